What follows belongs to an exercise in optimizing a design on an open flow for small area and a short achievable clock period; a production flow would make more cautious choices.
At most, simulation tests tie the RTL to the original design; equivalence was not proved.
The runs stand in the order in which they began. Some may have run side by side, so a run need not build on the results above it, and the first need not be the original design.
The series may have gaps, and a smaller design here may also do less where the tests do not look.
Only the layout flow was run in runs 3 to 8, 13, 14, 21 to 24 and 26 to 30; the RTL was not checked for function there.
Power and IR drop assume default switching activity.

<file path="flow/run.sh">
#!/bin/bash
# synth_recipe.tcl (not shown) runs the flow's synth.tcl, then flattens the netlist and writes it again
# the make line also repeats each setting of config.mk as NAME=value (left out here)
make -C /OpenROAD-flow-scripts/flow DESIGN_CONFIG=/design/flow/config.mk WORK_HOME=/design/flow/orfs CLKGATE_MAP_FILE= SYNTH_SCRIPT=/design/flow/synth_recipe.tcl finish
</file>
<file path="flow/config.mk">
export PLATFORM = sky130hd
export DESIGN_NAME = gfx_wbs_top
export DESIGN_NICKNAME = gfx_wbs_top
export VERILOG_FILES = /design/flow/design.v
export SDC_FILE = /design/flow/constraint.sdc
export NUM_CORES = 4
export LEC_CHECK = 0
export CAP_MARGIN = 20
export CORE_MARGIN = 2
export CORE_UTILIZATION = 40
export SLEW_MARGIN = 20
</file>
<file path="flow/constraint.sdc">
create_clock -name core_clock -period 6.0 [get_ports {wbs_clk_i}]
set_input_delay 1.2000 -clock core_clock [delete_from_list [all_inputs] [get_ports {wbs_clk_i}]]
set_output_delay 1.2000 -clock core_clock [all_outputs]
set_load 0.01 [all_outputs]
</file>
<file path="flow/design.v">
package gfx_reg_pkg;
  typedef enum logic [8-1:0]
  {
    CONTROL       = 8'h00,
    STATUS        = 8'h04,
    TARGET_BASE   = 8'h08,
    TARGET_SIZE_X = 8'h0C,
    TARGET_SIZE_Y = 8'h10,
    DEST_X        = 8'h14,
    DEST_Y        = 8'h18,
    COLOR0        = 8'h1C,
    ALPHA         = 8'h20
  } gfx_reg_e;
  localparam int POINT_W = 16;
  localparam int CTRL_DEPTH_LSB = 0;
  localparam int CTRL_DEPTH_W   = 2;
  localparam int CTRL_BLEND_BIT = 2;
  localparam int CTRL_RECT_BIT  = 8;
  localparam int CTRL_LINE_BIT  = 9;
  localparam int CTRL_POINT_BIT = 10;
  typedef struct packed
  {
    logic [15:0] count;
    logic [14:0] reserved;
    logic        busy;
  } gfx_status_t;
endpackage
package gfx_ctrl_pkg;
  typedef enum logic
  {
    IDLE = 1'b0,
    BUSY = 1'b1
  } gfx_seq_state_e;
  typedef enum logic [1:0]
  {
    NONE  = 2'd0,
    RECT  = 2'd1,
    LINE  = 2'd2,
    POINT = 2'd3
  } gfx_draw_cmd_e;
endpackage
module gfx_wb_slave
(
  input  logic                     wbs_clk_i,
  input  logic                     rst_i,
  input  logic                     cs_i,
  input  logic                     cyc_i,
  input  logic                     stb_i,
  input  logic                     we_i,
  input  logic [3:0]               sel_i,
  input  logic [8-1:0]    adr_i,
  input  logic [32-1:0]   dat_i,
  output logic                     ack_o,
  output logic                     err_o,
  output logic [32-1:0]   dat_o,
  output gfx_reg_pkg::gfx_reg_e    rd_adr_o,
  input  logic [32-1:0]   rd_dat_i,
  output logic                     enq_valid_o,
  input  logic                     enq_ready_i,
  output logic [8-1:0]    enq_adr_o,
  output logic [32-1:0]   enq_dat_o
);
  logic                   acc;
  logic                   acc32;
  logic                   wr_acc;
  logic                   rd_acc;
  logic                   rd_ack_q;
  logic [32-1:0] rd_dat_q;
  logic [8-1:0]  word_adr;
  assign acc    = cs_i & cyc_i & stb_i;
  assign acc32  = (sel_i == 4'hF);
  assign wr_acc = acc & acc32 & we_i;
  assign rd_acc = acc & acc32 & ~we_i;
  assign word_adr = {adr_i[8-1:2], 2'b00};
  assign rd_adr_o = gfx_reg_pkg::gfx_reg_e'(word_adr);
  assign enq_valid_o = wr_acc;
  assign enq_adr_o   = word_adr;
  assign enq_dat_o   = dat_i;
  always_ff @(posedge wbs_clk_i)
  begin
    if (rst_i)
      rd_ack_q <= 1'b0;
    else
      rd_ack_q <= rd_acc & ~rd_ack_q;
  end
  always_ff @(posedge wbs_clk_i)
  begin
    rd_dat_q <= rd_dat_i;
  end
  assign ack_o = (wr_acc & enq_ready_i) | (rd_ack_q & rd_acc);
  assign err_o = acc & ~acc32;
  assign dat_o = rd_ack_q ? rd_dat_q : '0;
endmodule
module gfx_instr_fifo
#(
  parameter int ADDR_W = 4
)
(
  input  logic            wbs_clk_i,
  input  logic            rst_i,
  input  logic                   enq_valid_i,
  output logic                   enq_ready_o,
  input  logic [8-1:0]  enq_adr_i,
  input  logic [32-1:0] enq_dat_i,
  output logic                   deq_valid_o,
  input  logic                   deq_ready_i,
  output logic [8-1:0]  deq_adr_o,
  output logic [32-1:0] deq_dat_o,
  output logic [ADDR_W:0] count_o
);
  localparam int DEPTH = 2 ** ADDR_W;
  logic [8-1:0]  adr_mem [DEPTH];
  logic [32-1:0] dat_mem [DEPTH];
  logic [ADDR_W-1:0]      wr_ptr;
  logic [ADDR_W-1:0]      rd_ptr;
  logic                   push;
  logic                   pop;
  assign enq_ready_o = (count_o != (ADDR_W+1)'(DEPTH));
  assign deq_valid_o = (count_o != '0);
  assign push = enq_valid_i & enq_ready_o;
  assign pop  = deq_valid_o & deq_ready_i;
  assign deq_adr_o = adr_mem[rd_ptr];
  assign deq_dat_o = dat_mem[rd_ptr];
  always_ff @(posedge wbs_clk_i)
  begin
    if (push)
    begin
      adr_mem[wr_ptr] <= enq_adr_i;
      dat_mem[wr_ptr] <= enq_dat_i;
    end
  end
  always_ff @(posedge wbs_clk_i)
  begin
    if (rst_i)
    begin
      wr_ptr  <= '0;
      rd_ptr  <= '0;
      count_o <= '0;
    end
    else
    begin
      if (push)
        wr_ptr <= wr_ptr + 1'b1;
      if (pop)
        rd_ptr <= rd_ptr + 1'b1;
      case ({push, pop})
        2'b10:   count_o <= count_o + 1'b1;
        2'b01:   count_o <= count_o - 1'b1;
        default: count_o <= count_o;
      endcase
    end
  end
endmodule
module gfx_reg_file
(
  input  logic                                    wbs_clk_i,
  input  logic                                    rst_i,
  input  logic                                    deq_valid_i,
  output logic                                    deq_ready_o,
  input  logic [8-1:0]                   deq_adr_i,
  input  logic [32-1:0]                  deq_dat_i,
  input  logic                                    drain_ready_i,
  input  gfx_reg_pkg::gfx_reg_e                   rd_adr_i,
  output logic [32-1:0]                  rd_dat_o,
  input  logic                                    busy_i,
  input  logic [4:0]                   fifo_count_i,
  output logic                                    cmd_active_o,
  output gfx_ctrl_pkg::gfx_draw_cmd_e             draw_cmd_o,
  output logic [32-1:0]                  target_base_o,
  output logic [gfx_reg_pkg::POINT_W-1:0]         target_size_x_o,
  output logic [gfx_reg_pkg::POINT_W-1:0]         target_size_y_o,
  output logic [32-1:0]                  dest_x_o,
  output logic [32-1:0]                  dest_y_o,
  output logic [32-1:0]                  color0_o,
  output logic [7:0]                              global_alpha_o,
  output logic [gfx_reg_pkg::CTRL_DEPTH_W-1:0]    color_depth_o,
  output logic                                    blending_enable_o
);
  logic [32-1:0] control_reg;
  logic [32-1:0] target_base_reg;
  logic [32-1:0] target_size_x_reg;
  logic [32-1:0] target_size_y_reg;
  logic [32-1:0] dest_x_reg;
  logic [32-1:0] dest_y_reg;
  logic [32-1:0] color0_reg;
  logic [32-1:0] alpha_reg;
  gfx_reg_pkg::gfx_status_t status;
  assign deq_ready_o = drain_ready_i;
  always_ff @(posedge wbs_clk_i)
  begin
    if (rst_i)
    begin
      control_reg       <= 32'h0000_0001;
      target_base_reg   <= '0;
      target_size_x_reg <= '0;
      target_size_y_reg <= '0;
      dest_x_reg        <= '0;
      dest_y_reg        <= '0;
      color0_reg        <= '0;
      alpha_reg         <= 32'hffff_ffff;
    end
    else
    begin
      control_reg[gfx_reg_pkg::CTRL_POINT_BIT:gfx_reg_pkg::CTRL_RECT_BIT] <= '0;
      if (deq_valid_i & deq_ready_o)
      begin
        case (deq_adr_i)
          gfx_reg_pkg::CONTROL:       control_reg       <= deq_dat_i;
          gfx_reg_pkg::TARGET_BASE:   target_base_reg   <= deq_dat_i;
          gfx_reg_pkg::TARGET_SIZE_X: target_size_x_reg <= deq_dat_i;
          gfx_reg_pkg::TARGET_SIZE_Y: target_size_y_reg <= deq_dat_i;
          gfx_reg_pkg::DEST_X:        dest_x_reg        <= deq_dat_i;
          gfx_reg_pkg::DEST_Y:        dest_y_reg        <= deq_dat_i;
          gfx_reg_pkg::COLOR0:        color0_reg        <= deq_dat_i;
          gfx_reg_pkg::ALPHA:         alpha_reg         <= deq_dat_i;
          default:       ;
        endcase
      end
    end
  end
  assign cmd_active_o = |control_reg[gfx_reg_pkg::CTRL_POINT_BIT:gfx_reg_pkg::CTRL_RECT_BIT];
  always_comb
  begin
    if (control_reg[gfx_reg_pkg::CTRL_RECT_BIT])
      draw_cmd_o = gfx_ctrl_pkg::RECT;
    else if (control_reg[gfx_reg_pkg::CTRL_LINE_BIT])
      draw_cmd_o = gfx_ctrl_pkg::LINE;
    else if (control_reg[gfx_reg_pkg::CTRL_POINT_BIT])
      draw_cmd_o = gfx_ctrl_pkg::POINT;
    else
      draw_cmd_o = gfx_ctrl_pkg::NONE;
  end
  always_comb
  begin
    status          = '0;
    status.busy     = busy_i;
    status.count    = 16'(fifo_count_i);
  end
  always_comb
  begin
    case (rd_adr_i)
      gfx_reg_pkg::CONTROL:       rd_dat_o = control_reg;
      gfx_reg_pkg::STATUS:        rd_dat_o = status;
      gfx_reg_pkg::TARGET_BASE:   rd_dat_o = target_base_reg;
      gfx_reg_pkg::TARGET_SIZE_X: rd_dat_o = target_size_x_reg;
      gfx_reg_pkg::TARGET_SIZE_Y: rd_dat_o = target_size_y_reg;
      gfx_reg_pkg::DEST_X:        rd_dat_o = dest_x_reg;
      gfx_reg_pkg::DEST_Y:        rd_dat_o = dest_y_reg;
      gfx_reg_pkg::COLOR0:        rd_dat_o = color0_reg;
      gfx_reg_pkg::ALPHA:         rd_dat_o = alpha_reg;
      default:       rd_dat_o = '0;
    endcase
  end
  assign target_base_o     = target_base_reg;
  assign target_size_x_o   = target_size_x_reg[gfx_reg_pkg::POINT_W-1:0];
  assign target_size_y_o   = target_size_y_reg[gfx_reg_pkg::POINT_W-1:0];
  assign dest_x_o          = dest_x_reg;
  assign dest_y_o          = dest_y_reg;
  assign color0_o          = color0_reg;
  assign global_alpha_o    = alpha_reg[7:0];
  assign color_depth_o     = control_reg[gfx_reg_pkg::CTRL_DEPTH_LSB +: gfx_reg_pkg::CTRL_DEPTH_W];
  assign blending_enable_o = control_reg[gfx_reg_pkg::CTRL_BLEND_BIT];
endmodule
module gfx_cmd_sequencer
(
  input  logic                         wbs_clk_i,
  input  logic                         rst_i,
  input  gfx_ctrl_pkg::gfx_draw_cmd_e  draw_cmd_i,
  input  logic                         cmd_active_i,
  input  logic                         pipeline_ack_i,
  output logic                         drain_ready_o,
  output logic                         busy_o,
  input  logic                         writer_sint_i,
  input  logic                         reader_sint_i,
  output logic                         inta_o
);
  gfx_ctrl_pkg::gfx_seq_state_e state;
  always_ff @(posedge wbs_clk_i)
  begin
    if (rst_i)
      state <= gfx_ctrl_pkg::IDLE;
    else
    begin
      case (state)
        gfx_ctrl_pkg::IDLE:
        begin
          if (draw_cmd_i != gfx_ctrl_pkg::NONE)
            state <= gfx_ctrl_pkg::BUSY;
        end
        gfx_ctrl_pkg::BUSY:
        begin
          if (pipeline_ack_i)
            state <= gfx_ctrl_pkg::IDLE;
        end
      endcase
    end
  end
  assign busy_o = (state == gfx_ctrl_pkg::BUSY);
  assign drain_ready_o = (state == gfx_ctrl_pkg::IDLE) & ~cmd_active_i;
  always_ff @(posedge wbs_clk_i)
  begin
    if (rst_i)
      inta_o <= 1'b0;
    else
      inta_o <= writer_sint_i | reader_sint_i;
  end
endmodule
module gfx_wbs_top
(
  input  logic                                  wbs_clk_i,
  input  logic                                  rst_i,
  input  logic                                  cs_i,
  input  logic                                  cyc_i,
  input  logic                                  stb_i,
  input  logic                                  we_i,
  input  logic [3:0]                            sel_i,
  input  logic [8-1:0]                 adr_i,
  input  logic [32-1:0]                dat_i,
  output logic                                  ack_o,
  output logic                                  err_o,
  output logic [32-1:0]                dat_o,
  input  logic                                  pipeline_ack_i,
  input  logic                                  writer_sint_i,
  input  logic                                  reader_sint_i,
  output logic                                  inta_o,
  output logic [32-1:0]                target_base_o,
  output logic [gfx_reg_pkg::POINT_W-1:0]       target_size_x_o,
  output logic [gfx_reg_pkg::POINT_W-1:0]       target_size_y_o,
  output logic [32-1:0]                dest_x_o,
  output logic [32-1:0]                dest_y_o,
  output logic [32-1:0]                color0_o,
  output logic [7:0]                            global_alpha_o,
  output logic [gfx_reg_pkg::CTRL_DEPTH_W-1:0]  color_depth_o,
  output logic                                  blending_enable_o,
  output logic                                  rect_write_o,
  output logic                                  line_write_o,
  output logic                                  point_write_o
);
  gfx_reg_pkg::gfx_reg_e  rd_adr;
  logic [32-1:0] rd_dat;
  logic [4:0]  fifo_count;
  logic                   cmd_active;
  logic                   busy;
  logic                   drain_ready;
  gfx_ctrl_pkg::gfx_draw_cmd_e draw_cmd;
  logic                   enq_valid;
  logic                   enq_ready;
  logic [8-1:0]  enq_adr;
  logic [32-1:0] enq_dat;
  logic                   deq_valid;
  logic                   deq_ready;
  logic [8-1:0]  deq_adr;
  logic [32-1:0] deq_dat;
  gfx_wb_slave u_wb_slave
  (
    .wbs_clk_i (wbs_clk_i),
    .rst_i     (rst_i),
    .cs_i      (cs_i),
    .cyc_i     (cyc_i),
    .stb_i     (stb_i),
    .we_i      (we_i),
    .sel_i     (sel_i),
    .adr_i     (adr_i),
    .dat_i     (dat_i),
    .ack_o     (ack_o),
    .err_o     (err_o),
    .dat_o     (dat_o),
    .rd_adr_o  (rd_adr),
    .rd_dat_i  (rd_dat),
    .enq_valid_o (enq_valid),
    .enq_ready_i (enq_ready),
    .enq_adr_o   (enq_adr),
    .enq_dat_o   (enq_dat)
  );
  gfx_instr_fifo #(.ADDR_W(4)) u_instr_fifo
  (
    .wbs_clk_i (wbs_clk_i),
    .rst_i     (rst_i),
    .enq_valid_i (enq_valid),
    .enq_ready_o (enq_ready),
    .enq_adr_i   (enq_adr),
    .enq_dat_i   (enq_dat),
    .deq_valid_o (deq_valid),
    .deq_ready_i (deq_ready),
    .deq_adr_o   (deq_adr),
    .deq_dat_o   (deq_dat),
    .count_o   (fifo_count)
  );
  gfx_reg_file u_reg_file
  (
    .wbs_clk_i         (wbs_clk_i),
    .rst_i             (rst_i),
    .deq_valid_i       (deq_valid),
    .deq_ready_o       (deq_ready),
    .deq_adr_i         (deq_adr),
    .deq_dat_i         (deq_dat),
    .drain_ready_i     (drain_ready),
    .rd_adr_i          (rd_adr),
    .rd_dat_o          (rd_dat),
    .busy_i            (busy),
    .fifo_count_i      (fifo_count),
    .cmd_active_o      (cmd_active),
    .draw_cmd_o        (draw_cmd),
    .target_base_o     (target_base_o),
    .target_size_x_o   (target_size_x_o),
    .target_size_y_o   (target_size_y_o),
    .dest_x_o          (dest_x_o),
    .dest_y_o          (dest_y_o),
    .color0_o          (color0_o),
    .global_alpha_o    (global_alpha_o),
    .color_depth_o     (color_depth_o),
    .blending_enable_o (blending_enable_o)
  );
  gfx_cmd_sequencer u_cmd_sequencer
  (
    .wbs_clk_i      (wbs_clk_i),
    .rst_i          (rst_i),
    .draw_cmd_i     (draw_cmd),
    .cmd_active_i   (cmd_active),
    .pipeline_ack_i (pipeline_ack_i),
    .drain_ready_o  (drain_ready),
    .busy_o         (busy),
    .writer_sint_i  (writer_sint_i),
    .reader_sint_i  (reader_sint_i),
    .inta_o         (inta_o)
  );
  assign rect_write_o  = (draw_cmd == gfx_ctrl_pkg::RECT);
  assign line_write_o  = (draw_cmd == gfx_ctrl_pkg::LINE);
  assign point_write_o = (draw_cmd == gfx_ctrl_pkg::POINT);
endmodule
</file>
==> flow_summary_export.csv, run 1 <==
group,metric,value,unit
status,run_status,"no timing/DRC/antenna violations",
sta,tightest_slew,1111,ps
sta,fin_crit,4495,ps
sta,period_share,0.7491,
critical_path,worst_ep_required_time,4800,ps
critical_path,reg2reg_depth,8,
yosys,ys_ff_latch,916,
sta,skew,20.57,ps
floorplanning,die_h,307.9,um
global_routing,grt_max_degree,162,
critical_path,crit_buf_inv,4,
cts,cts-resized-gates,0,
hold_path,holdPathEnd,"u_wb_slave.rd_dat_q[19]",
route,wire_per_inst,25.45,um
sta,tns,0,ps
global_routing,antenna_found_initial,5,
critical_path,end_kind,"output port",
critical_path,startpoint_type,"input pin",
floorplanning,start_util,0.4035,
global_routing,grt.overflow.total,0,
critical_path,path_class,"in -> out",
hold_path,whs_path_depth,2,
yosys,syn_inst,2276,
yosys,synthSimpleGateAreaFrac,0.07873,
cts,clk_pin_slew,60,ps
critical_path,crit_chain,"clkdlybuf4s50_1 -> and4_1 -> nand4_1 -> nor3b_1 -> buf_4 -> inv_1 -> nand2_1 -> clkdlybuf4s50_1",
cts,htree_levels,3,
critical_path,reg2reg_to,"u_reg_file.color0_reg[18]",
yosys,netlist-cell-type-count,54,
yosys,ys_warn_count,4,
critical_path,critPathArrivalTime,3290,ps
cts,clk_path_buf_depth,3,
place,io_buffer_count,259,
sta,maxSlewViolCount,0,
sta,setup_viol,0,
route,drc,0,
sta,fmax,222.5,MHz
power_and_ir_drop,p_per_area,359.3,nW/um^2
yosys,ys.flop_type,"edfxtp_1",
hold_path,worstHoldPathType,"reg -> reg",
place,hpwlAfterDp,56820,um
route,vias,20480,
power_and_ir_drop,cellLeakagePower,14.71,nW
floorplanning,coreArea,91520,um^2
route,firstDrtPassIters,6,
floorplanning,dieArea,94770,um^2
critical_path,crit_path_frequent_cell,"clkdlybuf4s50_1",
yosys,async_reset_ff_frac,0,
yosys,synth-xor-area-share,0.002609,
cells_and_area,nets,2557,
global_routing,grt_pass1_vias,21330,
yosys,synth_compound_area_frac,0.02531,
critical_path,slowest_delay,540,ps
critical_path,critical_path.max_fanout,8,
floorplanning,io_pins,262,
yosys,ys_seq_area_frac,0.6613,
sta,hold_slack,440.1,ps
route,viasPerCell,5.456,
cells_and_area,area_growth,18.33,%
route,final_antenna_net_count,0,
floorplanning,die_x,307.9,um
cts,cts_hold_buf,0,
sta,maxSlewHeadroom,0.2576,
cells_and_area,largest_reg_flops,512,
power_and_ir_drop,power.total,0.01570,W
cts,insertion_delay,660,ps
route,drt_wl_total,95540,um
critical_path,rrSetupSlack,1830,ps
yosys,synth_comb_area_leader,"multiplexers",
yosys,yosys.area_share.adder,0.003049,
route,drt_iter0_markers,1957,
yosys,syn-cell-area,36930,um^2
cts,post_cts_buffers,0,
sta,rsz0062_at_grt,"false",
cts,cts_buffers,95,
hold_path,min_from,"u_reg_file.alpha_reg[19]",
cells_and_area,drive_gt1_frac,0.1719,
place,place_congestion,0.7817,
cts,root_buffer,"clkbuf_16",
cells_and_area,largest_register,"u_instr_fifo.dat_mem",
critical_path,crit_slowest_cell,"clkdlybuf4s50_1",
cts,cts_tree,"built",
flow_run,cap_violations,0,
sta,hold_violations,0,
global_routing,track_usage,0.2001,
floorplanning,rows,111,
yosys,syn_area_per_cell,16.23,um^2
cells_and_area,fillCellCount,7662,
yosys,synth_edf_count,608,
yosys,synth_fp_nets,2338,
power_and_ir_drop,ir_worst_vdd,272.3,uV
cts,cts_sinks,916,
yosys,muxShareOfSynthArea,0.2014,
global_routing,grt_pass1_wl,141200,um
cells_and_area,top_regs,"u_instr_fifo.dat_mem: 512 flops, u_instr_fifo.adr_mem: 96 flops",
critical_path,path_delay_family,"buffers and inverters",
-- layout make-up --
type / instances / area [um^2] / share of cell area
multi-input cells: 1166 / 11640 / 0.2665
inverters: 6 / 22.52 / 0.0005153
flip-flops and latches: 916 / 24430 / 0.5591
clock buffers: 127 / 2664 / 0.06095
repair buffers: 310 / 3044 / 0.06966
clock inverters: 41 / 402.9 / 0.009219
well taps: 1186 / 1484 / 0.03396
diodes: 2 / 5.005 / 0.0001145
-- worst reg2reg max path, stage by stage (launching register included) --
cell and delay, ps:
dfxtp_1 480, inv_2 570, buf_4 630, or3_1 220, a41o_1 270, and4_1 420
nand3_2 700, buf_4 550, mux2i_1 200
-- cells in the mapped netlist (all sizes together) (2+ instances only) --
master,n,area (um^2)
a21boi,2,15.02
a21o,3,22.52
a21oi,5,25.02
a221oi,2,17.52
a222oi,21,210.2
a22o,2,17.52
a22oi,39,297.8
and2,35,219.0
and3b,4,35.03
and4,2,17.52
buf,94,644.4
clkbuf,94,352.8
dfxtp,308,6166
edfxtp,608,18260
ha,9,112.6
inv,6,22.52
mux2,24,270.3
mux2i,284,2843
mux4,192,4324
nand2,54,205.2
nand2b,256,1602
nand3,6,45.04
nand4,6,56.31
nor2,101,379.1
nor2b,4,25.02
nor3,14,91.34
nor3b,4,30.03
nor4,15,123.9
nor4b,3,26.28
o211ai,2,15.01
o21a,3,22.52
o21ai,51,259.0
or3,5,31.28
or4,2,15.01
xnor2,4,35.03
xor2,7,61.31
-- routing by layer --
layer	up-vias	global-route usage	routed length (um)
met5	-	0	48
met3	128	0.03704	4912
met4	8	0.04776	1796
li1	9085	-	-
met2	532	0.3374	47080
met1	10730	0.2682	41700
-- kinds of logic after synthesis --
| logic type | Yosys count |
|---|---|
| mux | 500 |
| buf+inv | 194 |
| compound gates | 134 |
| flops | 916 |
| xor+xnor | 11 |
| fa+ha+maj | 9 |
| simple gates | 512 |
-- through the flow --
stage / area [um^2] / setup WS [ps] / instances / utilization
CTS: 43700 / 1479 / 3752 / 0.4774
detailed placement: 40630 / 1497 / 3584 / 0.4439
floorplan: 36930 / 447.1 / 2276 / -
global placement: 40600 / 1459 / 3583 / 0.4436
finish: 43700 / 1505 / 3754 / 0.4775
global route: 43700 / 1386 / 3752 / 0.4774
-- worst max-delay path by stage --
stage	start	endpoint	slack (ps)	cells after the start
2_1_floorplan	sel_i[2]	u_instr_fifo.adr_mem[3][2]	450	5
3_3_place_gp	sel_i[2]	ack_o	1460	8
3_5_place_dp	sel_i[3]	ack_o	1500	8
4_1_cts	sel_i[3]	ack_o	1480	8
5_1_grt	sel_i[3]	ack_o	1390	8
6_report	sel_i[3]	ack_o	1510	8
-- layout by cell type, fill, tap and decap left out, drive strengths merged, types with 5 or more instances in the layout --
| cell type | instances |
|---|---|
| clkdlybuf4s50 | 256 |
| inv | 11 |
| nor4 | 15 |
| mux4 | 192 |
| o21ai | 51 |
| nor3 | 14 |
| nand2 | 54 |
| clkinv | 27 |
| nand3 | 6 |
| ha | 9 |
| a22oi | 39 |
| a21oi | 5 |
| mux2i | 284 |
| buf | 53 |
| a222oi | 21 |
| dfxtp | 308 |
| nand4 | 6 |
| nand2b | 256 |
| or3 | 5 |
| bufinv | 6 |
| clkbuf | 128 |
| xor2 | 7 |
| and2 | 35 |
| mux2 | 24 |
| edfxtp | 608 |
| nor2 | 101 |
-- where the power goes --
part	leakage (nW)	internal (W)	switching, W
clock	1.49	0.00337	0.00242
sequential	7.95	0.00684	0.000276
combinational	5.26	0.00136	0.00143
==> run 2: changes to the inputs <==
==> flow/design.v (replaced) <==
package gfx_reg_pkg;
  typedef enum logic [8-1:0]
  {
    CONTROL       = 8'h00,
    STATUS        = 8'h04,
    TARGET_BASE   = 8'h08,
    TARGET_SIZE_X = 8'h0C,
    TARGET_SIZE_Y = 8'h10,
    DEST_X        = 8'h14,
    DEST_Y        = 8'h18,
    COLOR0        = 8'h1C,
    ALPHA         = 8'h20
  } gfx_reg_e;
  localparam int POINT_W = 16;
  localparam int CTRL_DEPTH_LSB = 0;
  localparam int CTRL_DEPTH_W   = 2;
  localparam int CTRL_BLEND_BIT = 2;
  localparam int CTRL_RECT_BIT  = 8;
  localparam int CTRL_LINE_BIT  = 9;
  localparam int CTRL_POINT_BIT = 10;
  typedef struct packed
  {
    logic [15:0] count;
    logic [14:0] reserved;
    logic        busy;
  } gfx_status_t;
endpackage
package gfx_ctrl_pkg;
  typedef enum logic
  {
    IDLE = 1'b0,
    BUSY = 1'b1
  } gfx_seq_state_e;
  typedef enum logic [1:0]
  {
    NONE  = 2'd0,
    RECT  = 2'd1,
    LINE  = 2'd2,
    POINT = 2'd3
  } gfx_draw_cmd_e;
endpackage
module gfx_wbs_top
(
  input  logic                                  wbs_clk_i,
  input  logic                                  rst_i,
  input  logic                                  cs_i,
  input  logic                                  cyc_i,
  input  logic                                  stb_i,
  input  logic                                  we_i,
  input  logic [3:0]                            sel_i,
  input  logic [8-1:0]                 adr_i,
  input  logic [32-1:0]                dat_i,
  output logic                                  ack_o,
  output logic                                  err_o,
  output logic [32-1:0]                dat_o,
  input  logic                                  pipeline_ack_i,
  input  logic                                  writer_sint_i,
  input  logic                                  reader_sint_i,
  output logic                                  inta_o,
  output logic [32-1:0]                target_base_o,
  output logic [gfx_reg_pkg::POINT_W-1:0]       target_size_x_o,
  output logic [gfx_reg_pkg::POINT_W-1:0]       target_size_y_o,
  output logic [32-1:0]                dest_x_o,
  output logic [32-1:0]                dest_y_o,
  output logic [32-1:0]                color0_o,
  output logic [7:0]                            global_alpha_o,
  output logic [gfx_reg_pkg::CTRL_DEPTH_W-1:0]  color_depth_o,
  output logic                                  blending_enable_o,
  output logic                                  rect_write_o,
  output logic                                  line_write_o,
  output logic                                  point_write_o
);
  localparam int DEPTH = 16;
  localparam logic [2:0] R_CTRL  = 3'd0;
  localparam logic [2:0] R_ALPHA = 3'd1;
  logic       acc, acc32, wr_acc, rd_acc;
  logic [5:0] widx;
  logic       full;
  logic       push;
  logic       rd_ack_q;
  logic       rd_go;
  assign acc    = cs_i & cyc_i & stb_i;
  assign acc32  = &sel_i;
  assign wr_acc = acc & acc32 & we_i;
  assign rd_acc = acc & acc32 & ~we_i;
  assign widx   = adr_i[7:2];
  assign push  = wr_acc & ~full;
  assign ack_o = push | (rd_ack_q & rd_acc);
  assign err_o = acc & ~acc32;
  logic [3:0] enc_code;
  always_comb
  begin
    enc_code[3]   = (widx[5:4] == 2'b00) &
                    (widx[3] ? (widx[2:0] == 3'd0) : (widx[2:0] != 3'd1));
    enc_code[2:0] = widx[3] ? R_ALPHA : widx[2:0];
  end
  logic [35:0] mem [DEPTH];
  logic [3:0]  wr_ptr;
  logic [3:0]  rd_ptr;
  logic [4:0]  count;
  logic        pop;
  logic        drain_ok;
  logic [DEPTH-1:0] rd_sel;
  logic [35:0] head;
  assign full = count[4];
  assign pop  = drain_ok & (count != 5'd0);
  always_ff @(posedge wbs_clk_i)
  begin
    for (int i = 0; i < DEPTH; i++)
      if (push & (wr_ptr == 4'(i)))
        mem[i] <= {enc_code, dat_i};
  end
  always_ff @(posedge wbs_clk_i)
  begin
    if (rst_i)
    begin
      wr_ptr <= '0;
      rd_ptr <= '0;
      count  <= '0;
    end
    else
    begin
      if (push)
        wr_ptr <= wr_ptr + 1'b1;
      if (pop)
        rd_ptr <= rd_ptr + 1'b1;
      count <= count + {4'd0, push} - {4'd0, pop};
    end
  end
  always_comb
  begin
    head = '0;
    for (int i = 0; i < DEPTH; i++)
    begin
      rd_sel[i] = (rd_ptr == 4'(i));
      head = head | (mem[i] & {36{rd_sel[i]}});
    end
  end
  logic [31:11] control_hi;
  logic [7:0]  control_lo;
  logic [31:0] target_base_reg;
  logic [31:0] target_size_x_reg;
  logic [31:0] target_size_y_reg;
  logic [31:0] dest_x_reg;
  logic [31:0] dest_y_reg;
  logic [31:0] color0_reg;
  logic [31:0] alpha_n_reg;    
  logic        busy;
  logic [7:0]  wsel;
  logic [31:0] wdat;
  logic [31:0] wdat_n;
  always_comb
  begin
    for (int k = 0; k < 8; k++)
      wsel[k] = rst_i | (pop & head[35] & (head[34:32] == 3'(k)));
    wdat   = head[31:0] & {32{~rst_i}};
    wdat_n = ~head[31:0] & {32{~rst_i}};
  end
  always_ff @(posedge wbs_clk_i)
  begin
    if (wsel[R_CTRL])
    begin
      control_hi <= wdat[31:11];
      control_lo <= {wdat[7:1], wdat[0] | rst_i};
    end
    if (wsel[2]) target_base_reg   <= wdat;
    if (wsel[3]) target_size_x_reg <= wdat;
    if (wsel[4]) target_size_y_reg <= wdat;
    if (wsel[5]) dest_x_reg        <= wdat;
    if (wsel[6]) dest_y_reg        <= wdat;
    if (wsel[7]) color0_reg        <= wdat;
    if (wsel[R_ALPHA]) alpha_n_reg <= wdat_n;
  end
  logic [2:0] draw_q;
  logic       cmd_active;
  always_ff @(posedge wbs_clk_i)
  begin
    draw_q <= (wsel[R_CTRL] & ~rst_i) ? head[10:8] : 3'b000;
  end
  assign cmd_active = |draw_q;
  always_ff @(posedge wbs_clk_i)
  begin
    if (rst_i)
      busy <= 1'b0;
    else if (busy)
      busy <= ~pipeline_ack_i;
    else
      busy <= cmd_active;
  end
  assign drain_ok = ~busy & ~cmd_active;
  always_ff @(posedge wbs_clk_i)
  begin
    inta_o <= ~rst_i & (writer_sint_i | reader_sint_i);
  end
  logic [31:0] rd_mux;
  logic [31:0] rd_dat_q;
  always_comb
  begin
    case (widx)
      6'd0: rd_mux = {control_hi, draw_q, control_lo};
      6'd1: rd_mux = {11'd0, count, 15'd0, busy};
      6'd2: rd_mux = target_base_reg;
      6'd3: rd_mux = target_size_x_reg;
      6'd4: rd_mux = target_size_y_reg;
      6'd5: rd_mux = dest_x_reg;
      6'd6: rd_mux = dest_y_reg;
      6'd7: rd_mux = color0_reg;
      6'd8: rd_mux = ~alpha_n_reg;
      default: rd_mux = '0;
    endcase
  end
  assign rd_go = rd_acc & ~rd_ack_q & ~rst_i;
  always_ff @(posedge wbs_clk_i)
  begin
    rd_ack_q <= rd_go;
    rd_dat_q <= rd_go ? rd_mux : 32'd0;
  end
  assign dat_o = rd_dat_q;
  assign target_base_o     = target_base_reg;
  assign target_size_x_o   = target_size_x_reg[15:0];
  assign target_size_y_o   = target_size_y_reg[15:0];
  assign dest_x_o          = dest_x_reg;
  assign dest_y_o          = dest_y_reg;
  assign color0_o          = color0_reg;
  assign global_alpha_o    = ~alpha_n_reg[7:0];
  assign color_depth_o     = control_lo[1:0];
  assign blending_enable_o = control_lo[2];
  assign rect_write_o  = draw_q[0];
  assign line_write_o  = draw_q[1] & ~draw_q[0];
  assign point_write_o = draw_q[2] & ~draw_q[1] & ~draw_q[0];
endmodule
==> run 2 against run 1 <==
Against the previous run:
- maximum frequency is 7.4% higher
- area after synthesis decreased by 9.1%
- clock skew shrank 1.1 ps
- utilization up 0.54 points
- die area decreased by 9.0%
- synthesized cell count decreased by 13%
- worst hold slack better by 27 ps
- wire length down 1.8%
- first-iteration DRC count up 5.6%
- global-route usage up 1.4 points
- sequential power grew about 10%
- setup slack better by 310 ps
- critical endpoint is now dest_y_reg[6]
- largest cell class unchanged
==> flow_summary_export.csv, run 2 <==
group,metric,value,unit
status,run_status,"no timing/DRC/antenna violations",
yosys,yosys.area_share.adder,0.005813,
route,drt_wl_total,93820,um
power_and_ir_drop,cellLeakagePower,12.86,nW
sta,setup_viol,0,
global_routing,antenna_found_initial,4,
yosys,netlist-cell-type-count,64,
global_routing,track_usage,0.2142,
flow_run,cap_violations,0,
sta,fmax,238.9,MHz
route,wire_per_inst,27.81,um
yosys,ys_seq_area_frac,0.7717,
sta,maxSlewHeadroom,0.2563,
route,drt_iter0_markers,2066,
hold_path,whs_path_depth,1,
yosys,synth_commonest_cells,"829 x edfxtp_1, 122 x a22oi_1, 109 x nor2_1",
critical_path,end_kind,"flip-flop",
hold_path,worstHoldPathType,"reg -> reg",
critical_path,critPathArrivalTime,4480,ps
critical_path,startpoint_type,"flip-flop",
floorplanning,die_h,293.7,um
cells_and_area,final_common_cell,"edfxtp_1",
place,io_buffer_count,259,
cts,insertion_delay,650,ps
cts,cts_buffers,91,
cts,root_buffer,"clkbuf_16",
yosys,async_reset_ff_frac,0,
route,vias,19670,
cts,clk_path_buf_depth,3,
critical_path,critical_path.max_fanout,64,
yosys,synth_most_common_cell,"edfxtp_1",
yosys,synthSimpleGateAreaFrac,0.04866,
yosys,muxShareOfSynthArea,0.04050,
cts,cts_hold_buf,0,
global_routing,grt_pass1_vias,19760,
sta,fin_crit,4185,ps
critical_path,rrSetupSlack,1810,ps
cells_and_area,nets,2291,
critical_path,reg2reg_to,"dest_y_reg[6]",
cts,clk_pin_slew,60,ps
route,final_antenna_net_count,0,
cells_and_area,area_growth,19.96,%
hold_path,holdPathEnd,"rd_ack_q",
cells_and_area,largest_reg_flops,576,
route,drc,0,
yosys,ys_ff_latch,880,
cts,htree_levels,3,
place,place_congestion,0.7910,
yosys,synth_comb_area_leader,"compound AO/OA/AOI/OAI gates",
global_routing,grt_max_degree,65,
cts,cts_tree,"built",
yosys,synth-xor-area-share,0.002347,
yosys,syn_inst,1977,
yosys,syn-cell-area,33580,um^2
yosys,ys.flop_type,"edfxtp_1",
cells_and_area,layout.cells.non_filler,3374,
yosys,synth_compound_area_frac,0.1032,
critical_path,worst_ep_required_time,6300,ps
floorplanning,die_x,293.7,um
cells_and_area,fillCellCount,6872,
sta,maxSlewViolCount,0,
floorplanning,coreArea,83420,um^2
yosys,synth_edf_count,829,
route,viasPerCell,5.829,
cells_and_area,largest_register,"mem",
sta,hold_violations,0,
critical_path,r2r-start,"rd_ptr[0]",
hold_path,min_from,"rd_ack_q",
route,firstDrtPassIters,5,
place,dp.cells,3210,
global_routing,grt_pass1_wl,135100,um
cells_and_area,design_area,40280,um^2
critical_path,path_class,"reg -> reg",
critical_path,reg2reg_depth,8,
sta,rsz0062_at_grt,"false",
yosys,syn_area_per_cell,16.99,um^2
cts,post_cts_buffers,0,
cells_and_area,final_cell_mix,"829 x edfxtp_1, 256 x clkdlybuf4s50_1, 122 x a22oi_1, 96 x nor2_1, 94 x clkbuf_16",
sta,tns,0,ps
place,hpwlAfterDp,55330,um
cells_and_area,drive_gt1_frac,0.1238,
cells_and_area,antenna_cells,0,
yosys,synth_fp_nets,2045,
yosys,ys_top_cells_by_area,"edfxtp_1 74%, dfxtp_1 3.0%, a22oi_1 2.7%, mux4_2 2.6%, a221oi_1 1.8%",
power_and_ir_drop,power.total,0.01726,W
sta,period_share,0.6975,
yosys,synth_top_area_share,0.7413,
yosys,synth_top_cell_by_area,"edfxtp_1",
floorplanning,start_util,0.4025,
cts,cts-resized-gates,0,
cells_and_area,final_util,0.4829,
power_and_ir_drop,ir_worst_vdd,248.4,uV
sta,tightest_slew,1109,ps
sta,skew,19.45,ps
yosys,ys_warn_count,2,
global_routing,grt.overflow.total,0,
floorplanning,rows,106,
cts,cts_sinks,880,
floorplanning,dieArea,86280,um^2
place,dpl_cell_area,37440,um^2
floorplanning,io_pins,262,
power_and_ir_drop,p_per_area,428.4,nW/um^2
-- run 2: changes by cell type in the layout (fill, tap and decap cells not counted), sizes merged, moves of 83 or more --
cell,change
a22oi,+83
dfxtp,-257
edfxtp,+221
mux2i,-255
mux4,-153
nand2b,-250
-- run 2: stage by stage --
stage / worst slack (ps) / hold WS [ps]
final: 1815 / 467.0
after global routing: 1686 / 476.2
after CTS: 1844 / 468.5
after detailed placement: 1488 / 455.2
after global placement: 1512 / 458.8
after floorplan: 1066 / 409.0
-- run 2: power breakdown --
part	internal [W]	leakage (nW)	switching [W]
logic	0.00154	3.32	0.00248
clock network	0.00313	1.39	0.00226
registers	0.00753	8.16	0.000310
total	0.0122	12.9	0.00506
-- run 2: cell families after synthesis --
group | after synthesis
compound gates | 458
buf+inv | 197
fa+ha+maj | 15
xor+xnor | 9
mux | 85
simple gates | 333
flops | 880
-- run 2: critical path, cell delays in order, from the launching register on --
cell and delay, ps:
dfxtp_1 400, ha_4 480, buf_4 450, nand4_1 170, o21ai_0 100, a311oi_1 650, and3_1 430, a31o_2 640
buf_4 440
-- run 2: layout make-up --
type                       count  area [um^2]  area share
sequential                   880        25920      0.6435
multi-input combinational    900         6959      0.1728
timing repair buffer         322         3098     0.07691
clock buffer                 125         2509     0.06228
tap                         1080         1351     0.03355
clock inverter                39        336.6    0.008356
inverter                      28        105.1    0.002609
-- run 2: worst max path at each step --
stage                   start             to  slack [ps]  cells after the start
detailed placement   sel_i[2]     mem[5][12]        1490                      6
floorplan            sel_i[2]      mem[3][0]        1070                      4
global placement     sel_i[2]     mem[5][12]        1510                      6
finish              rd_ptr[0]  dest_y_reg[6]        1810                      8
global route        rd_ptr[0]  dest_y_reg[6]        1690                      8
CTS                 rd_ptr[0]  dest_y_reg[6]        1840                      8
-- run 2: metal layers --
metal | GRT usage | vias up | routed length (um)
met1 | 0.2801 | 10120 | 37440
met5 | 0 | - | 52
met3 | 0.05536 | 150 | 8501
met2 | 0.3547 | 907 | 45590
li1 | - | 8484 | -
met4 | 0.05898 | 8 | 2242
==> run 3: changes to the inputs <==
--- a/flow/design.v
+++ b/flow/design.v
@@ -133,5 +133,5 @@
     for (int i = 0; i < DEPTH; i++)
     begin
-      rd_sel[i] = (rd_ptr == 4'(i));
+      rd_sel[i] = (rd_ptr == 4'(i)) & ~rst_i;
       head = head | (mem[i] & {36{rd_sel[i]}});
     end
@@ -145,15 +145,13 @@
   logic [31:0] dest_y_reg;
   logic [31:0] color0_reg;
-  logic [31:0] alpha_n_reg;    
+  logic [31:0] alpha_reg;
   logic        busy;
   logic [7:0]  wsel;
   logic [31:0] wdat;
-  logic [31:0] wdat_n;
   always_comb
   begin
     for (int k = 0; k < 8; k++)
       wsel[k] = rst_i | (pop & head[35] & (head[34:32] == 3'(k)));
-    wdat   = head[31:0] & {32{~rst_i}};
-    wdat_n = ~head[31:0] & {32{~rst_i}};
+    wdat = head[31:0];
   end
   always_ff @(posedge wbs_clk_i)
@@ -170,5 +168,5 @@
     if (wsel[6]) dest_y_reg        <= wdat;
     if (wsel[7]) color0_reg        <= wdat;
-    if (wsel[R_ALPHA]) alpha_n_reg <= wdat_n;
+    if (wsel[R_ALPHA]) alpha_reg   <= wdat | {32{rst_i}};
   end
   logic [2:0] draw_q;
@@ -176,5 +174,5 @@
   always_ff @(posedge wbs_clk_i)
   begin
-    draw_q <= (wsel[R_CTRL] & ~rst_i) ? head[10:8] : 3'b000;
+    draw_q <= wsel[R_CTRL] ? head[10:8] : 3'b000;
   end
   assign cmd_active = |draw_q;
@@ -206,5 +204,5 @@
       6'd6: rd_mux = dest_y_reg;
       6'd7: rd_mux = color0_reg;
-      6'd8: rd_mux = ~alpha_n_reg;
+      6'd8: rd_mux = alpha_reg;
       default: rd_mux = '0;
     endcase
@@ -223,5 +221,5 @@
   assign dest_y_o          = dest_y_reg;
   assign color0_o          = color0_reg;
-  assign global_alpha_o    = ~alpha_n_reg[7:0];
+  assign global_alpha_o    = alpha_reg[7:0];
   assign color_depth_o     = control_lo[1:0];
   assign blending_enable_o = control_lo[2];
--- a/flow/config.mk
+++ b/flow/config.mk
@@ -9,3 +9,4 @@
 export CORE_MARGIN = 2
 export CORE_UTILIZATION = 40
+export SETUP_SLACK_MARGIN = 3
 export SLEW_MARGIN = 20
==> run 3 against run 2 <==
Against the previous run:
- largest cell class unchanged
- still clean on timing, DRC and antenna
- area after synthesis decreased by 0.95%
- non-clock buffer count increased by 167
- setup slack improved by 970 ps
- clock power increased by 4.3%
- register-to-register slack improved by 1000 ps
- synthesized cell count decreased by 5.4%
==> flow_summary_export.csv, run 3 <==
group,metric,value,unit
global_routing,grt_pass1_vias,19790,
yosys,syn_inst,1871,
power_and_ir_drop,combPwrFrac,0.158,
critical_path,crit_chain,"buf_12 -> buf_12 -> buf_16 -> nor4b_4 -> buf_4 -> a22oi_2 -> o211ai_1 -> nor4_4 -> buf_4 -> buf_4 -> buf_4 -> o31ai_4 -> buf_6 -> clkbuf_16",
critical_path,end_kind,"flip-flop",
cts,clk_pin_slew,60,ps
power_and_ir_drop,power.total,0.01573,W
yosys,syn_area_per_cell,17.78,um^2
yosys,synth_top_cell_by_area,"edfxtp_1",
cts,cts_tree,"built",
floorplanning,rows,105,
critical_path,path_class,"in -> reg",
place,hpwlAfterDp,58590,um
sta,skew,26.72,ps
power_and_ir_drop,p_per_area,367.8,nW/um^2
yosys,synth_edf_count,829,
yosys,synth_fp_nets,1939,
sta,maxSlewHeadroom,0.2838,
route,drc,0,
cells_and_area,final_cell_mix,"829 x edfxtp_1, 245 x clkdlybuf4s50_1, 179 x a22oi_1, 126 x buf_4, 104 x clkbuf_16",
route,drt_wl_total,107100,um
place,place_congestion,0.8210,
cells_and_area,final_common_cell,"edfxtp_1",
sta,hold_violations,0,
yosys,ys_seq_area_frac,0.7792,
global_routing,grt.overflow.total,0,
cells_and_area,largest_reg_flops,576,
sta,tns,0,ps
hold_path,worstHoldPathType,"reg -> reg",
route,final_antenna_net_count,0,
critical_path,slowest_delay,320,ps
power_and_ir_drop,p_int,0.01179,W
route,wire_per_inst,31.01,um
global_routing,grt_max_degree,47,
yosys,ys_warn_count,2,
power_and_ir_drop,swShare,0.2502,
cts,root_buffer,"clkbuf_16",
power_and_ir_drop,ir_worst_vdd,240.7,uV
route,viasPerCell,5.917,
cts,htree_levels,3,
power_and_ir_drop,p_switching,0.003936,W
yosys,async_reset_ff_frac,0,
yosys,synth_top_area_share,0.7485,
sta,period_share,0.5350,
cells_and_area,largest_register,"mem",
critical_path,path_delay_family,"buffers and inverters",
yosys,netlist-cell-type-count,73,
cells_and_area,antenna_cells,0,
sta,setup_viol,0,
yosys,ys_top_cells_by_area,"edfxtp_1 75%, a22oi_1 4.1%, dfxtp_1 3.1%, mux2i_1 2.1%, mux4_2 2.0%",
critical_path,worst_ep_required_time,6350,ps
route,drt_iter0_markers,2498,
global_routing,antenna_found_initial,6,
sta,fmax,311.5,MHz
global_routing,track_usage,0.2407,
global_routing,grt_use_met3,0.05486,
place,io_buffer_count,259,
flow_run,cap_violations,0,
power_and_ir_drop,cellLeakagePower,13.89,nW
floorplanning,io_pins,262,
critical_path,critPathArrivalTime,3570,ps
power_and_ir_drop,seqPwrFrac,0.484,
floorplanning,coreArea,82240,um^2
status,run_status,"no timing/DRC/antenna violations",
cells_and_area,area_growth,28.60,%
route,vias,20440,
yosys,synth_commonest_cells,"829 x edfxtp_1, 180 x a22oi_1, 75 x nor2_1",
floorplanning,die_x,292.4,um
sta,fin_crit,3210,ps
global_routing,use_met1,0.3123,
critical_path,crit_path_frequent_cell,"buf_4",
global_routing,grt_util_met2,0.3955,
critical_path,critical_path.max_fanout,7,
floorplanning,die_h,292.4,um
cells_and_area,nets,2379,
floorplanning,dieArea,85470,um^2
cts,cts_buffers,89,
cts,insertion_delay,650,ps
route,firstDrtPassIters,6,
cts,cts_hold_buf,0,
yosys,ys.flop_type,"edfxtp_1",
cts,cts_sinks,880,
yosys,syn-cell-area,33260,um^2
critical_path,crit_slowest_cell,"o31ai_4",
sta,maxSlewViolCount,0,
cells_and_area,drive_gt1_frac,0.2223,
place,dp.cells,3131,
yosys,synth_most_common_cell,"edfxtp_1",
cells_and_area,fillCellCount,6457,
cts,clk_path_buf_depth,3,
sta,tightest_slew,1072,ps
critical_path,crit_buf_inv,9,
cells_and_area,layout.cells.non_filler,3454,
global_routing,grt_busiest_layer,"met2",
sta,rsz0062_at_grt,"true",
global_routing,grt_pass1_wl,146500,um
floorplanning,start_util,0.4044,
power_and_ir_drop,clkPwrFrac,0.358,
critical_path,startpoint_type,"input pin",
yosys,ys_ff_latch,880,
## run 3: changes by cell type after synthesis, moves of 26 or more
| cell | previous run | this run |
|---|---|---|
| nand3_1 | 42 | 15 |
| a41oi_1 | 0 | 26 |
| a221oi_1 | 69 | 25 |
| nor2_1 | 109 | 75 |
| a21oi_1 | 81 | 21 |
| and2_1 | 30 | 3 |
| mux2i_1 | 29 | 71 |
| a22oi_1 | 122 | 180 |
| buf_1 | 34 | 8 |
| nand2b_1 | 6 | 35 |
## run 3: kinds of logic after synthesis
group | after synthesis | synth area share
multiplexers | 125 | 0.04992
buffers and inverters | 161 | 0.02709
flip-flops | 880 | 0.7792
adder cells (fa/ha/maj) | 15 | 0.005869
AO/OA/AOI/OAI | 392 | 0.09002
AND/OR/NAND/NOR | 289 | 0.04556
XOR/XNOR | 9 | 0.002370
## run 3: power groups by stage
stage,sequential (W),clock (W),combinational (W)
after floorplan,0.00772,0,0.000822
after global placement,0.00772,0,0.00190
after detailed placement,0.00774,0,0.00194
after CTS,0.00761,0.00570,0.00228
after global routing,0.00764,0.00594,0.00259
final,0.00761,0.00563,0.00249
## run 3: final timing paths
kind / from / end / slack (ps) / cells past startpoint
setup / recovery: rst_i / target_size_x_reg[1] / 2790 / 14
setup reg to reg: rd_ptr[0] / target_size_x_reg[1] / 2840 / 11
hold / removal: rd_ack_q / rd_ack_q / 480 / 1
hold reg to reg: rd_ack_q / rd_ack_q / 480 / 1
## run 3: cell type report
cell class	instances	area, um^2	area share
flip-flops and latches	880	25930	0.6062
multi-input cells	832	7033	0.1644
repair buffers	489	5418	0.1267
clock buffers	118	2449	0.05725
well taps	1070	1339	0.03130
clock inverters	46	530.5	0.01240
inverters	19	75.07	0.001755
## run 3: per-stage QoR
step | hold WS, ps | worst slack, ps | instance area, um^2 | util
after floorplan | 411.3 | 2256 | 33580 | -
after global placement | 462.6 | 1317 | 37340 | 0.4540
after detailed placement | 469.2 | 1280 | 37340 | 0.4540
after CTS | 475.6 | 2872 | 41890 | 0.5093
after global routing | 490.7 | 2777 | 42770 | 0.5201
final | 476.3 | 2790 | 42770 | 0.5201
## run 3: worst reg2reg max path: stages (launching register included)
cell	delay (ps)
dfxtp_2	390
inv_1	80
ha_2	270
and4bb_4	270
buf_4	150
a222oi_1	400
nand3_1	240
nor2_4	190
nand2_2	170
o31ai_4	320
buf_6	220
clkbuf_16	170
## run 3: metal layers
metal	share of wire	wire [um]	up-vias
met5	0.00033	35	-
met4	0.041	4420	6
met3	0.098	10470	231
met2	0.48	51880	1196
met1	0.38	40310	10520
li1	-	-	8487
## run 3: timing repair
| item | in CTS | in global routing |
|---|---|---|
| pin swaps | 35 | 21 |
| setup buffers | 95 | 36 |
| endpoints found under the hold margin | 0 | 0 |
| resized for setup | 147 | 44 |
| gates cloned | 12 | 16 |
| setup endpoints to repair | 1089 | 404 |
==> run 4: changes to the inputs <==
--- a/flow/design.v
+++ b/flow/design.v
@@ -133,5 +133,5 @@
     for (int i = 0; i < DEPTH; i++)
     begin
-      rd_sel[i] = (rd_ptr == 4'(i)) & ~rst_i;
+      rd_sel[i] = (rd_ptr == 4'(i));
       head = head | (mem[i] & {36{rd_sel[i]}});
     end
@@ -153,5 +153,5 @@
     for (int k = 0; k < 8; k++)
       wsel[k] = rst_i | (pop & head[35] & (head[34:32] == 3'(k)));
-    wdat = head[31:0];
+    wdat = head[31:0] & {32{~rst_i}};
   end
   always_ff @(posedge wbs_clk_i)
@@ -160,5 +160,5 @@
     begin
       control_hi <= wdat[31:11];
-      control_lo <= {wdat[7:1], wdat[0] | rst_i};
+      control_lo <= {wdat[7:1], head[0] | rst_i};
     end
     if (wsel[2]) target_base_reg   <= wdat;
@@ -168,5 +168,5 @@
     if (wsel[6]) dest_y_reg        <= wdat;
     if (wsel[7]) color0_reg        <= wdat;
-    if (wsel[R_ALPHA]) alpha_reg   <= wdat | {32{rst_i}};
+    if (wsel[R_ALPHA]) alpha_reg   <= head[31:0] | {32{rst_i}};
   end
   logic [2:0] draw_q;
@@ -174,5 +174,5 @@
   always_ff @(posedge wbs_clk_i)
   begin
-    draw_q <= wsel[R_CTRL] ? head[10:8] : 3'b000;
+    draw_q <= (wsel[R_CTRL] & ~rst_i) ? head[10:8] : 3'b000;
   end
   assign cmd_active = |draw_q;
==> flow/flow/run.sh (new file) <==
#!/bin/bash
# Standard ORFS layout with smaller port buffers, a clock tree built from
# smaller clock buffers without dummy loads, and timing repair aimed at a
# shorter period than the clock's.
set -uo pipefail
MARGIN=$(cat flow/margin.txt 2>/dev/null || echo 2.5)
bash standard.sh \
  BUFFER_PORTS_ARGS="-buffer_cell sky130_fd_sc_hd__buf_2" \
  CTS_ARGS="-sink_clustering_enable -repair_clock_nets -dont_use_dummy_load -buf_list {sky130_fd_sc_hd__clkbuf_4 sky130_fd_sc_hd__clkbuf_8}" \
  SETUP_SLACK_MARGIN=$MARGIN \
  finish > standard.log 2>&1
==> flow/flow/margin.txt (new file) <==
2.5
==> flow/standard.sh (new file) <==
#!/bin/bash
# synth_recipe.tcl (not shown) runs the flow's synth.tcl, then flattens the netlist and writes it again
# the make line also repeats each setting of config.mk as NAME=value (left out here)
make -C /OpenROAD-flow-scripts/flow DESIGN_CONFIG=/design/flow/config.mk WORK_HOME=/design/flow/orfs CLKGATE_MAP_FILE= SYNTH_SCRIPT=/design/flow/synth_recipe.tcl "${@:-finish}"
--- a/flow/config.mk
+++ b/flow/config.mk
@@ -9,4 +9,3 @@
 export CORE_MARGIN = 2
 export CORE_UTILIZATION = 40
-export SETUP_SLACK_MARGIN = 3
 export SLEW_MARGIN = 20
removed: flow/run.sh
==> run 4 against run 3 <==
Against the previous run:
- via count decreased by 1.2%
- highest routed layer unchanged
- global-route usage decreased by 2.0 points
- critical path type is now reg -> reg
- area after synthesis increased by 0.54%
- combinational power rose by 34%
- sequential cell count did not move
- non-clock buffer count decreased by 145
- total power decreased by 2.2%
- sequential share of layout area is 7.2 points higher
- clock power is 27% lower
==> flow_summary_export.csv, run 4 <==
group,metric,value,unit
status,run_status,"no timing/DRC/antenna violations",
place,place_congestion,0.8017,
yosys,synth_fp_nets,2028,
place,dpl_cell_area,35880,um^2
power_and_ir_drop,seqPwrFrac,0.516,
power_and_ir_drop,power.total,0.01538,W
sta,hold_slack,452.7,ps
yosys,ys.flop_type,"edfxtp_1",
global_routing,grt_max_degree,67,
power_and_ir_drop,ir_worst_vdd,200.8,uV
global_routing,antenna_found_initial,15,
route,firstDrtPassIters,8,
hold_path,holdPathEnd,"rd_ack_q",
yosys,netlist-cell-type-count,75,
route,drc,0,
sta,tns,0,ps
cells_and_area,largest_register,"mem",
sta,maxSlewViolCount,0,
yosys,syn-cell-area,33440,um^2
route,drt_iter0_markers,2300,
cts,root_buffer,"clkbuf_8",
sta,maxSlewHeadroom,0.1820,
yosys,ys_top_cells_by_area,"edfxtp_1 74%, a22oi_1 3.5%, dfxtp_1 3.1%, a221oi_1 2.0%, buf_4 1.4%",
cells_and_area,final_cell_mix,"829 x edfxtp_1, 259 x buf_2, 158 x a22oi_1, 142 x clkbuf_8, 75 x a221oi_1",
place,hpwlAfterDp,55280,um
cts,htree_levels,4,
global_routing,grt.overflow.total,0,
cts,clk_path_buf_depth,3,
hold_path,worstHoldPathType,"reg -> reg",
critical_path,reg2reg_depth,6,
floorplanning,die_x,293.1,um
critical_path,end_kind,"flip-flop",
cells_and_area,largest_reg_flops,576,
cells_and_area,final_common_cell,"edfxtp_1",
sta,hold_violations,0,
yosys,syn_inst,1960,
cts,cts_hold_buf,0,
floorplanning,io_pins,262,
floorplanning,die_h,293.1,um
cts,clk_pin_slew,50,ps
sta,fin_crit,3432,ps
power_and_ir_drop,combPwrFrac,0.217,
yosys,synth_edf_count,829,
yosys,ys_seq_area_frac,0.7750,
cells_and_area,area_growth,14.29,%
hold_path,min_from,"rd_ack_q",
place,dp.cells,3185,
floorplanning,coreArea,83160,um^2
route,wire_per_inst,28.79,um
floorplanning,dieArea,85930,um^2
power_and_ir_drop,clkPwrFrac,0.268,
cts,cts_tree,"built",
yosys,synth_top_area_share,0.7445,
yosys,ys_warn_count,2,
cells_and_area,drive_gt1_frac,0.2519,
sta,fmax,291.4,MHz
flow_run,cap_violations,0,
place,io_buffer_count,259,
cts,cts_sinks,880,
sta,skew,56.92,ps
yosys,async_reset_ff_frac,0,
sta,rsz0062_at_grt,"true",
critical_path,r2r-start,"rd_ptr[3]",
route,drt_wl_total,96550,um
critical_path,startpoint_type,"flip-flop",
power_and_ir_drop,p_switching,0.004594,W
sta,tightest_slew,1226,ps
yosys,synth_top_cell_by_area,"edfxtp_1",
global_routing,grt_pass1_vias,19690,
cts,insertion_delay,780,ps
global_routing,grt_pass1_wl,136700,um
floorplanning,rows,106,
power_and_ir_drop,p_int,0.01079,W
route,final_antenna_net_count,0,
critical_path,reg2reg_to,"target_size_x_reg[30]",
global_routing,track_usage,0.2206,
floorplanning,start_util,0.4021,
yosys,synth_most_common_cell,"edfxtp_1",
cells_and_area,design_area,38220,um^2
critical_path,path_class,"reg -> reg",
route,vias,20200,
cells_and_area,nets,2341,
critical_path,rrSetupSlack,2570,ps
cts,cts_buffers,142,
power_and_ir_drop,swShare,0.2987,
power_and_ir_drop,cellLeakagePower,12.55,nW
yosys,ys_ff_latch,880,
yosys,synth_commonest_cells,"829 x edfxtp_1, 158 x a22oi_1, 75 x a221oi_1",
route,viasPerCell,6.024,
critical_path,critPathArrivalTime,3920,ps
power_and_ir_drop,p_per_area,402.5,nW/um^2
sta,setup_viol,0,
critical_path,critical_path.max_fanout,41,
hold_path,whs_path_depth,1,
critical_path,worst_ep_required_time,6490,ps
sta,period_share,0.5720,
cells_and_area,layout.cells.non_filler,3353,
yosys,syn_area_per_cell,17.06,um^2
## run 4: changes by cell type after synthesis, moves of 26 or more
cell / change
a221oi_1: +50
mux2i_1: -50
a21oi_1: +34
a31oi_1: +33
buf_2: +30
a222oi_1: +29
a41oi_1: -26
mux4_2: -26
## run 4: cells by family (layout without fill, tap and decap cells)
logic type	after synthesis	in the layout	share of synthesized area
AOI/OAI and AO/OA	541	541	0.1235
xor gates and xnor gates	9	9	0.002357
adders and majority gates	15	15	0.005837
buffers and inverters	193	503	0.03308
DFF	880	880	0.7750
muxes	44	44	0.01538
other	0	2	0
and+or+nand+nor	278	279	0.04486
## run 4: worst max path at each step
stage,start,end,slack (ps)
finish,rd_ptr[3],target_size_x_reg[30],2570
global route,sel_i[2],mem[4][29],2450
CTS,rd_ptr[1],target_base_reg[6],2500
detailed placement,sel_i[2],mem[12][7],1700
global placement,sel_i[3],mem[12][7],1750
floorplan,sel_i[2],mem[11][0],2030
## run 4: power by group through the flow
stage	registers [W]	clock network (W)	logic, W
finish	0.00793	0.00412	0.00334
global route	0.00798	0.00445	0.00357
CTS	0.00793	0.00418	0.00326
detailed placement	0.00805	0	0.00314
global placement	0.00803	0	0.00310
floorplan	0.00806	0	0.00179
## run 4: worst max-delay path, cell delays in order, from the launching register on
cell and delay (ps):
dfxtp_4 670, buf_4 570, nand2_1 490, a221oi_1 370, a311o_1 170, nand4_1 380
and2_1 400
## run 4: layer usage
metal,wire length (um),up-vias,track usage
li1,-,8542,-
met1,38140,10320,0.2853
met2,45690,1171,0.3591
met3,10340,154,0.06407
met4,2266,16,0.06942
met5,118,-,0
## run 4: timing repair
item / in CTS / in global routing
gates resized for setup: 21 / 9
setup buffers: 7 / 14
gates cloned: 0 / 1
pin swaps: 5 / 2
setup endpoints to repair: 280 / 284
## run 4: per-stage QoR
step,utilization,setup slack [ps]
after CTS,0.4571,2504
after global routing,0.4595,2455
after detailed placement,0.4314,1699
after floorplan,-,2028
after global placement,0.4314,1751
final,0.4596,2568
## run 4: area by class of cell
cell class / instances / area (um^2)
inverters: 17 / 66.31
clock buffers: 142 / 1954
diodes: 2 / 5.005
multi-input cells: 888 / 6783
fillers: 7080 / 44940
well taps: 1080 / 1351
flip-flops and latches: 880 / 25920
repair buffers: 344 / 2133
==> run 5: changes to the inputs <==
==> flow/run.sh (new file) <==
#!/bin/bash
# synth_recipe.tcl (not shown) runs the flow's synth.tcl, then flattens the netlist and writes it again
# the make line also repeats each setting of config.mk as NAME=value (left out here)
make -C /OpenROAD-flow-scripts/flow DESIGN_CONFIG=/design/flow/config.mk WORK_HOME=/design/flow/orfs CLKGATE_MAP_FILE= SYNTH_SCRIPT=/design/flow/synth_recipe.tcl finish
--- a/flow/config.mk
+++ b/flow/config.mk
@@ -9,3 +9,4 @@
 export CORE_MARGIN = 2
 export CORE_UTILIZATION = 40
+export SETUP_SLACK_MARGIN = 3
 export SLEW_MARGIN = 20
removed: flow/flow/run.sh
removed: flow/flow/margin.txt
removed: flow/standard.sh
==> run 5 against run 4 <==
Against the previous run:
- highest routed layer unchanged
- die area unchanged
- wire length rose by 5.9%
- clock skew fell by 33 ps
==> flow_summary_export.csv, run 5 <==
group,metric,value,unit
cts,cts_sinks,880,
sta,hold_violations,0,
yosys,yosys.area_share.adder,0.005837,
cts,insertion_delay,660,ps
global_routing,grt_pass1_vias,20060,
yosys,ys.flop_type,"edfxtp_1",
critical_path,end_kind,"output port",
floorplanning,rows,106,
yosys,synth_commonest_cells,"829 x edfxtp_1, 158 x a22oi_1, 75 x a221oi_1",
critical_path,critical_path.max_fanout,3,
critical_path,r2r-start,"rd_ptr[2]",
cells_and_area,nets,2351,
yosys,muxShareOfSynthArea,0.01538,
sta,setup_viol,0,
route,vias,20660,
yosys,syn-cell-area,33440,um^2
floorplanning,start_util,0.4021,
global_routing,grt_max_degree,56,
yosys,synth_comb_area_leader,"compound AO/OA/AOI/OAI gates",
yosys,async_reset_ff_frac,0,
critical_path,path_class,"in -> out",
yosys,syn_inst,1960,
route,firstDrtPassIters,8,
global_routing,grt_pass1_wl,143300,um
cells_and_area,final_common_cell,"edfxtp_1",
route,wire_per_inst,29.73,um
cts,htree_levels,3,
yosys,ys_seq_area_frac,0.7750,
global_routing,antenna_found_initial,9,
sta,maxSlewViolCount,0,
cts,clk_path_buf_depth,3,
critical_path,reg2reg_to,"target_size_x_reg[10]",
yosys,ys_top_cells_by_area,"edfxtp_1 74%, a22oi_1 3.5%, dfxtp_1 3.1%, a221oi_1 2.0%, buf_4 1.4%",
power_and_ir_drop,cellLeakagePower,13.25,nW
cts,clk_pin_slew,60,ps
critical_path,startpoint,"sel_i[2]",
cells_and_area,fillCellCount,6765,
power_and_ir_drop,p_per_area,417.6,nW/um^2
critical_path,endpoint,"ack_o",
critical_path,reg2reg_depth,10,
yosys,ys_ff_latch,880,
route,viasPerCell,6.006,
yosys,netlist-cell-type-count,75,
power_and_ir_drop,ir_worst_vdd,237.4,uV
flow_run,cap_violations,0,
sta,period_share,0.5224,
critical_path,worst_ep_required_time,4800,ps
yosys,synthSimpleGateAreaFrac,0.04486,
cts,cts_hold_buf,0,
place,hpwlAfterDp,56130,um
sta,tns,0,ps
floorplanning,dieArea,85930,um^2
yosys,ys_warn_count,2,
yosys,synth-xor-area-share,0.002357,
cells_and_area,largest_reg_flops,576,
yosys,synth_top_area_share,0.7445,
yosys,synth_fp_nets,2028,
sta,rsz0062_at_grt,"true",
sta,fin_crit,3134,ps
yosys,synth_compound_area_frac,0.1235,
route,drt_wl_total,102300,um
critical_path,rrSetupSlack,3000,ps
cells_and_area,largest_register,"mem",
route,drt_iter0_markers,2412,
route,drc,0,
cts,cts_buffers,89,
global_routing,track_usage,0.2296,
sta,tightest_slew,996.4,ps
floorplanning,coreArea,83160,um^2
floorplanning,io_pins,262,
floorplanning,die_h,293.1,um
hold_path,worstHoldPathType,"reg -> reg",
sta,maxSlewHeadroom,0.3344,
critical_path,critPathArrivalTime,1930,ps
place,place_congestion,0.8049,
floorplanning,die_x,293.1,um
sta,fmax,319.1,MHz
route,final_antenna_net_count,0,
cells_and_area,final_util,0.4965,
cells_and_area,final_cell_mix,"829 x edfxtp_1, 244 x clkdlybuf4s50_1, 158 x a22oi_1, 96 x clkbuf_16, 96 x buf_4",
yosys,synth_most_common_cell,"edfxtp_1",
critical_path,startpoint_type,"input pin",
sta,skew,24.32,ps
global_routing,grt.overflow.total,0,
cells_and_area,area_growth,23.47,%
cells_and_area,drive_gt1_frac,0.1700,
yosys,synth_top_cell_by_area,"edfxtp_1",
place,io_buffer_count,259,
cts,cts_tree,"built",
cts,root_buffer,"clkbuf_16",
yosys,syn_area_per_cell,17.06,um^2
status,run_status,"no timing/DRC/antenna violations",
yosys,synth_edf_count,829,
-- run 5: cell counts after synthesis --
Identical to the previous run, type by type.
-- run 5: worst max-delay path, stage by stage --
cell and delay [ps]:
clkbuf_2 80, nand4_1 130, or2_4 260, a21oi_2 120, buf_2 140
-- run 5: worst min-delay path by stage --
stage / depth (start not counted) / to / slack (ps) / startpoint
3_3_place_gp: 1 / rd_ack_q / 440 / rd_ack_q
4_1_cts: 1 / rd_ack_q / 450 / rd_ack_q
3_5_place_dp: 1 / rd_ack_q / 430 / rd_ack_q
6_report: 1 / rd_ack_q / 520 / rd_ack_q
2_1_floorplan: 1 / rd_ack_q / 410 / rd_ack_q
5_1_grt: 1 / rd_ack_q / 550 / rd_ack_q
-- run 5: area by class of cell --
| class | count | area (um^2) | share of cell area |
|---|---|---|---|
| clock inverter | 52 | 385.4 | 0.009334 |
| clock buffer | 115 | 2365 | 0.05728 |
| timing repair buffer | 406 | 4239 | 0.1027 |
| multi-input combinational | 889 | 6940 | 0.1681 |
| antenna | 1 | 2.502 | 0.00006061 |
| inverter | 17 | 71.32 | 0.001727 |
| sequential | 880 | 25930 | 0.6281 |
| tap | 1080 | 1351 | 0.03273 |
-- run 5: what timing repair did --
action	CTS	global route
cloned	3	7
endpoints found under the setup margin	985	390
gates resized for setup	97	32
pin swaps	14	10
setup buffers	44	23
-- run 5: per-layer routing --
layer / vias up / routed length, um / GRT usage
met5: - / 82 / 0
met4: 12 / 2550 / 0.05904
met3: 160 / 9935 / 0.05204
met2: 1193 / 49170 / 0.3760
met1: 10630 / 40520 / 0.3103
li1: 8664 / - / -
-- run 5: cell families after synthesis --
logic type / after synthesis
xor gates and xnor gates: 9
and+or+nand+nor: 278
adders and majority gates: 15
buffers and inverters: 193
DFF: 880
AOI/OAI and AO/OA: 541
muxes: 44
-- run 5: through the flow --
stage	hold slack (ps)	cell area, um^2	total power, W	worst slack [ps]	std cells
floorplan	409.4	33800	0.009887	2659	1960
global placement	439.6	37260	0.01156	1782	3193
detailed placement	434.1	37290	0.01164	1774	3195
CTS	451.7	40820	0.01708	2657	3409
global route	550.6	41280	0.01782	2824	3439
finish	524.8	41290	0.01724	2866	3440
-- run 5: power breakdown --
| group | internal [W] | switching [W] |
|---|---|---|
| clock network | 0.00290 | 0.00234 |
| registers | 0.00757 | 0.000365 |
| logic | 0.00172 | 0.00235 |
==> run 6: changes to the inputs <==
--- a/flow/design.v
+++ b/flow/design.v
@@ -96,6 +96,4 @@
   end
   logic [35:0] mem [DEPTH];
-  logic [3:0]  wr_ptr;
-  logic [3:0]  rd_ptr;
   logic [4:0]  count;
   logic        pop;
@@ -107,24 +105,17 @@
   always_ff @(posedge wbs_clk_i)
   begin
-    for (int i = 0; i < DEPTH; i++)
-      if (push & (wr_ptr == 4'(i)))
-        mem[i] <= {enc_code, dat_i};
+    if (push)
+    begin
+      mem[0] <= {enc_code, dat_i};
+      for (int i = 1; i < DEPTH; i++)
+        mem[i] <= mem[i-1];
+    end
   end
   always_ff @(posedge wbs_clk_i)
   begin
     if (rst_i)
-    begin
-      wr_ptr <= '0;
-      rd_ptr <= '0;
-      count  <= '0;
-    end
+      count <= '0;
     else
-    begin
-      if (push)
-        wr_ptr <= wr_ptr + 1'b1;
-      if (pop)
-        rd_ptr <= rd_ptr + 1'b1;
       count <= count + {4'd0, push} - {4'd0, pop};
-    end
   end
   always_comb
@@ -133,5 +124,5 @@
     for (int i = 0; i < DEPTH; i++)
     begin
-      rd_sel[i] = (rd_ptr == 4'(i));
+      rd_sel[i] = (count == 5'(i + 1));
       head = head | (mem[i] & {36{rd_sel[i]}});
     end
==> run 6 against run 5 <==
Against the previous run:
- critical path depth did not move
- total power grew 8.7%
- via count shrank 6.4%
- area after synthesis is 1.6% lower
- still clean
- critical path type unchanged
- combinational power grew 23%
- cell count fell by 3.5%
- largest power group unchanged
==> flow_summary_export.csv, run 6 <==
group,metric,value,unit
critical_path,slowest_delay,210,ps
hold_path,worstHoldPathType,"reg -> reg",
cts,root_buffer,"clkbuf_16",
route,drt_iter0_markers,2466,
global_routing,grt_busiest_layer,"met2",
cells_and_area,area_growth,24.87,%
cells_and_area,largest_reg_flops,576,
place,dpl_worst_slack,1796,ps
route,vias,19350,
yosys,syn-cell-area,32890,um^2
yosys,syn_inst,1831,
sta,period_share,0.5161,
critical_path,critPathArrivalTime,1900,ps
cells_and_area,largest_register,"mem",
global_routing,grt.overflow.total,0,
yosys,ys_top_cells_by_area,"edfxtp_1 76%, a22oi_1 4.4%, dfxtp_1 2.6%, mux4_2 1.8%, mux2i_1 1.7%",
route,drc,0,
sta,tightest_slew,1040,ps
critical_path,path_class,"in -> out",
floorplanning,coreArea,81720,um^2
cts,cts_buffers,91,
place,place_congestion,0.8384,
critical_path,path_delay_family,"simple AND/OR/NAND/NOR gates",
floorplanning,die_x,290.7,um
sta,skew,39.78,ps
critical_path,crit_chain,"buf_6 -> and4_1 -> nand4_1 -> a21oi_2 -> buf_2",
yosys,syn_area_per_cell,17.96,um^2
critical_path,startpoint_type,"input pin",
yosys,async_reset_ff_frac,0,
critical_path,critical_path.max_fanout,2,
global_routing,track_usage,0.2157,
critical_path,crit_slowest_cell,"and4_1",
yosys,synth_most_common_cell,"edfxtp_1",
sta,fmax,323.0,MHz
cts,clk_pin_slew,60,ps
critical_path,end_kind,"output port",
cts,cts_tree,"built",
cts,insertion_delay,670,ps
yosys,ys_seq_area_frac,0.7831,
cells_and_area,final_util,0.5026,
global_routing,use_met1,0.2960,
sta,hold_violations,0,
global_routing,grt_pass1_wl,133900,um
yosys,synth_commonest_cells,"829 x edfxtp_1, 194 x a22oi_1, 86 x nand2_1",
cells_and_area,seq_area,25770,um^2
global_routing,antenna_found_initial,4,
yosys,ys.flop_type,"edfxtp_1",
sta,maxSlewViolCount,0,
yosys,ys_warn_count,2,
critical_path,crit_buf_inv,2,
cts,htree_levels,3,
cells_and_area,fillCellCount,6587,
cts,cts_sinks,872,
sta,setup_viol,0,
floorplanning,dieArea,84530,um^2
power_and_ir_drop,p_per_area,456.5,nW/um^2
sta,fin_crit,3096,ps
cells_and_area,nets,2232,
floorplanning,io_pins,262,
critical_path,worst_ep_required_time,4800,ps
route,viasPerCell,5.829,
route,drt_wl_total,94790,um
flow_run,cap_violations,0,
yosys,synth_top_cell_by_area,"edfxtp_1",
yosys,synth_fp_nets,1893,
cts,clk_path_buf_depth,3,
route,final_antenna_net_count,0,
sta,layout_setup_ws,2904,ps
place,hpwlAfterDp,56760,um
floorplanning,start_util,0.4025,
power_and_ir_drop,ir_worst_vdd,276.1,uV
route,firstDrtPassIters,6,
cells_and_area,drive_gt1_frac,0.1883,
place,io_buffer_count,259,
sta,rsz0062_at_grt,"true",
yosys,synth_edf_count,829,
yosys,ys_ff_latch,872,
floorplanning,rows,105,
sta,maxSlewHeadroom,0.3068,
cells_and_area,final_cell_mix,"829 x edfxtp_1, 244 x clkdlybuf4s50_1, 193 x a22oi_1, 98 x clkbuf_16",
cells_and_area,multi_input_area,6731,um^2
yosys,synth_top_area_share,0.7569,
floorplanning,die_h,290.7,um
global_routing,grt_util_met2,0.3423,
route,wire_per_inst,28.56,um
cells_and_area,final_common_cell,"edfxtp_1",
yosys,netlist-cell-type-count,74,
global_routing,grt_use_met3,0.05476,
status,run_status,"no timing/DRC/antenna violations",
power_and_ir_drop,cellLeakagePower,13.35,nW
global_routing,grt_max_degree,216,
global_routing,grt_pass1_vias,19000,
## run 6: changes by cell type after synthesis, moves of 24 or more
cell	change
mux2i_1	+36
a221oi_1	-51
a21oi_1	-24
a22oi_1	+36
nand2_1	+30
a22o_1	-33
a222oi_1	-27
a31oi_1	-41
## run 6: kinds of logic after synthesis
kind of cell,count (synthesis),synth area share
buffers and inverters,158,0.02731
XOR/XNOR,3,0.0007991
AO/OA/AOI/OAI,399,0.09404
adder cells (fa/ha/maj),9,0.003652
multiplexers,124,0.04919
flip-flops,872,0.7831
AND/OR/NAND/NOR,266,0.04192
## run 6: final timing paths
check                           startpoint        endpoint  slack, ps  depth (start not counted)
worst max-delay path              sel_i[3]           ack_o       2900                          5
worst min-delay path            mem[5][33]      mem[6][33]        430                          0
worst max register to register    count[0]  color0_reg[24]       3030                         10
worst min register to register  mem[5][33]      mem[6][33]        430                          0
## run 6: final cells by class
| cell class | instances | share of cell area |
|---|---|---|
| Sequential cell | 872 | 0.6276 |
| Tap cell | 1070 | 0.03260 |
| Inverter | 12 | 0.001219 |
| Clock buffer | 119 | 0.05947 |
| Timing Repair Buffer | 392 | 0.09959 |
| Antenna cell | 3 | 0.0001828 |
| Clock inverter | 50 | 0.01545 |
| Multi-Input combinational cell | 801 | 0.1639 |
## run 6: power breakdown
| part | leakage, nW | switching, W | total, W | internal [W] |
|---|---|---|---|---|
| clock network | 1.49 | 0.00240 | 0.00577 | 0.00337 |
| logic | 3.75 | 0.00294 | 0.00500 | 0.00206 |
| registers | 8.11 | 0.000394 | 0.00797 | 0.00758 |
## run 6: what timing repair did
item / CTS / global route
hold buffers: 0 / 0
pin swaps: 16 / 17
endpoints found under the setup margin: 929 / 565
setup buffers: 33 / 26
resized for setup: 79 / 34
endpoints found under the hold margin: 0 / 0
cloned: 1 / 8
## run 6: layer usage
metal	part of all wire	vias to the layer above	wire (um)
met5	0.00014	-	13
met4	0.026	2	2427
met3	0.095	159	9043
met2	0.47	1140	44640
met1	0.41	9904	38670
li1	-	8143	-
## run 6: stage by stage
step	area (um^2)	hold slack (ps)	instances	TNS, ps	total power (W)
after floorplan	33110	411.3	1831	-2675660	0.01031
after global placement	36850	423.5	3078	0	0.01244
after detailed placement	36850	426.9	3078	0	0.01251
after CTS	40440	429.5	3281	0	0.01855
after global routing	41060	441.9	3316	0	0.01933
final	41070	426.7	3319	0	0.01875
==> run 7: changes to the inputs <==
==> flow/flow/run.sh (new file) <==
#!/bin/bash
# Standard ORFS layout with smaller port buffers, a clock tree built from
# clock buffers in larger clusters without dummy loads, and timing repair
# aimed at a shorter period than the clock's.
set -uo pipefail
MARGIN=$(cat flow/margin.txt 2>/dev/null || echo 3)
bash standard.sh \
  BUFFER_PORTS_ARGS="-buffer_cell sky130_fd_sc_hd__buf_1" \
  CTS_ARGS="-sink_clustering_enable -repair_clock_nets -dont_use_dummy_load -sink_clustering_size 30 -sink_clustering_max_diameter 80 -buf_list {sky130_fd_sc_hd__clkbuf_8 sky130_fd_sc_hd__clkbuf_16}" \
  SETUP_SLACK_MARGIN=$MARGIN \
  finish > standard.log 2>&1
==> flow/flow/margin.txt (new file) <==
3
==> flow/standard.sh (new file) <==
#!/bin/bash
# synth_recipe.tcl (not shown) runs the flow's synth.tcl, then flattens the netlist and writes it again
# the make line also repeats each setting of config.mk as NAME=value (left out here)
make -C /OpenROAD-flow-scripts/flow DESIGN_CONFIG=/design/flow/config.mk WORK_HOME=/design/flow/orfs CLKGATE_MAP_FILE= SYNTH_SCRIPT=/design/flow/synth_recipe.tcl "${@:-finish}"
--- a/flow/config.mk
+++ b/flow/config.mk
@@ -9,4 +9,3 @@
 export CORE_MARGIN = 2
 export CORE_UTILIZATION = 40
-export SETUP_SLACK_MARGIN = 3
 export SLEW_MARGIN = 20
removed: flow/run.sh
==> run 7 against run 6 <==
Against the previous run:
- sequential power decreased by 0.5%
- combinational power decreased by 9.2%
- critical path depth unchanged
- clock skew increased by 46 ps
- via count decreased by 2.5%
- utilization decreased by 4.4 points
- count of clock-buffer cells in the layout decreased by 79
- area after synthesis unchanged
- worst hold slack got worse by 53 ps
- setup slack got worse by 95 ps
- sequential cell count unchanged
- global-route usage decreased by 0.34 points
- largest cell class unchanged
==> flow_summary_export.csv, run 7 <==
group,metric,value,unit
hold_path,worstHoldPathType,"reg -> reg",
cts,root_buffer,"clkbuf_16",
critical_path,end_kind,"output port",
hold_path,whs_path_depth,0,
critical_path,reg2reg_to,"color0_reg[26]",
yosys,async_reset_ff_frac,0,
global_routing,grt_pass1_wl,131000,um
critical_path,r2r-start,"count[2]",
global_routing,grt.overflow.total,0,
route,final_antenna_net_count,0,
floorplanning,start_util,0.4025,
floorplanning,die_h,290.7,um
route,firstDrtPassIters,7,
yosys,synth_commonest_cells,"829 x edfxtp_1, 194 x a22oi_1, 86 x nand2_1",
cells_and_area,antenna_cells,0,
flow_run,cap_violations,0,
floorplanning,io_pins,262,
sta,skew,85.74,ps
critical_path,path_class,"in -> out",
cts,insertion_delay,620,ps
cts,cts_buffers,40,
yosys,synth_top_area_share,0.7569,
route,drc,0,
yosys,ys_ff_latch,872,
floorplanning,rows,105,
critical_path,reg2reg_depth,11,
sta,maxSlewViolCount,0,
route,drt_iter0_markers,2335,
critical_path,critical_path.max_fanout,2,
route,vias,18860,
cells_and_area,largest_reg_flops,576,
critical_path,startpoint_type,"input pin",
cts,clk_pin_slew,90,ps
cts,cts_sinks,872,
place,dp.cells,3077,
cells_and_area,area_growth,13.95,%
cells_and_area,largest_register,"mem",
cells_and_area,drive_gt1_frac,0.1622,
cts,clk_path_buf_depth,3,
yosys,ys_seq_area_frac,0.7831,
critical_path,worst_ep_required_time,4800,ps
floorplanning,coreArea,81720,um^2
route,drt_wl_total,92660,um
critical_path,critPathArrivalTime,1990,ps
sta,fmax,313.4,MHz
power_and_ir_drop,p_per_area,411.9,nW/um^2
hold_path,min_from,"mem[3][34]",
floorplanning,die_x,290.7,um
yosys,synth_most_common_cell,"edfxtp_1",
global_routing,grt_max_degree,210,
power_and_ir_drop,power.total,0.01544,W
critical_path,startpoint,"sel_i[2]",
sta,rsz0062_at_grt,"true",
yosys,syn-cell-area,32890,um^2
cells_and_area,final_common_cell,"edfxtp_1",
global_routing,grt_pass1_vias,18560,
power_and_ir_drop,ir_worst_vdd,263.0,uV
sta,setup_viol,0,
floorplanning,dieArea,84530,um^2
sta,maxSlewHeadroom,0.3654,
sta,hold_violations,0,
cells_and_area,layout.cells.non_filler,3209,
place,io_buffer_count,259,
yosys,syn_inst,1831,
yosys,synth_top_cell_by_area,"edfxtp_1",
critical_path,rrSetupSlack,2990,ps
yosys,synth_edf_count,829,
status,run_status,"no timing/DRC/antenna violations",
yosys,ys_top_cells_by_area,"edfxtp_1 76%, a22oi_1 4.4%, dfxtp_1 2.6%, mux4_2 1.8%, mux2i_1 1.7%",
yosys,ys_warn_count,2,
route,wire_per_inst,28.88,um
place,hpwlAfterDp,56450,um
route,viasPerCell,5.878,
cts,htree_levels,2,
sta,tightest_slew,951.9,ps
cts,cts_tree,"built",
yosys,synth_fp_nets,1893,
global_routing,antenna_found_initial,5,
cells_and_area,nets,2203,
hold_path,holdPathEnd,"mem[4][34]",
sta,fin_crit,3191,ps
sta,period_share,0.5318,
yosys,netlist-cell-type-count,74,
yosys,syn_area_per_cell,17.96,um^2
place,place_congestion,0.8302,
cells_and_area,final_cell_mix,"829 x edfxtp_1, 255 x buf_1, 193 x a22oi_1, 110 x buf_4, 83 x nand2_1",
global_routing,track_usage,0.2123,
sta,tns,0,ps
power_and_ir_drop,cellLeakagePower,11.74,nW
yosys,ys.flop_type,"edfxtp_1",
-- run 7: cell counts after synthesis --
Identical to the previous run, type by type.
-- run 7: worst max-delay path by stage --
stage / endpoint / slack [ps] / cells after the start
4_1_cts: ack_o / 2810 / 5
6_report: ack_o / 2810 / 5
5_1_grt: ack_o / 2780 / 5
3_5_place_dp: target_size_x_reg[15] / 1940 / 8
2_1_floorplan: count[4] / -5820 / 11
3_3_place_gp: target_size_x_reg[15] / 2020 / 8
-- run 7: layer usage --
layer | vias up | wire length, um | part of all wire | global-route usage
li1 | 7983 | - | - | -
met1 | 9636 | 36810 | 0.40 | 0.2817
met2 | 1089 | 43240 | 0.47 | 0.3380
met3 | 155 | 9966 | 0.11 | 0.06271
met4 | 0 | 2637 | 0.028 | 0.06483
met5 | - | 0 | 0 | 0
-- run 7: report_power, final --
part | switching (W) | internal, W | leakage, nW
clock network | 0.00176 | 0.00120 | 0.493
logic | 0.00295 | 0.00159 | 3.15
registers | 0.000368 | 0.00757 | 8.11
total | 0.00508 | 0.0104 | 11.7
-- run 7: logic make-up after synthesis --
family          after synthesis  share of synthesized area
buf+inv                     158                    0.02731
xor+xnor                      3                  0.0007991
flops                       872                     0.7831
mux                         124                    0.04919
fa+ha+maj                     9                   0.003652
simple gates                266                    0.04192
compound gates              399                    0.09404
-- run 7: per-stage QoR --
stage	cell area, um^2	utilization	worst slack (ps)	hold slack (ps)
floorplan	33110	-	-5820	411.3
global placement	35170	0.4304	2024	422.8
detailed placement	35180	0.4305	1944	430.1
CTS	36990	0.4526	2810	375.6
global route	37480	0.4586	2783	391.2
finish	37480	0.4586	2809	373.8
-- run 7: layout make-up --
class,count,area [um^2]
inverter,12,50.05
timing repair buffer,414,2628
sequential,872,25770
clock buffer,40,1001
tap,1070,1339
multi-input combinational,801,6688
fill,6997,44240
-- run 7: worst max-delay path, stage by stage --
cell	delay [ps]
buf_1	70
and4_1	210
nand4_1	160
a21oi_2	190
buf_2	150
-- run 7: timing repair --
item	in CTS	in global routing
endpoints found under the setup margin	522	620
hold buffers	0	0
gates cloned	3	5
resized for setup	60	29
setup buffers	56	27
pin swaps	12	16
==> run 8: changes to the inputs <==
--- a/flow/flow/run.sh
+++ b/flow/flow/run.sh
@@ -7,5 +7,5 @@
 bash standard.sh \
   BUFFER_PORTS_ARGS="-buffer_cell sky130_fd_sc_hd__buf_1" \
-  CTS_ARGS="-sink_clustering_enable -repair_clock_nets -dont_use_dummy_load -sink_clustering_size 30 -sink_clustering_max_diameter 80 -buf_list {sky130_fd_sc_hd__clkbuf_8 sky130_fd_sc_hd__clkbuf_16}" \
+  CTS_ARGS="-sink_clustering_enable -repair_clock_nets -dont_use_dummy_load -sink_clustering_size 20 -sink_clustering_max_diameter 80 -buf_list {sky130_fd_sc_hd__clkbuf_8 sky130_fd_sc_hd__clkbuf_16}" \
   SETUP_SLACK_MARGIN=$MARGIN \
   finish > standard.log 2>&1
==> flow/flow/margin.txt (replaced) <==
3.3
==> run 8 against run 7 <==
Against the previous run:
- sequential share of layout area shrank 3.9 points
- clock skew grew 32 ps
- non-clock buffer count grew 94
- sequential power is essentially flat
- synthesized cell count is the same
- via count grew 5.4%
- critical path type unchanged
- largest cell class unchanged
- largest power group unchanged
- highest routed layer unchanged
==> flow_summary_export.csv, run 8 <==
group,metric,value,unit
critical_path,crit_slowest_cell,"and4_1",
route,final_antenna_net_count,0,
yosys,ys_ff_latch,872,
cells_and_area,final_cell_mix,"829 x edfxtp_1, 254 x buf_1, 192 x a22oi_1, 126 x buf_4, 83 x nand2_1",
cells_and_area,area_growth,20.85,%
sta,fin_crit,3137,ps
critical_path,critPathArrivalTime,1940,ps
sta,rsz0062_at_grt,"true",
yosys,ys_top_cells_by_area,"edfxtp_1 76%, a22oi_1 4.4%, dfxtp_1 2.6%, mux4_2 1.8%, mux2i_1 1.7%",
cells_and_area,fillCellCount,6773,
cts,htree_levels,2,
flow_run,cap_violations,0,
cts,root_buffer,"clkbuf_16",
sta,tns,0,ps
place,io_buffer_count,259,
critical_path,rrSetupSlack,3060,ps
sta,period_share,0.5228,
hold_path,min_from,"mem[5][29]",
floorplanning,start_util,0.4025,
critical_path,reg2reg_depth,13,
global_routing,antenna_found_initial,1,
global_routing,grt.overflow.total,0,
route,wire_per_inst,29.77,um
cells_and_area,nets,2309,
route,drt_iter0_markers,2885,
yosys,synth_most_common_cell,"edfxtp_1",
yosys,syn_inst,1831,
yosys,synth_commonest_cells,"829 x edfxtp_1, 194 x a22oi_1, 86 x nand2_1",
floorplanning,coreArea,81720,um^2
global_routing,grt_pass1_wl,138600,um
place,place_congestion,0.8273,
cells_and_area,multi_input_area,7003,um^2
yosys,synth_top_cell_by_area,"edfxtp_1",
yosys,synth_fp_nets,1893,
yosys,synth_top_area_share,0.7569,
cts,cts_sinks,872,
critical_path,slowest_delay,210,ps
floorplanning,die_x,290.7,um
critical_path,reg2reg_to,"alpha_reg[18]",
yosys,netlist-cell-type-count,74,
sta,tightest_slew,787.1,ps
cts,cts_hold_buf,0,
global_routing,grt_max_degree,127,
yosys,syn-cell-area,32890,um^2
hold_path,whs_path_depth,0,
power_and_ir_drop,cellLeakagePower,12.77,nW
power_and_ir_drop,p_per_area,425.1,nW/um^2
yosys,ys_warn_count,2,
yosys,synth_edf_count,829,
yosys,async_reset_ff_frac,0,
cells_and_area,final_common_cell,"edfxtp_1",
cells_and_area,largest_reg_flops,576,
sta,maxSlewViolCount,0,
critical_path,worst_ep_required_time,4800,ps
route,drc,0,
floorplanning,io_pins,262,
place,hpwlAfterDp,56830,um
floorplanning,dieArea,84530,um^2
cells_and_area,drive_gt1_frac,0.2254,
global_routing,grt_pass1_vias,19390,
cts,insertion_delay,660,ps
sta,maxSlewHeadroom,0.4747,
place,dpl_worst_slack,1927,ps
critical_path,crit_chain,"buf_1 -> and4_1 -> nand4_1 -> a21oi_2 -> buf_2",
cells_and_area,antenna_cells,0,
cts,cts_buffers,51,
floorplanning,die_h,290.7,um
yosys,syn_area_per_cell,17.96,um^2
route,drt_wl_total,98670,um
sta,skew,117.7,ps
route,viasPerCell,5.999,
critical_path,startpoint_type,"input pin",
route,vias,19890,
status,run_status,"no timing/DRC/antenna violations",
yosys,ys_seq_area_frac,0.7831,
hold_path,holdPathEnd,"mem[6][29]",
power_and_ir_drop,ir_worst_vdd,322.9,uV
cells_and_area,final_util,0.4864,
place,dpl_cell_area,35230,um^2
yosys,ys.flop_type,"edfxtp_1",
sta,hold_slack,373.9,ps
sta,fmax,318.8,MHz
sta,layout_setup_ws,2863,ps
hold_path,worstHoldPathType,"reg -> reg",
cells_and_area,seq_area,25770,um^2
sta,setup_viol,0,
floorplanning,rows,105,
cts,clk_path_buf_depth,3,
cells_and_area,largest_register,"mem",
global_routing,track_usage,0.2238,
critical_path,path_class,"in -> out",
cts,cts_tree,"built",
cells_and_area,design_area,39750,um^2
critical_path,r2r-start,"count[2]",
route,firstDrtPassIters,7,
critical_path,critical_path.max_fanout,2,
sta,hold_violations,0,
critical_path,end_kind,"output port",
cts,clk_pin_slew,80,ps
## run 8: cell counts after synthesis
No cell type changed its count.
## run 8: repair_timing
action,in CTS,in global routing
setup buffers,119,38
gates cloned,21,10
setup endpoints to repair,1040,694
pin swaps,32,45
resized for setup,152,84
## run 8: layer usage
layer | GRT usage | part of all wire | vias up
li1 | - | - | 8228
met1 | 0.3117 | 0.40 | 10270
met2 | 0.3619 | 0.47 | 1205
met3 | 0.04084 | 0.095 | 180
met4 | 0.06205 | 0.032 | 0
met5 | 0 | 0 | -
## run 8: layout make-up
| class | count | share of cell area |
|---|---|---|
| Sequential cell | 872 | 0.6485 |
| Tap cell | 1070 | 0.03368 |
| Inverter | 12 | 0.001354 |
| Clock buffer | 51 | 0.03211 |
| Timing Repair Buffer | 508 | 0.1082 |
| Multi-Input combinational cell | 802 | 0.1762 |
## run 8: kinds of logic (layout without fill, tap and decap cells)
logic type / after synthesis / after routing / synth area share
xor gates and xnor gates: 3 / 3 / 0.0007991
buffers and inverters: 158 / 571 / 0.02731
AOI/OAI and AO/OA: 399 / 399 / 0.09404
and+or+nand+nor: 266 / 267 / 0.04192
DFF: 872 / 872 / 0.7831
adders and majority gates: 9 / 9 / 0.003652
muxes: 124 / 124 / 0.04919
## run 8: power breakdown
part	internal (W)	switching, W
Clock	0.00151	0.00187
Combinational	0.00227	0.00331
Sequential	0.00757	0.000378
Total	0.0113	0.00555
## run 8: worst max-delay path, delay by kind of cell
family          cells  cell delay (ps)
compound gates      1              170
simple gates        2              360
buf+inv             2              210
## run 8: worst max-delay path by stage
stage                         from                    end  slack [ps]  cells past startpoint
after floorplan           sel_i[1]               count[4]       -5820                     11
after global placement    count[1]  target_size_y_reg[26]        1960                      8
after detailed placement  count[1]  target_size_y_reg[26]        1930                      8
after CTS                 sel_i[1]                  ack_o        2820                      5
after global routing      sel_i[1]                  ack_o        2790                      5
final                     sel_i[1]                  ack_o        2860                      5
## run 8: per-stage QoR
stage               instances  power [W]
detailed placement       3076    0.01198
global placement         3076    0.01191
global route             3315    0.01743
CTS                      3267    0.01633
finish                   3315    0.01690
floorplan                1831    0.01032
==> run 9: changes to the inputs <==
--- a/flow/design.v
+++ b/flow/design.v
@@ -40,4 +40,23 @@
   } gfx_draw_cmd_e;
 endpackage
+module gfx_wb_ack
+(
+  input  logic       cs_i,
+  input  logic       cyc_i,
+  input  logic       stb_i,
+  input  logic       we_i,
+  input  logic [3:0] sel_i,
+  input  logic       full_i,
+  input  logic       rd_ack_q_i,
+  output logic       ack_o,
+  output logic       err_o
+);
+  logic acc;
+  logic acc32;
+  assign acc   = cs_i & cyc_i & stb_i;
+  assign acc32 = &sel_i;
+  assign ack_o = acc & acc32 & (we_i ? ~full_i : rd_ack_q_i);
+  assign err_o = acc & ~acc32;
+endmodule
 module gfx_wbs_top
 (
@@ -86,6 +105,16 @@
   assign widx   = adr_i[7:2];
   assign push  = wr_acc & ~full;
-  assign ack_o = push | (rd_ack_q & rd_acc);
-  assign err_o = acc & ~acc32;
+  gfx_wb_ack u_ack
+  (
+    .cs_i       (cs_i),
+    .cyc_i      (cyc_i),
+    .stb_i      (stb_i),
+    .we_i       (we_i),
+    .sel_i      (sel_i),
+    .full_i     (full),
+    .rd_ack_q_i (rd_ack_q),
+    .ack_o      (ack_o),
+    .err_o      (err_o)
+  );
   logic [3:0] enc_code;
   always_comb
--- a/flow/flow/run.sh
+++ b/flow/flow/run.sh
@@ -7,5 +7,5 @@
 bash standard.sh \
   BUFFER_PORTS_ARGS="-buffer_cell sky130_fd_sc_hd__buf_1" \
-  CTS_ARGS="-sink_clustering_enable -repair_clock_nets -dont_use_dummy_load -sink_clustering_size 20 -sink_clustering_max_diameter 80 -buf_list {sky130_fd_sc_hd__clkbuf_8 sky130_fd_sc_hd__clkbuf_16}" \
+  CTS_ARGS="-sink_clustering_enable -repair_clock_nets -dont_use_dummy_load -sink_clustering_size 30 -sink_clustering_max_diameter 80 -buf_list {sky130_fd_sc_hd__clkbuf_8 sky130_fd_sc_hd__clkbuf_16}" \
   SETUP_SLACK_MARGIN=$MARGIN \
   finish > standard.log 2>&1
==> flow/flow/margin.txt (replaced) <==
3
--- a/flow/config.mk
+++ b/flow/config.mk
@@ -10,2 +10,4 @@
 export CORE_UTILIZATION = 40
 export SLEW_MARGIN = 20
+export SYNTH_HIERARCHICAL = 1
+export SYNTH_MINIMUM_KEEP_SIZE = 0
==> run 9 against run 8 <==
Against the previous run:
- clock power shrank 13%
- sequential power is 0.8% higher
- first-iteration DRC count about the same
- register-to-register slack worse by 60 ps
- total power down 10%
- global-route usage shrank 1.4 points
- combinational power decreased by 23%
- die area is 0.14% higher
- synthesized cell count is 2.3% higher
- sequential cell count did not move
- worst hold slack better by 37 ps
- largest power group unchanged
==> flow_summary_export.csv, run 9 <==
group,metric,value,unit
status,run_status,"no timing/DRC/antenna violations",
yosys,ys.flop_type,"edfxtp_1",
cells_and_area,drive_gt1_frac,0.1389,
yosys,syn-cell-area,32940,um^2
floorplanning,io_pins,262,
power_and_ir_drop,seqPwrFrac,0.526,
route,final_antenna_net_count,0,
cells_and_area,area_growth,12.73,%
sta,fmax,310.1,MHz
yosys,synth_top_cell_by_area,"edfxtp_1",
route,firstDrtPassIters,9,
route,wire_per_inst,28.98,um
yosys,muxShareOfSynthArea,0.04422,
route,drt_iter0_markers,2887,
critical_path,startpoint,"we_i",
global_routing,track_usage,0.2093,
sta,rsz0062_at_grt,"true",
floorplanning,rows,105,
yosys,netlist-cell-type-count,76,
yosys,yosys.area_share.adder,0.003647,
sta,period_share,0.5375,
yosys,synth_comb_area_leader,"compound AO/OA/AOI/OAI gates",
yosys,ys_warn_count,8,
critical_path,startpoint_type,"input pin",
critical_path,path_class,"in -> out",
place,io_buffer_count,259,
global_routing,antenna_found_initial,1,
sta,hold_violations,0,
sta,tns,0,ps
critical_path,end_kind,"output port",
yosys,synth_edf_count,829,
cts,root_buffer,"clkbuf_16",
power_and_ir_drop,swShare,0.3306,
power_and_ir_drop,p_int,0.01018,W
floorplanning,dieArea,84650,um^2
cts,cts_tree,"built",
yosys,synth_fp_nets,1936,
place,hpwlAfterDp,57260,um
cells_and_area,nets,2181,
cells_and_area,final_common_cell,"edfxtp_1",
sta,maxSlewHeadroom,0.1177,
cts,insertion_delay,620,ps
yosys,syn_inst,1874,
route,drt_wl_total,92430,um
floorplanning,start_util,0.4024,
yosys,ys_top_cells_by_area,"edfxtp_1 76%, a22oi_1 3.2%, dfxtp_1 2.6%, mux2i_1 2.5%, a222oi_1 2.1%",
flow_run,cap_violations,0,
yosys,syn_area_per_cell,17.58,um^2
sta,setup_viol,0,
power_and_ir_drop,clkPwrFrac,0.193,
global_routing,grt_max_degree,197,
floorplanning,die_h,291.0,um
global_routing,grt_pass1_vias,18510,
yosys,async_reset_ff_frac,0,
yosys,synth-xor-area-share,0.0007978,
sta,fin_crit,3225,ps
cts,htree_levels,2,
hold_path,min_from,"mem[6][5]",
route,drc,0,
yosys,synthSimpleGateAreaFrac,0.04885,
floorplanning,die_x,291.0,um
hold_path,worstHoldPathType,"reg -> reg",
global_routing,grt_pass1_wl,131000,um
route,vias,19110,
power_and_ir_drop,power.total,0.01521,W
yosys,synth_most_common_cell,"edfxtp_1",
cts,clk_path_buf_depth,3,
yosys,synth_top_area_share,0.7558,
sta,skew,57.92,ps
cells_and_area,final_cell_mix,"829 x edfxtp_1, 248 x buf_1, 140 x a22oi_1, 96 x nand2_1, 81 x mux2i_1",
power_and_ir_drop,ir_worst_vdd,191.1,uV
sta,maxSlewViolCount,0,
yosys,synth_commonest_cells,"829 x edfxtp_1, 140 x a22oi_1, 96 x nand2_1",
power_and_ir_drop,cellLeakagePower,11.64,nW
cts,cts_sinks,872,
critical_path,critical_path.max_fanout,6,
cells_and_area,largest_reg_flops,576,
global_routing,grt.overflow.total,0,
critical_path,r2r-start,"count[3]",
cts,cts_buffers,39,
route,viasPerCell,5.990,
power_and_ir_drop,p_per_area,409.5,nW/um^2
critical_path,worst_ep_required_time,4800,ps
place,place_congestion,0.8664,
cts,clk_pin_slew,110,ps
power_and_ir_drop,p_switching,0.005027,W
sta,tightest_slew,1323,ps
floorplanning,coreArea,81850,um^2
yosys,synth_compound_area_frac,0.09341,
power_and_ir_drop,combPwrFrac,0.281,
yosys,ys_ff_latch,872,
cells_and_area,largest_register,"mem",
yosys,ys_seq_area_frac,0.7819,
critical_path,critPathArrivalTime,2030,ps
run 9: changes by cell type in the layout (fill, tap and decap cells not counted), moves of 18 or more:
cell | before | now
o21ai_0 | 10 | 41
mux4_2 | 26 | 6
buf_6 | 41 | 9
buf_12 | 35 | 13
nor2_2 | 24 | 5
buf_16 | 32 | 4
a222oi_1 | 17 | 70
clkbuf_16 | 60 | 42
a22oi_1 | 192 | 140
buf_4 | 126 | 71
mux2i_1 | 57 | 81
a41oi_1 | 19 | 0
run 9: Yosys stat by module (local to each module, per instance):
module	cells	flops+latches	cell area [um^2]
gfx_wbs_top	1869	872	32900
gfx_wb_ack	5	0	36.28
run 9: final cells by class:
cell class / count / area (um^2)
Antenna cell: 3 / 7.507
Clock buffer: 39 / 975.9
Fill cell: 7062 / 44720
Inverter: 12 / 50.05
Multi-Input combinational cell: 837 / 6860
Sequential cell: 872 / 25770
Tap cell: 1070 / 1339
Timing Repair Buffer: 357 / 2125
run 9: worst paths after layout:
path	end	slack, ps	depth (start not counted)
min	mem[7][5]	410	0
max	ack_o	2770	4
min reg2reg	mem[7][5]	410	0
max reg2reg	dest_x_reg[28]	3000	8
run 9: layer usage:
metal  track usage  part of all wire  vias to the layer above
met4       0.04600             0.023                        0
li1              -                 -                     8036
met1        0.2955              0.41                     9841
met3       0.04283             0.097                      118
met5             0                 0                        -
met2        0.3357              0.47                     1112
run 9: cells by family after synthesis:
family,count (synthesis)
simple gates,294
fa+ha+maj,9
xor+xnor,3
mux,132
flops,872
buf+inv,167
compound gates,397
run 9: what timing repair did:
item / CTS / global route
setup endpoints to repair: 1070 / 890
hold buffers: 0 / 0
gates resized for setup: 59 / 50
pin swaps: 10 / 11
gates cloned: 0 / 5
setup buffers: 29 / 14
run 9: per-stage QoR:
stage               instances  hold slack (ps)    util  area, um^2  worst slack [ps]
floorplan                1874            410.4       -       33170             -1528
CTS                      3167            412.3  0.4482       36690              2791
detailed placement       3099            429.4  0.4296       35160              1613
global placement         3099            425.0  0.4296       35160              1693
global route             3187            417.2  0.4536       37120              2782
finish                   3190            410.9  0.4537       37130              2775
run 9: power groups by stage:
stage               Combinational (W)  Clock [W]  Sequential, W
floorplan                     0.00216          0        0.00809
global placement              0.00360          0        0.00823
detailed placement            0.00363          0        0.00827
CTS                           0.00406    0.00304        0.00798
global route                  0.00448    0.00321        0.00805
finish                        0.00428    0.00293        0.00800
run 9: critical path: stages:
cell and delay [ps]:
buf_6 130, nor2_1 80, a2111oi_4 400, buf_2 210
==> run 10: changes to the inputs <==
==> flow/flow/run.sh (replaced) <==
#!/bin/bash
# Standard ORFS layout with these changes:
# - synthesis maps logic with ABC's default script instead of ORFS's speed
#   script (registers are mapped before ABC runs, so they are unchanged);
# - smaller port buffers;
# - a clock tree from clock buffers in larger clusters, without dummy loads;
# - timing repair aimed at a shorter period than the clock's.
set -uo pipefail
MARGIN=$(cat flow/margin.txt 2>/dev/null || echo 3)
SYNTH=""
if [[ ! -f flow/std_abc ]]; then
  sed 's|log_cmd abc {\*}\$abc_args|log_cmd abc {*}[lrange $abc_args 2 end]|' \
    "$FLOW_HOME/scripts/synth.tcl" > synth_core.tcl
  grep -q 'lrange $abc_args 2 end' synth_core.tcl || { echo "synth.tcl patch failed"; exit 1; }
  sed "s|\$::env(SCRIPTS_DIR)/synth.tcl|$PWD/synth_core.tcl|" synth_recipe.tcl > synth_own.tcl
  SYNTH="SYNTH_SCRIPT=$PWD/synth_own.tcl"
fi
bash standard.sh $SYNTH \
  BUFFER_PORTS_ARGS="-buffer_cell sky130_fd_sc_hd__buf_1" \
  CTS_ARGS="-sink_clustering_enable -repair_clock_nets -dont_use_dummy_load -sink_clustering_size 20 -sink_clustering_max_diameter 80 -buf_list {sky130_fd_sc_hd__clkbuf_8 sky130_fd_sc_hd__clkbuf_16}" \
  SETUP_SLACK_MARGIN=$MARGIN \
  finish > standard.log 2>&1
==> flow/flow/std_abc (new file) <==
--- a/flow/config.mk
+++ b/flow/config.mk
@@ -8,5 +8,5 @@
 export CAP_MARGIN = 20
 export CORE_MARGIN = 2
-export CORE_UTILIZATION = 40
+export CORE_UTILIZATION = 65
 export SLEW_MARGIN = 20
 export SYNTH_HIERARCHICAL = 1
==> run 10 against run 9 <==
Against the previous run:
- sequential cell count stayed put
- combinational power is 2% higher
- setup slack improved by 34 ps
- non-clock buffer count is 24 higher
- die area fell by 38%
- utilization is 29 points higher
- area after synthesis stayed put
- cell count down 12%
- worst hold slack better by 22 ps
- critical path type is now in -> reg
- critical endpoint is now mem[15][18]
- largest power group unchanged
- highest routed layer unchanged
==> flow_summary_export.csv, run 10 <==
group,metric,value,unit
cells_and_area,design_area,37080,um^2
critical_path,startpoint,"cs_i",
place,dp.cells,2699,
power_and_ir_drop,swShare,0.3239,
power_and_ir_drop,p_per_area,420.8,nW/um^2
sta,setup_viol,0,
floorplanning,die_h,229.1,um
global_routing,antenna_found_initial,0,
cells_and_area,antenna_cells,0,
power_and_ir_drop,clkPwrFrac,0.209,
floorplanning,io_pins,262,
critical_path,reg2reg_depth,8,
yosys,ys_ff_latch,872,
cells_and_area,final_cell_mix,"829 x edfxtp_1, 253 x buf_1, 140 x a22oi_1, 95 x nand2_1, 82 x buf_4",
power_and_ir_drop,ir_worst_vdd,365.7,uV
cts,insertion_delay,620,ps
route,drt_iter0_markers,2876,
yosys,netlist-cell-type-count,76,
place,io_buffer_count,259,
cells_and_area,final_util,0.7406,
global_routing,track_usage,0.3241,
critical_path,worst_ep_required_time,6230,ps
sta,hold_violations,0,
cells_and_area,drive_gt1_frac,0.1484,
cts,cts_sinks,872,
floorplanning,die_x,229.1,um
sta,rsz0062_at_grt,"true",
cts,clk_pin_slew,80,ps
cts,clk_path_buf_depth,3,
critical_path,reg2reg_to,"dest_x_reg[7]",
critical_path,rrSetupSlack,2950,ps
place,place_congestion,0.8501,
sta,maxSlewHeadroom,0.2289,
route,drc,0,
critical_path,path_delay_family,"simple AND/OR/NAND/NOR gates",
critical_path,cp.depth,6,
critical_path,critical_path.max_fanout,221,
cells_and_area,nets,2214,
flow_run,cap_violations,0,
critical_path,slowest_delay,690,ps
yosys,syn-cell-area,32940,um^2
route,viasPerCell,6.908,
sta,skew,30.15,ps
global_routing,grt.overflow.total,0,
route,final_antenna_net_count,0,
hold_path,worstHoldPathType,"reg -> reg",
critical_path,crit_slowest_cell,"buf_16",
yosys,synth-xor-area-share,0.0007978,
power_and_ir_drop,seqPwrFrac,0.510,
critical_path,r2r-start,"count[4]",
floorplanning,coreArea,50070,um^2
critical_path,path_class,"in -> reg",
yosys,synth_edf_count,829,
critical_path,crit_chain,"buf_1 -> buf_4 -> nand3_1 -> nor2_1 -> and3b_4 -> buf_16",
cells_and_area,area_growth,12.57,%
global_routing,grt_max_degree,222,
power_and_ir_drop,combPwrFrac,0.281,
cts,htree_levels,2,
sta,tightest_slew,1157,ps
yosys,ys_seq_area_frac,0.7819,
yosys,synth_top_area_share,0.7558,
yosys,synth_commonest_cells,"829 x edfxtp_1, 140 x a22oi_1, 96 x nand2_1",
cells_and_area,layout.cells.non_filler,2822,
yosys,synth_compound_area_frac,0.09341,
critical_path,crit_buf_inv,3,
critical_path,endpoint,"mem[15][18]",
cts,cts_hold_buf,0,
yosys,synthSimpleGateAreaFrac,0.04885,
global_routing,grt_pass1_vias,18560,
power_and_ir_drop,p_int,0.01055,W
critical_path,startpoint_type,"input pin",
route,firstDrtPassIters,7,
cts,root_buffer,"clkbuf_16",
route,wire_per_inst,30.79,um
cts,cts_tree,"built",
sta,period_share,0.5319,
critical_path,critPathArrivalTime,3420,ps
sta,fmax,313.4,MHz
sta,tns,0,ps
yosys,synth_top_cell_by_area,"edfxtp_1",
floorplanning,start_util,0.6578,
yosys,synth_comb_area_leader,"compound AO/OA/AOI/OAI gates",
sta,maxSlewViolCount,0,
floorplanning,dieArea,52490,um^2
place,dpl_cell_area,34640,um^2
yosys,synth_most_common_cell,"edfxtp_1",
yosys,async_reset_ff_frac,0,
yosys,yosys.area_share.adder,0.003647,
yosys,syn_inst,1874,
route,drt_wl_total,86890,um
yosys,syn_area_per_cell,17.58,um^2
cells_and_area,final_common_cell,"edfxtp_1",
global_routing,grt_pass1_wl,124200,um
yosys,synth_fp_nets,1936,
cts,cts_buffers,49,
yosys,ys_warn_count,8,
sta,hold_slack,432.6,ps
sta,fin_crit,3191,ps
cells_and_area,largest_reg_flops,576,
cells_and_area,fillCellCount,3091,
power_and_ir_drop,p_switching,0.005054,W
floorplanning,rows,82,
route,vias,19490,
yosys,ys.flop_type,"edfxtp_1",
power_and_ir_drop,cellLeakagePower,11.88,nW
place,hpwlAfterDp,51950,um
critical_path,end_kind,"flip-flop",
status,run_status,"no timing/DRC/antenna violations",
yosys,ys_top_cells_by_area,"edfxtp_1 76%, a22oi_1 3.2%, dfxtp_1 2.6%, mux2i_1 2.5%, a222oi_1 2.1%",
cells_and_area,largest_register,"mem",
yosys,muxShareOfSynthArea,0.04422,
## run 10: changes by cell type in the layout (fill, tap and decap cells not counted), sizes merged
cell    before  now
bufbuf       0    2
clkbuf      44   57
buf        352  371
diode        3    0
inv         12   11
o21ai       43   44
clkinv       0    1
and3b        9    7
## run 10: power groups by stage
stage	clock [W]	sequential, W	combinational [W]
2_1_floorplan	0	0.00809	0.00216
3_3_place_gp	0	0.00813	0.00353
3_5_place_dp	0	0.00817	0.00358
4_1_cts	0.00331	0.00795	0.00406
5_1_grt	0.00348	0.00803	0.00457
6_report	0.00326	0.00796	0.00438
## run 10: per-layer routing
layer  GRT usage  part of all wire  up-vias
met3     0.04993              0.11      149
met1      0.4796              0.39     9938
met4      0.1059             0.031        0
met2      0.5050              0.47     1301
met5           0                 0        -
li1            -                 -     8106
## run 10: worst min-delay path by stage
| stage | from | endpoint | slack, ps | depth (start not counted) |
|---|---|---|---|---|
| after floorplan | rd_ack_q | rd_ack_q | 410 | 1 |
| after global placement | mem[13][35] | mem[14][35] | 420 | 0 |
| after detailed placement | mem[8][17] | mem[9][17] | 430 | 0 |
| after CTS | mem[0][20] | mem[1][20] | 430 | 0 |
| after global routing | mem[0][20] | mem[1][20] | 450 | 0 |
| final | mem[10][20] | mem[11][20] | 430 | 0 |
## run 10: logic make-up after synthesis
family                   count (synthesis)
adder cells (fa/ha/maj)                  9
AO/OA/AOI/OAI                          397
AND/OR/NAND/NOR                        294
multiplexers                           132
buffers and inverters                  167
XOR/XNOR                                 3
flip-flops                             872
## run 10: per-module statistics from Yosys, one instance, submodules excluded
module	cell area [um^2]	copies in the design
gfx_wb_ack	36.28	1
gfx_wbs_top	32900	1
## run 10: cell type report
class	count	area, um^2	share of cell area
Clock buffer	49	1226	0.03307
Sequential cell	872	25770	0.6951
Tap cell	672	840.8	0.02268
Multi-Input combinational cell	836	6845	0.1846
Inverter	12	51.30	0.001384
Timing Repair Buffer	381	2341	0.06314
## run 10: metrics by stage
| stage | setup WS, ps | total power, W |
|---|---|---|
| final | 2809 | 0.01560 |
| after global routing | 2793 | 0.01608 |
| after CTS | 2891 | 0.01531 |
| after detailed placement | 1941 | 0.01175 |
| after global placement | 1977 | 0.01167 |
| after floorplan | -1528 | 0.01025 |
## run 10: what timing repair did
item | 4_1_cts | 5_1_grt
gates cloned | 4 | 7
endpoints found under the setup margin | 766 | 718
gates resized for setup | 58 | 45
pin swaps | 13 | 4
setup buffers | 38 | 25
==> run 11: changes to the inputs <==
==> flow/flow/margin.txt (replaced) <==
3.3
removed: flow/flow/std_abc
==> run 11 against run 10 <==
Against the previous run:
- critical path depth down 2
- sequential power increased by 0.6%
- area after synthesis shrank 5.2%
- global-route usage is 1.3 points higher
- design area shrank 1.9%
- wire length increased by 0.24%
- first-iteration DRC count increased by 22%
- worst hold slack worse by 5.6 ps
- clock power is essentially flat
- via count down 3.3%
- maximum frequency up 4.1%
- critical path type is now in -> out
- largest cell class unchanged
- largest power group unchanged
- highest routed layer is now met5
==> flow_summary_export.csv, run 11 <==
group,metric,value,unit
status,run_status,"no timing/DRC/antenna violations",
power_and_ir_drop,p_per_area,420.0,nW/um^2
cts,clk_path_buf_depth,3,
yosys,synthSimpleGateAreaFrac,0.04431,
sta,skew,47.04,ps
power_and_ir_drop,seqPwrFrac,0.525,
yosys,ys_top_cells_by_area,"edfxtp_1 80%, a222oi_1 6.1%, a22oi_1 2.8%, dfxtp_1 2.8%, buf_4 1.1%",
route,drc,0,
route,viasPerCell,7.209,
power_and_ir_drop,cellLeakagePower,11.66,nW
yosys,synth_fp_nets,1731,
yosys,syn_area_per_cell,18.71,um^2
cts,htree_levels,2,
floorplanning,coreArea,47550,um^2
critical_path,critPathArrivalTime,1870,ps
yosys,synth_top_cell_by_area,"edfxtp_1",
cts,cts_tree,"built",
route,drt_iter0_markers,3515,
yosys,ys.flop_type,"edfxtp_1",
flow_run,cap_violations,0,
sta,period_share,0.5110,
cells_and_area,area_growth,16.48,%
route,final_antenna_net_count,0,
yosys,synth_most_common_cell,"edfxtp_1",
global_routing,grt_pass1_wl,120200,um
global_routing,grt_pass1_vias,17710,
yosys,synth_top_area_share,0.7971,
critical_path,slowest_delay,210,ps
floorplanning,start_util,0.6569,
critical_path,worst_ep_required_time,4800,ps
sta,tightest_slew,972.6,ps
sta,hold_slack,427.0,ps
floorplanning,die_x,223.2,um
cells_and_area,final_cell_mix,"829 x edfxtp_1, 249 x buf_1, 189 x a222oi_1, 116 x a22oi_1, 82 x nand2_1",
power_and_ir_drop,swShare,0.3112,
cells_and_area,nets,2062,
place,place_congestion,0.8352,
global_routing,grt_max_degree,199,
global_routing,grt.overflow.total,0,
cts,cts_buffers,49,
cells_and_area,largest_register,"mem",
route,wire_per_inst,33.30,um
cells_and_area,seq_area,25770,um^2
critical_path,end_kind,"output port",
sta,rsz0062_at_grt,"true",
floorplanning,rows,80,
power_and_ir_drop,ir_worst_vdd,302.7,uV
cts,root_buffer,"clkbuf_16",
cells_and_area,drive_gt1_frac,0.1627,
cells_and_area,final_common_cell,"edfxtp_1",
cts,clk_pin_slew,80,ps
place,io_buffer_count,259,
power_and_ir_drop,p_int,0.01052,W
route,firstDrtPassIters,7,
cells_and_area,largest_reg_flops,576,
yosys,syn-cell-area,31230,um^2
sta,hold_violations,0,
critical_path,critical_path.max_fanout,2,
critical_path,path_delay_family,"buffers and inverters",
yosys,ys_warn_count,8,
yosys,synth_comb_area_leader,"compound AO/OA/AOI/OAI gates",
hold_path,worstHoldPathType,"reg -> reg",
yosys,syn_inst,1669,
sta,setup_viol,0,
cts,cts_sinks,872,
yosys,synth-xor-area-share,0.0002804,
critical_path,startpoint_type,"input pin",
cts,insertion_delay,620,ps
yosys,synth_commonest_cells,"829 x edfxtp_1, 189 x a222oi_1, 116 x a22oi_1",
place,dpl_cell_area,32920,um^2
floorplanning,io_pins,262,
power_and_ir_drop,p_switching,0.004755,W
route,drt_wl_total,87090,um
cells_and_area,design_area,36380,um^2
yosys,async_reset_ff_frac,0,
yosys,netlist-cell-type-count,54,
global_routing,track_usage,0.3372,
route,vias,18850,
floorplanning,dieArea,49820,um^2
place,hpwlAfterDp,45370,um
power_and_ir_drop,clkPwrFrac,0.212,
global_routing,antenna_found_initial,1,
sta,tns,0,ps
critical_path,crit_buf_inv,2,
sta,maxSlewViolCount,0,
yosys,synth_compound_area_frac,0.1018,
yosys,synth_edf_count,829,
yosys,muxShareOfSynthArea,0,
cells_and_area,fillCellCount,2660,
critical_path,crit_slowest_cell,"a2111oi_4",
yosys,yosys.area_share.adder,0.003846,
cells_and_area,multi_input_area,5298,um^2
floorplanning,die_h,223.2,um
critical_path,crit_chain,"buf_1 -> nand4_1 -> a2111oi_4 -> buf_2",
power_and_ir_drop,combPwrFrac,0.264,
sta,fmax,326.2,MHz
sta,fin_crit,3066,ps
yosys,ys_ff_latch,872,
yosys,ys_seq_area_frac,0.8246,
critical_path,path_class,"in -> out",
sta,maxSlewHeadroom,0.3516,
[run 11: cell types whose count changed in the layout (fill, tap and decap cells not counted), sizes merged, moves of 18 or more]
cell	previous run	this run
o2bb2ai	18	0
nor2	61	82
buf	371	395
o21ai	44	2
a22oi	140	116
a21oi	30	3
mux2	45	0
mux2i	81	0
o22ai	18	0
a31oi	7	31
nand4	11	41
a222oi	70	189
a221oi	24	0
[run 11: metal layers]
layer  vias up  wire length [um]  global-route usage
met4         2              3564              0.1318
met5         -                13                   0
met2      1528             41360              0.5342
li1       7670                 -                   -
met1      9448             31380              0.4727
met3       204             10770             0.06638
[run 11: worst paths after layout]
| path | endpoint | startpoint | depth (start not counted) | slack, ps |
|---|---|---|---|---|
| max | ack_o | sel_i[2] | 4 | 2930 |
| min | mem[8][35] | mem[7][35] | 0 | 430 |
| max reg2reg | target_base_reg[10] | count[2] | 12 | 3090 |
| min reg2reg | mem[8][35] | mem[7][35] | 0 | 430 |
[run 11: worst register-to-register path: stages, from the launching register on]
cell and delay (ps):
dfxtp_4 380, buf_6 120, ha_4 170, nor4b_4 150, clkbuf_16 160, a222oi_1 360
and4_1 280, nand4_1 120, buf_6 160, o31ai_4 270, buf_4 170, buf_8 120
buf_12 140
[run 11: layout make-up]
type / instances / share of cell area
well taps: 615 / 0.02115
flip-flops and latches: 872 / 0.7085
diodes: 2 / 0.0001376
repair buffers: 420 / 0.08970
inverters: 10 / 0.001169
clock buffers: 49 / 0.03371
multi-input cells: 647 / 0.1456
[run 11: logic make-up after synthesis]
kind of cell / after synthesis
DFF: 872
AOI/OAI and AO/OA: 365
and+or+nand+nor: 268
buffers and inverters: 154
adders and majority gates: 9
xor gates and xnor gates: 1
[run 11: timing repair]
| action | 4_1_cts | 5_1_grt |
|---|---|---|
| endpoints found under the hold margin | 0 | 0 |
| setup endpoints to repair | 935 | 895 |
| resized for setup | 101 | 80 |
| pin swaps | 31 | 30 |
| hold buffers | 0 | 0 |
| gates cloned | 17 | 15 |
| setup buffers | 66 | 23 |
[run 11: per-module statistics from Yosys (local to each module, per instance)]
module,cell area (um^2),copies in the design
gfx_wb_ack,31.28,1
gfx_wbs_top,31200,1
[run 11: per-stage QoR]
step | instances | utilization | setup slack, ps | power, W
5_1_grt | 2613 | 0.7650 | 2875 | 0.01568
2_1_floorplan | 1669 | - | -1701 | 0.009693
3_5_place_dp | 2443 | 0.6924 | 1886 | 0.01101
3_3_place_gp | 2442 | 0.6922 | 1736 | 0.01093
4_1_cts | 2575 | 0.7467 | 2933 | 0.01469
6_report | 2615 | 0.7651 | 2934 | 0.01528
[run 11: power groups by stage]
stage / clock [W] / sequential, W / combinational, W
after global placement: 0 / 0.00814 / 0.00279
after floorplan: 0 / 0.00814 / 0.00155
after CTS: 0.00326 / 0.00799 / 0.00344
after global routing: 0.00344 / 0.00807 / 0.00417
final: 0.00324 / 0.00801 / 0.00403
after detailed placement: 0 / 0.00817 / 0.00284
==> run 12: changes to the inputs <==
==> flow/flow/margin.txt (replaced) <==
2.6
==> run 12 against run 11 <==
Against the previous run:
- clock power is essentially flat
- area after synthesis is the same
- critical endpoint is now alpha_reg[12]
- via count shrank 5.7%
- design area shrank 5.5%
- critical path depth grew 3
- count of clock-buffer cells in the layout is the same
- first-iteration DRC count shrank 8.2%
- register-to-register slack lost 380 ps
- worst hold slack gained 2.9 ps
- non-clock buffer count shrank 92
- wire length shrank 10%
- sequential cell count is the same
==> flow_summary_export.csv, run 12 <==
group,metric,value,unit
place,io_buffer_count,259,
floorplanning,coreArea,47550,um^2
cells_and_area,multi_input_area,4937,um^2
sta,skew,47.54,ps
critical_path,startpoint_type,"flip-flop",
sta,fmax,304.0,MHz
sta,tns,0,ps
route,drt_wl_total,78260,um
cts,insertion_delay,630,ps
cells_and_area,final_cell_mix,"829 x edfxtp_1, 258 x buf_1, 189 x a222oi_1, 116 x a22oi_1, 84 x nand2_1",
critical_path,worst_ep_required_time,6260,ps
cells_and_area,seq_area,25760,um^2
critical_path,slowest_delay,720,ps
hold_path,worstHoldPathType,"reg -> reg",
cells_and_area,layout.cells.non_filler,2518,
power_and_ir_drop,p_per_area,412.6,nW/um^2
status,run_status,"no timing/DRC/antenna violations",
yosys,synth-xor-area-share,0.0002804,
yosys,muxShareOfSynthArea,0,
yosys,yosys.area_share.adder,0.003846,
place,place_congestion,0.8335,
yosys,syn-cell-area,31230,um^2
cts,clk_path_buf_depth,3,
critical_path,rrSetupSlack,2710,ps
place,hpwlAfterDp,45940,um
global_routing,grt.overflow.total,0,
route,drc,0,
cells_and_area,fillCellCount,2953,
route,vias,17780,
route,drt_iter0_markers,3227,
route,final_antenna_net_count,0,
yosys,synth_edf_count,829,
floorplanning,io_pins,262,
yosys,synth_commonest_cells,"829 x edfxtp_1, 189 x a222oi_1, 116 x a22oi_1",
sta,hold_violations,0,
route,wire_per_inst,31.08,um
cts,htree_levels,2,
yosys,ys_top_cells_by_area,"edfxtp_1 80%, a222oi_1 6.1%, a22oi_1 2.8%, dfxtp_1 2.8%, buf_4 1.1%",
yosys,ys.flop_type,"edfxtp_1",
sta,tightest_slew,1157,ps
cts,cts_hold_buf,0,
cells_and_area,largest_register,"mem",
yosys,synth_most_common_cell,"edfxtp_1",
global_routing,grt_max_degree,198,
yosys,synth_top_area_share,0.7971,
yosys,netlist-cell-type-count,54,
route,viasPerCell,7.060,
yosys,async_reset_ff_frac,0,
sta,setup_viol,0,
critical_path,crit_slowest_cell,"dfxtp_2",
sta,maxSlewViolCount,0,
cells_and_area,nets,1967,
cells_and_area,final_util,0.7230,
sta,period_share,0.5482,
yosys,synth_fp_nets,1731,
cells_and_area,area_growth,10.07,%
place,dp.cells,2452,
yosys,ys_seq_area_frac,0.8246,
global_routing,antenna_found_initial,1,
critical_path,critPathArrivalTime,3550,ps
cts,cts_tree,"built",
sta,fin_crit,3289,ps
yosys,synthSimpleGateAreaFrac,0.04431,
global_routing,track_usage,0.3125,
cts,clk_pin_slew,80,ps
yosys,syn_inst,1669,
floorplanning,dieArea,49820,um^2
flow_run,cap_violations,0,
power_and_ir_drop,cellLeakagePower,10.76,nW
yosys,synth_comb_area_leader,"compound AO/OA/AOI/OAI gates",
cells_and_area,final_common_cell,"edfxtp_1",
cells_and_area,largest_reg_flops,576,
cells_and_area,antenna_cells,0,
yosys,ys_warn_count,8,
critical_path,end_kind,"flip-flop",
critical_path,path_class,"reg -> reg",
cells_and_area,design_area,34380,um^2
sta,rsz0062_at_grt,"false",
place,dpl_cell_area,32870,um^2
critical_path,critical_path.max_fanout,32,
floorplanning,die_h,223.2,um
yosys,synth_top_cell_by_area,"edfxtp_1",
floorplanning,die_x,223.2,um
cts,cts_sinks,872,
cts,cts_buffers,49,
cts,root_buffer,"clkbuf_16",
route,firstDrtPassIters,9,
power_and_ir_drop,ir_worst_vdd,268.0,uV
sta,maxSlewHeadroom,0.2288,
yosys,synth_compound_area_frac,0.1018,
floorplanning,rows,80,
yosys,syn_area_per_cell,18.71,um^2
cells_and_area,drive_gt1_frac,0.08671,
global_routing,grt_pass1_vias,17030,
floorplanning,start_util,0.6569,
yosys,ys_ff_latch,872,
global_routing,grt_pass1_wl,112100,um
critical_path,crit_chain,"nor4bb_4 -> buf_4 -> a222oi_1 -> nand4_1 -> nand2_1 -> o21ai_4 -> clkbuf_8",
-- run 12: worst paths after layout --
check              from       endpoint  cells after the start
max            count[0]  alpha_reg[12]                      7
min          mem[2][28]     mem[3][28]                      0
max reg2reg    count[0]  alpha_reg[12]                      7
min reg2reg  mem[2][28]     mem[3][28]                      0
-- run 12: timing repair --
action,4_1_cts,5_1_grt
resized for setup,20,25
endpoints found under the setup margin,414,221
cloned,0,2
pin swaps,3,5
setup buffers,9,6
-- run 12: cell type report --
cell class,instances,share of cell area
Clock buffer,49,0.03567
Inverter,10,0.001092
Multi-Input combinational cell,644,0.1436
Sequential cell,872,0.7494
Tap cell,615,0.02238
Timing Repair Buffer,328,0.04783
-- run 12: kinds of logic (layout without fill, tap and decap cells) --
group	count (synthesis)	in the layout
flops	872	872
compound gates	365	366
simple gates	268	268
buf+inv	154	387
fa+ha+maj	9	9
xor+xnor	1	1
-- run 12: through the flow --
stage | setup slack, ps | hold WS (ps) | power (W)
CTS | 2499 | 436.9 | 0.01412
finish | 2711 | 429.9 | 0.01418
global route | 2612 | 445.8 | 0.01469
global placement | 1690 | 426.0 | 0.01087
floorplan | -1701 | 425.2 | 0.009649
detailed placement | 1615 | 433.5 | 0.01094
-- run 12: power breakdown --
part	switching [W]	internal [W]	total (W)
logic	0.00211	0.000845	0.00296
clock network	0.00177	0.00145	0.00322
registers	0.000399	0.00761	0.00801
-- run 12: worst max-delay path: cells and delay by family (launching register included) --
family / cells / cell delay (ps)
buffers and inverters: 2 / 860
flip-flops: 1 / 720
AO/OA/AOI/OAI: 2 / 390
AND/OR/NAND/NOR: 3 / 960
-- run 12: per-layer routing --
metal / track usage / vias up / part of all wire
met4: 0.1156 / 2 / 0.036
li1: - / 7449 / -
met2: 0.4813 / 1206 / 0.47
met5: 0 / - / 0.00017
met1: 0.4526 / 8953 / 0.38
met3: 0.06401 / 167 / 0.11
-- run 12: modules after synthesis (local to each module, per instance) --
module	cells inside	flops+latches	copies in the design	cell area [um^2]
gfx_wbs_top	1664	872	1	31200
gfx_wb_ack	5	0	1	31.28
==> run 13: changes to the inputs <==
--- a/flow/design.v
+++ b/flow/design.v
@@ -141,10 +141,16 @@
     end
   end
+  logic [4:0] count_inc;
+  logic [4:0] count_dec;
+  assign count_inc = count + 5'd1;
+  assign count_dec = count - 5'd1;
   always_ff @(posedge wbs_clk_i)
   begin
     if (rst_i)
       count <= '0;
-    else
-      count <= count + {4'd0, push} - {4'd0, pop};
+    else if (push & ~pop)
+      count <= count_inc;
+    else if (pop & ~push)
+      count <= count_dec;
   end
   always_comb
==> flow/flow/run.sh (replaced) <==
#!/bin/bash
# Standard ORFS layout with these changes:
# - synthesis maps logic with ABC's default script instead of ORFS's speed
#   script (registers are mapped before ABC runs, so they are unchanged),
#   and takes the small gfx_wb_ack module (bus ack/err, the only paths from
#   inputs to outputs) from a hand-mapped netlist, flow/ack_cells.v;
# - smaller port buffers;
# - a clock tree from clock buffers in larger clusters, without dummy loads;
# - timing repair aimed at a shorter period than the clock's.
# Each tool's output is in standard.log and orfs/logs/.
set -uo pipefail
MARGIN=$(cat flow/margin.txt 2>/dev/null || echo 3)
sed 's|log_cmd abc {\*}\$abc_args|log_cmd abc {*}[lrange $abc_args 2 end]|' \
  "$FLOW_HOME/scripts/synth.tcl" > synth_core.tcl
grep -q 'lrange $abc_args 2 end' synth_core.tcl || { echo "synth.tcl patch failed"; exit 1; }
awk -v core="$PWD/synth_core.tcl" -v ack="$PWD/flow/ack_cells.v" '
  /SCRIPTS_DIR\)\/synth.tcl/ { print "source " core; print "delete gfx_wb_ack"; print "read_verilog " ack; print "hierarchy -top $::env(DESIGN_NAME)"; next }
  { print }' synth_recipe.tcl > synth_own.tcl
bash standard.sh SYNTH_SCRIPT=$PWD/synth_own.tcl \
  BUFFER_PORTS_ARGS="-buffer_cell sky130_fd_sc_hd__buf_1" \
  CTS_ARGS="-sink_clustering_enable -repair_clock_nets -dont_use_dummy_load -sink_clustering_size 20 -sink_clustering_max_diameter 80 -buf_list {sky130_fd_sc_hd__clkbuf_8 sky130_fd_sc_hd__clkbuf_16}" \
  SETUP_SLACK_MARGIN=$MARGIN \
  finish > standard.log 2>&1
==> flow/flow/ack_cells.v (new file) <==
// gfx_wb_ack mapped by hand to two levels of gates: the bus handshake
// outputs are the only paths from inputs to outputs, so they set the period.
module gfx_wb_ack(cs_i, cyc_i, stb_i, we_i, sel_i, full_i, rd_ack_q_i, ack_o, err_o);
  input cs_i;
  input cyc_i;
  input stb_i;
  input we_i;
  input [3:0] sel_i;
  input full_i;
  input rd_ack_q_i;
  output ack_o;
  output err_o;
  wire n_sel;
  wire n_acc;
  wire n_full;
  wire n_x;
  // n_sel = ~&sel, n_acc = ~(cs & cyc & stb)
  sky130_fd_sc_hd__nand4_1 u_nsel (.A(sel_i[0]), .B(sel_i[1]), .C(sel_i[2]), .D(sel_i[3]), .Y(n_sel));
  sky130_fd_sc_hd__nand3_1 u_nacc (.A(cs_i), .B(cyc_i), .C(stb_i), .Y(n_acc));
  // n_x = ~(we ? ~full : rd_ack_q)
  sky130_fd_sc_hd__inv_1 u_nfull (.A(full_i), .Y(n_full));
  sky130_fd_sc_hd__mux2i_1 u_nx (.A0(rd_ack_q_i), .A1(n_full), .S(we_i), .Y(n_x));
  // ack = acc & acc32 & x, err = acc & ~acc32
  sky130_fd_sc_hd__nor3_1 u_ack (.A(n_sel), .B(n_acc), .C(n_x), .Y(ack_o));
  sky130_fd_sc_hd__nor2b_1 u_err (.A(n_acc), .B_N(n_sel), .Y(err_o));
endmodule
==> flow/flow/margin.txt (replaced) <==
3
==> run 13 against run 12 <==
Against the previous run:
- critical path depth down 3
- setup slack better by 200 ps
- first-iteration DRC count up 20%
- wire length up 9.4%
- area after synthesis up 0.28%
- sequential power about the same
- die area up 0.27%
- non-clock buffer count up 45
- sequential cell count unchanged
- largest cell class unchanged
- largest power group unchanged
==> flow_summary_export.csv, run 13 <==
group,metric,value,unit
place,dpl_cell_area,32780,um^2
sta,maxSlewHeadroom,0.1965,
critical_path,slowest_delay,220,ps
critical_path,crit_chain,"buf_12 -> mux2i_4 -> nor3_2 -> buf_2",
floorplanning,rows,80,
floorplanning,start_util,0.6573,
cells_and_area,design_area,35360,um^2
route,wire_per_inst,33.26,um
cells_and_area,final_common_cell,"edfxtp_1",
critical_path,path_delay_family,"buffers and inverters",
power_and_ir_drop,p_per_area,416.8,nW/um^2
sta,maxSlewViolCount,0,
cells_and_area,largest_reg_flops,576,
hold_path,worstHoldPathType,"reg -> reg",
place,io_buffer_count,259,
critical_path,startpoint_type,"input pin",
route,drt_wl_total,85620,um
global_routing,grt_max_degree,199,
cells_and_area,area_growth,12.90,%
cells_and_area,antenna_cells,0,
global_routing,grt_pass1_vias,17360,
power_and_ir_drop,ir_worst_vdd,251.0,uV
cts,cts_tree,"built",
cts,clk_pin_slew,80,ps
cts,insertion_delay,620,ps
yosys,syn_area_per_cell,18.74,um^2
floorplanning,io_pins,262,
sta,hold_slack,425.5,ps
critical_path,worst_ep_required_time,4800,ps
cts,cts_sinks,872,
place,hpwlAfterDp,47660,um
route,viasPerCell,7.283,
floorplanning,dieArea,49950,um^2
cts,cts_hold_buf,0,
sta,fin_crit,3088,ps
critical_path,end_kind,"output port",
flow_run,cap_violations,0,
power_and_ir_drop,power.total,0.01474,W
cells_and_area,drive_gt1_frac,0.1276,
floorplanning,die_x,223.5,um
route,firstDrtPassIters,10,
cts,cts_buffers,49,
place,place_congestion,0.8669,
power_and_ir_drop,cellLeakagePower,11.15,nW
route,vias,18750,
cells_and_area,fillCellCount,2865,
sta,skew,30.84,ps
critical_path,path_class,"in -> out",
route,drc,0,
global_routing,grt_pass1_wl,118700,um
yosys,synth_fp_nets,1731,
sta,tns,0,ps
sta,rsz0062_at_grt,"true",
cells_and_area,nets,2021,
status,run_status,"no timing/DRC/antenna violations",
floorplanning,die_h,223.5,um
cts,htree_levels,2,
sta,hold_violations,0,
cells_and_area,largest_register,"mem",
yosys,syn_inst,1671,
critical_path,crit_slowest_cell,"nor3_2",
cts,clk_path_buf_depth,3,
critical_path,critPathArrivalTime,1890,ps
global_routing,track_usage,0.3307,
cts,root_buffer,"clkbuf_16",
yosys,ys_warn_count,8,
critical_path,crit_buf_inv,2,
yosys,syn-cell-area,31320,um^2
sta,fmax,323.8,MHz
floorplanning,coreArea,47650,um^2
route,final_antenna_net_count,0,
cells_and_area,final_cell_mix,"829 x edfxtp_1, 252 x buf_1, 181 x a222oi_1, 135 x a22oi_1, 77 x buf_4",
global_routing,antenna_found_initial,1,
sta,tightest_slew,1205,ps
sta,period_share,0.5146,
critical_path,critical_path.max_fanout,2,
sta,setup_viol,0,
global_routing,grt.overflow.total,0,
route,drt_iter0_markers,3880,
## run 13: final timing paths
kind	slack, ps	cells after the start	startpoint	endpoint
worst max-delay path	2910	4	we_i	ack_o
worst min-delay path	430	0	mem[9][10]	mem[10][10]
worst max register to register	2920	13	count[0]	color0_reg[31]
worst min register to register	430	0	mem[9][10]	mem[10][10]
## run 13: final cells by class
type	instances	area, um^2	share of cell area
timing repair buffer	373	2281	0.06451
inverter	5	18.77	0.0005308
clock buffer	49	1226	0.03468
tap	615	769.5	0.02176
multi-input combinational	660	5290	0.1496
sequential	872	25770	0.7289
## run 13: metal layers
layer / wire [um] / share of wire / up-vias / global-route usage
li1: - / - / 7639 / -
met3: 12610 / 0.15 / 174 / 0.08561
met1: 31820 / 0.37 / 9325 / 0.5007
met2: 38420 / 0.45 / 1609 / 0.4831
met5: 0 / 0 / - / 0
met4: 2778 / 0.032 / 0 / 0.1002
## run 13: per-stage QoR
step                      instances  utilization  worst slack [ps]
after CTS                      2534       0.7295              2863
after global routing           2574       0.7421              2909
final                          2574       0.7421              2912
after global placement         2438       0.6880              1792
after detailed placement       2438       0.6880              1651
after floorplan                1671            -            -962.4
## run 13: power by group
group	total, W	switching [W]	internal, W
clock	0.00323	0.00178	0.00145
combinational	0.00348	0.00235	0.00113
sequential	0.00803	0.000431	0.00759
## run 13: worst register-to-register path, cell delays in order, from the launching register on
cell	delay [ps]
dfxtp_4	370
inv_1	140
ha_4	230
nor4bb_4	300
buf_4	210
buf_6	200
a22oi_1	130
nand4_1	220
nor2_4	60
buf_4	150
buf_12	120
nor2_4	190
a21o_4	240
clkbuf_16	220
## run 13: repair_timing
item	CTS	global route
cloned	7	11
endpoints found under the setup margin	732	609
pin swaps	13	21
gates resized for setup	76	39
setup buffers	40	29
==> run 14: changes to the inputs <==
--- a/flow/design.v
+++ b/flow/design.v
@@ -154,4 +154,14 @@
       count <= count_dec;
   end
+  logic [3:0] hidx;
+  always_ff @(posedge wbs_clk_i)
+  begin
+    if (rst_i)
+      hidx <= 4'hF;
+    else if (push & ~pop)
+      hidx <= hidx + 4'd1;
+    else if (pop & ~push)
+      hidx <= hidx - 4'd1;
+  end
   always_comb
   begin
@@ -159,5 +169,5 @@
     for (int i = 0; i < DEPTH; i++)
     begin
-      rd_sel[i] = (count == 5'(i + 1));
+      rd_sel[i] = (hidx == 4'(i));
       head = head | (mem[i] & {36{rd_sel[i]}});
     end
==> run 14 against run 13 <==
Against the previous run:
- still clean
- cell count fell by 0.47%
- sequential share of layout area rose by 0.43 points
- clock skew rose by 5.7 ps
- area after synthesis rose by 0.26%
- clock power barely moved
- design area fell by 0.30%
- critical path depth rose by 6
- largest power group unchanged
- highest routed layer is now met5
==> flow_summary_export.csv, run 14 <==
group,metric,value,unit
status,run_status,"no timing/DRC/antenna violations",
cts,cts_hold_buf,0,
route,drc,0,
route,firstDrtPassIters,10,
route,vias,18300,
sta,rsz0062_at_grt,"true",
cts,cts_buffers,49,
cells_and_area,layout.cells.non_filler,2562,
critical_path,worst_ep_required_time,6320,ps
yosys,ys_warn_count,8,
cells_and_area,nets,2012,
cells_and_area,drive_gt1_frac,0.1150,
cells_and_area,area_growth,12.26,%
place,hpwlAfterDp,46900,um
sta,period_share,0.5045,
global_routing,grt_pass1_vias,17460,
yosys,syn-cell-area,31400,um^2
global_routing,antenna_found_initial,3,
yosys,syn_area_per_cell,18.67,um^2
sta,skew,36.54,ps
power_and_ir_drop,ir_worst_vdd,279.2,uV
floorplanning,coreArea,47750,um^2
place,place_congestion,0.8226,
hold_path,worstHoldPathType,"reg -> reg",
floorplanning,io_pins,262,
sta,fin_crit,3027,ps
flow_run,cap_violations,0,
yosys,synth_fp_nets,1745,
floorplanning,start_util,0.6577,
cts,clk_path_buf_depth,3,
cells_and_area,largest_reg_flops,576,
floorplanning,dieArea,50080,um^2
cts,cts_sinks,876,
cts,root_buffer,"clkbuf_16",
sta,maxSlewViolCount,0,
global_routing,track_usage,0.3198,
cells_and_area,largest_register,"mem",
route,final_antenna_net_count,0,
sta,setup_viol,0,
sta,hold_violations,0,
floorplanning,die_h,223.8,um
cells_and_area,final_common_cell,"edfxtp_1",
critical_path,path_class,"reg -> reg",
sta,tightest_slew,1134,ps
sta,fmax,330.4,MHz
route,drt_wl_total,81210,um
floorplanning,die_x,223.8,um
power_and_ir_drop,p_per_area,410.8,nW/um^2
global_routing,grt.overflow.total,0,
critical_path,end_kind,"flip-flop",
cts,insertion_delay,620,ps
yosys,syn_inst,1682,
place,dp.cells,2467,
route,wire_per_inst,31.70,um
cells_and_area,antenna_cells,0,
critical_path,startpoint_type,"flip-flop",
cells_and_area,final_util,0.7383,
route,viasPerCell,7.141,
critical_path,critical_path.max_fanout,17,
cells_and_area,final_cell_mix,"829 x edfxtp_1, 255 x buf_1, 188 x a222oi_1, 89 x nand2_1, 85 x a22oi_1",
power_and_ir_drop,cellLeakagePower,11.07,nW
place,io_buffer_count,259,
route,drt_iter0_markers,3366,
global_routing,grt_max_degree,198,
cts,clk_pin_slew,80,ps
sta,maxSlewHeadroom,0.2439,
floorplanning,rows,80,
critical_path,critPathArrivalTime,3350,ps
cts,htree_levels,2,
global_routing,grt_pass1_wl,115600,um
cts,cts_tree,"built",
[run 14: final timing paths]
kind | from | end | slack (ps) | depth (start not counted)
min reg2reg | mem[1][0] | mem[2][0] | 440 | 0
max reg2reg | hidx[0] | target_size_y_reg[16] | 2970 | 10
min | mem[1][0] | mem[2][0] | 440 | 0
max | hidx[0] | target_size_y_reg[16] | 2970 | 10
[run 14: worst max-delay path: stages, from the launching register on]
cell	delay, ps
dfxtp_4	400
ha_2	250
nor3b_4	330
buf_8	280
a22oi_1	140
nand4_1	170
o21ba_2	240
nand2_2	230
o31ai_4	350
buf_12	170
clkbuf_16	170
[run 14: power by group]
group          switching [W]  internal (W)  total (W)
combinational        0.00211       0.00107    0.00319
sequential          0.000432       0.00763    0.00806
clock                0.00178       0.00145    0.00323
[run 14: final cells by class]
class	instances	area [um^2]
Clock buffer	49	1226
Fill cell	2876	12490
Tap cell	615	769.5
Sequential cell	876	25850
Timing Repair Buffer	357	2177
Inverter	10	45.04
Multi-Input combinational cell	655	5186
[run 14: stage by stage]
stage,power [W],instance area [um^2],TNS (ps),hold WS [ps],setup slack [ps]
4_1_cts,0.01424,34810,0,445.5,2957
2_1_floorplan,0.009608,31510,-2623590,421.1,-6095
3_5_place_dp,0.01085,33030,0,433.3,1828
6_report,0.01448,35250,0,442.6,2973
5_1_grt,0.01493,35250,0,457.1,2878
3_3_place_gp,0.01077,33020,0,426.0,1881
[run 14: repair_timing]
item	CTS	global route
pin swaps	9	12
gates cloned	4	6
setup buffers	23	13
resized for setup	68	40
setup endpoints to repair	577	438
[run 14: per-layer routing]
layer | up-vias | track usage | part of all wire
met5 | - | 0 | 0.00015
met4 | 2 | 0.1045 | 0.031
met3 | 149 | 0.07332 | 0.12
met2 | 1387 | 0.5058 | 0.47
met1 | 9154 | 0.4508 | 0.38
li1 | 7604 | - | -
==> run 15: changes to the inputs <==
--- a/flow/design.v
+++ b/flow/design.v
@@ -141,26 +141,10 @@
     end
   end
-  logic [4:0] count_inc;
-  logic [4:0] count_dec;
-  assign count_inc = count + 5'd1;
-  assign count_dec = count - 5'd1;
   always_ff @(posedge wbs_clk_i)
   begin
     if (rst_i)
       count <= '0;
-    else if (push & ~pop)
-      count <= count_inc;
-    else if (pop & ~push)
-      count <= count_dec;
-  end
-  logic [3:0] hidx;
-  always_ff @(posedge wbs_clk_i)
-  begin
-    if (rst_i)
-      hidx <= 4'hF;
-    else if (push & ~pop)
-      hidx <= hidx + 4'd1;
-    else if (pop & ~push)
-      hidx <= hidx - 4'd1;
+    else
+      count <= count + {4'd0, push} - {4'd0, pop};
   end
   always_comb
@@ -169,5 +153,5 @@
     for (int i = 0; i < DEPTH; i++)
     begin
-      rd_sel[i] = (hidx == 4'(i));
+      rd_sel[i] = (count == 5'(i + 1));
       head = head | (mem[i] & {36{rd_sel[i]}});
     end
==> flow/flow/run.sh (replaced) <==
#!/bin/bash
# Standard ORFS layout with these changes:
# - synthesis maps logic with ABC's default script instead of ORFS's speed
#   script (registers are mapped before ABC runs, so they are unchanged);
# - smaller port buffers;
# - a clock tree from clock buffers in larger clusters, without dummy loads;
# - timing repair aimed at a shorter period than the clock's.
set -uo pipefail
MARGIN=$(cat flow/margin.txt 2>/dev/null || echo 3)
SYNTH=""
if [[ ! -f flow/std_abc ]]; then
  sed 's|log_cmd abc {\*}\$abc_args|log_cmd abc {*}[lrange $abc_args 2 end]|' \
    "$FLOW_HOME/scripts/synth.tcl" > synth_core.tcl
  grep -q 'lrange $abc_args 2 end' synth_core.tcl || { echo "synth.tcl patch failed"; exit 1; }
  sed "s|\$::env(SCRIPTS_DIR)/synth.tcl|$PWD/synth_core.tcl|" synth_recipe.tcl > synth_own.tcl
  SYNTH="SYNTH_SCRIPT=$PWD/synth_own.tcl"
fi
bash standard.sh $SYNTH \
  BUFFER_PORTS_ARGS="-buffer_cell sky130_fd_sc_hd__buf_1" \
  CTS_ARGS="-sink_clustering_enable -repair_clock_nets -dont_use_dummy_load -sink_clustering_size 20 -sink_clustering_max_diameter 80 -buf_list {sky130_fd_sc_hd__clkbuf_8 sky130_fd_sc_hd__clkbuf_16}" \
  SETUP_SLACK_MARGIN=$MARGIN \
  finish > standard.log 2>&1
removed: flow/flow/ack_cells.v
==> run 15 against run 14 <==
Against the previous run:
- still clean
- area after synthesis shrank 0.54%
- maximum frequency shrank 3.3%
- synthesized cell count decreased by 0.77%
- die area down 0.53%
- sequential cell count down 4
- utilization shrank 0.66 points
- register-to-register slack improved by 80 ps
- count of clock-buffer cells in the layout did not move
- clock skew is 5.4 ps higher
- via count decreased by 0.91%
==> flow_summary_export.csv, run 15 <==
group,metric,value,unit
critical_path,reg2reg_to,"target_base_reg[2]",
floorplanning,die_x,223.2,um
sta,maxSlewViolCount,0,
cells_and_area,final_common_cell,"edfxtp_1",
cells_and_area,final_cell_mix,"829 x edfxtp_1, 248 x buf_1, 189 x a222oi_1, 116 x a22oi_1, 83 x nand2_1",
critical_path,startpoint_type,"input pin",
floorplanning,die_h,223.2,um
yosys,ys.flop_type,"edfxtp_1",
global_routing,grt_pass1_wl,114100,um
yosys,synth_top_cell_by_area,"edfxtp_1",
global_routing,antenna_found_initial,0,
power_and_ir_drop,p_per_area,414.1,nW/um^2
floorplanning,rows,80,
sta,hold_violations,0,
cts,cts_sinks,872,
cells_and_area,largest_reg_flops,576,
floorplanning,io_pins,262,
route,drt_iter0_markers,3355,
route,final_antenna_net_count,0,
sta,period_share,0.5215,
route,vias,18130,
power_and_ir_drop,power.total,0.01441,W
cts,htree_levels,2,
global_routing,grt_max_degree,164,
sta,fin_crit,3129,ps
critical_path,path_class,"in -> out",
global_routing,track_usage,0.3165,
sta,setup_viol,0,
critical_path,r2r-start,"count[2]",
power_and_ir_drop,ir_worst_vdd,272.8,uV
route,viasPerCell,7.135,
cells_and_area,area_growth,11.40,%
yosys,ys_ff_latch,872,
yosys,netlist-cell-type-count,54,
sta,fmax,319.6,MHz
sta,rsz0062_at_grt,"true",
critical_path,endpoint,"ack_o",
cts,cts_hold_buf,0,
place,hpwlAfterDp,45770,um
floorplanning,start_util,0.6569,
cts,root_buffer,"clkbuf_16",
yosys,synth_edf_count,829,
cts,clk_pin_slew,80,ps
flow_run,cap_violations,0,
yosys,async_reset_ff_frac,0,
critical_path,end_kind,"output port",
yosys,synth_most_common_cell,"edfxtp_1",
floorplanning,coreArea,47550,um^2
critical_path,worst_ep_required_time,4800,ps
critical_path,rrSetupSlack,3050,ps
cells_and_area,drive_gt1_frac,0.1111,
route,firstDrtPassIters,7,
cells_and_area,largest_register,"mem",
critical_path,reg2reg_depth,11,
yosys,syn-cell-area,31230,um^2
cells_and_area,antenna_cells,0,
critical_path,startpoint,"sel_i[2]",
sta,tns,0,ps
cells_and_area,nets,1990,
cells_and_area,seq_area,25770,um^2
global_routing,grt_pass1_vias,17330,
status,run_status,"no timing/DRC/antenna violations",
route,wire_per_inst,31.34,um
cells_and_area,fillCellCount,2898,
floorplanning,dieArea,49820,um^2
sta,skew,41.98,ps
yosys,ys_warn_count,8,
yosys,synth_fp_nets,1731,
yosys,syn_inst,1669,
critical_path,critPathArrivalTime,1930,ps
yosys,ys_seq_area_frac,0.8246,
sta,maxSlewHeadroom,0.3544,
global_routing,grt.overflow.total,0,
route,drt_wl_total,79640,um
cts,clk_path_buf_depth,3,
route,drc,0,
sta,tightest_slew,965.0,ps
cts,cts_tree,"built",
power_and_ir_drop,cellLeakagePower,10.95,nW
yosys,ys_top_cells_by_area,"edfxtp_1 80%, a222oi_1 6.1%, a22oi_1 2.8%, dfxtp_1 2.8%, buf_4 1.1%",
place,io_buffer_count,259,
yosys,synth_top_area_share,0.7971,
hold_path,worstHoldPathType,"reg -> reg",
place,place_congestion,0.8226,
cts,insertion_delay,610,ps
yosys,synth_commonest_cells,"829 x edfxtp_1, 189 x a222oi_1, 116 x a22oi_1",
yosys,syn_area_per_cell,18.71,um^2
hold_path,whs_path_depth,0,
cts,cts_buffers,49,
cells_and_area,multi_input_area,5027,um^2
critical_path,critical_path.max_fanout,2,
run 15: final cells by class:
class                           instances  area share
Timing Repair Buffer                  351     0.05635
Clock buffer                           49     0.03524
Inverter                               10    0.001079
Sequential cell                       872      0.7407
Tap cell                              615     0.02212
Multi-Input combinational cell        644      0.1445
run 15: worst max-delay path: stages:
cell and delay (ps):
buf_6 70, nand4_1 170, a2111oi_4 290, buf_2 200
run 15: worst min-delay path by stage:
stage,from,slack (ps),to
after detailed placement,mem[1][23],430,mem[2][23]
final,mem[4][31],420,mem[5][31]
after global routing,mem[3][7],440,mem[4][7]
after CTS,mem[4][31],430,mem[5][31]
after global placement,mem[5][22],430,mem[6][22]
after floorplan,mem[12][13],430,mem[13][13]
run 15: Yosys stat by module (local to each module, per instance):
module	cells	area [um^2]
gfx_wbs_top	1664	31200
gfx_wb_ack	5	31.28
run 15: cells by family (layout without fill, tap and decap cells):
family,after synthesis,in the layout,share of synthesized area
buffers and inverters,154,410,0.02516
xor gates and xnor gates,1,1,0.0002805
DFF,872,872,0.8246
AOI/OAI and AO/OA,365,366,0.1018
adders and majority gates,9,9,0.003846
and+or+nand+nor,268,268,0.04431
run 15: per-stage QoR:
step,worst slack [ps],cells,hold WS (ps),cell area [um^2],util
after CTS,2850,2535,426.0,34590,0.7275
final,2871,2541,424.1,34790,0.7317
after detailed placement,1945,2448,431.4,32860,0.6911
after global routing,2834,2541,435.4,34790,0.7317
after floorplan,-1701,1669,425.2,31290,-
after global placement,2014,2448,427.1,32860,0.6911
run 15: timing repair:
item / CTS / global route
setup endpoints to repair: 474 / 378
gates resized for setup: 56 / 32
setup buffers: 36 / 4
gates cloned: 2 / 2
pin swaps: 15 / 5
run 15: metal layers:
metal  wire [um]  track usage  share of wire
met5           0            0              0
met3        9381      0.06308           0.12
met4        3235       0.1331          0.041
met2       37060       0.4855           0.47
met1       29960       0.4544           0.38
run 15: where the power goes:
part           switching (W)  internal, W  total (W)
Combinational        0.00223     0.000979    0.00321
Sequential          0.000373      0.00761    0.00798
Clock                0.00176      0.00145    0.00321
Total                0.00437       0.0100     0.0144
==> run 16: changes to the inputs <==
--- a/flow/design.v
+++ b/flow/design.v
@@ -141,10 +141,26 @@
     end
   end
+  logic [4:0] count_inc;
+  logic [4:0] count_dec;
+  assign count_inc = count + 5'd1;
+  assign count_dec = count - 5'd1;
   always_ff @(posedge wbs_clk_i)
   begin
     if (rst_i)
       count <= '0;
-    else
-      count <= count + {4'd0, push} - {4'd0, pop};
+    else if (push & ~pop)
+      count <= count_inc;
+    else if (pop & ~push)
+      count <= count_dec;
+  end
+  logic [DEPTH-1:0] hsel;
+  always_ff @(posedge wbs_clk_i)
+  begin
+    if (rst_i)
+      hsel <= 16'h8000;
+    else if (push & ~pop)
+      hsel <= {hsel[DEPTH-2:0], hsel[DEPTH-1]};
+    else if (pop & ~push)
+      hsel <= {hsel[0], hsel[DEPTH-1:1]};
   end
   always_comb
@@ -153,5 +169,5 @@
     for (int i = 0; i < DEPTH; i++)
     begin
-      rd_sel[i] = (count == 5'(i + 1));
+      rd_sel[i] = hsel[i];
       head = head | (mem[i] & {36{rd_sel[i]}});
     end
==> flow/flow/run.sh (replaced) <==
#!/bin/bash
# Standard ORFS layout with these changes:
# - synthesis maps logic with ABC's default script instead of ORFS's speed
#   script (registers are mapped before ABC runs, so they are unchanged),
#   and takes the small gfx_wb_ack module (bus ack/err, the only paths from
#   inputs to outputs) from a hand-mapped netlist, flow/ack_cells.v;
# - smaller port buffers;
# - a clock tree from clock buffers in larger clusters, without dummy loads;
# - timing repair aimed at a shorter period than the clock's.
# Each tool's output is in standard.log and orfs/logs/.
set -uo pipefail
MARGIN=$(cat flow/margin.txt 2>/dev/null || echo 3)
sed 's|log_cmd abc {\*}\$abc_args|log_cmd abc {*}[lrange $abc_args 2 end]|' \
  "$FLOW_HOME/scripts/synth.tcl" > synth_core.tcl
grep -q 'lrange $abc_args 2 end' synth_core.tcl || { echo "synth.tcl patch failed"; exit 1; }
awk -v core="$PWD/synth_core.tcl" -v ack="$PWD/flow/ack_cells.v" '
  /SCRIPTS_DIR\)\/synth.tcl/ { print "source " core; print "delete gfx_wb_ack"; print "read_verilog " ack; print "hierarchy -top $::env(DESIGN_NAME)"; next }
  { print }' synth_recipe.tcl > synth_own.tcl
bash standard.sh SYNTH_SCRIPT=$PWD/synth_own.tcl \
  BUFFER_PORTS_ARGS="-buffer_cell sky130_fd_sc_hd__buf_1" \
  CTS_ARGS="-sink_clustering_enable -repair_clock_nets -dont_use_dummy_load -sink_clustering_size 20 -sink_clustering_max_diameter 80 -buf_list {sky130_fd_sc_hd__clkbuf_8 sky130_fd_sc_hd__clkbuf_16}" \
  SETUP_SLACK_MARGIN=$MARGIN \
  finish > standard.log 2>&1
==> flow/flow/ack_cells.v (new file) <==
// gfx_wb_ack mapped by hand to two levels of gates: the bus handshake
// outputs are the only paths from inputs to outputs, so they set the period.
module gfx_wb_ack(cs_i, cyc_i, stb_i, we_i, sel_i, full_i, rd_ack_q_i, ack_o, err_o);
  input cs_i;
  input cyc_i;
  input stb_i;
  input we_i;
  input [3:0] sel_i;
  input full_i;
  input rd_ack_q_i;
  output ack_o;
  output err_o;
  wire n_sel;
  wire n_acc;
  wire n_full;
  wire n_x;
  // n_sel = ~&sel, n_acc = ~(cs & cyc & stb)
  sky130_fd_sc_hd__nand4_1 u_nsel (.A(sel_i[0]), .B(sel_i[1]), .C(sel_i[2]), .D(sel_i[3]), .Y(n_sel));
  sky130_fd_sc_hd__nand3_1 u_nacc (.A(cs_i), .B(cyc_i), .C(stb_i), .Y(n_acc));
  // n_x = ~(we ? ~full : rd_ack_q)
  sky130_fd_sc_hd__inv_1 u_nfull (.A(full_i), .Y(n_full));
  sky130_fd_sc_hd__mux2i_1 u_nx (.A0(rd_ack_q_i), .A1(n_full), .S(we_i), .Y(n_x));
  // ack = acc & acc32 & x, err = acc & ~acc32
  sky130_fd_sc_hd__nor3_1 u_ack (.A(n_sel), .B(n_acc), .C(n_x), .Y(ack_o));
  sky130_fd_sc_hd__nor2b_1 u_err (.A(n_acc), .B_N(n_sel), .Y(err_o));
endmodule
==> run 16 against run 15 <==
Against the previous run:
- still clean
- combinational power up 17%
- sequential power increased by 2%
- worst hold slack worse by 11 ps
- utilization decreased by 1.0 points
- register-to-register slack is essentially flat
- wire length down 0.22%
==> flow_summary_export.csv, run 16 <==
group,metric,value,unit
cells_and_area,final_common_cell,"edfxtp_1",
global_routing,grt_pass1_wl,114800,um
flow_run,cap_violations,0,
cts,insertion_delay,630,ps
sta,period_share,0.5140,
sta,setup_viol,0,
sta,maxSlewViolCount,0,
global_routing,antenna_found_initial,1,
cells_and_area,design_area,34600,um^2
place,dpl_cell_area,33110,um^2
cells_and_area,area_growth,9.094,%
route,final_antenna_net_count,0,
cts,clk_path_buf_depth,3,
sta,hold_slack,413.5,ps
critical_path,end_kind,"output port",
sta,fin_crit,3084,ps
global_routing,track_usage,0.3135,
floorplanning,start_util,0.6614,
yosys,syn-cell-area,31710,um^2
critical_path,worst_ep_required_time,4800,ps
cts,htree_levels,2,
route,drt_iter0_markers,3205,
critical_path,reg2reg_depth,6,
cells_and_area,final_cell_mix,"829 x edfxtp_1, 253 x buf_1, 201 x a222oi_1, 109 x nand2_1, 89 x a22oi_1",
hold_path,worstHoldPathType,"reg -> reg",
power_and_ir_drop,cellLeakagePower,10.71,nW
global_routing,grt.overflow.total,0,
status,run_status,"no timing/DRC/antenna violations",
critical_path,slowest_delay,240,ps
floorplanning,rows,80,
sta,maxSlewHeadroom,0.4115,
global_routing,grt_max_degree,205,
route,drc,0,
power_and_ir_drop,p_per_area,438.4,nW/um^2
cts,clk_pin_slew,80,ps
cts,cts_buffers,50,
global_routing,grt_pass1_vias,17450,
place,io_buffer_count,259,
yosys,syn_inst,1730,
place,dpl_worst_slack,2252,ps
place,place_congestion,0.7992,
cts,root_buffer,"clkbuf_16",
critical_path,crit_slowest_cell,"nor3_4",
floorplanning,die_x,224.9,um
cts,cts_tree,"built",
sta,skew,53.04,ps
critical_path,path_class,"in -> out",
route,vias,18130,
yosys,ys_warn_count,8,
cells_and_area,nets,1997,
critical_path,crit_chain,"buf_1 -> nand4_1 -> nor3_4 -> buf_2",
cts,cts_sinks,888,
route,drt_wl_total,79460,um
power_and_ir_drop,ir_worst_vdd,344.2,uV
hold_path,whs_path_depth,0,
route,wire_per_inst,31.14,um
yosys,synth_fp_nets,1788,
sta,tightest_slew,880.7,ps
floorplanning,dieArea,50570,um^2
critical_path,critPathArrivalTime,1880,ps
floorplanning,io_pins,262,
sta,rsz0062_at_grt,"true",
cells_and_area,antenna_cells,0,
route,firstDrtPassIters,9,
yosys,syn_area_per_cell,18.33,um^2
critical_path,critical_path.max_fanout,2,
sta,fmax,324.3,MHz
sta,hold_violations,0,
sta,layout_setup_ws,2916,ps
floorplanning,die_h,224.9,um
cells_and_area,largest_register,"mem",
floorplanning,coreArea,47950,um^2
route,viasPerCell,7.105,
cells_and_area,drive_gt1_frac,0.07021,
place,hpwlAfterDp,44410,um
cells_and_area,largest_reg_flops,576,
critical_path,startpoint_type,"input pin",
run 16: repair_timing:
action,CTS,global route
cloned,1,1
setup endpoints to repair,489,584
setup buffers,3,0
hold buffers,0,0
pin swaps,2,2
gates resized for setup,20,16
run 16: metrics by stage:
stage / power [W] / util / std cells / TNS [ps]
CTS: 0.01515 / 0.7199 / 2551 / 0
global placement: 0.01183 / 0.6902 / 2496 / 0
global route: 0.01570 / 0.7216 / 2552 / 0
detailed placement: 0.01190 / 0.6905 / 2497 / 0
floorplan: 0.01029 / - / 1730 / -340600
finish: 0.01517 / 0.7216 / 2552 / 0
run 16: critical path: cells and delay by family:
family / cells / cell delay (ps)
AND/OR/NAND/NOR: 2 / 420
buffers and inverters: 2 / 260
run 16: final timing paths:
check | from | endpoint | slack [ps]
worst max-delay path | sel_i[0] | ack_o | 2920
worst min-delay path | mem[1][16] | mem[2][16] | 410
worst max register to register | hsel[11] | target_size_x_reg[26] | 3060
worst min register to register | mem[1][16] | mem[2][16] | 410
run 16: power breakdown:
group | switching [W] | total (W) | internal [W]
clock | 0.00182 | 0.00329 | 0.00148
sequential | 0.000431 | 0.00813 | 0.00770
combinational | 0.00274 | 0.00374 | 0.000997
total | 0.00499 | 0.0152 | 0.0102
run 16: cell type report:
| type | count | area, um^2 |
|---|---|---|
| clock buffers | 50 | 1251 |
| fillers | 2984 | 13350 |
| inverters | 9 | 38.79 |
| multi-input cells | 682 | 4952 |
| flip-flops and latches | 888 | 26080 |
| well taps | 615 | 769.5 |
| repair buffers | 308 | 1510 |
run 16: layer usage:
| layer | up-vias | global-route usage | routed length (um) |
|---|---|---|---|
| met3 | 176 | 0.06205 | 9300 |
| met2 | 1264 | 0.4886 | 36860 |
| met4 | 0 | 0.1147 | 2893 |
| met5 | - | 0 | 0 |
| li1 | 7598 | - | - |
| met1 | 9095 | 0.4492 | 30410 |
==> run 17: changes to the inputs <==
--- a/flow/flow/ack_cells.v
+++ b/flow/flow/ack_cells.v
@@ -16,11 +16,11 @@
   wire n_x;
   // n_sel = ~&sel, n_acc = ~(cs & cyc & stb)
-  sky130_fd_sc_hd__nand4_1 u_nsel (.A(sel_i[0]), .B(sel_i[1]), .C(sel_i[2]), .D(sel_i[3]), .Y(n_sel));
-  sky130_fd_sc_hd__nand3_1 u_nacc (.A(cs_i), .B(cyc_i), .C(stb_i), .Y(n_acc));
+  sky130_fd_sc_hd__nand4_2 u_nsel (.A(sel_i[0]), .B(sel_i[1]), .C(sel_i[2]), .D(sel_i[3]), .Y(n_sel));
+  sky130_fd_sc_hd__nand3_2 u_nacc (.A(cs_i), .B(cyc_i), .C(stb_i), .Y(n_acc));
   // n_x = ~(we ? ~full : rd_ack_q)
   sky130_fd_sc_hd__inv_1 u_nfull (.A(full_i), .Y(n_full));
   sky130_fd_sc_hd__mux2i_1 u_nx (.A0(rd_ack_q_i), .A1(n_full), .S(we_i), .Y(n_x));
   // ack = acc & acc32 & x, err = acc & ~acc32
-  sky130_fd_sc_hd__nor3_1 u_ack (.A(n_sel), .B(n_acc), .C(n_x), .Y(ack_o));
+  sky130_fd_sc_hd__nor3_2 u_ack (.A(n_sel), .B(n_acc), .C(n_x), .Y(ack_o));
   sky130_fd_sc_hd__nor2b_1 u_err (.A(n_acc), .B_N(n_sel), .Y(err_o));
 endmodule
--- a/flow/config.mk
+++ b/flow/config.mk
@@ -8,5 +8,5 @@
 export CAP_MARGIN = 20
 export CORE_MARGIN = 2
-export CORE_UTILIZATION = 65
+export CORE_UTILIZATION = 75
 export SLEW_MARGIN = 20
 export SYNTH_HIERARCHICAL = 1
==> run 17 against run 16 <==
Against the previous run:
- still clean on timing, DRC and antenna
- largest cell class unchanged
- worst hold slack gained 20 ps
- clock power shrank 1%
- sequential power grew 1%
==> flow_summary_export.csv, run 17 <==
group,metric,value,unit
status,run_status,"no timing/DRC/antenna violations",
global_routing,grt_pass1_wl,115200,um
cells_and_area,area_growth,9.011,%
hold_path,whs_path_depth,0,
cts,cts_tree,"built",
cts,insertion_delay,610,ps
sta,tightest_slew,1111,ps
power_and_ir_drop,p_per_area,438.0,nW/um^2
critical_path,crit_chain,"buf_12 -> mux2i_4 -> nor3_4 -> buf_2",
cts,cts_buffers,50,
hold_path,min_from,"mem[0][2]",
cells_and_area,drive_gt1_frac,0.07724,
floorplanning,dieArea,43970,um^2
sta,rsz0062_at_grt,"true",
critical_path,critPathArrivalTime,1760,ps
sta,hold_violations,0,
critical_path,r2r-start,"hsel[11]",
route,vias,18640,
sta,skew,26.84,ps
route,viasPerCell,7.510,
critical_path,slowest_delay,190,ps
power_and_ir_drop,ir_worst_vdd,349.6,uV
power_and_ir_drop,cellLeakagePower,10.76,nW
sta,tns,0,ps
place,io_buffer_count,259,
critical_path,crit_buf_inv,2,
sta,period_share,0.4933,
critical_path,reg2reg_to,"target_size_y_reg[26]",
yosys,syn_inst,1730,
global_routing,grt.overflow.total,0,
floorplanning,die_x,209.7,um
critical_path,crit_slowest_cell,"mux2i_4",
floorplanning,start_util,0.7581,
cells_and_area,largest_reg_flops,576,
yosys,synth_fp_nets,1788,
floorplanning,io_pins,262,
global_routing,grt_pass1_vias,18080,
route,drt_iter0_markers,3517,
critical_path,critical_path.max_fanout,3,
flow_run,cap_violations,0,
global_routing,grt_max_degree,182,
route,firstDrtPassIters,9,
floorplanning,coreArea,41850,um^2
critical_path,reg2reg_depth,6,
critical_path,rrSetupSlack,3070,ps
global_routing,antenna_found_initial,1,
cells_and_area,final_common_cell,"edfxtp_1",
critical_path,path_delay_family,"buffers and inverters",
cts,clk_path_buf_depth,3,
place,hpwlAfterDp,44290,um
cells_and_area,nets,2002,
cells_and_area,design_area,34590,um^2
critical_path,end_kind,"output port",
cts,root_buffer,"clkbuf_16",
route,wire_per_inst,31.72,um
sta,fmax,337.9,MHz
cells_and_area,largest_register,"mem",
cts,cts_sinks,888,
place,dpl_cell_area,32990,um^2
sta,fin_crit,2960,ps
sta,maxSlewHeadroom,0.2591,
cells_and_area,final_cell_mix,"829 x edfxtp_1, 248 x buf_1, 201 x a222oi_1, 107 x nand2_1, 89 x a22oi_1",
yosys,ys_warn_count,8,
yosys,syn-cell-area,31730,um^2
route,drt_wl_total,78730,um
cts,clk_pin_slew,70,ps
place,place_congestion,0.8537,
route,drc,0,
critical_path,startpoint_type,"input pin",
floorplanning,die_h,209.7,um
hold_path,worstHoldPathType,"reg -> reg",
global_routing,track_usage,0.3603,
cts,htree_levels,2,
floorplanning,rows,75,
critical_path,worst_ep_required_time,4800,ps
yosys,syn_area_per_cell,18.34,um^2
power_and_ir_drop,power.total,0.01515,W
hold_path,holdPathEnd,"mem[1][2]",
sta,maxSlewViolCount,0,
sta,setup_viol,0,
route,final_antenna_net_count,0,
cells_and_area,fillCellCount,1953,
critical_path,path_class,"in -> out",
==> run 17: per-stage QoR <==
step	cells	utilization	hold slack [ps]	setup slack (ps)
6_report	2482	0.8264	433.0	3040
5_1_grt	2482	0.8264	435.2	2956
4_1_cts	2478	0.8230	431.1	2967
3_5_place_dp	2414	0.7883	433.5	1792
3_3_place_gp	2413	0.7880	426.9	1917
2_1_floorplan	1730	-	420.4	-2075
==> run 17: worst max-delay path by stage <==
stage                        start                     to  slack, ps  cells after the start
after global routing       hsel[8]          alpha_reg[16]       2960                      6
after global placement    sel_i[1]               count[3]       1920                     12
after CTS                  hsel[8]  target_size_x_reg[16]       2970                      6
final                         we_i                  ack_o       3040                      4
after detailed placement     stb_i               count[4]       1790                     13
after floorplan           sel_i[1]               count[4]      -2070                     13
==> run 17: report_power, final <==
group          internal, W  switching (W)  total (W)  leakage [nW]
clock              0.00148        0.00177    0.00325         0.616
combinational     0.000995        0.00266    0.00366          2.00
sequential         0.00770       0.000534    0.00824          8.14
==> run 17: worst reg2reg max path, stage by stage (launching register included) <==
cell and delay [ps]:
dfxtp_1 450, buf_4 400, a222oi_1 370, a21boi_0 230, nand3_1 90, a211oi_1 800, nor2_1 280
==> run 17: final cells by class <==
| cell class | count | area [um^2] | area share |
|---|---|---|---|
| inverters | 9 | 42.54 | 0.001230 |
| diodes | 1 | 2.502 | 0.00007235 |
| well taps | 539 | 674.4 | 0.01950 |
| repair buffers | 310 | 1505 | 0.04352 |
| flip-flops and latches | 888 | 26080 | 0.7539 |
| clock buffers | 50 | 1251 | 0.03617 |
| multi-input cells | 685 | 5035 | 0.1456 |
==> run 17: repair_timing <==
action | CTS | global route
pin swaps | 5 | 6
hold buffers | 0 | 0
gates resized for setup | 16 | 38
cloned | 3 | 0
setup buffers | 11 | 3
endpoints found under the setup margin | 497 | 265
==> run 17: routing by layer <==
metal / share of wire / global-route usage
met1: 0.35 / 0.5083
met2: 0.46 / 0.5447
met3: 0.15 / 0.08798
met4: 0.046 / 0.1729
met5: 0 / 0
==> run 18: changes to the inputs <==
--- a/flow/flow/run.sh
+++ b/flow/flow/run.sh
@@ -19,5 +19,5 @@
 bash standard.sh SYNTH_SCRIPT=$PWD/synth_own.tcl \
   BUFFER_PORTS_ARGS="-buffer_cell sky130_fd_sc_hd__buf_1" \
-  CTS_ARGS="-sink_clustering_enable -repair_clock_nets -dont_use_dummy_load -sink_clustering_size 20 -sink_clustering_max_diameter 80 -buf_list {sky130_fd_sc_hd__clkbuf_8 sky130_fd_sc_hd__clkbuf_16}" \
+  CTS_ARGS="-sink_clustering_enable -repair_clock_nets -dont_use_dummy_load -sink_clustering_size 18 -sink_clustering_max_diameter 50 -buf_list {sky130_fd_sc_hd__clkbuf_8}" \
   SETUP_SLACK_MARGIN=$MARGIN \
   finish > standard.log 2>&1
--- a/flow/config.mk
+++ b/flow/config.mk
@@ -8,5 +8,5 @@
 export CAP_MARGIN = 20
 export CORE_MARGIN = 2
-export CORE_UTILIZATION = 75
+export CORE_UTILIZATION = 65
 export SLEW_MARGIN = 20
 export SYNTH_HIERARCHICAL = 1
==> run 18 against run 17 <==
Against the previous run:
- still clean
- sequential share of layout area is 0.96 points higher
- clock power is about 20% lower
- utilization is 11 points lower
- global-route usage is 5.5 points lower
- count of clock-buffer cells in the layout is 10 higher
- non-clock buffer count is 1 lower
- setup slack worse by 28 ps
==> flow_summary_export.csv, run 18 <==
group,metric,value,unit
cells_and_area,final_cell_mix,"829 x edfxtp_1, 255 x buf_1, 201 x a222oi_1, 109 x nand2_1, 89 x a22oi_1",
sta,layout_setup_ws,3012,ps
sta,skew,62.54,ps
critical_path,path_delay_family,"buffers and inverters",
route,wl_met3,9583,um
critical_path,crit_slowest_cell,"mux2i_2",
sta,tightest_slew,1074,ps
place,place_congestion,0.8463,
hold_path,min_from,"mem[1][8]",
cells_and_area,design_area,34160,um^2
critical_path,startpoint_type,"input pin",
critical_path,rrSetupSlack,3170,ps
hold_path,holdPathEnd,"mem[2][8]",
route,drt_iter0_markers,3138,
sta,fmax,334.7,MHz
floorplanning,die_h,224.9,um
critical_path,crit_path_frequent_cell,"buf_2",
yosys,syn_area_per_cell,18.34,um^2
status,run_status,"no timing/DRC/antenna violations",
global_routing,grt.overflow.total,0,
floorplanning,die_x,224.9,um
sta,hold_violations,0,
critical_path,crit_chain,"buf_2 -> mux2i_2 -> nor3_2 -> buf_2",
power_and_ir_drop,p_per_area,423.2,nW/um^2
floorplanning,start_util,0.6618,
yosys,syn-cell-area,31730,um^2
critical_path,slowest_delay,250,ps
cts,cts_hold_buf,0,
critical_path,crit_buf_inv,2,
sta,rsz0062_at_grt,"false",
cts,clk_pin_slew,100,ps
place,dpl_cell_area,33110,um^2
cts,clk_path_buf_depth,3,
route,firstDrtPassIters,10,
cells_and_area,drive_gt1_frac,0.07696,
sta,hold_slack,433.8,ps
cts,cts_buffers,60,
critical_path,reg2reg_depth,7,
route,vias,18020,
cells_and_area,layout.cells.non_filler,2564,
cells_and_area,largest_register,"mem",
cts,htree_levels,2,
yosys,ys_warn_count,8,
cells_and_area,area_growth,7.646,%
cells_and_area,largest_reg_flops,576,
route,viasPerCell,7.028,
cts,cts_tree,"built",
cells_and_area,final_util,0.7124,
place,io_buffer_count,259,
yosys,syn_inst,1730,
global_routing,grt_max_degree,192,
cells_and_area,antenna_cells,0,
route,wl_met1,29840,um
hold_path,whs_path_depth,0,
floorplanning,io_pins,262,
critical_path,critical_path.max_fanout,4,
critical_path,r2r-start,"hsel[3]",
flow_run,cap_violations,0,
floorplanning,dieArea,50600,um^2
critical_path,reg2reg_to,"control_lo[4]",
global_routing,track_usage,0.3051,
place,hpwlAfterDp,43550,um
sta,setup_viol,0,
sta,period_share,0.4980,
route,drc,0,
place,dpl_worst_slack,1898,ps
critical_path,worst_ep_required_time,4800,ps
sta,maxSlewHeadroom,0.2842,
sta,fin_crit,2988,ps
critical_path,startpoint,"we_i",
critical_path,path_class,"in -> out",
floorplanning,rows,80,
route,final_antenna_net_count,0,
route,drt_wl_total,77350,um
global_routing,grt_pass1_wl,112900,um
cts,insertion_delay,720,ps
hold_path,worstHoldPathType,"reg -> reg",
global_routing,grt_pass1_vias,17360,
route,wl_met2,35960,um
power_and_ir_drop,ir_worst_vdd,240.0,uV
critical_path,end_kind,"output port",
cells_and_area,final_common_cell,"edfxtp_1",
cts,cts_sinks,888,
route,dr.max_layer_used,"met4",
floorplanning,coreArea,47950,um^2
place,dp.cells,2495,
global_routing,antenna_found_initial,0,
route,wire_per_inst,30.17,um
cells_and_area,nets,2009,
cts,root_buffer,"clkbuf_8",
yosys,synth_fp_nets,1788,
critical_path,critPathArrivalTime,1790,ps
power_and_ir_drop,cellLeakagePower,10.51,nW
sta,maxSlewViolCount,0,
run 18: how the worst max path moves through the flow:
stage,cells past startpoint,end,slack (ps)
detailed placement,6,mem[4][27],1900
CTS,4,ack_o,2900
floorplan,13,count[4],-2070
global route,4,ack_o,2980
global placement,6,mem[7][27],1970
finish,4,ack_o,3010
run 18: repair_timing:
action,4_1_cts,5_1_grt
gates resized for setup,12,25
endpoints found under the setup margin,300,301
setup buffers,1,6
pin swaps,1,2
cloned,1,1
run 18: metal layers:
metal | vias to the layer above | track usage
met1 | 8969 | 0.4553
met3 | 136 | 0.05372
met4 | 0 | 0.09058
li1 | 7604 | -
met5 | - | 0
met2 | 1310 | 0.4722
run 18: layout make-up:
cell class                 count  area, um^2
sequential                   888       26080
fill                        3101       13790
multi-input combinational    683        4952
timing repair buffer         309        1486
clock buffer                  60       825.8
tap                          615       769.5
inverter                       9       42.54
run 18: report_power, final:
part,internal (W),switching [W]
Clock,0.000893,0.00172
Sequential,0.00770,0.000421
Combinational,0.00101,0.00271
run 18: through the flow:
stage,total power (W),setup TNS [ps]
4_1_cts,0.01442,0
3_3_place_gp,0.01178,0
5_1_grt,0.01499,0
6_report,0.01445,0
3_5_place_dp,0.01185,0
2_1_floorplan,0.01029,-340600
==> run 19: changes to the inputs <==
==> flow/flow/margin.txt (replaced) <==
3.45
==> run 19 against run 18 <==
Against the previous run:
- setup slack gained 68 ps
- total power is 4.6% higher
- design area up 3.1%
- count of clock-buffer cells in the layout is 6 higher
- sequential power increased by 0.6%
- maximum frequency up 2.3%
- wire length grew 6.4%
- critical path type unchanged
==> flow_summary_export.csv, run 19 <==
group,metric,value,unit
cells_and_area,final_cell_mix,"829 x edfxtp_1, 240 x buf_1, 201 x a222oi_1, 109 x nand2_1, 88 x a22oi_1",
cells_and_area,largest_reg_flops,576,
yosys,syn-cell-area,31730,um^2
global_routing,antenna_found_initial,1,
floorplanning,io_pins,262,
place,place_congestion,0.8033,
route,drt_iter0_markers,2843,
route,wl_met2,38380,um
floorplanning,die_x,224.9,um
sta,fin_crit,2920,ps
route,wl_met3,10040,um
place,hpwlAfterDp,44190,um
route,drc,0,
place,dpl_worst_slack,1966,ps
cells_and_area,area_growth,11.03,%
cts,clk_path_buf_depth,3,
yosys,synth_fp_nets,1788,
yosys,syn_area_per_cell,18.34,um^2
cts,cts_sinks,888,
sta,setup_viol,0,
global_routing,grt_pass1_wl,117700,um
critical_path,path_class,"in -> out",
global_routing,grt_max_degree,210,
sta,maxSlewHeadroom,0.4811,
power_and_ir_drop,p_per_area,429.2,nW/um^2
global_routing,grt.overflow.total,0,
floorplanning,coreArea,47950,um^2
cts,root_buffer,"clkbuf_8",
cells_and_area,nets,2053,
route,dr.max_layer_used,"met4",
cts,htree_levels,3,
cts,insertion_delay,690,ps
critical_path,crit_buf_inv,2,
cts,cts_tree,"built",
sta,rsz0062_at_grt,"true",
cts,cts_hold_buf,0,
sta,hold_violations,0,
cells_and_area,drive_gt1_frac,0.1224,
hold_path,worstHoldPathType,"reg -> reg",
cells_and_area,largest_register,"mem",
sta,layout_setup_ws,3080,ps
floorplanning,start_util,0.6618,
route,wl_met1,30950,um
route,viasPerCell,7.088,
global_routing,grt_pass1_vias,17850,
critical_path,startpoint_type,"input pin",
power_and_ir_drop,cellLeakagePower,10.99,nW
sta,tightest_slew,778.4,ps
route,final_antenna_net_count,0,
cells_and_area,final_util,0.7347,
critical_path,crit_chain,"buf_6 -> mux2i_2 -> nor3_4 -> buf_2",
yosys,ys_warn_count,8,
sta,period_share,0.4867,
route,vias,18490,
sta,fmax,342.4,MHz
cts,cts_buffers,66,
place,io_buffer_count,259,
floorplanning,dieArea,50600,um^2
floorplanning,die_h,224.9,um
critical_path,critPathArrivalTime,1720,ps
floorplanning,rows,80,
route,wire_per_inst,31.55,um
route,drt_wl_total,82310,um
cts,clk_pin_slew,110,ps
status,run_status,"no timing/DRC/antenna violations",
critical_path,critical_path.max_fanout,3,
sta,tns,0,ps
critical_path,worst_ep_required_time,4800,ps
critical_path,slowest_delay,250,ps
cells_and_area,final_common_cell,"edfxtp_1",
sta,maxSlewViolCount,0,
sta,skew,69.94,ps
global_routing,track_usage,0.3240,
route,firstDrtPassIters,7,
power_and_ir_drop,power.total,0.01512,W
power_and_ir_drop,ir_worst_vdd,245.2,uV
critical_path,path_delay_family,"multiplexers",
yosys,syn_inst,1730,
critical_path,end_kind,"output port",
flow_run,cap_violations,0,
critical_path,crit_slowest_cell,"mux2i_2",
[run 19: power breakdown]
part | internal, W | switching [W]
Combinational | 0.00124 | 0.00293
Sequential | 0.00770 | 0.000470
Clock | 0.000993 | 0.00178
Total | 0.00993 | 0.00519
[run 19: timing repair]
action                                  4_1_cts  5_1_grt
gates cloned                                 11        1
endpoints found under the setup margin      817      486
resized for setup                            95       39
pin swaps                                    15       19
setup buffers                                23       18
[run 19: path summary, 6_finish.rpt]
path	slack, ps	startpoint	depth (start not counted)	to
setup reg to reg	3460	count[4]	12	count[4]
hold reg to reg	420	mem[5][1]	0	mem[6][1]
setup / recovery	3080	we_i	4	ack_o
hold / removal	420	mem[5][1]	0	mem[6][1]
[run 19: layer usage]
| layer | vias to the layer above | global-route usage |
|---|---|---|
| met4 | 0 | 0.1297 |
| li1 | 7697 | - |
| met2 | 1415 | 0.5019 |
| met3 | 153 | 0.06832 |
| met1 | 9227 | 0.4599 |
| met5 | - | 0 |
[run 19: final cells by class]
cell class                      count  area, um^2
Inverter                            9       42.54
Antenna cell                        1       2.502
Timing Repair Buffer              342        2160
Tap cell                          615       769.5
Fill cell                        2910       12720
Multi-Input combinational cell    687        5245
Sequential cell                   888       26090
Timing Repair inverter              1       7.507
Clock buffer                       66       908.4
[run 19: per-stage QoR]
step / area (um^2) / hold slack, ps / cells
6_report: 35230 / 415.1 / 2609
3_5_place_dp: 33120 / 431.9 / 2489
2_1_floorplan: 31970 / 420.4 / 1730
3_3_place_gp: 33120 / 426.9 / 2489
4_1_cts: 34880 / 414.6 / 2589
5_1_grt: 35230 / 430.1 / 2609
==> run 20: changes to the inputs <==
==> flow/flow/margin.txt (replaced) <==
3.3
==> run 20 against run 19 <==
Against the previous run:
- critical path type unchanged
- wire length decreased by 3.1%
- area after synthesis unchanged
- still clean on timing, DRC and antenna
- largest cell class unchanged
- non-clock buffer count down 24
- combinational power shrank 5.3%
- first-iteration DRC count is 15% higher
- worst hold slack better by 9.5 ps
- cell count shrank 1.1%
- setup slack lost 25 ps
- clock skew is 21 ps lower
- critical path depth unchanged
==> flow_summary_export.csv, run 20 <==
group,metric,value,unit
status,run_status,"no timing/DRC/antenna violations",
global_routing,track_usage,0.3140,
cells_and_area,largest_register,"mem",
yosys,syn_area_per_cell,18.34,um^2
critical_path,rrSetupSlack,3380,ps
sta,period_share,0.4910,
sta,fin_crit,2946,ps
sta,tns,0,ps
cells_and_area,nets,2025,
critical_path,startpoint,"we_i",
cells_and_area,fillCellCount,3021,
critical_path,r2r-start,"hsel[8]",
critical_path,path_class,"in -> out",
critical_path,end_kind,"output port",
critical_path,reg2reg_to,"target_size_y_reg[29]",
critical_path,crit_slowest_cell,"mux2i_4",
floorplanning,dieArea,50600,um^2
sta,setup_viol,0,
global_routing,grt_use_met3,0.04967,
sta,hold_violations,0,
floorplanning,die_x,224.9,um
global_routing,grt.overflow.total,0,
cells_and_area,area_growth,9.184,%
critical_path,slowest_delay,180,ps
floorplanning,rows,80,
sta,skew,48.76,ps
power_and_ir_drop,cellLeakagePower,10.71,nW
place,place_congestion,0.8581,
route,viasPerCell,7.129,
critical_path,critical_path.max_fanout,2,
yosys,ys_warn_count,8,
critical_path,startpoint_type,"input pin",
cts,insertion_delay,670,ps
global_routing,grt_pass1_vias,17540,
power_and_ir_drop,p_per_area,428.6,nW/um^2
global_routing,grt_busiest_layer,"met2",
global_routing,grt_max_degree,172,
power_and_ir_drop,power.total,0.01485,W
cts,cts_tree,"built",
route,final_antenna_net_count,0,
global_routing,grt_util_met2,0.4914,
cells_and_area,final_cell_mix,"829 x edfxtp_1, 248 x buf_1, 201 x a222oi_1, 108 x nand2_1, 89 x a22oi_1",
route,wire_per_inst,30.92,um
floorplanning,start_util,0.6618,
route,drt_wl_total,79790,um
route,vias,18400,
floorplanning,coreArea,47950,um^2
floorplanning,die_h,224.9,um
sta,hold_slack,424.6,ps
critical_path,crit_chain,"buf_8 -> mux2i_4 -> nor3_4 -> buf_2",
flow_run,cap_violations,0,
sta,maxSlewHeadroom,0.3521,
sta,tightest_slew,971.8,ps
global_routing,antenna_found_initial,1,
critical_path,reg2reg_depth,7,
cells_and_area,drive_gt1_frac,0.09415,
global_routing,use_met1,0.4598,
yosys,synth_fp_nets,1788,
critical_path,endpoint,"ack_o",
cells_and_area,largest_reg_flops,576,
route,drc,0,
floorplanning,io_pins,262,
cts,clk_path_buf_depth,3,
critical_path,critPathArrivalTime,1750,ps
sta,fmax,339.5,MHz
cts,htree_levels,3,
sta,maxSlewViolCount,0,
cts,cts_buffers,66,
cts,clk_pin_slew,110,ps
yosys,syn_inst,1730,
hold_path,worstHoldPathType,"reg -> reg",
yosys,syn-cell-area,31730,um^2
cts,root_buffer,"clkbuf_8",
critical_path,worst_ep_required_time,4800,ps
cells_and_area,final_util,0.7225,
place,hpwlAfterDp,44020,um
route,drt_iter0_markers,3260,
power_and_ir_drop,ir_worst_vdd,264.8,uV
place,io_buffer_count,259,
global_routing,grt_pass1_wl,115000,um
cts,cts_sinks,888,
sta,rsz0062_at_grt,"true",
route,firstDrtPassIters,8,
cells_and_area,final_common_cell,"edfxtp_1",
==> run 20: worst min path at each step <==
| stage | start | end | slack, ps | depth (start not counted) |
|---|---|---|---|---|
| floorplan | mem[13][26] | mem[14][26] | 420 | 0 |
| global placement | mem[8][22] | mem[9][22] | 430 | 0 |
| detailed placement | mem[6][21] | mem[7][21] | 430 | 0 |
| CTS | mem[3][14] | mem[4][14] | 420 | 0 |
| global route | mem[14][16] | mem[15][16] | 440 | 0 |
| finish | mem[11][14] | mem[12][14] | 420 | 0 |
==> run 20: through the flow <==
stage | area, um^2 | cells | worst slack, ps
after floorplan | 31880 | 1730 | -2075
after global placement | 33130 | 2495 | 2159
after detailed placement | 33130 | 2495 | 2058
after CTS | 34350 | 2568 | 3056
after global routing | 34640 | 2581 | 3024
final | 34640 | 2581 | 3054
==> run 20: per-layer routing <==
metal | vias up | wire, um | part of all wire
met5 | - | 0 | 0
met4 | 0 | 2347 | 0.029
met3 | 152 | 9617 | 0.12
met2 | 1365 | 37720 | 0.47
met1 | 9248 | 30110 | 0.38
li1 | 7636 | - | -
==> run 20: power breakdown <==
part	internal, W	total [W]	switching, W	leakage [nW]
clock network	0.000993	0.00275	0.00175	0.475
registers	0.00770	0.00816	0.000456	8.14
logic	0.00113	0.00395	0.00282	2.09
==> run 20: timing repair <==
action	4_1_cts	5_1_grt
setup buffers	5	11
resized for setup	66	47
pin swaps	4	6
cloned	2	1
setup endpoints to repair	643	467
hold buffers	0	0
==> run 20: final cells by class <==
type / count / area (um^2) / share of cell area
Timing Repair Buffer: 318 / 1775 / 0.05125
Sequential cell: 888 / 26090 / 0.7530
Timing Repair inverter: 1 / 7.507 / 0.0002167
Antenna cell: 1 / 2.502 / 0.00007223
Multi-Input combinational cell: 683 / 5052 / 0.1458
Inverter: 9 / 42.54 / 0.001228
Clock buffer: 66 / 908.4 / 0.02622
Tap cell: 615 / 769.5 / 0.02221
==> run 20: critical path: cells and delay by family <==
family	cells	cell delay (ps)
buf+inv	2	250
mux	1	180
simple gates	1	110
==> run 21: changes to the inputs <==
--- a/flow/design.v
+++ b/flow/design.v
@@ -126,10 +126,14 @@
   logic [35:0] mem [DEPTH];
   logic [4:0]  count;
+  logic        full_q;
+  logic [DEPTH-1:0] hsel;
+  logic        empty;
   logic        pop;
   logic        drain_ok;
   logic [DEPTH-1:0] rd_sel;
   logic [35:0] head;
-  assign full = count[4];
-  assign pop  = drain_ok & (count != 5'd0);
+  assign full  = full_q;
+  assign empty = hsel[DEPTH-1] & ~full_q;
+  assign pop   = drain_ok & ~empty;
   always_ff @(posedge wbs_clk_i)
   begin
@@ -141,18 +145,4 @@
     end
   end
-  logic [4:0] count_inc;
-  logic [4:0] count_dec;
-  assign count_inc = count + 5'd1;
-  assign count_dec = count - 5'd1;
-  always_ff @(posedge wbs_clk_i)
-  begin
-    if (rst_i)
-      count <= '0;
-    else if (push & ~pop)
-      count <= count_inc;
-    else if (pop & ~push)
-      count <= count_dec;
-  end
-  logic [DEPTH-1:0] hsel;
   always_ff @(posedge wbs_clk_i)
   begin
@@ -163,4 +153,20 @@
     else if (pop & ~push)
       hsel <= {hsel[0], hsel[DEPTH-1:1]};
+  end
+  always_ff @(posedge wbs_clk_i)
+  begin
+    if (rst_i)
+      full_q <= 1'b0;
+    else if (push & ~pop)
+      full_q <= hsel[DEPTH-2];
+    else if (pop & ~push)
+      full_q <= 1'b0;
+  end
+  always_comb
+  begin
+    count = {full_q, 4'd0};
+    for (int i = 0; i < DEPTH; i++)
+      if (hsel[i])
+        count[3:0] = count[3:0] | 4'(i + 1);
   end
   always_comb
--- a/flow/flow/ack_cells.v
+++ b/flow/flow/ack_cells.v
@@ -22,5 +22,5 @@
   sky130_fd_sc_hd__mux2i_1 u_nx (.A0(rd_ack_q_i), .A1(n_full), .S(we_i), .Y(n_x));
   // ack = acc & acc32 & x, err = acc & ~acc32
-  sky130_fd_sc_hd__nor3_2 u_ack (.A(n_sel), .B(n_acc), .C(n_x), .Y(ack_o));
+  sky130_fd_sc_hd__nor3_2 u_ack (.A(n_x), .B(n_acc), .C(n_sel), .Y(ack_o));
   sky130_fd_sc_hd__nor2b_1 u_err (.A(n_acc), .B_N(n_sel), .Y(err_o));
 endmodule
==> flow/flow/margin.txt (replaced) <==
3.15
==> run 21 against run 20 <==
Against the previous run:
- still clean
- clock power shrank 4%
- worst hold slack improved by 15 ps
- critical path depth did not move
- combinational power decreased by 66%
- utilization is 0.68 points lower
==> flow_summary_export.csv, run 21 <==
group,metric,value,unit
sta,fin_crit,2933,ps
hold_path,worstHoldPathType,"reg -> reg",
cts,root_buffer,"clkbuf_8",
floorplanning,dieArea,50420,um^2
critical_path,critical_path.max_fanout,2,
floorplanning,io_pins,262,
sta,fmax,341.0,MHz
sta,tightest_slew,1071,ps
power_and_ir_drop,p_per_area,329.6,nW/um^2
power_and_ir_drop,ir_worst_vdd,229.0,uV
cells_and_area,final_cell_mix,"829 x edfxtp_1, 248 x buf_1, 191 x a222oi_1, 95 x a22oi_1, 82 x nand2_1",
critical_path,slowest_delay,190,ps
global_routing,track_usage,0.3212,
yosys,syn_inst,1729,
critical_path,crit_chain,"buf_4 -> nand3_4 -> nor3_4 -> buf_2",
route,viasPerCell,7.177,
critical_path,crit_slowest_cell,"nor3_4",
global_routing,antenna_found_initial,1,
cells_and_area,largest_reg_flops,576,
route,wire_per_inst,31.56,um
sta,rsz0062_at_grt,"true",
critical_path,critPathArrivalTime,1730,ps
floorplanning,die_h,224.5,um
critical_path,worst_ep_required_time,4800,ps
cts,cts_tree,"built",
global_routing,grt_pass1_vias,17360,
floorplanning,coreArea,47850,um^2
yosys,ys_warn_count,8,
route,final_antenna_net_count,0,
floorplanning,start_util,0.6608,
sta,hold_violations,0,
route,firstDrtPassIters,9,
route,vias,18460,
critical_path,startpoint_type,"input pin",
flow_run,cap_violations,0,
cells_and_area,fillCellCount,3016,
sta,maxSlewViolCount,0,
power_and_ir_drop,cellLeakagePower,10.57,nW
global_routing,grt_max_degree,146,
floorplanning,rows,80,
sta,setup_viol,0,
place,place_congestion,0.8394,
cells_and_area,largest_register,"mem",
yosys,synth_fp_nets,1783,
cts,htree_levels,2,
cts,insertion_delay,720,ps
cells_and_area,area_growth,8.311,%
critical_path,end_kind,"output port",
floorplanning,die_x,224.5,um
route,drt_iter0_markers,3460,
cells_and_area,final_common_cell,"edfxtp_1",
critical_path,path_class,"in -> out",
global_routing,grt.overflow.total,0,
route,drt_wl_total,81170,um
sta,hold_slack,439.6,ps
cells_and_area,final_util,0.7157,
yosys,syn_area_per_cell,18.29,um^2
cells_and_area,antenna_cells,0,
sta,period_share,0.4888,
cts,cts_sinks,884,
yosys,syn-cell-area,31620,um^2
route,drc,0,
global_routing,grt_pass1_wl,116300,um
status,run_status,"no timing/DRC/antenna violations",
cts,clk_path_buf_depth,3,
cts,cts_buffers,60,
cells_and_area,drive_gt1_frac,0.08942,
cells_and_area,nets,2013,
cts,clk_pin_slew,110,ps
sta,maxSlewHeadroom,0.2820,
sta,skew,58.24,ps
place,io_buffer_count,259,
place,hpwlAfterDp,47160,um
[run 21: repair_timing]
item                       in CTS  in global routing
pin swaps                       5                  2
setup endpoints to repair     449                131
cloned                          2                  0
hold buffers                    0                  0
gates resized for setup        43                 14
setup buffers                  14                  0
[run 21: critical path: cells and delay by family]
kind,cells,cell delay (ps)
buffers and inverters,2,260
AND/OR/NAND/NOR,2,270
[run 21: power by group]
part	internal, W	total, W	switching (W)
Combinational	0.000376	0.00136	0.000986
Clock	0.000893	0.00263	0.00174
Sequential	0.00708	0.00729	0.000216
[run 21: area by class of cell]
cell class,instances,area [um^2],share of cell area
repair buffers,314,1570,0.04585
well taps,615,769.5,0.02247
flip-flops and latches,884,26020,0.7598
multi-input cells,695,5044,0.1473
inverters,4,15.01,0.0004385
clock buffers,60,825.8,0.02411
[run 21: path summary, 6_finish.rpt]
path / startpoint / to / slack, ps / cells past startpoint
hold reg to reg: mem[2][11] / mem[3][11] / 440 / 0
setup reg to reg: hsel[7] / target_size_y_reg[1] / 3220 / 7
hold / removal: mem[2][11] / mem[3][11] / 440 / 0
setup / recovery: stb_i / ack_o / 3070 / 4
[run 21: per-layer routing]
layer	GRT usage	part of all wire	up-vias
li1	-	-	7636
met1	0.4883	0.39	9206
met2	0.4702	0.44	1465
met3	0.07786	0.14	152
met4	0.09955	0.027	0
met5	0	0	-
[run 21: metrics by stage]
step	cell area, um^2	setup WS (ps)	setup TNS (ps)	total power, W	cells
2_1_floorplan	31690	-1458	-333650	0.008082	1729
3_3_place_gp	33060	2008	0	0.008695	2496
3_5_place_dp	33060	1914	0	0.008721	2496
4_1_cts	34190	3050	0	0.01129	2572
5_1_grt	34240	3018	0	0.01163	2572
6_report	34240	3067	0	0.01129	2572
==> run 22: changes to the inputs <==
--- a/flow/config.mk
+++ b/flow/config.mk
@@ -8,5 +8,5 @@
 export CAP_MARGIN = 20
 export CORE_MARGIN = 2
-export CORE_UTILIZATION = 65
+export CORE_UTILIZATION = 72
 export SLEW_MARGIN = 20
 export SYNTH_HIERARCHICAL = 1
==> run 22 against run 21 <==
Against the previous run:
- global-route usage up 2.2 points
- cell count down 1.0%
- sequential cell count unchanged
- critical endpoint unchanged
==> flow_summary_export.csv, run 22 <==
group,metric,value,unit
status,run_status,"no timing/DRC/antenna violations",
place,place_congestion,0.8737,
critical_path,reg2reg_to,"control_hi[17]",
sta,skew,76.31,ps
route,vias,18540,
cells_and_area,design_area,34200,um^2
route,drt_iter0_markers,3922,
critical_path,crit_chain,"buf_8 -> mux2i_2 -> nor3_2 -> buf_2",
yosys,syn_area_per_cell,18.29,um^2
cts,htree_levels,2,
sta,setup_viol,0,
critical_path,end_kind,"output port",
global_routing,antenna_found_initial,2,
sta,rsz0062_at_grt,"true",
floorplanning,rows,76,
cts,cts_tree,"built",
global_routing,track_usage,0.3435,
global_routing,grt_pass1_vias,17410,
floorplanning,die_h,213.6,um
critical_path,path_class,"in -> out",
cells_and_area,area_growth,8.164,%
critical_path,crit_buf_inv,2,
cells_and_area,final_cell_mix,"829 x edfxtp_1, 248 x buf_1, 191 x a222oi_1, 95 x a22oi_1, 81 x nand2_1",
sta,hold_violations,0,
yosys,syn-cell-area,31620,um^2
global_routing,grt.overflow.total,0,
sta,maxSlewViolCount,0,
cells_and_area,largest_register,"mem",
sta,fin_crit,2910,ps
place,io_buffer_count,259,
critical_path,startpoint_type,"input pin",
critical_path,endpoint,"ack_o",
power_and_ir_drop,ir_worst_vdd,231.7,uV
power_and_ir_drop,combPwrFrac,0.125,
critical_path,path_delay_family,"buffers and inverters",
cells_and_area,final_util,0.7921,
critical_path,worst_ep_required_time,4800,ps
cells_and_area,largest_reg_flops,576,
yosys,syn_inst,1729,
flow_run,cap_violations,0,
critical_path,critPathArrivalTime,1710,ps
power_and_ir_drop,clkPwrFrac,0.228,
critical_path,critical_path.max_fanout,4,
cells_and_area,drive_gt1_frac,0.08784,
floorplanning,dieArea,45600,um^2
sta,period_share,0.4850,
global_routing,grt_pass1_wl,111500,um
sta,tightest_slew,975.9,ps
critical_path,r2r-start,"hsel[13]",
critical_path,cp.depth,4,
power_and_ir_drop,cellLeakagePower,10.57,nW
cells_and_area,nets,2014,
sta,maxSlewHeadroom,0.3494,
cts,cts_buffers,58,
cts,cts_hold_buf,0,
cts,root_buffer,"clkbuf_8",
critical_path,rrSetupSlack,3160,ps
yosys,ys_warn_count,8,
sta,fmax,343.6,MHz
power_and_ir_drop,power.total,0.01122,W
cts,cts_sinks,884,
route,final_antenna_net_count,0,
place,hpwlAfterDp,46720,um
route,firstDrtPassIters,14,
critical_path,reg2reg_depth,7,
route,drt_wl_total,79020,um
floorplanning,start_util,0.7323,
sta,hold_slack,412.2,ps
floorplanning,io_pins,262,
power_and_ir_drop,swShare,0.2581,
place,dpl_cell_area,33030,um^2
cts,clk_path_buf_depth,3,
cts,insertion_delay,730,ps
floorplanning,die_x,213.6,um
route,viasPerCell,7.282,
critical_path,crit_slowest_cell,"buf_2",
power_and_ir_drop,seqPwrFrac,0.648,
floorplanning,coreArea,43170,um^2
cts,clk_pin_slew,100,ps
critical_path,slowest_delay,150,ps
hold_path,worstHoldPathType,"reg -> reg",
power_and_ir_drop,p_per_area,328.1,nW/um^2
cells_and_area,final_common_cell,"edfxtp_1",
yosys,synth_fp_nets,1783,
route,wire_per_inst,31.04,um
global_routing,grt_max_degree,178,
power_and_ir_drop,p_switching,0.002896,W
power_and_ir_drop,p_int,0.008324,W
critical_path,startpoint,"we_i",
route,drc,0,
[run 22: changes by cell type in the layout (fill, tap and decap cells not counted), sizes merged]
cell and change:
diode +3, a31o +1, buf +3, clkbuf -3
[run 22: worst min-delay path by stage]
stage | from | endpoint | slack [ps] | depth (start not counted)
5_1_grt | mem[8][1] | mem[9][1] | 440 | 0
2_1_floorplan | mem[2][7] | mem[3][7] | 420 | 0
3_3_place_gp | mem[1][1] | mem[2][1] | 430 | 0
6_report | mem[10][19] | mem[11][19] | 410 | 0
4_1_cts | mem[10][19] | mem[11][19] | 410 | 0
3_5_place_dp | mem[0][13] | mem[1][13] | 430 | 0
[run 22: stage by stage]
stage / setup slack (ps) / std cells / TNS, ps
global route: 3063 / 2544 / 0
global placement: 2113 / 2467 / 0
detailed placement: 2071 / 2467 / 0
CTS: 3012 / 2536 / 0
finish: 3090 / 2546 / 0
floorplan: -1458 / 1729 / -333650
[run 22: layer usage]
layer,track usage,up-vias,wire length (um),part of all wire
li1,-,7653,-,-
met5,0,-,0,0
met2,0.5131,1619,35470,0.45
met3,0.09256,175,12100,0.15
met1,0.5014,9092,28730,0.36
met4,0.1224,0,2727,0.035
[run 22: final cells by class]
type | instances | area [um^2]
sequential | 884 | 26010
fill | 2323 | 8974
multi-input combinational | 696 | 5100
timing repair buffer | 316 | 1539
inverter | 4 | 15.01
clock buffer | 58 | 798.3
tap | 585 | 732.0
antenna | 3 | 7.507
[run 22: timing repair]
action	CTS	global route
setup buffers	10	5
resized for setup	16	40
setup endpoints to repair	297	262
pin swaps	7	7
gates cloned	1	2
[run 22: worst register-to-register path, cell delays in order, from the launching register on]
cell and delay (ps):
dfxtp_2 330, buf_4 340, a222oi_1 420, nand4_1 230
a211oi_4 390, nand4_1 280, nand2b_1 170, clkbuf_8 330
[run 22: power by group through the flow]
stage | sequential [W] | combinational (W) | clock [W]
4_1_cts | 0.00725 | 0.00132 | 0.00259
6_report | 0.00726 | 0.00140 | 0.00255
5_1_grt | 0.00728 | 0.00149 | 0.00278
2_1_floorplan | 0.00739 | 0.000694 | 0
3_3_place_gp | 0.00738 | 0.00129 | 0
3_5_place_dp | 0.00740 | 0.00131 | 0
==> run 23: changes to the inputs <==
==> flow/flow/margin.txt (replaced) <==
3.25
==> run 23 against run 22 <==
Against the previous run:
- clock power is 2% higher
- largest power group unchanged
- utilization is 0.19 points higher
- highest routed layer is now met5
- setup slack better by 7.9 ps
- still clean on timing, DRC and antenna
==> flow_summary_export.csv, run 23 <==
group,metric,value,unit
sta,fmax,344.6,MHz
global_routing,antenna_found_initial,1,
route,drt_iter0_markers,3867,
sta,period_share,0.4837,
sta,tns,0,ps
yosys,ys_warn_count,8,
floorplanning,io_pins,262,
route,wire_per_inst,32.11,um
cells_and_area,final_util,0.7940,
yosys,synth_fp_nets,1783,
floorplanning,rows,76,
yosys,syn-cell-area,31620,um^2
route,viasPerCell,7.472,
cells_and_area,antenna_cells,0,
floorplanning,coreArea,43170,um^2
route,drc,0,
sta,skew,66.01,ps
sta,maxSlewHeadroom,0.3603,
power_and_ir_drop,cellLeakagePower,10.56,nW
sta,hold_violations,0,
floorplanning,die_h,213.6,um
power_and_ir_drop,ir_worst_vdd,292.0,uV
cts,clk_path_buf_depth,3,
route,final_antenna_net_count,0,
cells_and_area,design_area,34280,um^2
global_routing,grt_max_degree,217,
hold_path,worstHoldPathType,"reg -> reg",
sta,fin_crit,2902,ps
floorplanning,start_util,0.7323,
critical_path,end_kind,"output port",
hold_path,whs_path_depth,0,
cts,htree_levels,2,
place,io_buffer_count,259,
cts,cts_sinks,884,
cts,cts_buffers,59,
cts,clk_pin_slew,100,ps
critical_path,reg2reg_depth,5,
place,dp.cells,2457,
cells_and_area,nets,2009,
route,firstDrtPassIters,12,
sta,hold_slack,428.9,ps
global_routing,grt.overflow.total,0,
global_routing,grt_pass1_vias,17580,
sta,rsz0062_at_grt,"true",
floorplanning,dieArea,45600,um^2
cts,cts_hold_buf,0,
sta,maxSlewViolCount,0,
power_and_ir_drop,p_per_area,330.2,nW/um^2
yosys,syn_inst,1729,
critical_path,startpoint_type,"input pin",
yosys,syn_area_per_cell,18.29,um^2
flow_run,cap_violations,0,
status,run_status,"no timing/DRC/antenna violations",
critical_path,critPathArrivalTime,1700,ps
route,vias,18960,
cells_and_area,area_growth,8.418,%
cts,root_buffer,"clkbuf_8",
cells_and_area,largest_reg_flops,576,
route,drt_wl_total,81490,um
floorplanning,die_x,213.6,um
cells_and_area,final_common_cell,"edfxtp_1",
global_routing,track_usage,0.3471,
cts,insertion_delay,720,ps
critical_path,worst_ep_required_time,4800,ps
place,dpl_cell_area,32970,um^2
global_routing,grt_pass1_wl,113200,um
sta,tightest_slew,956.1,ps
cells_and_area,final_cell_mix,"829 x edfxtp_1, 247 x buf_1, 191 x a222oi_1, 95 x a22oi_1, 81 x nand2_1",
sta,setup_viol,0,
cts,cts_tree,"built",
cells_and_area,layout.cells.non_filler,2538,
critical_path,critical_path.max_fanout,4,
critical_path,path_class,"in -> out",
place,place_congestion,0.8540,
cells_and_area,largest_register,"mem",
place,hpwlAfterDp,45760,um
cells_and_area,drive_gt1_frac,0.09217,
==> run 23: worst max-delay path, stage by stage <==
cell and delay (ps):
buf_6 110, mux2i_1 210, nor3_2 50, buf_2 140
==> run 23: metrics by stage <==
step | worst slack (ps) | power [W]
after floorplan | -1458 | 0.008082
after global placement | 2221 | 0.008661
after detailed placement | 2176 | 0.008701
after CTS | 3043 | 0.01120
after global routing | 3036 | 0.01163
final | 3098 | 0.01132
==> run 23: metal layers <==
layer | vias to the layer above | share of wire | GRT usage
li1 | 7643 | - | -
met2 | 1811 | 0.44 | 0.5020
met4 | 2 | 0.036 | 0.1216
met5 | - | 0.00016 | 0
met3 | 196 | 0.16 | 0.08714
met1 | 9311 | 0.37 | 0.5288
==> run 23: final timing paths <==
kind	from	endpoint	slack [ps]
setup / recovery	we_i	ack_o	3100
hold / removal	mem[7][35]	mem[8][35]	430
setup reg to reg	busy	target_size_y_reg[5]	3210
hold reg to reg	mem[7][35]	mem[8][35]	430
==> run 23: layout make-up <==
cell class,count,area [um^2]
clock buffers,59,812.0
fillers,2311,8894
inverters,4,15.01
multi-input cells,701,5229
flip-flops and latches,884,26010
well taps,585,732.0
repair buffers,305,1481
==> run 23: where the power goes <==
group          total [W]  internal [W]  switching [W]
sequential       0.00728       0.00708       0.000203
clock            0.00259      0.000879        0.00172
combinational    0.00145      0.000396        0.00105
==> run 23: what timing repair did <==
action                                  CTS  global route
setup buffers                             5             7
pin swaps                                 5            12
cloned                                    0            10
gates resized for setup                  20            53
endpoints found under the setup margin  303           603
endpoints found under the hold margin     0             0
==> run 24: changes to the inputs <==
==> flow/flow/margin.txt (replaced) <==
3.15
--- a/flow/config.mk
+++ b/flow/config.mk
@@ -8,5 +8,5 @@
 export CAP_MARGIN = 20
 export CORE_MARGIN = 2
-export CORE_UTILIZATION = 72
+export CORE_UTILIZATION = 80
 export SLEW_MARGIN = 20
 export SYNTH_HIERARCHICAL = 1
==> run 24 against run 23 <==
Against the previous run:
- setup slack improved by 12 ps
- still clean on timing, DRC and antenna
- utilization rose by 8.7 points
- via count rose by 1.7%
- design area fell by 0.20%
- clock skew fell by 32 ps
- register-to-register slack got worse by 100 ps
- global-route usage rose by 5.5 points
- combinational power barely moved
- wire length rose by 1.6%
- worst hold slack got worse by 4.2 ps
==> flow_summary_export.csv, run 24 <==
group,metric,value,unit
power_and_ir_drop,cellLeakagePower,10.59,nW
yosys,syn_area_per_cell,18.29,um^2
sta,fmax,346.0,MHz
global_routing,grt_pass1_wl,118400,um
global_routing,grt_max_degree,103,
place,place_congestion,0.8782,
floorplanning,start_util,0.8143,
cells_and_area,final_common_cell,"edfxtp_1",
flow_run,cap_violations,0,
cts,clk_pin_slew,100,ps
global_routing,grt.overflow.total,0,
power_and_ir_drop,power.total,0.01130,W
global_routing,antenna_found_initial,1,
critical_path,r2r-start,"hsel[12]",
sta,maxSlewViolCount,0,
cells_and_area,fillCellCount,1505,
yosys,syn_inst,1729,
cells_and_area,final_cell_mix,"829 x edfxtp_1, 248 x buf_1, 191 x a222oi_1, 95 x a22oi_1, 82 x nand2_1",
sta,period_share,0.4816,
route,drt_iter0_markers,4990,
critical_path,slowest_delay,230,ps
cells_and_area,largest_reg_flops,576,
sta,skew,34.37,ps
floorplanning,dieArea,41130,um^2
critical_path,critPathArrivalTime,1690,ps
floorplanning,rows,72,
power_and_ir_drop,p_per_area,330.4,nW/um^2
sta,tns,0,ps
global_routing,track_usage,0.4016,
critical_path,startpoint_type,"input pin",
place,io_buffer_count,259,
yosys,syn-cell-area,31620,um^2
cells_and_area,seq_area,26010,um^2
hold_path,min_from,"mem[2][7]",
place,dpl_worst_slack,1987,ps
cts,cts_tree,"built",
sta,tightest_slew,936.9,ps
route,drt_wl_total,82790,um
route,vias,19290,
floorplanning,io_pins,262,
critical_path,end_kind,"output port",
cells_and_area,final_util,0.8811,
route,drc,0,
critical_path,reg2reg_to,"color0_reg[17]",
cts,insertion_delay,690,ps
cells_and_area,drive_gt1_frac,0.09031,
cts,cts_hold_buf,0,
floorplanning,die_x,202.8,um
critical_path,path_class,"in -> out",
cells_and_area,nets,2016,
cts,cts_buffers,57,
cts,cts_sinks,884,
critical_path,reg2reg_depth,7,
floorplanning,die_h,202.8,um
sta,setup_viol,0,
sta,maxSlewHeadroom,0.3731,
status,run_status,"no timing/DRC/antenna violations",
critical_path,worst_ep_required_time,4800,ps
sta,fin_crit,2890,ps
place,dpl_cell_area,32950,um^2
sta,hold_violations,0,
route,final_antenna_net_count,0,
hold_path,holdPathEnd,"mem[3][7]",
critical_path,critical_path.max_fanout,2,
cells_and_area,multi_input_area,5104,um^2
cells_and_area,area_growth,8.204,%
sta,rsz0062_at_grt,"true",
route,wire_per_inst,33.40,um
hold_path,worstHoldPathType,"reg -> reg",
yosys,synth_fp_nets,1783,
cells_and_area,design_area,34210,um^2
critical_path,rrSetupSlack,3110,ps
critical_path,crit_chain,"buf_8 -> mux2i_2 -> nor3_2 -> buf_2",
cts,htree_levels,2,
critical_path,crit_slowest_cell,"mux2i_2",
yosys,ys_warn_count,8,
cts,root_buffer,"clkbuf_8",
cts,clk_path_buf_depth,3,
global_routing,grt_pass1_vias,18360,
power_and_ir_drop,ir_worst_vdd,340.9,uV
cells_and_area,largest_register,"mem",
sta,layout_setup_ws,3110,ps
hold_path,whs_path_depth,0,
place,hpwlAfterDp,48070,um
route,viasPerCell,7.780,
floorplanning,coreArea,38830,um^2
route,firstDrtPassIters,9,
## run 24: power breakdown
part           switching, W  leakage, nW  total [W]  internal [W]
clock network       0.00172        0.410    0.00257      0.000851
logic               0.00105         2.10    0.00145      0.000400
registers          0.000208         8.08    0.00728       0.00708
## run 24: cell type report
type                       instances  area share
sequential                       884      0.7602
timing repair buffer             319     0.04820
clock buffer                      57     0.02293
multi-input combinational        696      0.1492
antenna                            1  0.00007315
inverter                           4   0.0004389
tap                              518     0.01895
## run 24: per-stage QoR
step	cells	hold WS [ps]
CTS	2468	429.4
finish	2479	424.7
detailed placement	2404	432.4
global route	2479	446.9
floorplan	1729	421.7
global placement	2404	426.9
## run 24: worst max path at each step
stage | depth (start not counted) | slack (ps) | end | from
after CTS | 4 | 3120 | ack_o | sel_i[0]
after global placement | 7 | 2130 | rd_dat_q[17] | adr_i[2]
after detailed placement | 7 | 1990 | rd_dat_q[17] | adr_i[2]
final | 4 | 3110 | ack_o | we_i
after floorplan | 8 | -1460 | hsel[15] | sel_i[1]
after global routing | 7 | 3070 | target_size_x_reg[17] | hsel[0]
## run 24: worst max-delay path: cells and delay by family
family	cells	cell delay (ps)
simple gates	1	50
buf+inv	2	210
mux	1	230
## run 24: layer usage
| metal | GRT usage | part of all wire |
|---|---|---|
| met2 | 0.5877 | 0.45 |
| met3 | 0.1042 | 0.17 |
| met5 | 0 | 0 |
| met1 | 0.5850 | 0.33 |
| met4 | 0.1903 | 0.043 |
## run 24: timing repair
item | 4_1_cts | 5_1_grt
setup buffers | 4 | 9
pin swaps | 6 | 8
gates cloned | 3 | 1
resized for setup | 62 | 26
endpoints found under the setup margin | 704 | 447
==> run 25: changes to the inputs <==
--- a/flow/design.v
+++ b/flow/design.v
@@ -126,14 +126,10 @@
   logic [35:0] mem [DEPTH];
   logic [4:0]  count;
-  logic        full_q;
-  logic [DEPTH-1:0] hsel;
-  logic        empty;
   logic        pop;
   logic        drain_ok;
   logic [DEPTH-1:0] rd_sel;
   logic [35:0] head;
-  assign full  = full_q;
-  assign empty = hsel[DEPTH-1] & ~full_q;
-  assign pop   = drain_ok & ~empty;
+  assign full = count[4];
+  assign pop  = drain_ok & (count != 5'd0);
   always_ff @(posedge wbs_clk_i)
   begin
@@ -145,4 +141,18 @@
     end
   end
+  logic [4:0] count_inc;
+  logic [4:0] count_dec;
+  assign count_inc = count + 5'd1;
+  assign count_dec = count - 5'd1;
+  always_ff @(posedge wbs_clk_i)
+  begin
+    if (rst_i)
+      count <= '0;
+    else if (push & ~pop)
+      count <= count_inc;
+    else if (pop & ~push)
+      count <= count_dec;
+  end
+  logic [DEPTH-1:0] hsel;
   always_ff @(posedge wbs_clk_i)
   begin
@@ -153,20 +163,4 @@
     else if (pop & ~push)
       hsel <= {hsel[0], hsel[DEPTH-1:1]};
-  end
-  always_ff @(posedge wbs_clk_i)
-  begin
-    if (rst_i)
-      full_q <= 1'b0;
-    else if (push & ~pop)
-      full_q <= hsel[DEPTH-2];
-    else if (pop & ~push)
-      full_q <= 1'b0;
-  end
-  always_comb
-  begin
-    count = {full_q, 4'd0};
-    for (int i = 0; i < DEPTH; i++)
-      if (hsel[i])
-        count[3:0] = count[3:0] | 4'(i + 1);
   end
   always_comb
--- a/flow/flow/ack_cells.v
+++ b/flow/flow/ack_cells.v
@@ -22,5 +22,5 @@
   sky130_fd_sc_hd__mux2i_1 u_nx (.A0(rd_ack_q_i), .A1(n_full), .S(we_i), .Y(n_x));
   // ack = acc & acc32 & x, err = acc & ~acc32
-  sky130_fd_sc_hd__nor3_2 u_ack (.A(n_x), .B(n_acc), .C(n_sel), .Y(ack_o));
+  sky130_fd_sc_hd__nor3_2 u_ack (.A(n_sel), .B(n_acc), .C(n_x), .Y(ack_o));
   sky130_fd_sc_hd__nor2b_1 u_err (.A(n_acc), .B_N(n_sel), .Y(err_o));
 endmodule
--- a/flow/config.mk
+++ b/flow/config.mk
@@ -8,5 +8,5 @@
 export CAP_MARGIN = 20
 export CORE_MARGIN = 2
-export CORE_UTILIZATION = 80
+export CORE_UTILIZATION = 65
 export SLEW_MARGIN = 20
 export SYNTH_HIERARCHICAL = 1
==> run 25 against run 24 <==
Against the previous run:
- critical path type unchanged
- cell count rose by 3.7%
- area after synthesis rose by 0.36%
- synthesized cell count barely moved
- die area rose by 23%
- wire length fell by 5.5%
- sequential power rose by 12%
- sequential cell count rose by 4
- still clean on timing, DRC and antenna
- count of clock-buffer cells in the layout rose by 3
- design area rose by 0.44%
- combinational power rose to 2.6 times the previous value
==> flow_summary_export.csv, run 25 <==
group,metric,value,unit
status,run_status,"no timing/DRC/antenna violations",
yosys,syn_inst,1730,
critical_path,critPathArrivalTime,1700,ps
global_routing,grt_pass1_wl,113700,um
cells_and_area,final_common_cell,"edfxtp_1",
floorplanning,start_util,0.6618,
hold_path,worstHoldPathType,"reg -> reg",
yosys,syn-cell-area,31730,um^2
critical_path,path_class,"in -> out",
cts,root_buffer,"clkbuf_8",
global_routing,antenna_found_initial,0,
yosys,syn_area_per_cell,18.34,um^2
critical_path,cp.depth,4,
sta,hold_violations,0,
sta,rsz0062_at_grt,"true",
global_routing,grt.overflow.total,0,
place,hpwlAfterDp,43550,um
cells_and_area,final_util,0.7166,
critical_path,crit_slowest_cell,"buf_2",
global_routing,grt_pass1_vias,17490,
place,dpl_worst_slack,1898,ps
cts,clk_pin_slew,100,ps
power_and_ir_drop,ir_worst_vdd,290.4,uV
cells_and_area,largest_register,"mem",
cells_and_area,antenna_cells,0,
yosys,synth_fp_nets,1788,
global_routing,grt_max_degree,192,
cells_and_area,drive_gt1_frac,0.08491,
floorplanning,dieArea,50600,um^2
sta,hold_slack,431.3,ps
flow_run,cap_violations,0,
cts,insertion_delay,720,ps
cells_and_area,seq_area,26080,um^2
route,wire_per_inst,30.43,um
sta,tightest_slew,1044,ps
critical_path,end_kind,"output port",
cells_and_area,nets,2015,
place,place_congestion,0.8463,
place,dpl_cell_area,33110,um^2
cts,clk_path_buf_depth,3,
cts,htree_levels,2,
critical_path,path_delay_family,"buffers and inverters",
sta,layout_setup_ws,3104,ps
cts,cts_tree,"built",
route,drc,0,
critical_path,critical_path.max_fanout,2,
cells_and_area,fillCellCount,3075,
cells_and_area,area_growth,8.289,%
cells_and_area,largest_reg_flops,576,
critical_path,crit_chain,"clkbuf_2 -> nand3_4 -> nor3_2 -> buf_2",
critical_path,crit_buf_inv,2,
cts,cts_buffers,60,
route,vias,18110,
sta,period_share,0.4826,
power_and_ir_drop,cellLeakagePower,10.60,nW
floorplanning,io_pins,262,
sta,skew,60.44,ps
cells_and_area,design_area,34360,um^2
floorplanning,die_x,224.9,um
cts,cts_hold_buf,0,
sta,maxSlewViolCount,0,
yosys,ys_warn_count,8,
global_routing,track_usage,0.3075,
floorplanning,rows,80,
sta,fmax,345.3,MHz
sta,setup_viol,0,
route,firstDrtPassIters,9,
cts,cts_sinks,888,
place,io_buffer_count,259,
route,drt_wl_total,78210,um
cells_and_area,final_cell_mix,"829 x edfxtp_1, 248 x buf_1, 201 x a222oi_1, 108 x nand2_1, 89 x a22oi_1",
floorplanning,coreArea,47950,um^2
critical_path,worst_ep_required_time,4800,ps
critical_path,slowest_delay,150,ps
cells_and_area,multi_input_area,4997,um^2
floorplanning,die_h,224.9,um
power_and_ir_drop,p_per_area,422.7,nW/um^2
sta,fin_crit,2896,ps
critical_path,reg2reg_depth,7,
route,viasPerCell,7.046,
critical_path,startpoint_type,"input pin",
route,drt_iter0_markers,3114,
sta,maxSlewHeadroom,0.3039,
route,final_antenna_net_count,0,
hold_path,whs_path_depth,0,
## run 25: final timing paths
kind / from / to / slack [ps]
hold / removal: mem[8][8] / mem[9][8] / 430
setup / recovery: cs_i / ack_o / 3100
hold reg to reg: mem[8][8] / mem[9][8] / 430
setup reg to reg: hsel[3] / target_size_y_reg[7] / 3260
## run 25: where the power goes
group          switching, W  internal, W  total, W
sequential         0.000426      0.00770   0.00812
combinational       0.00274      0.00103   0.00378
clock               0.00173     0.000893   0.00262
total               0.00490      0.00963    0.0145
## run 25: per-layer routing
metal | wire, um | global-route usage
met1 | 30360 | 0.4573
met4 | 2236 | 0.09378
met2 | 36020 | 0.4766
met3 | 9590 | 0.05398
met5 | 0 | 0
## run 25: timing repair
item,CTS,global route
endpoints found under the setup margin,362,276
cloned,2,2
gates resized for setup,36,43
pin swaps,4,4
setup buffers,8,3
## run 25: layout make-up
cell class / count / share of cell area
clock buffers: 60 / 0.02403
inverters: 9 / 0.001238
multi-input cells: 683 / 0.1454
flip-flops and latches: 888 / 0.7590
well taps: 615 / 0.02240
repair buffers: 314 / 0.04767
repair inverters: 1 / 0.0002185
## run 25: through the flow
step | std cells | TNS [ps] | total power [W]
floorplan | 1730 | -340600 | 0.01029
finish | 2570 | 0 | 0.01452
detailed placement | 2495 | 0 | 0.01185
global route | 2570 | 0 | 0.01505
CTS | 2565 | 0 | 0.01445
global placement | 2495 | 0 | 0.01178
==> run 26: changes to the inputs <==
--- a/flow/design.v
+++ b/flow/design.v
@@ -126,10 +126,14 @@
   logic [35:0] mem [DEPTH];
   logic [4:0]  count;
+  logic        full_q;
+  logic [DEPTH-1:0] hsel;
+  logic        empty;
   logic        pop;
   logic        drain_ok;
   logic [DEPTH-1:0] rd_sel;
   logic [35:0] head;
-  assign full = count[4];
-  assign pop  = drain_ok & (count != 5'd0);
+  assign full  = full_q;
+  assign empty = hsel[DEPTH-1] & ~full_q;
+  assign pop   = drain_ok & ~empty;
   always_ff @(posedge wbs_clk_i)
   begin
@@ -141,18 +145,4 @@
     end
   end
-  logic [4:0] count_inc;
-  logic [4:0] count_dec;
-  assign count_inc = count + 5'd1;
-  assign count_dec = count - 5'd1;
-  always_ff @(posedge wbs_clk_i)
-  begin
-    if (rst_i)
-      count <= '0;
-    else if (push & ~pop)
-      count <= count_inc;
-    else if (pop & ~push)
-      count <= count_dec;
-  end
-  logic [DEPTH-1:0] hsel;
   always_ff @(posedge wbs_clk_i)
   begin
@@ -163,4 +153,20 @@
     else if (pop & ~push)
       hsel <= {hsel[0], hsel[DEPTH-1:1]};
+  end
+  always_ff @(posedge wbs_clk_i)
+  begin
+    if (rst_i)
+      full_q <= 1'b0;
+    else if (push & ~pop)
+      full_q <= hsel[DEPTH-2];
+    else if (pop & ~push)
+      full_q <= 1'b0;
+  end
+  always_comb
+  begin
+    count = {full_q, 4'd0};
+    for (int i = 0; i < DEPTH; i++)
+      if (hsel[i])
+        count[3:0] = count[3:0] | 4'(i + 1);
   end
   always_comb
--- a/flow/flow/ack_cells.v
+++ b/flow/flow/ack_cells.v
@@ -22,5 +22,5 @@
   sky130_fd_sc_hd__mux2i_1 u_nx (.A0(rd_ack_q_i), .A1(n_full), .S(we_i), .Y(n_x));
   // ack = acc & acc32 & x, err = acc & ~acc32
-  sky130_fd_sc_hd__nor3_2 u_ack (.A(n_sel), .B(n_acc), .C(n_x), .Y(ack_o));
+  sky130_fd_sc_hd__nor3_2 u_ack (.A(n_x), .B(n_acc), .C(n_sel), .Y(ack_o));
   sky130_fd_sc_hd__nor2b_1 u_err (.A(n_acc), .B_N(n_sel), .Y(err_o));
 endmodule
==> flow/flow/margin.txt (replaced) <==
3.2
--- a/flow/config.mk
+++ b/flow/config.mk
@@ -8,6 +8,7 @@
 export CAP_MARGIN = 20
 export CORE_MARGIN = 2
-export CORE_UTILIZATION = 65
+export CORE_UTILIZATION = 72
 export SLEW_MARGIN = 20
 export SYNTH_HIERARCHICAL = 1
 export SYNTH_MINIMUM_KEEP_SIZE = 0
+export TNS_END_PERCENT = 5
==> run 26 against run 25 <==
Against the previous run:
- register-to-register slack got worse by 70 ps
- non-clock buffer count decreased by 2
- area after synthesis shrank 0.35%
- first-iteration DRC count grew 24%
- clock skew rose by 13 ps
- sequential cell count is 4 lower
- sequential share of layout area rose by 0.32 points
- critical endpoint unchanged
==> flow_summary_export.csv, run 26 <==
group,metric,value,unit
yosys,ys_warn_count,8,
route,drt_iter0_markers,3854,
global_routing,track_usage,0.3416,
critical_path,critical_path.max_fanout,2,
global_routing,grt.overflow.total,0,
route,final_antenna_net_count,0,
critical_path,end_kind,"output port",
floorplanning,rows,76,
place,place_congestion,0.8737,
hold_path,worstHoldPathType,"reg -> reg",
hold_path,whs_path_depth,0,
floorplanning,io_pins,262,
route,viasPerCell,7.296,
critical_path,path_class,"in -> out",
hold_path,holdPathEnd,"mem[11][19]",
cells_and_area,fillCellCount,2340,
floorplanning,coreArea,43170,um^2
sta,fin_crit,2912,ps
route,drt_wl_total,78820,um
sta,fmax,343.4,MHz
hold_path,min_from,"mem[10][19]",
cells_and_area,final_util,0.7903,
yosys,syn_inst,1729,
critical_path,reg2reg_depth,7,
floorplanning,dieArea,45600,um^2
sta,period_share,0.4854,
sta,maxSlewHeadroom,0.3207,
sta,setup_viol,0,
cells_and_area,drive_gt1_frac,0.08393,
route,wire_per_inst,31.01,um
critical_path,rrSetupSlack,3190,ps
place,hpwlAfterDp,46720,um
global_routing,antenna_found_initial,2,
cts,insertion_delay,730,ps
cts,cts_buffers,58,
cts,cts_tree,"built",
cells_and_area,final_cell_mix,"829 x edfxtp_1, 248 x buf_1, 191 x a222oi_1, 95 x a22oi_1, 81 x nand2_1",
global_routing,grt_pass1_wl,111000,um
cells_and_area,largest_register,"mem",
yosys,synth_fp_nets,1783,
cells_and_area,nets,2010,
global_routing,grt_pass1_vias,17330,
status,run_status,"no timing/DRC/antenna violations",
floorplanning,start_util,0.7323,
critical_path,reg2reg_to,"alpha_reg[31]",
cells_and_area,area_growth,7.915,%
power_and_ir_drop,ir_worst_vdd,230.5,uV
cts,root_buffer,"clkbuf_8",
power_and_ir_drop,p_per_area,328.7,nW/um^2
route,vias,18550,
flow_run,cap_violations,0,
sta,maxSlewViolCount,0,
cts,htree_levels,2,
cells_and_area,largest_reg_flops,576,
route,firstDrtPassIters,10,
critical_path,worst_ep_required_time,4800,ps
cts,cts_sinks,884,
sta,skew,73.16,ps
critical_path,r2r-start,"hsel[12]",
critical_path,critPathArrivalTime,1710,ps
cts,clk_path_buf_depth,3,
yosys,syn_area_per_cell,18.29,um^2
floorplanning,die_h,213.6,um
sta,hold_violations,0,
floorplanning,die_x,213.6,um
cts,clk_pin_slew,100,ps
sta,rsz0062_at_grt,"true",
global_routing,grt_max_degree,178,
route,drc,0,
sta,tightest_slew,1015,ps
critical_path,startpoint_type,"input pin",
power_and_ir_drop,cellLeakagePower,10.53,nW
place,io_buffer_count,259,
sta,layout_setup_ws,3088,ps
place,dpl_worst_slack,2071,ps
yosys,syn-cell-area,31620,um^2
cells_and_area,final_common_cell,"edfxtp_1",
-- run 26: critical path, stage by stage --
cell	delay, ps
buf_6	80
nand4_4	100
nor3_2	180
buf_2	150
-- run 26: how the worst max path moves through the flow --
stage	cells after the start	start	slack, ps	endpoint
final	4	sel_i[2]	3090	ack_o
after global routing	4	sel_i[3]	3050	ack_o
after CTS	6	busy	2920	color0_reg[9]
after detailed placement	7	adr_i[2]	2070	rd_dat_q[20]
after global placement	7	adr_i[2]	2110	rd_dat_q[20]
after floorplan	8	sel_i[1]	-1460	hsel[15]
-- run 26: through the flow --
stage | std cells | TNS [ps] | total power [W] | hold WS [ps] | area [um^2]
floorplan | 1729 | -333650 | 0.008082 | 421.7 | 31690
global placement | 2467 | 0 | 0.008670 | 427.3 | 33030
detailed placement | 2467 | 0 | 0.008710 | 431.3 | 33030
CTS | 2528 | 0 | 0.01116 | 411.3 | 33880
global route | 2540 | 0 | 0.01155 | 443.4 | 34110
finish | 2542 | 0 | 0.01121 | 416.6 | 34120
-- run 26: metal layers --
layer  vias to the layer above  part of all wire  routed length [um]  GRT usage
met2                      1610              0.45               35370     0.5076
met1                      9122              0.37               28950     0.5004
met4                         0             0.034                2658     0.1228
met3                       168              0.15               11840    0.09256
met5                         -                 0                   0          0
li1                       7647                 -                   -          -
-- run 26: report_power, final --
| part | switching, W | internal [W] | leakage, nW |
|---|---|---|---|
| registers | 0.000191 | 0.00707 | 8.08 |
| logic | 0.00101 | 0.000381 | 2.03 |
| clock network | 0.00169 | 0.000865 | 0.417 |
| total | 0.00289 | 0.00832 | 10.5 |
-- run 26: repair_timing --
action | in CTS | in global routing
gates resized for setup | 5 | 48
setup buffers | 3 | 8
pin swaps | 1 | 9
gates cloned | 0 | 3
hold buffers | 0 | 0
endpoints found under the setup margin | 301 | 552
-- run 26: layout make-up --
type,instances,area (um^2),share of cell area
Antenna cell,3,7.507,0.0002200
Clock buffer,58,798.3,0.02340
Inverter,4,15.01,0.0004401
Multi-Input combinational cell,696,5075,0.1487
Sequential cell,884,26010,0.7622
Tap cell,585,732.0,0.02145
Timing Repair Buffer,312,1485,0.04353
==> run 27: changes to the inputs <==
==> flow/flow/margin.txt (replaced) <==
3.3
==> run 27 against run 26 <==
Against the previous run:
- still clean
- global-route usage is 0.053 points higher
- count of clock-buffer cells in the layout stayed put
- wire length is 0.23% higher
- first-iteration DRC count is 0.52% higher
- setup slack better by 1.1 ps
- critical path depth stayed put
- via count hardly changed
- clock power hardly changed
- sequential power hardly changed
- combinational power hardly changed
- utilization is 0.19 points higher
- area after synthesis stayed put
- critical path type unchanged
==> flow_summary_export.csv, run 27 <==
group,metric,value,unit
global_routing,antenna_found_initial,2,
yosys,synth_fp_nets,1783,
sta,skew,75.21,ps
floorplanning,die_x,213.6,um
cells_and_area,drive_gt1_frac,0.08873,
sta,maxSlewHeadroom,0.3603,
sta,period_share,0.4852,
yosys,ys_warn_count,8,
cts,cts_buffers,58,
route,vias,18560,
sta,hold_violations,0,
route,drt_iter0_markers,3874,
power_and_ir_drop,p_int,0.008323,W
place,place_congestion,0.8737,
cells_and_area,largest_register,"mem",
status,run_status,"no timing/DRC/antenna violations",
place,dpl_worst_slack,2071,ps
sta,fin_crit,2911,ps
cts,clk_pin_slew,100,ps
cells_and_area,largest_reg_flops,576,
critical_path,startpoint,"sel_i[3]",
sta,setup_viol,0,
power_and_ir_drop,p_per_area,328.3,nW/um^2
floorplanning,die_h,213.6,um
route,viasPerCell,7.279,
place,hpwlAfterDp,46720,um
cts,root_buffer,"clkbuf_8",
sta,tightest_slew,959.5,ps
floorplanning,rows,76,
power_and_ir_drop,ir_worst_vdd,231.6,uV
power_and_ir_drop,combPwrFrac,0.125,
cells_and_area,final_cell_mix,"829 x edfxtp_1, 247 x buf_1, 191 x a222oi_1, 95 x a22oi_1, 81 x nand2_1",
route,drt_wl_total,79000,um
global_routing,track_usage,0.3421,
floorplanning,io_pins,262,
power_and_ir_drop,seqPwrFrac,0.647,
cts,htree_levels,2,
global_routing,grt_pass1_vias,17350,
cells_and_area,final_util,0.7922,
floorplanning,start_util,0.7323,
sta,tns,0,ps
route,firstDrtPassIters,9,
power_and_ir_drop,swShare,0.2587,
global_routing,grt_max_degree,178,
power_and_ir_drop,p_switching,0.002905,W
sta,rsz0062_at_grt,"true",
place,io_buffer_count,259,
critical_path,path_class,"in -> out",
global_routing,grt.overflow.total,0,
cells_and_area,nets,2017,
route,final_antenna_net_count,0,
yosys,syn-cell-area,31620,um^2
global_routing,grt_pass1_wl,111200,um
yosys,syn_inst,1729,
sta,maxSlewViolCount,0,
power_and_ir_drop,clkPwrFrac,0.228,
yosys,syn_area_per_cell,18.29,um^2
hold_path,min_from,"mem[10][19]",
sta,fmax,343.5,MHz
critical_path,critPathArrivalTime,1710,ps
cells_and_area,area_growth,8.172,%
cts,clk_path_buf_depth,3,
route,drc,0,
critical_path,end_kind,"output port",
cells_and_area,final_common_cell,"edfxtp_1",
cts,cts_sinks,884,
critical_path,worst_ep_required_time,4800,ps
sta,layout_setup_ws,3089,ps
critical_path,r2r-start,"busy",
floorplanning,dieArea,45600,um^2
cts,cts_tree,"built",
critical_path,critical_path.max_fanout,2,
hold_path,worstHoldPathType,"reg -> reg",
floorplanning,coreArea,43170,um^2
power_and_ir_drop,cellLeakagePower,10.57,nW
route,wire_per_inst,30.99,um
critical_path,startpoint_type,"input pin",
cts,insertion_delay,740,ps
flow_run,cap_violations,0,
## run 27: changes by cell type in the layout (fill, tap and decap cells not counted), moves of 2 or more
cell / delta
buf_4: +6
buf_6: +3
clkbuf_2: -2
nor2_1: -2
nor2_2: +2
## run 27: what timing repair did
item	in CTS	in global routing
cloned	0	3
setup endpoints to repair	390	700
pin swaps	4	13
setup buffers	3	15
hold buffers	0	0
resized for setup	13	45
## run 27: worst max-delay path, stage by stage
cell,delay (ps)
buf_4,120
nand4_4,80
nor2b_1,150
buf_2,150
## run 27: area by class of cell
class	instances	area [um^2]
sequential	884	26010
tap	585	732.0
timing repair buffer	319	1560
fill	2335	8971
inverter	4	15.01
antenna	3	7.507
clock buffer	58	798.3
multi-input combinational	696	5081
## run 27: path summary, 6_finish.rpt
kind / end / slack (ps) / cells after the start
setup reg to reg: color0_reg[13] / 3090 / 6
setup / recovery: err_o / 3090 / 4
hold / removal: mem[11][19] / 420 / 0
hold reg to reg: mem[11][19] / 420 / 0
## run 27: power groups by stage
stage | logic (W) | clock network, W | registers, W
2_1_floorplan | 0.000694 | 0 | 0.00739
3_3_place_gp | 0.00129 | 0 | 0.00738
3_5_place_dp | 0.00131 | 0 | 0.00740
4_1_cts | 0.00132 | 0.00259 | 0.00725
5_1_grt | 0.00149 | 0.00278 | 0.00728
6_report | 0.00140 | 0.00256 | 0.00727
## run 27: metal layers
metal	up-vias	track usage	routed length (um)
met5	-	0	0
met3	172	0.09285	12120
li1	7655	-	-
met4	0	0.1248	2761
met2	1639	0.5085	35200
met1	9089	0.5002	28910
## run 27: per-stage QoR
step	area [um^2]	std cells	hold WS, ps	power (W)
2_1_floorplan	31690	1729	421.7	0.008082
3_3_place_gp	33030	2467	427.3	0.008670
5_1_grt	34200	2547	443.4	0.01155
4_1_cts	33900	2528	411.3	0.01116
6_report	34200	2549	423.8	0.01123
3_5_place_dp	33030	2467	431.3	0.008710
==> run 28: changes to the inputs <==
==> flow/flow/margin.txt (replaced) <==
3.2
--- a/flow/config.mk
+++ b/flow/config.mk
@@ -6,8 +6,8 @@
 export NUM_CORES = 4
 export LEC_CHECK = 0
-export CAP_MARGIN = 20
+export CAP_MARGIN = 0
 export CORE_MARGIN = 2
 export CORE_UTILIZATION = 72
-export SLEW_MARGIN = 20
+export SLEW_MARGIN = 0
 export SYNTH_HIERARCHICAL = 1
 export SYNTH_MINIMUM_KEEP_SIZE = 0
==> run 28 against run 27 <==
Against the previous run:
- design area fell by 0.24%
- global-route usage is 0.053 points lower
- utilization fell by 0.19 points
- critical path type unchanged
==> flow_summary_export.csv, run 28 <==
group,metric,value,unit
cells_and_area,final_common_cell,"edfxtp_1",
global_routing,grt_pass1_vias,17330,
yosys,syn-cell-area,31620,um^2
route,drc,0,
sta,tightest_slew,1015,ps
global_routing,grt_pass1_wl,111000,um
place,place_congestion,0.8737,
sta,fmax,343.4,MHz
cells_and_area,design_area,34120,um^2
status,run_status,"no timing/DRC/antenna violations",
place,io_buffer_count,259,
global_routing,antenna_found_initial,2,
cts,cts_tree,"built",
power_and_ir_drop,cellLeakagePower,10.53,nW
hold_path,min_from,"mem[10][19]",
power_and_ir_drop,ir_worst_vdd,230.5,uV
place,dpl_worst_slack,2071,ps
sta,tns,0,ps
critical_path,worst_ep_required_time,4800,ps
floorplanning,start_util,0.7323,
cts,cts_hold_buf,0,
yosys,syn_inst,1729,
cts,root_buffer,"clkbuf_8",
hold_path,holdPathEnd,"mem[11][19]",
cts,insertion_delay,730,ps
global_routing,track_usage,0.3416,
critical_path,reg2reg_depth,7,
sta,setup_viol,0,
route,viasPerCell,7.296,
sta,fin_crit,2912,ps
sta,maxSlewHeadroom,0.3207,
critical_path,crit_slowest_cell,"nor3_2",
cts,cts_sinks,884,
power_and_ir_drop,swShare,0.2581,
sta,maxSlewViolCount,0,
floorplanning,die_x,213.6,um
global_routing,grt_max_degree,178,
critical_path,startpoint_type,"input pin",
power_and_ir_drop,combPwrFrac,0.124,
cells_and_area,layout.cells.non_filler,2542,
floorplanning,die_h,213.6,um
cells_and_area,area_growth,7.915,%
power_and_ir_drop,clkPwrFrac,0.228,
floorplanning,coreArea,43170,um^2
global_routing,grt.overflow.total,0,
floorplanning,dieArea,45600,um^2
critical_path,reg2reg_to,"alpha_reg[31]",
route,final_antenna_net_count,0,
cells_and_area,final_cell_mix,"829 x edfxtp_1, 248 x buf_1, 191 x a222oi_1, 95 x a22oi_1, 81 x nand2_1",
critical_path,path_delay_family,"simple AND/OR/NAND/NOR gates",
floorplanning,io_pins,262,
place,hpwlAfterDp,46720,um
cts,cts_buffers,58,
power_and_ir_drop,p_switching,0.002894,W
power_and_ir_drop,p_int,0.008320,W
hold_path,worstHoldPathType,"reg -> reg",
sta,skew,73.16,ps
floorplanning,rows,76,
route,wire_per_inst,31.01,um
route,firstDrtPassIters,10,
route,drt_iter0_markers,3854,
sta,layout_setup_ws,3088,ps
sta,period_share,0.4854,
critical_path,end_kind,"output port",
cells_and_area,drive_gt1_frac,0.08393,
yosys,synth_fp_nets,1783,
cells_and_area,nets,2010,
critical_path,path_class,"in -> out",
sta,rsz0062_at_grt,"true",
critical_path,r2r-start,"hsel[12]",
power_and_ir_drop,p_per_area,328.7,nW/um^2
route,vias,18550,
place,dp.cells,2467,
critical_path,rrSetupSlack,3190,ps
critical_path,critPathArrivalTime,1710,ps
critical_path,critical_path.max_fanout,2,
critical_path,cp.depth,4,
sta,hold_violations,0,
critical_path,crit_buf_inv,2,
flow_run,cap_violations,0,
cells_and_area,final_util,0.7903,
critical_path,crit_chain,"buf_6 -> nand4_4 -> nor3_2 -> buf_2",
cts,clk_path_buf_depth,3,
yosys,ys_warn_count,8,
cts,htree_levels,2,
power_and_ir_drop,seqPwrFrac,0.648,
route,drt_wl_total,78820,um
yosys,syn_area_per_cell,18.29,um^2
cells_and_area,largest_register,"mem",
cts,clk_pin_slew,100,ps
place,dpl_cell_area,33030,um^2
critical_path,slowest_delay,180,ps
hold_path,whs_path_depth,0,
cells_and_area,largest_reg_flops,576,
run 28: per-stage QoR:
stage               power, W  hold WS, ps
floorplan           0.008082        421.7
global placement    0.008670        427.3
detailed placement  0.008710        431.3
CTS                  0.01116        411.3
global route         0.01155        443.4
finish               0.01121        416.6
run 28: power by group through the flow:
stage                     clock network, W  registers, W  logic (W)
final                              0.00255       0.00727    0.00139
after global routing               0.00278       0.00728    0.00148
after CTS                          0.00259       0.00725    0.00132
after detailed placement                 0       0.00740    0.00131
after global placement                   0       0.00738    0.00129
after floorplan                          0       0.00739   0.000694
run 28: how the worst max path moves through the flow:
stage / from / endpoint / slack (ps)
5_1_grt: sel_i[3] / ack_o / 3050
2_1_floorplan: sel_i[1] / hsel[15] / -1460
3_3_place_gp: adr_i[2] / rd_dat_q[20] / 2110
4_1_cts: busy / color0_reg[9] / 2920
3_5_place_dp: adr_i[2] / rd_dat_q[20] / 2070
6_report: sel_i[2] / ack_o / 3090
run 28: timing repair:
item | 4_1_cts | 5_1_grt
pin swaps | 1 | 9
endpoints found under the setup margin | 301 | 552
resized for setup | 5 | 48
gates cloned | 0 | 3
setup buffers | 3 | 8
run 28: layout make-up:
cell class                 count  area, um^2
antenna                        3       7.507
fill                        2340        9052
sequential                   884       26010
inverter                       4       15.01
tap                          585       732.0
multi-input combinational    696        5075
timing repair buffer         312        1485
clock buffer                  58       798.3
run 28: layer usage:
metal  wire length, um  track usage  up-vias
li1                  -            -     7647
met1             28950       0.5004     9122
met2             35370       0.5076     1610
met3             11840      0.09256      168
met4              2658       0.1228        0
met5                 0            0        -
==> run 29: changes to the inputs <==
--- a/flow/config.mk
+++ b/flow/config.mk
@@ -6,8 +6,9 @@
 export NUM_CORES = 4
 export LEC_CHECK = 0
-export CAP_MARGIN = 0
+export CAP_MARGIN = 20
 export CORE_MARGIN = 2
 export CORE_UTILIZATION = 72
-export SLEW_MARGIN = 0
+export GPL_TIMING_DRIVEN = 0
+export SLEW_MARGIN = 20
 export SYNTH_HIERARCHICAL = 1
 export SYNTH_MINIMUM_KEEP_SIZE = 0
==> run 29 against run 28 <==
Against the previous run:
- combinational power rose by 11%
- non-clock buffer count rose by 120
- still clean
- worst hold slack improved by 16 ps
- area after synthesis did not move
- utilization rose by 1.9 points
- count of clock-buffer cells in the layout fell by 1
- clock skew fell by 30 ps
- setup slack got worse by 180 ps
- largest power group unchanged
==> flow_summary_export.csv, run 29 <==
group,metric,value,unit
power_and_ir_drop,cellLeakagePower,10.97,nW
cts,cts_buffers,57,
global_routing,grt_pass1_vias,18390,
critical_path,r2r-start,"hsel[4]",
power_and_ir_drop,clkPwrFrac,0.227,
floorplanning,dieArea,45600,um^2
cts,htree_levels,2,
sta,maxSlewViolCount,0,
global_routing,grt_pass1_wl,124400,um
route,drt_wl_total,90730,um
critical_path,slowest_delay,780,ps
cts,cts_hold_buf,0,
cells_and_area,antenna_cells,0,
power_and_ir_drop,swShare,0.2685,
hold_path,min_from,"mem[1][1]",
floorplanning,die_x,213.6,um
global_routing,grt_max_degree,55,
critical_path,crit_slowest_cell,"clkbuf_1",
floorplanning,rows,76,
yosys,synth_fp_nets,1783,
global_routing,track_usage,0.3925,
place,dpl_cell_area,33820,um^2
critical_path,end_kind,"flip-flop",
critical_path,reg2reg_depth,6,
sta,maxSlewHeadroom,0.1813,
route,final_antenna_net_count,0,
sta,fin_crit,3093,ps
hold_path,holdPathEnd,"mem[2][1]",
route,wire_per_inst,34.17,um
place,place_congestion,0.9564,
power_and_ir_drop,p_int,0.008352,W
power_and_ir_drop,ir_worst_vdd,244.1,uV
floorplanning,die_h,213.6,um
cts,cts_sinks,884,
hold_path,whs_path_depth,0,
yosys,ys_warn_count,8,
critical_path,reg2reg_to,"control_hi[15]",
global_routing,grt_busiest_layer,"met2",
cells_and_area,drive_gt1_frac,0.1101,
global_routing,use_met1,0.5524,
critical_path,critPathArrivalTime,3520,ps
sta,hold_slack,432.2,ps
power_and_ir_drop,p_per_area,326.8,nW/um^2
critical_path,crit_buf_inv,2,
flow_run,cap_violations,0,
power_and_ir_drop,power.total,0.01142,W
place,io_buffer_count,259,
power_and_ir_drop,seqPwrFrac,0.638,
global_routing,grt_util_met2,0.5682,
cts,insertion_delay,710,ps
cells_and_area,largest_register,"mem",
sta,skew,42.95,ps
sta,tightest_slew,1228,ps
sta,rsz0062_at_grt,"true",
place,hpwlAfterDp,59820,um
yosys,syn-cell-area,31620,um^2
cells_and_area,nets,2126,
hold_path,worstHoldPathType,"reg -> reg",
yosys,syn_inst,1729,
cells_and_area,final_common_cell,"edfxtp_1",
critical_path,startpoint_type,"flip-flop",
sta,hold_violations,0,
cells_and_area,largest_reg_flops,576,
status,run_status,"no timing/DRC/antenna violations",
critical_path,rrSetupSlack,2910,ps
critical_path,crit_chain,"clkbuf_2 -> clkbuf_1 -> a22oi_1 -> nand4_1 -> nor2_1 -> nor2_1",
cts,clk_pin_slew,110,ps
critical_path,critical_path.max_fanout,10,
yosys,syn_area_per_cell,18.29,um^2
route,drc,0,
power_and_ir_drop,combPwrFrac,0.135,
sta,fmax,323.3,MHz
critical_path,path_delay_family,"buffers and inverters",
route,vias,20100,
cells_and_area,area_growth,10.51,%
floorplanning,start_util,0.7323,
global_routing,grt_use_met3,0.1136,
sta,setup_viol,0,
floorplanning,io_pins,262,
cts,root_buffer,"clkbuf_8",
critical_path,crit_path_frequent_cell,"nor2_1",
route,firstDrtPassIters,10,
power_and_ir_drop,p_switching,0.003066,W
route,viasPerCell,7.569,
cells_and_area,final_cell_mix,"829 x edfxtp_1, 255 x buf_1, 191 x a222oi_1, 95 x a22oi_1, 82 x nand2_1",
route,drt_iter0_markers,4839,
sta,period_share,0.5155,
floorplanning,coreArea,43170,um^2
global_routing,grt.overflow.total,0,
cts,clk_path_buf_depth,3,
cells_and_area,design_area,34940,um^2
global_routing,antenna_found_initial,0,
cts,cts_tree,"built",
critical_path,path_class,"reg -> reg",
cells_and_area,fillCellCount,2255,
critical_path,worst_ep_required_time,6430,ps
==> run 29: worst max-delay path by stage <==
stage	from	to	slack [ps]	cells past startpoint
6_report	hsel[4]	control_hi[15]	2910	6
5_1_grt	hsel[4]	target_size_x_reg[15]	2960	6
4_1_cts	sel_i[0]	ack_o	3050	4
3_5_place_dp	adr_i[7]	rd_dat_q[30]	2020	6
3_3_place_gp	sel_i[1]	hsel[8]	-3290	9
2_1_floorplan	sel_i[1]	hsel[15]	-1460	8
==> run 29: through the flow <==
| stage | worst slack (ps) | utilization | TNS [ps] | cells |
|---|---|---|---|---|
| finish | 2907 | 0.8093 | 0 | 2655 |
| floorplan | -1458 | - | -333650 | 1729 |
| global placement | -3294 | 0.7735 | -1217360 | 2573 |
| detailed placement | 2021 | 0.7835 | 0 | 2591 |
| CTS | 3045 | 0.8038 | 0 | 2648 |
| global route | 2957 | 0.8093 | 0 | 2655 |
==> run 29: metal layers <==
layer,vias up,routed length (um)
li1,7874,-
met1,9678,30570
met2,2227,39820
met3,316,15360
met4,0,4988
met5,-,0
==> run 29: area by class of cell <==
cell class                      instances  area, um^2  share of cell area
Buffer                                148       828.3             0.02371
Clock buffer                           57       784.5             0.02245
Inverter                                4       15.01           0.0004297
Multi-Input combinational cell        693        4996              0.1430
Sequential cell                       884       25990              0.7440
Tap cell                              585       732.0             0.02095
Timing Repair Buffer                  284        1588             0.04544
==> run 29: power groups by stage <==
stage               Sequential (W)  Clock, W  Combinational, W
floorplan                  0.00739         0          0.000694
global placement           0.00740         0           0.00140
detailed placement         0.00741         0           0.00144
CTS                        0.00727   0.00258           0.00146
global route               0.00729   0.00276           0.00161
finish                     0.00729   0.00259           0.00154
==> run 29: what timing repair did <==
item	CTS	global route
gates resized for setup	53	18
endpoints found under the setup margin	639	623
endpoints found under the hold margin	0	0
gates cloned	0	7
setup buffers	0	0
pin swaps	2	1
==> run 30: changes to the inputs <==
==> flow/flow/margin.txt (replaced) <==
3.1
--- a/flow/config.mk
+++ b/flow/config.mk
@@ -9,5 +9,4 @@
 export CORE_MARGIN = 2
 export CORE_UTILIZATION = 72
-export GPL_TIMING_DRIVEN = 0
 export SLEW_MARGIN = 20
 export SYNTH_HIERARCHICAL = 1
==> run 30 against run 29 <==
Against the previous run:
- clock power decreased by 2%
- sequential power about the same
- via count decreased by 8.0%
- clock skew increased by 30 ps
- maximum frequency increased by 4.2%
- area after synthesis unchanged
- first-iteration DRC count decreased by 20%
- global-route usage decreased by 5.1 points
- register-to-register slack improved by 130 ps
- synthesized cell count unchanged
- combinational power decreased by 12%
- sequential cell count unchanged
- largest cell class unchanged
==> flow_summary_export.csv, run 30 <==
group,metric,value,unit
status,run_status,"no timing/DRC/antenna violations",
route,drc,0,
route,final_antenna_net_count,0,
power_and_ir_drop,p_switching,0.002874,W
cells_and_area,final_util,0.7872,
place,io_buffer_count,259,
global_routing,antenna_found_initial,2,
route,wire_per_inst,30.72,um
cells_and_area,layout.cells.non_filler,2538,
place,dp.cells,2467,
cts,cts_sinks,884,
sta,hold_violations,0,
cells_and_area,final_common_cell,"edfxtp_1",
power_and_ir_drop,combPwrFrac,0.122,
cells_and_area,design_area,33980,um^2
hold_path,min_from,"mem[4][1]",
cts,cts_buffers,58,
critical_path,critical_path.max_fanout,4,
global_routing,grt_pass1_vias,17330,
floorplanning,io_pins,262,
floorplanning,rows,76,
cts,cts_tree,"built",
cts,clk_pin_slew,100,ps
cells_and_area,area_growth,7.487,%
power_and_ir_drop,swShare,0.2571,
route,drt_iter0_markers,3864,
critical_path,rrSetupSlack,3040,ps
flow_run,cap_violations,0,
cells_and_area,multi_input_area,5009,um^2
hold_path,holdPathEnd,"mem[5][1]",
place,dpl_cell_area,33030,um^2
place,hpwlAfterDp,46720,um
power_and_ir_drop,clkPwrFrac,0.228,
critical_path,startpoint_type,"input pin",
sta,tns,0,ps
route,vias,18490,
route,viasPerCell,7.284,
power_and_ir_drop,cellLeakagePower,10.47,nW
yosys,syn_area_per_cell,18.29,um^2
route,drt_wl_total,77970,um
hold_path,worstHoldPathType,"reg -> reg",
power_and_ir_drop,power.total,0.01118,W
cells_and_area,fillCellCount,2366,
floorplanning,start_util,0.7323,
sta,setup_viol,0,
global_routing,track_usage,0.3416,
cells_and_area,largest_register,"mem",
power_and_ir_drop,ir_worst_vdd,230.4,uV
global_routing,grt_pass1_wl,111000,um
cts,insertion_delay,730,ps
yosys,syn_inst,1729,
critical_path,worst_ep_required_time,4800,ps
yosys,synth_fp_nets,1783,
floorplanning,die_h,213.6,um
power_and_ir_drop,p_int,0.008306,W
hold_path,whs_path_depth,0,
cells_and_area,drive_gt1_frac,0.07897,
global_routing,grt_max_degree,178,
cts,clk_path_buf_depth,3,
place,place_congestion,0.8737,
sta,tightest_slew,1014,ps
cells_and_area,final_cell_mix,"829 x edfxtp_1, 252 x buf_1, 191 x a222oi_1, 95 x a22oi_1, 81 x nand2_1",
critical_path,reg2reg_depth,5,
sta,fmax,336.9,MHz
sta,rsz0062_at_grt,"true",
sta,maxSlewHeadroom,0.3215,
floorplanning,coreArea,43170,um^2
critical_path,reg2reg_to,"target_size_y_reg[9]",
critical_path,path_class,"in -> out",
sta,fin_crit,2968,ps
cells_and_area,seq_area,26010,um^2
sta,skew,72.99,ps
sta,maxSlewViolCount,0,
yosys,syn-cell-area,31620,um^2
cts,htree_levels,2,
floorplanning,dieArea,45600,um^2
route,firstDrtPassIters,9,
critical_path,critPathArrivalTime,1770,ps
cells_and_area,largest_reg_flops,576,
critical_path,r2r-start,"busy",
floorplanning,die_x,213.6,um
cts,root_buffer,"clkbuf_8",
cts,cts_hold_buf,0,
global_routing,grt.overflow.total,0,
critical_path,end_kind,"output port",
sta,period_share,0.4947,
yosys,ys_warn_count,8,
power_and_ir_drop,p_per_area,329.0,nW/um^2
cells_and_area,nets,2006,
power_and_ir_drop,seqPwrFrac,0.650,
==> run 30: worst max path at each step <==
stage	startpoint	to	slack, ps	cells after the start
6_report	we_i	ack_o	3030	4
5_1_grt	stb_i	hsel[15]	3000	9
4_1_cts	busy	color0_reg[9]	2920	6
3_5_place_dp	adr_i[2]	rd_dat_q[20]	2070	7
3_3_place_gp	adr_i[2]	rd_dat_q[20]	2110	7
2_1_floorplan	sel_i[1]	hsel[15]	-1460	8
==> run 30: repair_timing <==
item                       CTS  global route
setup endpoints to repair  263           309
setup buffers                3             6
gates resized for setup      5            16
gates cloned                 0             1
pin swaps                    1             6
==> run 30: per-layer routing <==
metal,up-vias,share of wire,track usage,routed length (um)
met4,0,0.034,0.1228,2622
met2,1608,0.45,0.5076,34950
met3,175,0.15,0.09256,11840
li1,7630,-,-,-
met1,9073,0.37,0.5004,28550
met5,-,0,0,0
==> run 30: cell type report <==
class | count | area share
sequential | 884 | 0.7653
multi-input combinational | 694 | 0.1474
timing repair buffer | 310 | 0.04168
clock buffer | 58 | 0.02349
tap | 585 | 0.02154
inverter | 4 | 0.0004418
antenna | 3 | 0.0002209
==> run 30: power by group through the flow <==
stage               registers, W  logic (W)  clock network (W)
floorplan                0.00739   0.000694                  0
global placement         0.00738    0.00129                  0
detailed placement       0.00740    0.00131                  0
CTS                      0.00725    0.00132            0.00259
global route             0.00728    0.00145            0.00278
finish                   0.00726    0.00136            0.00255
==> run 30: worst max-delay path, cell delays in order <==
cell      delay, ps
clkbuf_2        130
mux2i_1         240
nor3_2           60
buf_2           140
==> run 30: per-stage QoR <==
stage / setup WS, ps / hold WS (ps)
final: 3032 / 428.9
after global routing: 3000 / 443.7
after CTS: 2921 / 411.3
after detailed placement: 2071 / 431.3
after global placement: 2113 / 427.3
after floorplan: -1458 / 421.7

afterwards: timing with drivers on the ports:
The results above use ideal ports. As a check the final layouts listed here were re-extracted and re-timed, cells and wires unchanged.
Step 1 sets driving cells, clkbuf_16 on the clock port and buf_2 on the other inputs (assumed; they add their load-dependent delay and slew).
Step 2 times the ports against the registers' clock, not the clock port: input delays grow and output delays shrink by t, the midpoint of the rising clock arrivals with the driver on.
Slacks: ideal / step 1 / step 2; pairs: ideal / step 1.
run | shift t [ns] | slack for setup (ns) | worst hold slack (ns) | worst setup path after step 2
run 1 | 0.711 | 1.505 / 1.481 / 1.481 | 0.440 / 0.440 / 0.440 | input to output
run 2 | 0.701 | 1.815 / 1.815 / 1.532 | 0.467 / 0.467 / 0.467 | input to register
run 3 | 0.700 | 2.790 / 2.800 / 2.100 | 0.476 / 0.476 / 0.476 | input to register
run 4 | 0.818 | 2.568 / 2.568 / 1.809 | 0.453 / 0.453 / 0.453 | input to register
run 5 | 0.711 | 2.866 / 2.838 / 2.376 | 0.525 / 0.525 / 0.525 | input to register
run 6 | 0.712 | 2.904 / 2.852 / 2.350 | 0.427 / 0.427 / 0.427 | input to register
run 7 | 0.643 | 2.809 / 2.785 / 2.427 | 0.374 / 0.374 / 0.374 | input to register
run 8 | 0.670 | 2.863 / 2.829 / 2.748 | 0.374 / 0.374 / 0.374 | input to register
run 9 | 0.655 | 2.775 / 2.699 / 2.384 | 0.411 / 0.411 / 0.411 | input to register
run 10 | 0.665 | 2.809 / 2.807 / 2.177 | 0.433 / 0.433 / 0.433 | input to register
run 11 | 0.657 | 2.934 / 2.884 / 2.611 | 0.427 / 0.427 / 0.427 | input to register
run 12 | 0.659 | 2.711 / 2.711 / 2.360 | 0.430 / 0.430 / 0.430 | input to register
run 13 | 0.657 | 2.912 / 2.856 / 2.460 | 0.426 / 0.426 / 0.426 | input to register
run 14 | 0.657 | 2.973 / 2.964 / 2.404 | 0.443 / 0.443 / 0.443 | input to register
run 15 | 0.651 | 2.871 / 2.827 / 2.368 | 0.424 / 0.424 / 0.424 | input to register
run 16 | 0.659 | 2.916 / 2.889 / 2.481 | 0.413 / 0.413 / 0.413 | input to register
run 17 | 0.651 | 3.040 / 2.978 / 2.433 | 0.433 / 0.433 / 0.433 | input to register
run 18 | 0.738 | 3.012 / 2.981 / 2.497 | 0.434 / 0.434 / 0.434 | input to register
run 19 | 0.712 | 3.080 / 3.016 / 2.713 | 0.415 / 0.415 / 0.415 | input to register
run 20 | 0.698 | 3.054 / 2.986 / 2.642 | 0.425 / 0.425 / 0.425 | input to register
run 21 | 0.741 | 3.067 / 3.013 / 2.450 | 0.440 / 0.440 / 0.440 | input to register
run 22 | 0.754 | 3.090 / 3.045 / 2.474 | 0.412 / 0.412 / 0.412 | input to register
run 23 | 0.739 | 3.098 / 3.039 / 2.407 | 0.429 / 0.429 / 0.429 | input to register
run 24 | 0.734 | 3.110 / 3.057 / 2.414 | 0.425 / 0.425 / 0.425 | input to register
run 25 | 0.743 | 3.104 / 3.053 / 2.537 | 0.431 / 0.431 / 0.431 | input to register
run 26 | 0.758 | 3.088 / 3.036 / 2.455 | 0.417 / 0.417 / 0.417 | input to register
run 27 | 0.758 | 3.089 / 3.051 / 2.619 | 0.424 / 0.424 / 0.424 | input to register
run 28 | 0.758 | 3.088 / 3.036 / 2.455 | 0.417 / 0.417 / 0.417 | input to register
run 29 | 0.735 | 2.907 / 2.907 / 2.225 | 0.432 / 0.432 / 0.432 | input to register
run 30 | 0.754 | 3.032 / 2.999 / 2.334 | 0.429 / 0.429 / 0.429 | input to register
After both steps setup and hold are still met in every run listed. For run 4, which loses most, drivers alone change the setup slack by 0.000 ns; drivers and shift together by -0.759 ns.
